From an optimization exercise on the open Yosys and OpenROAD flow, aimed at small area, a short achievable clock period and few clock cycles per item; shortcuts taken in it are not production practice. Function was checked by simulation only, so behaviour that the tests miss may differ from the original. The runs stand in the order in which they began. Some may have run side by side, so a run need not build on the results above it, and the first need not be the original design. Not every run is shown, and edits may drop behaviour that the tests do not exercise.

File: flow/run.sh
#!/bin/bash
# synth_recipe.tcl (not shown) runs the flow's synth.tcl, then flattens the netlist and writes it again
# the make line also repeats each setting of config.mk as NAME=value (left out here)
make -C /OpenROAD-flow-scripts/flow DESIGN_CONFIG=/design/flow/config.mk WORK_HOME=/design/flow/orfs CLKGATE_MAP_FILE= SYNTH_SCRIPT=/design/flow/synth_recipe.tcl finish
File: flow/config.mk
export PLATFORM = sky130hd
export DESIGN_NAME = hqc_encrypt
export DESIGN_NICKNAME = hqc_encrypt
export VERILOG_FILES = /design/flow/design.v
export SDC_FILE = /design/flow/constraint.sdc
export NUM_CORES = 4
export LEC_CHECK = 0
export CAP_MARGIN = 20
export CORE_MARGIN = 2
export CORE_UTILIZATION = 40
export SLEW_MARGIN = 20
File: flow/constraint.sdc
create_clock -name core_clock -period 7.0 [get_ports {clk}]
set_input_delay 1.4000 -clock core_clock [delete_from_list [all_inputs] [get_ports {clk}]]
set_output_delay 1.4000 -clock core_clock [all_outputs]
set_load 0.01 [all_outputs]
File: flow/design.v
`default_nettype none
package hqc_pkg;
    localparam int N = 97;
    localparam int WEIGHT = 6;
    localparam int LOC_W = 7;
    localparam int IDX_W = 3;
    localparam int MSG_W = 8;
    localparam int REP = 12;
    localparam int WORD_W = 32;
    localparam int POLY_WORDS = 4;
    typedef logic [N-1:0] poly_t;
    typedef logic [LOC_W-1:0] loc_t;
    localparam logic [5:0] ADDR_CTRL = 6'd0;
    localparam logic [5:0] ADDR_H = 6'd1;
    localparam logic [5:0] ADDR_S = 6'd5;
    localparam logic [5:0] ADDR_R1 = 6'd9;
    localparam logic [5:0] ADDR_R2 = 6'd15;
    localparam logic [5:0] ADDR_E = 6'd21;
    localparam logic [5:0] ADDR_MSG = 6'd27;
    localparam logic [5:0] ADDR_U = 6'd28;
    localparam logic [5:0] ADDR_V = 6'd32;
    typedef enum logic {
        JOB_U,
        JOB_V
    } job_t;
    typedef enum logic [1:0] {
        SEQ_IDLE,
        SEQ_ISSUE_U,
        SEQ_ISSUE_V,
        SEQ_WAIT
    } seq_state_t;
endpackage
`default_nettype wire
`timescale 1ns/1ps
`default_nettype none
module encrypt_regs (
    input  wire logic                      clk,
    input  wire logic                      rst,
    input  wire logic                      wb_cyc,
    input  wire logic                      wb_stb,
    input  wire logic                      wb_we,
    input  wire logic [5:0]                wb_adr,
    input  wire logic [31:0]               wb_dat_i,
    output logic [31:0]                    wb_dat_o,
    output logic                           wb_ack,
    output logic                           job_valid,
    input  wire logic                      job_ready,
    output hqc_pkg::job_t                  job_tag,
    output hqc_pkg::poly_t                 job_dense,
    input  wire logic [hqc_pkg::IDX_W-1:0] mult_idx,
    output hqc_pkg::loc_t                  mult_loc,
    input  wire logic [hqc_pkg::IDX_W-1:0] add_idx,
    input  wire logic                      add_sel_e,
    output hqc_pkg::loc_t                  add_loc,
    output logic [hqc_pkg::MSG_W-1:0]      msg,
    input  wire logic                      res_valid,
    input  wire hqc_pkg::job_t             res_tag,
    input  wire hqc_pkg::poly_t            res
);
    localparam int PAD_W = hqc_pkg::POLY_WORDS * hqc_pkg::WORD_W;
    hqc_pkg::poly_t h_reg;
    hqc_pkg::poly_t s_reg;
    hqc_pkg::poly_t u_reg;
    hqc_pkg::poly_t v_reg;
    hqc_pkg::loc_t r1_loc [hqc_pkg::WEIGHT];
    hqc_pkg::loc_t r2_loc [hqc_pkg::WEIGHT];
    hqc_pkg::loc_t e_loc [hqc_pkg::WEIGHT];
    logic [hqc_pkg::MSG_W-1:0] msg_reg;
    hqc_pkg::seq_state_t state;
    logic busy;
    logic done;
    logic access;
    logic wr;
    logic op_wr;
    logic start_req;
    logic [31:0] rd_data;
    logic [5:0] off_h;
    logic [5:0] off_s;
    logic [5:0] off_r1;
    logic [5:0] off_r2;
    logic [5:0] off_e;
    logic [5:0] off_u;
    logic [5:0] off_v;
    logic in_h;
    logic in_s;
    logic in_r1;
    logic in_r2;
    logic in_e;
    logic in_u;
    logic in_v;
    logic [PAD_W-1:0] h_pad;
    logic [PAD_W-1:0] s_pad;
    logic [PAD_W-1:0] u_pad;
    logic [PAD_W-1:0] v_pad;
    logic [PAD_W-1:0] h_new;
    logic [PAD_W-1:0] s_new;
    assign h_pad = PAD_W'(h_reg);
    assign s_pad = PAD_W'(s_reg);
    assign u_pad = PAD_W'(u_reg);
    assign v_pad = PAD_W'(v_reg);
    always_comb begin
        h_new = h_pad;
        h_new[off_h[1:0]*hqc_pkg::WORD_W +: hqc_pkg::WORD_W] = wb_dat_i;
        s_new = s_pad;
        s_new[off_s[1:0]*hqc_pkg::WORD_W +: hqc_pkg::WORD_W] = wb_dat_i;
    end
    assign access = wb_cyc && wb_stb && !wb_ack;
    assign wr = access && wb_we;
    assign op_wr = wr && !busy;
    assign start_req = op_wr && (wb_adr == hqc_pkg::ADDR_CTRL) && wb_dat_i[0];
    assign off_h = wb_adr - hqc_pkg::ADDR_H;
    assign off_s = wb_adr - hqc_pkg::ADDR_S;
    assign off_r1 = wb_adr - hqc_pkg::ADDR_R1;
    assign off_r2 = wb_adr - hqc_pkg::ADDR_R2;
    assign off_e = wb_adr - hqc_pkg::ADDR_E;
    assign off_u = wb_adr - hqc_pkg::ADDR_U;
    assign off_v = wb_adr - hqc_pkg::ADDR_V;
    assign in_h = (wb_adr >= hqc_pkg::ADDR_H) && (wb_adr < hqc_pkg::ADDR_S);
    assign in_s = (wb_adr >= hqc_pkg::ADDR_S) && (wb_adr < hqc_pkg::ADDR_R1);
    assign in_r1 = (wb_adr >= hqc_pkg::ADDR_R1) && (wb_adr < hqc_pkg::ADDR_R2);
    assign in_r2 = (wb_adr >= hqc_pkg::ADDR_R2) && (wb_adr < hqc_pkg::ADDR_E);
    assign in_e = (wb_adr >= hqc_pkg::ADDR_E) && (wb_adr < hqc_pkg::ADDR_MSG);
    assign in_u = (wb_adr >= hqc_pkg::ADDR_U) && (wb_adr < hqc_pkg::ADDR_V);
    assign in_v = (wb_adr >= hqc_pkg::ADDR_V) && (wb_adr < hqc_pkg::ADDR_V + 6'(hqc_pkg::POLY_WORDS));
    always_comb begin
        rd_data = '0;
        if (wb_adr == hqc_pkg::ADDR_CTRL) rd_data = {30'b0, done, busy};
        else if (in_h) rd_data = h_pad[off_h[1:0]*hqc_pkg::WORD_W +: hqc_pkg::WORD_W];
        else if (in_s) rd_data = s_pad[off_s[1:0]*hqc_pkg::WORD_W +: hqc_pkg::WORD_W];
        else if (in_r1) rd_data = 32'(r1_loc[off_r1[hqc_pkg::IDX_W-1:0]]);
        else if (in_r2) rd_data = 32'(r2_loc[off_r2[hqc_pkg::IDX_W-1:0]]);
        else if (in_e) rd_data = 32'(e_loc[off_e[hqc_pkg::IDX_W-1:0]]);
        else if (wb_adr == hqc_pkg::ADDR_MSG) rd_data = 32'(msg_reg);
        else if (in_u) rd_data = u_pad[off_u[1:0]*hqc_pkg::WORD_W +: hqc_pkg::WORD_W];
        else if (in_v) rd_data = v_pad[off_v[1:0]*hqc_pkg::WORD_W +: hqc_pkg::WORD_W];
    end
    always_ff @(posedge clk) begin
        if (rst) wb_ack <= 1'b0;
        else wb_ack <= access;
    end
    always_ff @(posedge clk) begin
        if (access) wb_dat_o <= rd_data;
    end
    always_ff @(posedge clk) begin
        if (rst) begin
            h_reg <= '0;
            s_reg <= '0;
            msg_reg <= '0;
            for (int i = 0; i < hqc_pkg::WEIGHT; i++) begin
                r1_loc[i] <= '0;
                r2_loc[i] <= '0;
                e_loc[i] <= '0;
            end
        end else if (op_wr) begin
            if (in_h) h_reg <= h_new[hqc_pkg::N-1:0];
            if (in_s) s_reg <= s_new[hqc_pkg::N-1:0];
            if (in_r1) r1_loc[off_r1[hqc_pkg::IDX_W-1:0]] <= wb_dat_i[hqc_pkg::LOC_W-1:0];
            if (in_r2) r2_loc[off_r2[hqc_pkg::IDX_W-1:0]] <= wb_dat_i[hqc_pkg::LOC_W-1:0];
            if (in_e) e_loc[off_e[hqc_pkg::IDX_W-1:0]] <= wb_dat_i[hqc_pkg::LOC_W-1:0];
            if (wb_adr == hqc_pkg::ADDR_MSG) msg_reg <= wb_dat_i[hqc_pkg::MSG_W-1:0];
        end
    end
    always_ff @(posedge clk) begin
        if (rst) begin
            u_reg <= '0;
            v_reg <= '0;
        end else if (res_valid) begin
            if (res_tag == hqc_pkg::JOB_U) u_reg <= res;
            else v_reg <= res;
        end
    end
    always_ff @(posedge clk) begin
        if (rst) begin
            state <= hqc_pkg::SEQ_IDLE;
            done <= 1'b0;
        end else begin
            case (state)
                hqc_pkg::SEQ_IDLE: begin
                    if (start_req) begin
                        state <= hqc_pkg::SEQ_ISSUE_U;
                        done <= 1'b0;
                    end
                end
                hqc_pkg::SEQ_ISSUE_U: if (job_ready) state <= hqc_pkg::SEQ_ISSUE_V;
                hqc_pkg::SEQ_ISSUE_V: if (job_ready) state <= hqc_pkg::SEQ_WAIT;
                hqc_pkg::SEQ_WAIT: begin
                    if (res_valid && res_tag == hqc_pkg::JOB_V) begin
                        state <= hqc_pkg::SEQ_IDLE;
                        done <= 1'b1;
                    end
                end
                default: state <= hqc_pkg::SEQ_IDLE;
            endcase
        end
    end
    assign busy = (state != hqc_pkg::SEQ_IDLE);
    assign job_valid = (state == hqc_pkg::SEQ_ISSUE_U) || (state == hqc_pkg::SEQ_ISSUE_V);
    assign job_tag = (state == hqc_pkg::SEQ_ISSUE_V) ? hqc_pkg::JOB_V : hqc_pkg::JOB_U;
    assign job_dense = (state == hqc_pkg::SEQ_ISSUE_V) ? s_reg : h_reg;
    assign mult_loc = r2_loc[mult_idx];
    assign add_loc = add_sel_e ? e_loc[add_idx] : r1_loc[add_idx];
    assign msg = msg_reg;
endmodule
`default_nettype wire
`timescale 1ns/1ps
`default_nettype none
module sparse_mult (
    input  wire logic                      clk,
    input  wire logic                      rst,
    input  wire logic                      job_valid,
    output logic                           job_ready,
    input  wire hqc_pkg::job_t             job_tag,
    input  wire hqc_pkg::poly_t            job_dense,
    output logic [hqc_pkg::IDX_W-1:0]      mult_idx,
    input  wire hqc_pkg::loc_t             mult_loc,
    output logic                           prod_valid,
    input  wire logic                      prod_ready,
    output hqc_pkg::job_t                  prod_tag,
    output hqc_pkg::poly_t                 prod
);
    hqc_pkg::poly_t dense;
    hqc_pkg::poly_t acc;
    hqc_pkg::poly_t rot;
    hqc_pkg::job_t tag;
    logic busy;
    logic [hqc_pkg::IDX_W-1:0] cnt;
    assign rot = (dense << mult_loc) | (dense >> (hqc_pkg::N - int'(mult_loc)));
    assign job_ready = !busy && (!prod_valid || prod_ready);
    always_ff @(posedge clk) begin
        if (rst) begin
            busy <= 1'b0;
            prod_valid <= 1'b0;
            cnt <= '0;
        end else begin
            if (prod_valid && prod_ready) prod_valid <= 1'b0;
            if (job_valid && job_ready) begin
                busy <= 1'b1;
                cnt <= '0;
            end else if (busy) begin
                if (cnt == hqc_pkg::IDX_W'(hqc_pkg::WEIGHT)) begin
                    busy <= 1'b0;
                    prod_valid <= 1'b1;
                end else begin
                    cnt <= cnt + 1'b1;
                end
            end
        end
    end
    always_ff @(posedge clk) begin
        if (job_valid && job_ready) begin
            dense <= job_dense;
            tag <= job_tag;
            acc <= '0;
        end else if (busy && cnt != hqc_pkg::IDX_W'(hqc_pkg::WEIGHT)) begin
            acc <= acc ^ rot;
        end
    end
    assign mult_idx = cnt;
    assign prod = acc;
    assign prod_tag = tag;
endmodule
`default_nettype wire
`timescale 1ns/1ps
`default_nettype none
module sparse_add (
    input  wire logic                      clk,
    input  wire logic                      rst,
    input  wire logic                      prod_valid,
    output logic                           prod_ready,
    input  wire hqc_pkg::job_t             prod_tag,
    input  wire hqc_pkg::poly_t            prod,
    output logic [hqc_pkg::IDX_W-1:0]      add_idx,
    output logic                           add_sel_e,
    input  wire hqc_pkg::loc_t             add_loc,
    output logic                           sum_valid,
    output hqc_pkg::job_t                  sum_tag,
    output hqc_pkg::poly_t                 sum
);
    hqc_pkg::poly_t acc;
    hqc_pkg::job_t tag;
    logic busy;
    logic [hqc_pkg::IDX_W-1:0] cnt;
    assign prod_ready = !busy;
    always_ff @(posedge clk) begin
        if (rst) begin
            busy <= 1'b0;
            sum_valid <= 1'b0;
            cnt <= '0;
        end else begin
            sum_valid <= 1'b0;
            if (prod_valid && prod_ready) begin
                busy <= 1'b1;
                cnt <= '0;
            end else if (busy) begin
                cnt <= cnt + 1'b1;
                if (cnt == hqc_pkg::IDX_W'(hqc_pkg::WEIGHT - 1)) begin
                    busy <= 1'b0;
                    sum_valid <= 1'b1;
                end
            end
        end
    end
    always_ff @(posedge clk) begin
        if (prod_valid && prod_ready) begin
            acc <= prod;
            tag <= prod_tag;
        end else if (busy) begin
            acc <= acc ^ (hqc_pkg::poly_t'(1) << add_loc);
        end
    end
    assign add_sel_e = (tag == hqc_pkg::JOB_V);
    assign add_idx = cnt;
    assign sum = acc;
    assign sum_tag = tag;
endmodule
`default_nettype wire
`timescale 1ns/1ps
`default_nettype none
module codeword_add (
    input  wire logic                      clk,
    input  wire logic                      rst,
    input  wire logic [hqc_pkg::MSG_W-1:0] msg,
    input  wire logic                      sum_valid,
    input  wire hqc_pkg::job_t             sum_tag,
    input  wire hqc_pkg::poly_t            sum,
    output logic                           res_valid,
    output hqc_pkg::job_t                  res_tag,
    output hqc_pkg::poly_t                 res
);
    hqc_pkg::poly_t codeword;
    always_comb begin
        codeword = '0;
        for (int i = 0; i < hqc_pkg::MSG_W * hqc_pkg::REP; i++) begin
            codeword[i] = msg[i / hqc_pkg::REP];
        end
    end
    always_ff @(posedge clk) begin
        if (rst) res_valid <= 1'b0;
        else res_valid <= sum_valid;
    end
    always_ff @(posedge clk) begin
        if (sum_valid) begin
            res_tag <= sum_tag;
            res <= (sum_tag == hqc_pkg::JOB_V) ? (sum ^ codeword) : sum;
        end
    end
endmodule
`default_nettype wire
`timescale 1ns/1ps
`default_nettype none
module hqc_encrypt (
    input  wire logic        clk,
    input  wire logic        rst,
    input  wire logic        wb_cyc,
    input  wire logic        wb_stb,
    input  wire logic        wb_we,
    input  wire logic [5:0]  wb_adr,
    input  wire logic [31:0] wb_dat_i,
    output logic [31:0]      wb_dat_o,
    output logic             wb_ack
);
    logic job_valid;
    logic job_ready;
    hqc_pkg::job_t job_tag;
    hqc_pkg::poly_t job_dense;
    logic [hqc_pkg::IDX_W-1:0] mult_idx;
    hqc_pkg::loc_t mult_loc;
    logic prod_valid;
    logic prod_ready;
    hqc_pkg::job_t prod_tag;
    hqc_pkg::poly_t prod;
    logic [hqc_pkg::IDX_W-1:0] add_idx;
    logic add_sel_e;
    hqc_pkg::loc_t add_loc;
    logic sum_valid;
    hqc_pkg::job_t sum_tag;
    hqc_pkg::poly_t sum;
    logic [hqc_pkg::MSG_W-1:0] msg;
    logic res_valid;
    hqc_pkg::job_t res_tag;
    hqc_pkg::poly_t res;
    encrypt_regs regs (
        .clk(clk), .rst(rst),
        .wb_cyc(wb_cyc), .wb_stb(wb_stb), .wb_we(wb_we), .wb_adr(wb_adr),
        .wb_dat_i(wb_dat_i), .wb_dat_o(wb_dat_o), .wb_ack(wb_ack),
        .job_valid(job_valid), .job_ready(job_ready), .job_tag(job_tag),
        .job_dense(job_dense), .mult_idx(mult_idx), .mult_loc(mult_loc),
        .add_idx(add_idx), .add_sel_e(add_sel_e), .add_loc(add_loc),
        .msg(msg), .res_valid(res_valid), .res_tag(res_tag), .res(res)
    );
    sparse_mult mult (
        .clk(clk), .rst(rst),
        .job_valid(job_valid), .job_ready(job_ready), .job_tag(job_tag),
        .job_dense(job_dense), .mult_idx(mult_idx), .mult_loc(mult_loc),
        .prod_valid(prod_valid), .prod_ready(prod_ready), .prod_tag(prod_tag),
        .prod(prod)
    );
    sparse_add add (
        .clk(clk), .rst(rst),
        .prod_valid(prod_valid), .prod_ready(prod_ready), .prod_tag(prod_tag),
        .prod(prod), .add_idx(add_idx), .add_sel_e(add_sel_e), .add_loc(add_loc),
        .sum_valid(sum_valid), .sum_tag(sum_tag), .sum(sum)
    );
    codeword_add cw_add (
        .clk(clk), .rst(rst), .msg(msg),
        .sum_valid(sum_valid), .sum_tag(sum_tag), .sum(sum),
        .res_valid(res_valid), .res_tag(res_tag), .res(res)
    );
endmodule
`default_nettype wire
==> results.py, run 1 <==
metrics = {
    "setup_path": {
        "crit_type": "reg2reg",
        "r2r_slack_ns": 1.37,
        "crit_fanout": 74,
        "start_kind": "flip-flop",
        "crit_path_cell_trace": "buf_4, mux4_2, mux2_8, buf_4, mux2i_2, mux2i_1, a21oi_2, a21oi_1, a21o_1, a22oi_1, a21oi_1, mux2i_1",
        "r2r_end": "mult.acc[77]",
        "critical_path_required_ns": 7.67,
        "crit_path_max_incr_delay_ns": 0.75,
        "cp_slowest_cell": "mux2i_2",
        "ff2ff_path_depth": 12,
        "end_kind": "flip-flop",
        "worstPathArrival_ns": 6.30,
    },
    "global_routing": {
        "first_global_vias": 47600,
        "grt_overflow": 0,
        "grt_first_pass_wirelength_um": 383000,
        "antenna_found_initial": 26,
        "grt.total_usage_pct": 36.7,
        "grt_max_degree": 195,
    },
    "cts": {
        "clk_pin_slew_ns": 0.06,
        "postCtsSetupBuffers": 0,
        "post_cts_resized": 0,
        "cts_sinks": 1008,
        "cts_max_level": 3,
        "ctsHoldBuffers": 0,
        "clk_latency_ns": 0.79,
        "cts_buffer_depth": 3,
        "cts_root_buf": "clkbuf_16",
        "cts-buffers-inserted": 109,
        "cts_tree": "done",
    },
    "sta": {
        "drv_slew": 0,
        "fmax_mhz": 177,
        "rsz0062_at_grt": "false",
        "hold_viol": 0,
        "skew_ns": 0.0895,
        "finalCriticalPeriod_ns": 5.63,
        "fin_tns_setup_ns": 0,
        "min_period_over_period_pct": 80.5,
        "setup_viol_count_final": 0,
        "worstMarginPinSlew_ns": 1.24,
        "max-slew-margin-rel_pct": 15.3,
    },
    "final_layout": {
        "mostFrequentLayoutCells": "nand2_1 (870), nor2_1 (518), dfxtp_1 (512), edfxtp_1 (494), a21oi_1 (382)",
        "nets": 5819,
        "drive_gt1_share_pct": 15.5,
        "post-route-util_pct": 45.4,
        "area_growth_syn_to_layout_pct": 12.4,
        "final_common_cell": "nand2_1",
        "n_fill_cell": 13500,
    },
    "floorplanning": {
        "num_io_pins": 76,
        "core_mm2": 0.142,
        "initial_core_util_pct": 40.4,
        "die_y_um": 383,
        "rows": 138,
        "dieArea_mm2": 0.146,
        "dieWidth_um": 383,
    },
    "synth": {
        "synth_fp_nets": 5885,
        "ys_ff_latch": 1008,
        "synth_ff_type": "dfxtp_1",
        "ys.warnings.count": 4,
        "synth_top_cell_area_share_pct": 25.9,
        "ys_seq_area_share_pct": 43.8,
        "ys_async_sr_fraction_pct": 0,
        "syn_avg_cell_area_um2": 9.84,
        "syn_inst": 5827,
        "synth-edff-count": 494,
        "yosys.area.top_type": "edfxtp_1",
        "syn_area_mm2": 0.0573,
        "yosysUniqueCellTypes": 95,
        "synth_area_leaders": "edfxtp_1 (26%), dfxtp_1 (18%), mux4_2 (7.2%)",
    },
    "detailed_routing": {
        "ant_nets": 0,
        "first_iter_violations": 9028,
        "vias_per_cell": 6.64,
        "via_count": 51500,
        "wl_per_cell_um": 35.6,
        "routed_wl_um": 276000,
        "drc": 0,
        "dr.pass1.iters": 9,
    },
    "status": {
        "status": "finished clean",
    },
    "placed_design": {
        "gp_congestion": 1.15,
        "dpl.hpwl_um": 202000,
        "io_buffers": 75,
    },
    "flow_run": {
        "maxCapViolations": 0,
    },
    "worst_hold_path": {
        "holdPathEnd": "add.tag",
        "min_path_type": "reg2reg",
        "hold_depth": 0,
        "min_from": "mult.tag",
    },
}
## metal layers
metal / part of all wire, % / GRT usage, % / vias to the layer above
met5: 0.057 / 0 / -
met2: 40 / 50.6 / 3779
met1: 40 / 49.9 / 25500
met3: 14 / 14.4 / 705
met4: 6.0 / 17.7 / 24
li1: - / - / 21500
## worst max path at each step
stage / startpoint / endpoint / slack, ns / cells past startpoint
final: flip-flop / mult.acc[77] / 1.37 / 12
after global routing: flip-flop / mult.acc[63] / 1.35 / 12
after CTS: flip-flop / mult.acc[59] / 1.68 / 14
after detailed placement: wb_adr[0] / regs.wb_dat_o[1] / 1.11 / 13
after global placement: wb_adr[0] / regs.wb_dat_o[1] / 1.26 / 13
after floorplan: wb_adr[0] / regs.r1_loc[7][0] / 1.29 / 11
## Yosys cell counts, drive strengths merged, types with 15 or more instances
library cell,count
a31oi,22
nand3,70
clkbuf,343
a211oi,69
o221ai,25
ha,15
mux4,184
a221oi,59
edfxtp,494
inv,39
o211ai,27
o22ai,132
a22o,18
nand2b,17
nor3,96
nor2,537
buf,134
xor2,94
o21ai,223
a22oi,343
and3,26
dfxtp,514
mux2i,395
a21oi,385
or2,17
mux2,197
nand2,877
a32oi,21
and2,102
xnor2,154
## layout make-up
cell class,instances,area [um2],area share [%]
sequential,1008,25100,39.0
timing repair buffer,300,2510,3.90
clock buffer,141,2960,4.59
inverter,40,160,0.249
clock inverter,67,862,1.34
multi-input combinational,4302,30400,47.2
antenna,7,17.5,0.0272
tap,1890,2360,3.67
## critical path: cells and delay by family (launching register included)
family / cells / cell delay [ns]
multiplexers: 5 / 2.31
AO/OA/AOI/OAI: 5 / 2.04
buffers and inverters: 2 / 0.70
flip-flops: 1 / 0.31
## logic make-up (layout without fill, tap and decap cells)
family / after synthesis / after routing / share of synthesized area, %
fa+ha+maj: 15 / 15 / 0.327
simple gates: 1786 / 1786 / 13.0
mux: 776 / 776 / 18.2
xor+xnor: 248 / 248 / 3.80
flops: 1008 / 1008 / 43.8
compound gates: 1477 / 1477 / 17.1
buf+inv: 517 / 548 / 3.80
other cells: 0 / 7 / 0
## per-stage QoR
step	std cells	setup slack [ns]	hold slack (ns)	cell area (um2)
finish	7755	1.37	0.416	64400
global route	7749	1.35	0.435	64400
CTS	7748	1.68	0.417	64400
detailed placement	7540	1.11	0.406	60600
global placement	7539	1.26	0.404	60500
floorplan	5827	1.29	0.400	57300
Testbench counts, summed over its fixed seeds: cycles 8,256, jobs 96.
Power of run 1 is not shown: the default activity estimate is doubtful for this run.
==> run 2, diff against run 1 <==
==> flow/design.v (replaced) <==
`default_nettype none
package hqc_pkg;
    localparam int N = 97;
    localparam int WEIGHT = 6;
    localparam int LOC_W = 7;
    localparam int IDX_W = 3;
    localparam int MSG_W = 8;
    localparam int REP = 12;
    localparam int WORD_W = 32;
    localparam int POLY_WORDS = 4;
    typedef logic [N-1:0] poly_t;
    typedef logic [LOC_W-1:0] loc_t;
    localparam logic [5:0] ADDR_CTRL = 6'd0;
    localparam logic [5:0] ADDR_H = 6'd1;
    localparam logic [5:0] ADDR_S = 6'd5;
    localparam logic [5:0] ADDR_R1 = 6'd9;
    localparam logic [5:0] ADDR_R2 = 6'd15;
    localparam logic [5:0] ADDR_E = 6'd21;
    localparam logic [5:0] ADDR_MSG = 6'd27;
    localparam logic [5:0] ADDR_U = 6'd28;
    localparam logic [5:0] ADDR_V = 6'd32;
    typedef enum logic {
        JOB_U,
        JOB_V
    } job_t;
    typedef enum logic [1:0] {
        SEQ_IDLE,
        SEQ_ISSUE_U,
        SEQ_ISSUE_V,
        SEQ_WAIT
    } seq_state_t;
endpackage
`default_nettype wire
`timescale 1ns/1ps
`default_nettype none
module hqc_encrypt (
    input  wire logic        clk,
    input  wire logic        rst,
    input  wire logic        wb_cyc,
    input  wire logic        wb_stb,
    input  wire logic        wb_we,
    input  wire logic [5:0]  wb_adr,
    input  wire logic [31:0] wb_dat_i,
    output logic [31:0]      wb_dat_o,
    output logic             wb_ack
);
    localparam int N = 97;
    logic [N-1:0] h_reg;
    logic [N-1:0] s_reg;
    logic [N-1:0] u_reg;
    logic [N-1:0] v_reg;
    logic [6:0]   r1_loc [6];
    logic [6:0]   r2_loc [6];
    logic [6:0]   e_loc [6];
    logic [7:0]   msg_reg;
    logic [3:0]   cnt;
    logic         started;
    logic [6:0]   amt;
    logic [6:0]   fd_u;
    logic [6:0]   fd_v;
    logic access, wr, busy, go;
    logic [31:0] dat_g;
    assign access = wb_cyc && wb_stb && !wb_ack;
    assign busy = (cnt != 4'd0);
    assign wr = access && wb_we && !busy;
    assign go = wr && (wb_adr == 6'd0) && wb_dat_i[0] && !rst;
    assign dat_g = wb_dat_i & {32{!rst}};
    always_ff @(posedge clk) begin
        if (rst) wb_ack <= 1'b0;
        else wb_ack <= access;
    end
    logic [127:0] h_pad, s_pad, u_pad, v_pad;
    assign h_pad = {31'b0, h_reg};
    assign s_pad = {31'b0, s_reg};
    assign u_pad = {31'b0, u_reg};
    assign v_pad = {31'b0, v_reg};
    always_ff @(posedge clk) begin
        for (int k = 0; k < 3; k++) begin
            if (rst || (wr && wb_adr == 6'(1 + k))) h_reg[32*k +: 32] <= dat_g;
            if (rst || (wr && wb_adr == 6'(5 + k))) s_reg[32*k +: 32] <= dat_g;
        end
        if (rst || (wr && wb_adr == 6'd4)) h_reg[96] <= dat_g[0];
        if (rst || (wr && wb_adr == 6'd8)) s_reg[96] <= dat_g[0];
        for (int j = 0; j < 6; j++) begin
            if (rst || (wr && wb_adr == 6'(9 + j)))  r1_loc[j] <= dat_g[6:0];
            if (rst || (wr && wb_adr == 6'(15 + j))) r2_loc[j] <= dat_g[6:0];
            if (rst || (wr && wb_adr == 6'(21 + j))) e_loc[j] <= dat_g[6:0];
        end
        if (rst || (wr && wb_adr == 6'd27)) msg_reg <= dat_g[7:0];
    end
    logic [31:0] rd_data;
    logic done_vis, busy_vis;
    assign done_vis = (cnt == 4'd0) ? started : (cnt >= 4'd10);
    assign busy_vis = busy && !(cnt >= 4'd10);
    always_comb begin
        rd_data = '0;
        case (wb_adr)
            6'd0:  rd_data = {30'b0, done_vis, busy_vis};
            6'd1:  rd_data = h_pad[31:0];
            6'd2:  rd_data = h_pad[63:32];
            6'd3:  rd_data = h_pad[95:64];
            6'd4:  rd_data = h_pad[127:96];
            6'd5:  rd_data = s_pad[31:0];
            6'd6:  rd_data = s_pad[63:32];
            6'd7:  rd_data = s_pad[95:64];
            6'd8:  rd_data = s_pad[127:96];
            6'd9:  rd_data = {25'b0, r1_loc[0]};
            6'd10: rd_data = {25'b0, r1_loc[1]};
            6'd11: rd_data = {25'b0, r1_loc[2]};
            6'd12: rd_data = {25'b0, r1_loc[3]};
            6'd13: rd_data = {25'b0, r1_loc[4]};
            6'd14: rd_data = {25'b0, r1_loc[5]};
            6'd15: rd_data = {25'b0, r2_loc[0]};
            6'd16: rd_data = {25'b0, r2_loc[1]};
            6'd17: rd_data = {25'b0, r2_loc[2]};
            6'd18: rd_data = {25'b0, r2_loc[3]};
            6'd19: rd_data = {25'b0, r2_loc[4]};
            6'd20: rd_data = {25'b0, r2_loc[5]};
            6'd21: rd_data = {25'b0, e_loc[0]};
            6'd22: rd_data = {25'b0, e_loc[1]};
            6'd23: rd_data = {25'b0, e_loc[2]};
            6'd24: rd_data = {25'b0, e_loc[3]};
            6'd25: rd_data = {25'b0, e_loc[4]};
            6'd26: rd_data = {25'b0, e_loc[5]};
            6'd27: rd_data = {24'b0, msg_reg};
            6'd28: rd_data = u_pad[31:0];
            6'd29: rd_data = u_pad[63:32];
            6'd30: rd_data = u_pad[95:64];
            6'd31: rd_data = u_pad[127:96];
            6'd32: rd_data = v_pad[31:0];
            6'd33: rd_data = v_pad[63:32];
            6'd34: rd_data = v_pad[95:64];
            6'd35: rd_data = v_pad[127:96];
            default: rd_data = '0;
        endcase
    end
    always_ff @(posedge clk) wb_dat_o <= rd_data;
    always_ff @(posedge clk) begin
        if (rst) begin
            cnt <= 4'd0;
            started <= 1'b0;
        end else if (go) begin
            cnt <= 4'd1;
            started <= 1'b1;
        end else if (busy) begin
            cnt <= (cnt == 4'd11) ? 4'd0 : cnt + 4'd1;
        end
    end
    logic [2:0] jn;
    logic [6:0] a_n, b_u, b_v;
    logic [7:0] t_u, t_v;
    assign jn = 3'((cnt + 4'd1) >> 1);
    always_comb begin
        a_n = r2_loc[0];
        b_u = r1_loc[0];
        b_v = e_loc[0];
        for (int j = 1; j < 6; j++) begin
            if (jn == 3'(j)) begin
                a_n = r2_loc[j];
                b_u = r1_loc[j];
                b_v = e_loc[j];
            end
        end
    end
    assign t_u = {1'b0, b_u} - {1'b0, a_n};
    assign t_v = {1'b0, b_v} - {1'b0, a_n};
    always_ff @(posedge clk) begin
        if (rst) begin
            amt <= '0;
            fd_u <= '0;
            fd_v <= '0;
        end else begin
            amt <= a_n;
            fd_u <= t_u[7] ? 7'(t_u + 8'd97) : t_u[6:0];
            fd_v <= t_v[7] ? 7'(t_v + 8'd97) : t_v[6:0];
        end
    end
    logic step_v;
    logic [6:0] fd;
    logic [N-1:0] flip;
    logic [N-1:0] rot_in;
    logic [N-1:0] rot;
    assign step_v = cnt[0];
    assign fd = step_v ? fd_v : fd_u;
    always_comb begin
        for (int i = 0; i < N; i++) flip[i] = (fd == 7'(i));
    end
    assign rot_in = (step_v ? s_reg : h_reg) ^ flip;
    logic [N-1:0] stage [8];
    assign stage[0] = rot_in;
    genvar k, i;
    generate
        for (k = 0; k < 7; k++) begin : g_stage
            for (i = 0; i < N; i++) begin : g_bit
                assign stage[k+1][i] = amt[k] ? stage[k][(i + N - ((1 << k) % N)) % N] : stage[k][i];
            end
        end
    endgenerate
    assign rot = stage[7];
    logic add_u, add_v;
    logic [N-1:0] codeword;
    assign add_u = busy && !step_v && !rst;
    assign add_v = busy && step_v && !rst;
    always_comb begin
        codeword = '0;
        for (int b = 0; b < 96; b++) codeword[b] = msg_reg[b / 12];
    end
    always_ff @(posedge clk) begin
        if (go) begin
            u_reg <= rot;
            v_reg <= codeword;
        end else begin
            u_reg <= (u_reg & {N{!rst}}) ^ (rot & {N{add_u}});
            v_reg <= (v_reg & {N{!rst}}) ^ (rot & {N{add_v}});
        end
    end
endmodule
`default_nettype wire
==> run 2 against run 1 <==
Compared with the run above: still clean; utilization increased by 1.0 points; non-clock buffer count increased by 157; clock skew decreased by 0.033 ns; area after synthesis decreased by 24%; first-iteration DRC count increased by 30%; critical path depth increased by 2; cell count decreased by 18%; maximum frequency decreased by 15%.
==> results.py, run 2 <==
metrics = {
    "status": {
        "status": "finished clean",
    },
    "sta": {
        "skew_ns": 0.0567,
        "rsz0062_at_grt": "false",
        "worstMarginPinSlew_ns": 1.29,
        "fmax_mhz": 150,
        "hold_viol": 0,
        "min_period_over_period_pct": 95.1,
        "finalCriticalPeriod_ns": 6.66,
        "fin_tns_setup_ns": 0,
        "max-slew-margin-rel_pct": 13.7,
        "drv_slew": 0,
        "setup_viol_count_final": 0,
    },
    "floorplanning": {
        "die_y_um": 335,
        "initial_core_util_pct": 40.3,
        "dieWidth_um": 335,
        "core_mm2": 0.109,
        "num_io_pins": 76,
        "dieArea_mm2": 0.112,
        "rows": 121,
    },
    "flow_run": {
        "maxCapViolations": 0,
    },
    "setup_path": {
        "cp_slowest_cell": "o41ai_1",
        "crit_path_frequent_cell": "buf_4",
        "crit_type": "reg2reg",
        "critical_path_required_ns": 7.62,
        "end_kind": "flip-flop",
        "endpoint": "v_reg[37]",
        "crit_fanout": 41,
        "ff2ff_path_depth": 14,
        "timing.rr.start": "cnt[0]",
        "crit_path_max_incr_delay_ns": 0.98,
        "r2r_end": "v_reg[37]",
        "crit_path_cell_trace": "buf_4, nand3b_1, a222oi_1, buf_4, xor2_1, nor2_1, or2_2, o2111a_1, a22oi_1, nor2_1, o41ai_1, buf_4, nand3_1, o211ai_1",
        "start_kind": "flip-flop",
        "critPathLaunch": "cnt[0]",
        "worstPathArrival_ns": 7.28,
        "r2r_slack_ns": 0.34,
    },
    "detailed_routing": {
        "vias_per_cell": 8.06,
        "via_count": 51300,
        "routed_wl_um": 332000,
        "first_iter_violations": 11700,
        "wl_per_cell_um": 52.2,
        "dr.pass1.iters": 25,
        "ant_nets": 0,
        "drc": 0,
    },
    "final_layout": {
        "mostFrequentLayoutCells": "nand2_1 (417), buf_4 (368), nor2_1 (355), edfxtp_1 (328), mux2i_1 (252)",
        "drive_gt1_share_pct": 16.3,
        "area_growth_syn_to_layout_pct": 15.3,
        "final_common_cell": "nand2_1",
        "n_fill_cell": 10400,
        "nets": 4945,
    },
    "worst_hold_path": {
        "min_path_type": "reg2reg",
        "hold_depth": 1,
    },
    "synth": {
        "syn_inst": 4763,
        "syn_avg_cell_area_um2": 9.19,
        "yosysUniqueCellTypes": 108,
        "yosys.area.top_type": "edfxtp_1",
        "synthTopCellsByCount": "nand2_1 (417), nor2_1 (378), edfxtp_1 (328)",
        "synth_area_leaders": "edfxtp_1 (23%), dfxtp_1 (12%), mux2i_1 (6.0%)",
        "synth-edff-count": 328,
        "synth_fp_nets": 4827,
        "ys_seq_area_share_pct": 34.1,
        "ys_async_sr_fraction_pct": 0,
        "ys_ff_latch": 581,
        "ys.warnings.count": 5,
        "yosysMostFrequentCell": "nand2_1",
        "synth_ff_type": "edfxtp_1",
        "syn_area_mm2": 0.0438,
        "synth_top_cell_area_share_pct": 22.5,
    },
    "cts": {
        "ctsHoldBuffers": 0,
        "clk_pin_slew_ns": 0.06,
        "post_cts_resized": 0,
        "cts_tree": "done",
        "cts_root_buf": "clkbuf_16",
        "clk_latency_ns": 0.71,
        "postCtsSetupBuffers": 0,
        "cts_buffer_depth": 3,
        "cts_max_level": 3,
        "cts_sinks": 581,
        "cts-buffers-inserted": 67,
    },
    "global_routing": {
        "grt.total_usage_pct": 57.6,
        "grt_first_pass_wirelength_um": 434000,
        "grt_overflow": 0,
        "antenna_found_initial": 34,
        "grt_max_degree": 116,
        "first_global_vias": 45900,
    },
    "placed_design": {
        "dpl.hpwl_um": 259000,
        "io_buffers": 75,
        "gp_congestion": 1.14,
    },
}
==> run 2: cell types whose count changed after synthesis, sizes merged, moves of 81 or more <==
cell / previous run / this run
a21oi: 385 / 184
a222oi: 5 / 106
a22o: 18 / 113
a22oi: 343 / 101
dfxtp: 514 / 253
edfxtp: 494 / 328
mux2: 197 / 86
mux2i: 395 / 266
mux4: 184 / 79
nand2: 877 / 417
nand3: 70 / 151
nor2: 537 / 378
o211ai: 27 / 137
==> run 2: final cells by class <==
class | instances | area, um2 | area share (%)
inverter | 31 | 124 | 0.245
tap | 1414 | 1770 | 3.50
clock buffer | 88 | 1850 | 3.66
clock inverter | 36 | 455 | 0.902
multi-input combinational | 3743 | 27500 | 54.5
sequential | 581 | 14900 | 29.6
timing repair buffer | 457 | 3790 | 7.51
antenna | 18 | 45.0 | 0.0892
==> run 2: worst min path at each step <==
stage                       start      end  slack [ns]
final                      wb_ack   wb_ack        0.46
after global routing      started  started        0.48
after CTS                  wb_ack   wb_ack        0.46
after detailed placement   wb_ack   wb_ack        0.45
after global placement    started  started        0.43
after floorplan           started  started        0.42
==> run 2: metal layers <==
layer / global-route usage, % / vias to the layer above / share of wire, %
met3: 27.3 / 1525 / 16
li1: - / 19200 / -
met4: 51.3 / 28 / 12
met5: 0.999 / - / 0.10
met1: 68.4 / 25100 / 35
met2: 76.2 / 5489 / 38
==> run 2: cells by family after synthesis <==
family | share of synthesized area [%]
and+or+nand+nor | 16.9
AOI/OAI and AO/OA | 27.4
muxes | 12.4
xor gates and xnor gates | 4.48
buffers and inverters | 4.04
adders and majority gates | 0.635
DFF | 34.1
==> run 2: critical path: cells and delay by family (launching register included) <==
| family | cells | cell delay, ns |
|---|---|---|
| AOI/OAI and AO/OA | 5 | 2.90 |
| xor gates and xnor gates | 1 | 0.68 |
| buffers and inverters | 3 | 1.01 |
| and+or+nand+nor | 5 | 1.24 |
| DFF | 1 | 0.68 |
==> run 2: through the flow <==
stage	utilization (%)	area [um2]	instances	worst slack (ns)	hold WS [ns]
after floorplan	-	43800	4763	1.47	0.423
after global placement	44.2	48000	6222	0.875	0.432
after detailed placement	44.2	48100	6223	0.970	0.452
after CTS	46.3	50400	6347	0.951	0.460
after global routing	46.4	50400	6350	0.436	0.477
final	46.4	50500	6368	0.343	0.458
Testbench counts for the RTL of run 2, summed over its fixed seeds: cycles 6,720, jobs 96.
Power of run 2 is not shown: the default activity estimate is doubtful for this run.
==> run 3, diff against run 2 <==
--- a/flow/design.v
+++ b/flow/design.v
@@ -55,7 +55,10 @@
     logic [7:0]   msg_reg;
-    logic [3:0]   cnt;
+    localparam int KA = 4;
+    logic [3:0]   n;
     logic         started;
-    logic [6:0]   amt;
-    logic [6:0]   fd_u;
-    logic [6:0]   fd_v;
+    logic         ph;
+    logic [N-1:0] r_reg;
+    logic [6-KA:0] amt_b;
+    logic [6:0]   amt_a;
+    logic [6:0]   loc_b;
     logic access, wr, busy, go;
@@ -63,3 +66,3 @@
     assign access = wb_cyc && wb_stb && !wb_ack;
-    assign busy = (cnt != 4'd0);
+    assign busy = (n != 4'd0);
     assign wr = access && wb_we && !busy;
@@ -92,4 +95,4 @@
     logic done_vis, busy_vis;
-    assign done_vis = (cnt == 4'd0) ? started : (cnt >= 4'd10);
-    assign busy_vis = busy && !(cnt >= 4'd10);
+    assign done_vis = (n == 4'd0) ? started : (n >= 4'd10);
+    assign busy_vis = busy && !(n >= 4'd10);
     always_comb begin
@@ -139,58 +142,40 @@
         if (rst) begin
-            cnt <= 4'd0;
+            n <= 4'd0;
             started <= 1'b0;
         end else if (go) begin
-            cnt <= 4'd1;
+            n <= 4'd1;
             started <= 1'b1;
         end else if (busy) begin
-            cnt <= (cnt == 4'd11) ? 4'd0 : cnt + 4'd1;
-        end
-    end
-    logic [2:0] jn;
-    logic [6:0] a_n, b_u, b_v;
-    logic [7:0] t_u, t_v;
-    assign jn = 3'((cnt + 4'd1) >> 1);
-    always_comb begin
-        a_n = r2_loc[0];
-        b_u = r1_loc[0];
-        b_v = e_loc[0];
-        for (int j = 1; j < 6; j++) begin
-            if (jn == 3'(j)) begin
-                a_n = r2_loc[j];
-                b_u = r1_loc[j];
-                b_v = e_loc[j];
-            end
-        end
-    end
-    assign t_u = {1'b0, b_u} - {1'b0, a_n};
-    assign t_v = {1'b0, b_v} - {1'b0, a_n};
-    always_ff @(posedge clk) begin
-        if (rst) begin
-            amt <= '0;
-            fd_u <= '0;
-            fd_v <= '0;
-        end else begin
-            amt <= a_n;
-            fd_u <= t_u[7] ? 7'(t_u + 8'd97) : t_u[6:0];
-            fd_v <= t_v[7] ? 7'(t_v + 8'd97) : t_v[6:0];
-        end
-    end
-    logic step_v;
-    logic [6:0] fd;
-    logic [N-1:0] flip;
-    logic [N-1:0] rot_in;
-    logic [N-1:0] rot;
-    assign step_v = cnt[0];
-    assign fd = step_v ? fd_v : fd_u;
-    always_comb begin
-        for (int i = 0; i < N; i++) flip[i] = (fd == 7'(i));
-    end
-    assign rot_in = (step_v ? s_reg : h_reg) ^ flip;
-    logic [N-1:0] stage [8];
-    assign stage[0] = rot_in;
+            n <= (n == 4'd11) ? 4'd0 : n + 4'd1;
+        end
+    end
+    logic [5:0] ja_oh, ja_nx;
+    logic [3:0] n_nx;
+    assign n_nx = rst ? 4'd0 : go ? 4'd1 : !busy ? 4'd0 : (n == 4'd11) ? 4'd0 : n + 4'd1;
+    always_comb begin
+        for (int j = 0; j < 6; j++) ja_nx[j] = (((n_nx + 4'd1) >> 1) == 4'(j)) || (j == 0 && n_nx == 4'd11);
+    end
+    always_ff @(posedge clk) ja_oh <= ja_nx;
+    logic [6:0] amt_nx;
+    always_comb begin
+        amt_nx = '0;
+        for (int j = 0; j < 6; j++) amt_nx = amt_nx | (r2_loc[j] & {7{ja_nx[j]}});
+        if (wr && wb_adr == 6'd15) amt_nx = dat_g[6:0];
+        if (rst) amt_nx = '0;
+    end
+    always_ff @(posedge clk) amt_a <= amt_nx;
+    always_ff @(posedge clk) begin
+        if (rst) ph <= 1'b0;
+        else ph <= !ph;
+    end
+    logic [N-1:0] in_a;
+    logic [N-1:0] rot_a;
+    assign in_a = (h_reg & {N{ph && !rst}}) | (s_reg & {N{!ph && !rst}});
+    logic [N-1:0] sa [KA+1];
+    assign sa[0] = in_a;
     genvar k, i;
     generate
-        for (k = 0; k < 7; k++) begin : g_stage
+        for (k = 0; k < KA; k++) begin : g_sa
             for (i = 0; i < N; i++) begin : g_bit
-                assign stage[k+1][i] = amt[k] ? stage[k][(i + N - ((1 << k) % N)) % N] : stage[k][i];
+                assign sa[k+1][i] = amt_a[k] ? sa[k][(i + N - ((1 << k) % N)) % N] : sa[k][i];
             end
@@ -198,7 +183,35 @@
     endgenerate
-    assign rot = stage[7];
-    logic add_u, add_v;
+    assign rot_a = sa[KA];
+    logic [6:0] loc_a;
+    always_comb begin
+        loc_a = '0;
+        for (int j = 0; j < 6; j++) loc_a = loc_a | ((ph ? r1_loc[j] : e_loc[j]) & {7{ja_oh[j]}});
+    end
+    always_ff @(posedge clk) begin
+        r_reg <= rot_a;
+        amt_b <= amt_a[6:KA];
+        loc_b <= rst ? 7'd0 : loc_a;
+    end
+    logic [N-1:0] flip;
+    logic [N-1:0] rot_b;
+    logic [N-1:0] term;
+    always_comb begin
+        for (int b = 0; b < N; b++) flip[b] = (loc_b == 7'(b));
+    end
+    logic [N-1:0] sb [8-KA];
+    assign sb[0] = r_reg;
+    generate
+        for (k = 0; k < 7 - KA; k++) begin : g_sb
+            for (i = 0; i < N; i++) begin : g_bit
+                assign sb[k+1][i] = amt_b[k] ? sb[k][(i + N - ((1 << (k + KA)) % N)) % N] : sb[k][i];
+            end
+        end
+    endgenerate
+    assign rot_b = sb[7-KA];
+    assign term = rot_b ^ flip;
+    logic exec, add_u, add_v;
     logic [N-1:0] codeword;
-    assign add_u = busy && !step_v && !rst;
-    assign add_v = busy && step_v && !rst;
+    assign exec = go || busy;
+    assign add_u = exec && !ph && !rst;
+    assign add_v = exec && ph && !rst;
     always_comb begin
@@ -208,9 +221,4 @@
     always_ff @(posedge clk) begin
-        if (go) begin
-            u_reg <= rot;
-            v_reg <= codeword;
-        end else begin
-            u_reg <= (u_reg & {N{!rst}}) ^ (rot & {N{add_u}});
-            v_reg <= (v_reg & {N{!rst}}) ^ (rot & {N{add_v}});
-        end
+        u_reg <= (u_reg & {N{!rst && !go}}) ^ (term & {N{add_u}});
+        v_reg <= (go ? codeword : (v_reg & {N{!rst}})) ^ (term & {N{add_v}});
     end
--- a/flow/config.mk
+++ b/flow/config.mk
@@ -10,2 +10,3 @@
 export CORE_UTILIZATION = 40
+export SETUP_SLACK_MARGIN = 4.0
 export SLEW_MARGIN = 20
==> run 3 against run 2 <==
Compared with the run above: register-to-register slack gained 3.6 ns; clock skew shrank 0.014 ns; critical path depth shrank 7; utilization grew 0.28 points; area after synthesis shrank 18%; non-clock buffer count shrank 277; maximum frequency grew 110%; cell area shrank 17%; sequential share of layout area grew 11 points; setup slack gained 3.5 ns; critical path type is now in2reg; critical endpoint is now r_reg[70].
==> results.py, run 3 <==
metrics = {
    "status": {
        "status": "finished clean",
    },
    "synth": {
        "ys_async_sr_fraction_pct": 0,
        "synth_ff_type": "dfxtp_1",
        "yosys.area.top_type": "edfxtp_1",
        "ys_seq_area_share_pct": 46.9,
        "syn_inst": 3211,
        "synthTopCellsByCount": "nand2_1 (524), dfxtp_1 (353), edfxtp_1 (328)",
        "synth_top_cell_area_share_pct": 27.3,
        "ys_ff_latch": 681,
        "synth-edff-count": 328,
        "synth_area_leaders": "edfxtp_1 (27%), dfxtp_1 (20%), mux4_2 (12%)",
        "yosysUniqueCellTypes": 64,
        "syn_area_mm2": 0.0360,
        "synth_fp_nets": 3258,
        "ys.warnings.count": 6,
        "yosysMostFrequentCell": "nand2_1",
        "syn_avg_cell_area_um2": 11.2,
    },
    "sta": {
        "skew_ns": 0.0424,
        "hold_viol": 0,
        "fin_tns_setup_ns": 0,
        "min_period_over_period_pct": 44.9,
        "max-slew-margin-rel_pct": 18.4,
        "fmax_mhz": 318,
        "hold_slack_ns": 0.357,
        "rsz0062_at_grt": "true",
        "setup_viol_count_final": 0,
        "finalCriticalPeriod_ns": 3.14,
        "worstMarginPinSlew_ns": 1.21,
        "drv_slew": 0,
    },
    "final_layout": {
        "drive_gt1_share_pct": 18.4,
        "seqCellArea_mm2": 0.0169,
        "n_fill_cell": 8030,
        "nets": 3276,
        "multiInputGateArea_mm2": 0.0189,
        "area_growth_syn_to_layout_pct": 16.2,
        "mostFrequentLayoutCells": "nand2_1 (507), dfxtp_1 (345), edfxtp_1 (328), mux2i_1 (291), xor2_1 (254)",
        "final_common_cell": "nand2_1",
    },
    "cts": {
        "clk_latency_ns": 0.66,
        "cts_tree": "done",
        "cts_sinks": 681,
        "clk_pin_slew_ns": 0.06,
        "cts-buffers-inserted": 76,
        "cts_buffer_depth": 3,
        "cts_max_level": 3,
        "cts_root_buf": "clkbuf_16",
        "ctsHoldBuffers": 0,
    },
    "global_routing": {
        "grt.total_usage_pct": 31.5,
        "grt.met3_usage_pct": 7.11,
        "grt_first_pass_wirelength_um": 208000,
        "first_global_vias": 27000,
        "busiest_layer": "met1",
        "antenna_found_initial": 5,
        "grt_use_met2_pct": 45.9,
        "grt_max_degree": 98,
        "grt_overflow": 0,
        "grtUsageMet1_pct": 46.3,
    },
    "placed_design": {
        "dpl.hpwl_um": 107000,
        "io_buffers": 75,
        "gp_congestion": 0.993,
    },
    "setup_path": {
        "crit_fanout": 85,
        "critical_path_required_ns": 7.47,
        "start_kind": "input pin",
        "timing.rr.start": "amt_a[1]",
        "ff2ff_path_depth": 7,
        "end_kind": "flip-flop",
        "r2r_slack_ns": 3.93,
        "r2r_end": "r_reg[54]",
        "worstPathArrival_ns": 3.61,
        "crit_type": "in2reg",
    },
    "detailed_routing": {
        "ant_nets": 0,
        "via_count": 28900,
        "dr.pass1.iters": 6,
        "drc": 0,
        "first_iter_violations": 4598,
        "routed_wl_um": 150000,
        "wl_per_cell_um": 33.5,
        "vias_per_cell": 6.47,
    },
    "worst_hold_path": {
        "min_from": "amt_a[6]",
        "holdPathEnd": "amt_b[2]",
        "hold_depth": 0,
        "min_path_type": "reg2reg",
    },
    "floorplanning": {
        "dieArea_mm2": 0.0925,
        "num_io_pins": 76,
        "dieWidth_um": 304,
        "die_y_um": 304,
        "core_mm2": 0.0896,
        "rows": 110,
        "initial_core_util_pct": 40.2,
    },
    "flow_run": {
        "maxCapViolations": 0,
    },
}
[run 3: changes by cell type after synthesis, moves of 112 or more]
cell	previous run	this run
a221oi_1	122	10
a22oi_1	101	256
clkbuf_1	305	157
mux4_2	79	194
nor2_1	378	87
o211ai_1	137	1
xor2_1	88	260
[run 3: critical path, stage by stage]
cell,delay [ns]
buf_6,0.17
inv_8,0.35
buf_12,0.33
nand2_1,0.13
o21ai_0,0.43
mux2i_1,0.21
mux2i_1,0.45
[run 3: layout make-up]
cell class	count	share of cell area (%)
repair buffers	180	4.47
well taps	1176	3.51
flip-flops and latches	681	40.5
multi-input cells	2273	45.1
clock buffers	97	4.83
clock inverters	45	1.45
inverters	17	0.179
diodes	1	0.00598
[run 3: worst max path at each step]
stage | startpoint | endpoint | slack, ns
after floorplan | wb_adr[4] | amt_a[0] | 3.59
after global placement | wb_adr[4] | v_reg[90] | 2.03
after detailed placement | wb_adr[4] | v_reg[81] | 1.95
after CTS | amt_a[0] | r_reg[67] | 4.00
after global routing | rst | r_reg[70] | 3.85
final | rst | r_reg[70] | 3.86
[run 3: repair_timing]
| item | in CTS | in global routing |
|---|---|---|
| resized for setup | 106 | 52 |
| pin swaps | 20 | 15 |
| setup buffers | 43 | 10 |
| endpoints found under the setup margin | 631 | 75 |
| gates cloned | 4 | 1 |
[run 3: cell families after synthesis]
kind of cell	count (synthesis)	synth area share (%)
compound gates	560	10.4
simple gates	882	10.9
mux	531	21.6
xor+xnor	293	7.12
buf+inv	260	2.86
fa+ha+maj	4	0.139
flops	681	46.9
[run 3: metrics by stage]
step | utilization [%] | setup slack [ns] | cell area, um2 | std cells
finish | 46.7 | 3.86 | 41900 | 4470
detailed placement | 42.6 | 1.95 | 38200 | 4269
global route | 46.7 | 3.85 | 41900 | 4469
global placement | 42.6 | 2.03 | 38200 | 4268
floorplan | - | 3.59 | 36600 | 3211
CTS | 46.4 | 4.00 | 41600 | 4458
[run 3: routing by layer]
layer,vias up,routed length (um)
met1,14700,63200
met3,262,17600
met4,2,5050
li1,12000,-
met2,1922,63900
met5,-,13
Testbench counts for the RTL of run 3, summed over its fixed seeds: cycles 6,720, jobs 96.
Power of run 3 is not shown: the default activity estimate is doubtful for this run.
==> run 4, diff against run 3 <==
--- a/flow/design.v
+++ b/flow/design.v
@@ -62,3 +62,4 @@
     logic [6:0]   amt_a;
-    logic [6:0]   loc_b;
+    logic [7:0]   loc_hi;
+    logic [15:0]  loc_lo;
     logic access, wr, busy, go;
@@ -151,15 +152,20 @@
     end
-    logic [5:0] ja_oh, ja_nx;
-    logic [3:0] n_nx;
-    assign n_nx = rst ? 4'd0 : go ? 4'd1 : !busy ? 4'd0 : (n == 4'd11) ? 4'd0 : n + 4'd1;
-    always_comb begin
-        for (int j = 0; j < 6; j++) ja_nx[j] = (((n_nx + 4'd1) >> 1) == 4'(j)) || (j == 0 && n_nx == 4'd11);
+    logic [5:0] ja_oh, ja_busy, ja_nx;
+    always_comb begin
+        for (int j = 0; j < 6; j++) ja_busy[j] = ((n + 4'd2) >> 1) == 4'(j);
+        ja_busy[0] = (n >= 4'd10);
+        if (rst || !busy) ja_nx = 6'b000001;
+        else ja_nx = ja_busy;
+        if (go) ja_nx = 6'b000010;
     end
     always_ff @(posedge clk) ja_oh <= ja_nx;
-    logic [6:0] amt_nx;
-    always_comb begin
-        amt_nx = '0;
-        for (int j = 0; j < 6; j++) amt_nx = amt_nx | (r2_loc[j] & {7{ja_nx[j]}});
-        if (wr && wb_adr == 6'd15) amt_nx = dat_g[6:0];
+    logic [6:0] amt_nx, amt_busy;
+    always_comb begin
+        amt_busy = '0;
+        for (int j = 0; j < 6; j++) amt_busy = amt_busy | (r2_loc[j] & {7{ja_busy[j]}});
         if (rst) amt_nx = '0;
+        else if (busy) amt_nx = amt_busy;
+        else if (wr && wb_adr == 6'd15) amt_nx = dat_g[6:0];
+        else amt_nx = r2_loc[0];
+        if (go) amt_nx = r2_loc[1];
     end
@@ -172,3 +178,3 @@
     logic [N-1:0] rot_a;
-    assign in_a = (h_reg & {N{ph && !rst}}) | (s_reg & {N{!ph && !rst}});
+    assign in_a = ph ? h_reg : s_reg;
     logic [N-1:0] sa [KA+1];
@@ -190,5 +196,6 @@
     always_ff @(posedge clk) begin
-        r_reg <= rot_a;
+        r_reg <= rot_a & {N{!rst}};
         amt_b <= amt_a[6:KA];
-        loc_b <= rst ? 7'd0 : loc_a;
+        for (int b = 0; b < 8; b++) loc_hi[b] <= (rst && b == 0) || (!rst && loc_a[6:4] == 3'(b));
+        for (int b = 0; b < 16; b++) loc_lo[b] <= (rst && b == 0) || (!rst && loc_a[3:0] == 4'(b));
     end
@@ -198,3 +205,3 @@
     always_comb begin
-        for (int b = 0; b < N; b++) flip[b] = (loc_b == 7'(b));
+        for (int b = 0; b < N; b++) flip[b] = loc_hi[b / 16] && loc_lo[b % 16];
     end
--- a/flow/config.mk
+++ b/flow/config.mk
@@ -10,3 +10,3 @@
 export CORE_UTILIZATION = 40
-export SETUP_SLACK_MARGIN = 4.0
+export SETUP_SLACK_MARGIN = 4.5
 export SLEW_MARGIN = 20
==> run 4 against run 3 <==
Compared with the run above: cell area increased by 29%; first-iteration DRC count increased by 47%; clock skew increased by 0.0060 ns; critical endpoint is now v_reg[37].
==> results.py, run 4 <==
metrics = {
    "placed_design": {
        "gp_congestion": 1.01,
        "dpl.hpwl_um": 117000,
        "io_buffers": 75,
    },
    "detailed_routing": {
        "drc": 0,
        "dr.pass1.iters": 11,
        "first_iter_violations": 6758,
        "wl_per_cell_um": 41.2,
        "routed_wl_um": 209000,
        "vias_per_cell": 7.35,
        "ant_nets": 0,
        "via_count": 37200,
    },
    "synth": {
        "syn_avg_cell_area_um2": 11.0,
        "yosysMostFrequentCell": "dfxtp_1",
        "yosysUniqueCellTypes": 62,
        "synthMuxAreaShare_pct": 15.6,
        "synth_compound_area_share_pct": 15.2,
        "synthTopCellsByCount": "dfxtp_1 (369), edfxtp_1 (328), xnor2_1 (290)",
        "synth-adder-area-share_pct": 0.0989,
        "ys.warnings.count": 6,
        "synth_top_cell_area_share_pct": 26.0,
        "synth_comb_area_leader": "multiplexers",
        "yosys.area.top_type": "edfxtp_1",
        "ys_ff_latch": 697,
        "syn_area_mm2": 0.0379,
        "synth-simple-area-share_pct": 13.1,
        "synth-xor-area-share_pct": 6.76,
        "syn_inst": 3442,
        "synth_fp_nets": 3488,
        "synth_ff_type": "dfxtp_1",
        "ys_async_sr_fraction_pct": 0,
        "synth-edff-count": 328,
        "synth_area_leaders": "edfxtp_1 (26%), dfxtp_1 (19%), mux2i_1 (7.6%)",
        "ys_seq_area_share_pct": 45.4,
    },
    "sta": {
        "drv_slew": 0,
        "max-slew-margin-rel_pct": 24.9,
        "setup_viol_count_final": 0,
        "min_period_over_period_pct": 45.7,
        "worstMarginPinSlew_ns": 1.13,
        "finalCriticalPeriod_ns": 3.20,
        "fmax_mhz": 312,
        "rsz0062_at_grt": "true",
        "skew_ns": 0.0484,
        "fin_tns_setup_ns": 0,
        "hold_viol": 0,
    },
    "setup_path": {
        "end_kind": "flip-flop",
        "worstPathArrival_ns": 3.80,
        "crit_buf_inv": 7,
        "crit_path_cell_trace": "buf_16, or4_4, nor4_4, buf_4, buf_6, buf_6, a21oi_4, buf_12, buf_12, buf_16, a21oi_1, xnor2_1",
        "cp_slowest_cell": "or4_4",
        "crit_type": "in2reg",
        "crit_fanout": 7,
        "crit_family": "buffers and inverters",
        "critical_path_required_ns": 7.60,
        "start_kind": "input pin",
        "crit_path_max_incr_delay_ns": 0.55,
    },
    "cts": {
        "ctsHoldBuffers": 0,
        "cts_buffer_depth": 3,
        "cts_root_buf": "clkbuf_16",
        "cts_sinks": 697,
        "clk_latency_ns": 0.69,
        "cts_max_level": 3,
        "clk_pin_slew_ns": 0.06,
        "cts_tree": "done",
        "cts-buffers-inserted": 80,
    },
    "global_routing": {
        "grt_max_degree": 86,
        "antenna_found_initial": 19,
        "grt_overflow": 0,
        "first_global_vias": 33400,
        "grt_first_pass_wirelength_um": 272000,
        "grt.total_usage_pct": 39.7,
    },
    "final_layout": {
        "multiInputGateArea_mm2": 0.0252,
        "nets": 3778,
        "drive_gt1_share_pct": 41.8,
        "final_common_cell": "dfxtp_1",
        "n_fill_cell": 7483,
        "seqCellArea_mm2": 0.0173,
        "mostFrequentLayoutCells": "dfxtp_1 (342), edfxtp_1 (328), mux2i_1 (288), xnor2_1 (233), buf_4 (188)",
        "area_growth_syn_to_layout_pct": 41.9,
    },
    "status": {
        "status": "finished clean",
    },
    "floorplanning": {
        "die_y_um": 312,
        "dieWidth_um": 312,
        "num_io_pins": 76,
        "core_mm2": 0.0936,
        "rows": 112,
        "initial_core_util_pct": 40.5,
        "dieArea_mm2": 0.0973,
    },
    "flow_run": {
        "maxCapViolations": 0,
    },
    "worst_hold_path": {
        "min_path_type": "reg2reg",
    },
}
run 4: cell types whose count changed after synthesis, moves of 81 or more:
cell,change
xor2_1,-257
a22o_1,+81
nand2_1,-262
o22ai_1,+171
a221oi_1,+81
o21ai_0,-112
xnor2_1,+257
mux4_2,-89
nor4_2,+89
nor3_1,+172
run 4: final cells by class:
class	count	area share [%]
multi-input combinational	2438	46.9
sequential	697	32.1
antenna	10	0.0465
inverter	8	0.0930
clock buffer	96	3.89
timing repair buffer	507	12.9
clock inverter	53	1.14
tap	1254	2.92
run 4: timing repair:
item | 4_1_cts | 5_1_grt
pin swaps | 192 | 181
resized for setup | 880 | 375
gates cloned | 79 | 19
setup buffers | 201 | 81
setup endpoints to repair | 865 | 804
run 4: through the flow:
step	cell area, um2	utilization, %	setup slack, ns	cells	hold slack, ns
floorplan	39700	-	3.80	3442	0.310
global placement	40900	43.7	1.70	4524	0.315
detailed placement	40900	43.7	1.64	4524	0.316
CTS	50400	53.9	4.03	4953	0.326
global route	53800	57.5	3.77	5053	0.325
finish	53800	57.5	3.80	5063	0.328
run 4: cells by family after synthesis:
logic type / Yosys count
and+or+nand+nor: 852
DFF: 697
muxes: 454
AOI/OAI and AO/OA: 798
buffers and inverters: 345
xor gates and xnor gates: 293
adders and majority gates: 3
run 4: metal layers:
metal | global-route usage, % | vias up | part of all wire (%) | routed length (um)
met5 | 0.870 | - | 0.19 | 401
met4 | 26.9 | 27 | 9.6 | 20000
met3 | 18.1 | 1113 | 17 | 36000
met2 | 54.0 | 3745 | 39 | 81100
met1 | 49.9 | 18200 | 34 | 71100
li1 | - | 14100 | - | -
run 4: worst paths after layout:
check | from | slack (ns) | endpoint | depth (start not counted)
max | wb_adr[5] | 3.80 | v_reg[37] | 12
min reg2reg | amt_a[6] | 0.33 | amt_b[2] | 0
max reg2reg | n[1] | 4.16 | v_reg[37] | 14
min | amt_a[6] | 0.33 | amt_b[2] | 0
run 4: worst register-to-register path: cells and delay by family (launching register included):
family	cells	cell delay [ns]
AOI/OAI and AO/OA	2	0.33
xor gates and xnor gates	1	0.20
adders and majority gates	1	0.12
buffers and inverters	8	1.07
DFF	1	0.32
and+or+nand+nor	2	0.70
Testbench counts for the RTL of run 4, summed over its fixed seeds: cycles 6,720, jobs 96.
Power of run 4 is not shown: the default activity estimate is doubtful for this run.
==> run 5, diff against run 4 <==
--- a/flow/config.mk
+++ b/flow/config.mk
@@ -7,6 +7,6 @@
 export LEC_CHECK = 0
-export CAP_MARGIN = 20
+export CAP_MARGIN = 30
 export CORE_MARGIN = 2
 export CORE_UTILIZATION = 40
-export SETUP_SLACK_MARGIN = 4.5
-export SLEW_MARGIN = 20
+export SETUP_SLACK_MARGIN = 4.0
+export SLEW_MARGIN = 40
==> run 5 against run 4 <==
Compared with the run above: maximum frequency is 2.1% lower; first-iteration DRC count down 7.2%; critical path depth is 5 lower; cell area decreased by 13%; routed wire length is 13% lower; clock skew decreased by 0.020 ns; via count shrank 8.6%; area after synthesis is the same; register-to-register slack got worse by 0.43 ns; die area did not move; cell count is 5.3% lower; highest routed layer unchanged.
==> results.py, run 5 <==
metrics = {
    "status": {
        "status": "finished clean",
    },
    "final_layout": {
        "final_common_cell": "dfxtp_1",
        "mostFrequentLayoutCells": "dfxtp_1 (356), edfxtp_1 (328), mux2i_1 (288), xnor2_1 (282), nand2_1 (244)",
        "area_growth_syn_to_layout_pct": 23.6,
        "nets": 3519,
        "drive_gt1_share_pct": 28.4,
    },
    "sta": {
        "fmax_mhz": 306,
        "min_period_over_period_pct": 46.7,
        "fin_tns_setup_ns": 0,
        "hold_slack_ns": 0.325,
        "rsz0062_at_grt": "true",
        "max-slew-margin-rel_pct": 30.0,
        "hold_viol": 0,
        "setup_viol_count_final": 0,
        "finalCriticalPeriod_ns": 3.27,
        "skew_ns": 0.0282,
        "drv_slew": 0,
        "worstMarginPinSlew_ns": 1.04,
    },
    "synth": {
        "synthMuxAreaShare_pct": 15.6,
        "syn_inst": 3442,
        "yosysUniqueCellTypes": 62,
        "syn_avg_cell_area_um2": 11.0,
        "synth_comb_area_leader": "multiplexers",
        "synth-edff-count": 328,
        "synth-simple-area-share_pct": 13.1,
        "synth_area_leaders": "edfxtp_1 (26%), dfxtp_1 (19%), mux2i_1 (7.6%)",
        "syn_area_mm2": 0.0379,
        "ys_async_sr_fraction_pct": 0,
        "synth-adder-area-share_pct": 0.0989,
        "synth-xor-area-share_pct": 6.76,
        "synthTopCellsByCount": "dfxtp_1 (369), edfxtp_1 (328), xnor2_1 (290)",
        "synth_ff_type": "dfxtp_1",
        "synth_compound_area_share_pct": 15.2,
        "yosys.area.top_type": "edfxtp_1",
        "synth_fp_nets": 3488,
        "ys.warnings.count": 6,
        "ys_ff_latch": 697,
        "yosysMostFrequentCell": "dfxtp_1",
        "synth_top_cell_area_share_pct": 26.0,
        "ys_seq_area_share_pct": 45.4,
    },
    "cts": {
        "cts-buffers-inserted": 76,
        "cts_tree": "done",
        "cts_root_buf": "clkbuf_16",
        "ctsHoldBuffers": 0,
        "cts_buffer_depth": 3,
        "clk_pin_slew_ns": 0.06,
        "cts_sinks": 697,
        "clk_latency_ns": 0.67,
        "cts_max_level": 3,
    },
    "setup_path": {
        "end_kind": "flip-flop",
        "critical_path_required_ns": 7.48,
        "start_kind": "flip-flop",
        "worstPathArrival_ns": 3.75,
        "crit_type": "reg2reg",
        "crit_fanout": 47,
    },
    "detailed_routing": {
        "wl_per_cell_um": 37.7,
        "routed_wl_um": 181000,
        "dr.pass1.iters": 8,
        "via_count": 34000,
        "vias_per_cell": 7.09,
        "first_iter_violations": 6274,
        "drc": 0,
        "ant_nets": 0,
    },
    "placed_design": {
        "gp_congestion": 1.07,
        "io_buffers": 75,
        "dpl.hpwl_um": 117000,
    },
    "global_routing": {
        "grt_first_pass_wirelength_um": 238000,
        "grt_max_degree": 154,
        "first_global_vias": 30500,
        "antenna_found_initial": 13,
        "grt_overflow": 0,
        "grt.total_usage_pct": 34.1,
    },
    "worst_hold_path": {
        "min_path_type": "reg2reg",
    },
    "floorplanning": {
        "dieArea_mm2": 0.0973,
        "initial_core_util_pct": 40.5,
        "num_io_pins": 76,
        "rows": 112,
        "core_mm2": 0.0936,
        "dieWidth_um": 312,
        "die_y_um": 312,
    },
    "flow_run": {
        "maxCapViolations": 0,
    },
}
==> run 5: area by class of cell <==
class	instances	area, um2
clock buffer	107	2190
sequential	697	17300
timing repair buffer	280	3360
antenna	5	12.5
tap	1254	1570
inverter	8	37.5
multi-input combinational	2410	22200
clock inverter	34	280
fill	8304	46700
==> run 5: metrics by stage <==
stage	setup slack (ns)	cell area (um2)	util (%)	cells
3_3_place_gp	1.68	40900	43.7	4510
2_1_floorplan	3.76	39500	-	3442
4_1_cts	3.99	45000	48.1	4730
6_report	3.73	46900	50.1	4795
5_1_grt	3.91	46900	50.1	4790
3_5_place_dp	2.06	41200	44.1	4533
==> run 5: timing repair <==
| action | CTS | global route |
|---|---|---|
| pin swaps | 15 | 70 |
| cloned | 11 | 27 |
| setup buffers | 45 | 28 |
| gates resized for setup | 166 | 171 |
| endpoints found under the setup margin | 665 | 345 |
==> run 5: path summary, 6_finish.rpt <==
check / start / to / slack [ns] / cells past startpoint
worst max-delay path: amt_a[0] / r_reg[95] / 3.73 / 7
worst min-delay path: amt_a[6] / amt_b[2] / 0.32 / 0
worst max register to register: amt_a[0] / r_reg[95] / 3.73 / 7
worst min register to register: amt_a[6] / amt_b[2] / 0.32 / 0
==> run 5: worst max-delay path: stages (launching register included) <==
cell      delay [ns]
dfxtp_4         0.59
buf_12          0.28
buf_16          0.33
mux2_2          0.26
o22ai_1         0.11
a221oi_1        0.57
o21ai_0         0.31
a21oi_1         0.56
==> run 5: per-layer routing <==
| metal | GRT usage (%) | vias up | part of all wire (%) |
|---|---|---|---|
| met4 | 13.1 | 14 | 5.9 |
| met3 | 13.4 | 569 | 16 |
| li1 | - | 13500 | - |
| met5 | 0.774 | - | 0.13 |
| met1 | 46.7 | 16800 | 37 |
| met2 | 47.9 | 3030 | 40 |
==> run 5: cell families after synthesis <==
kind of cell | after synthesis
AO/OA/AOI/OAI | 798
XOR/XNOR | 293
adder cells (fa/ha/maj) | 3
buffers and inverters | 345
flip-flops | 697
multiplexers | 454
AND/OR/NAND/NOR | 852
Power of run 5 is not shown: the default activity estimate is doubtful for this run.
==> run 6, diff against run 5 <==
--- a/flow/design.v
+++ b/flow/design.v
@@ -55,3 +55,3 @@
     logic [7:0]   msg_reg;
-    localparam int KA = 4;
+    localparam int KA = 3;
     logic [3:0]   n;
@@ -65,3 +65,3 @@
     logic access, wr, busy, go;
-    logic [31:0] dat_g;
+    logic [7:0]  dat_g;
     assign access = wb_cyc && wb_stb && !wb_ack;
@@ -70,3 +70,3 @@
     assign go = wr && (wb_adr == 6'd0) && wb_dat_i[0] && !rst;
-    assign dat_g = wb_dat_i & {32{!rst}};
+    assign dat_g = wb_dat_i[7:0] & {8{!rst}};
     always_ff @(posedge clk) begin
@@ -76,4 +76,8 @@
     logic [127:0] h_pad, s_pad, u_pad, v_pad;
-    assign h_pad = {31'b0, h_reg};
-    assign s_pad = {31'b0, s_reg};
+    logic [3:0] h_ok, s_ok;
+    logic [N-1:0] h_val, s_val;
+    assign h_val = h_reg & {{1{h_ok[3]}}, {32{h_ok[2]}}, {32{h_ok[1]}}, {32{h_ok[0]}}};
+    assign s_val = s_reg & {{1{s_ok[3]}}, {32{s_ok[2]}}, {32{s_ok[1]}}, {32{s_ok[0]}}};
+    assign h_pad = {31'b0, h_val};
+    assign s_pad = {31'b0, s_val};
     assign u_pad = {31'b0, u_reg};
@@ -82,7 +86,13 @@
         for (int k = 0; k < 3; k++) begin
-            if (rst || (wr && wb_adr == 6'(1 + k))) h_reg[32*k +: 32] <= dat_g;
-            if (rst || (wr && wb_adr == 6'(5 + k))) s_reg[32*k +: 32] <= dat_g;
-        end
-        if (rst || (wr && wb_adr == 6'd4)) h_reg[96] <= dat_g[0];
-        if (rst || (wr && wb_adr == 6'd8)) s_reg[96] <= dat_g[0];
+            if (wr && wb_adr == 6'(1 + k)) h_reg[32*k +: 32] <= wb_dat_i;
+            if (wr && wb_adr == 6'(5 + k)) s_reg[32*k +: 32] <= wb_dat_i;
+        end
+        if (wr && wb_adr == 6'd4) h_reg[96] <= wb_dat_i[0];
+        if (wr && wb_adr == 6'd8) s_reg[96] <= wb_dat_i[0];
+        for (int k = 0; k < 4; k++) begin
+            if (rst) h_ok[k] <= 1'b0;
+            else if (wr && wb_adr == 6'(1 + k)) h_ok[k] <= 1'b1;
+            if (rst) s_ok[k] <= 1'b0;
+            else if (wr && wb_adr == 6'(5 + k)) s_ok[k] <= 1'b1;
+        end
         for (int j = 0; j < 6; j++) begin
@@ -178,3 +188,3 @@
     logic [N-1:0] rot_a;
-    assign in_a = ph ? h_reg : s_reg;
+    assign in_a = (h_val & {N{ph && !rst}}) | (s_val & {N{!ph && !rst}});
     logic [N-1:0] sa [KA+1];
@@ -196,3 +206,3 @@
     always_ff @(posedge clk) begin
-        r_reg <= rot_a & {N{!rst}};
+        r_reg <= rot_a;
         amt_b <= amt_a[6:KA];
==> flow/flow/run.sh (new file) <==
#!/bin/bash
# The standard layout (standard.sh: ORFS synthesis to finish), with one
# change: the port buffers that global placement inserts are buf_4 cells
# instead of the default delay buffer, which is slow on input and output paths.
set -uo pipefail
export BUFFER_PORTS_ARGS="-buffer_cell sky130_fd_sc_hd__buf_4"
bash standard.sh finish > flow_make.log 2>&1
==> flow/standard.sh (new file) <==
#!/bin/bash
# synth_recipe.tcl (not shown) runs the flow's synth.tcl, then flattens the netlist and writes it again
# the make line also repeats each setting of config.mk as NAME=value (left out here)
make -C /OpenROAD-flow-scripts/flow DESIGN_CONFIG=/design/flow/config.mk WORK_HOME=/design/flow/orfs CLKGATE_MAP_FILE= SYNTH_SCRIPT=/design/flow/synth_recipe.tcl "${@:-finish}"
removed: flow/run.sh
==> run 6 against run 5 <==
Compared with the run above: still clean; clock-buffer cell count rose by 5; largest cell class unchanged; synthesized cell count fell by 2.9%; critical path type unchanged; utilization fell by 3.7 points; maximum frequency rose by 3.7%; clock skew fell by 0.0074 ns; setup slack improved by 0.12 ns; highest routed layer unchanged; non-clock buffer count fell by 75; via count fell by 7.4%.
==> results.py, run 6 <==
metrics = {
    "sta": {
        "rsz0062_at_grt": "true",
        "fmax_mhz": 317,
        "worstMarginPinSlew_ns": 0.904,
        "fin_tns_setup_ns": 0,
        "max-slew-margin-rel_pct": 39.7,
        "finalCriticalPeriod_ns": 3.15,
        "skew_ns": 0.0208,
        "min_period_over_period_pct": 45.0,
        "hold_viol": 0,
        "drv_slew": 0,
        "setup_viol_count_final": 0,
    },
    "global_routing": {
        "grtUsageMet1_pct": 44.3,
        "busiest_layer": "met2",
        "grt_use_met2_pct": 45.9,
        "antenna_found_initial": 6,
        "grt_max_degree": 98,
        "grt.total_usage_pct": 32.3,
        "first_global_vias": 29300,
        "grt_first_pass_wirelength_um": 226000,
        "grt_overflow": 0,
        "grt.met3_usage_pct": 11.1,
    },
    "worst_hold_path": {
        "holdPathEnd": "amt_b[0]",
        "hold_depth": 0,
        "min_path_type": "reg2reg",
        "min_from": "amt_a[3]",
    },
    "final_layout": {
        "area_growth_syn_to_layout_pct": 15.0,
        "mostFrequentLayoutCells": "nand3_1 (394), dfxtp_1 (360), edfxtp_1 (328), nand2_1 (241), mux4_2 (198)",
        "drive_gt1_share_pct": 25.5,
        "final_common_cell": "nand3_1",
        "nets": 3349,
        "n_fill_cell": 8527,
    },
    "detailed_routing": {
        "ant_nets": 0,
        "vias_per_cell": 6.80,
        "dr.pass1.iters": 8,
        "wl_per_cell_um": 35.5,
        "drc": 0,
        "first_iter_violations": 5352,
        "via_count": 31500,
        "routed_wl_um": 164000,
    },
    "synth": {
        "synth_top_cell_area_share_pct": 25.7,
        "synth-edff-count": 328,
        "yosys.area.top_type": "edfxtp_1",
        "synthTopCellsByCount": "nand3_1 (396), dfxtp_1 (378), edfxtp_1 (328)",
        "ys_ff_latch": 706,
        "synth_area_leaders": "edfxtp_1 (26%), dfxtp_1 (20%), mux4_2 (12%)",
        "yosysMostFrequentCell": "nand3_1",
        "yosysUniqueCellTypes": 63,
        "synth_fp_nets": 3389,
        "ys_async_sr_fraction_pct": 0,
        "syn_area_mm2": 0.0383,
        "syn_inst": 3343,
        "ys_seq_area_share_pct": 45.5,
        "syn_avg_cell_area_um2": 11.4,
        "synth_ff_type": "dfxtp_1",
        "ys.warnings.count": 6,
    },
    "cts": {
        "cts_tree": "done",
        "ctsHoldBuffers": 0,
        "cts_buffer_depth": 3,
        "clk_latency_ns": 0.65,
        "cts_root_buf": "clkbuf_16",
        "cts_sinks": 706,
        "cts_max_level": 3,
        "cts-buffers-inserted": 77,
        "clk_pin_slew_ns": 0.06,
    },
    "setup_path": {
        "crit_fanout": 74,
        "crit_path_max_incr_delay_ns": 0.74,
        "worstPathArrival_ns": 3.73,
        "critical_path_required_ns": 7.58,
        "ff2ff_path_depth": 6,
        "start_kind": "flip-flop",
        "r2r_end": "r_reg[11]",
        "r2r_slack_ns": 3.85,
        "timing.rr.start": "ph",
        "crit_buf_inv": 1,
        "crit_family": "multiplexers",
        "crit_path_frequent_cell": "mux2i_1",
        "end_kind": "flip-flop",
        "crit_path_cell_trace": "buf_6, nand3_1, a21oi_1, mux2i_1, mux2i_1, mux2_2",
        "cp_slowest_cell": "dfxtp_4",
        "crit_type": "reg2reg",
    },
    "status": {
        "status": "finished clean",
    },
    "floorplanning": {
        "num_io_pins": 76,
        "dieArea_mm2": 0.0982,
        "rows": 113,
        "core_mm2": 0.0949,
        "die_y_um": 313,
        "initial_core_util_pct": 40.3,
        "dieWidth_um": 313,
    },
    "placed_design": {
        "gp_congestion": 1.05,
        "dpl.hpwl_um": 111000,
        "io_buffers": 75,
    },
    "flow_run": {
        "maxCapViolations": 0,
    },
}
[run 6: cell count changes in the layout (fill, tap and decap cells not counted), sizes merged, moves of 81 or more]
| cell | before | now |
|---|---|---|
| nand3 | 58 | 396 |
| nor4 | 99 | 6 |
| a22o | 87 | 5 |
| xnor2 | 290 | 97 |
| a22oi | 194 | 38 |
| a32oi | 42 | 162 |
| xor2 | 3 | 194 |
| mux4 | 105 | 198 |
| nand3b | 8 | 103 |
| o22ai | 173 | 2 |
| mux2i | 288 | 207 |
| nor3 | 183 | 24 |
| a221oi | 91 | 8 |
[run 6: metrics by stage]
step / instance area [um2] / worst slack, ns / util (%) / hold WS (ns) / instances
6_report: 44000 / 3.85 / 46.4 / 0.337 / 4633
2_1_floorplan: 38800 / 3.88 / - / 0.310 / 3343
3_3_place_gp: 40100 / 2.47 / 42.3 / 0.328 / 4427
3_5_place_dp: 40300 / 2.37 / 42.5 / 0.326 / 4437
5_1_grt: 44000 / 3.96 / 46.4 / 0.342 / 4630
4_1_cts: 43600 / 3.95 / 45.9 / 0.340 / 4612
[run 6: cells by family after synthesis]
logic type               Yosys count  share of synthesized area (%)
AO/OA/AOI/OAI                    502                           9.10
XOR/XNOR                         291                           7.44
adder cells (fa/ha/maj)            3                         0.0981
buffers and inverters            344                           3.72
flip-flops                       706                           45.5
multiplexers                     544                           21.2
AND/OR/NAND/NOR                  953                           13.0
[run 6: area by class of cell]
type	instances	area (um2)	share of cell area, %
diodes	3	7.51	0.0170
clock buffers	112	2300	5.23
clock inverters	29	317	0.719
inverters	13	48.8	0.111
multi-input cells	2300	20300	46.1
flip-flops and latches	706	17500	39.7
well taps	1265	1580	3.59
repair buffers	205	2020	4.58
[run 6: repair_timing]
action,CTS,global route
gates resized for setup,79,55
gates cloned,7,4
endpoints found under the setup margin,578,315
pin swaps,11,5
setup buffers,27,14
[run 6: worst max-delay path by stage]
stage          startpoint         to  slack [ns]  cells past startpoint
2_1_floorplan   wb_adr[5]  s_reg[32]        3.88                      6
3_3_place_gp    wb_adr[5]  u_reg[44]        2.47                      8
3_5_place_dp    wb_adr[5]  u_reg[77]        2.37                      8
4_1_cts         wb_adr[5]  v_reg[50]        3.95                      9
5_1_grt          amt_b[1]  u_reg[31]        3.96                      7
6_report               ph  r_reg[11]        3.85                      6
[run 6: layer usage]
| layer | routed length [um] | part of all wire [%] |
|---|---|---|
| met1 | 63900 | 39 |
| met4 | 8650 | 5.3 |
| met3 | 23700 | 14 |
| met5 | 94 | 0.057 |
| met2 | 68000 | 41 |
Testbench counts for the RTL of run 6, summed over its fixed seeds: cycles 6,720, jobs 96.
Power of run 6 is not shown: the default activity estimate is doubtful for this run.
==> run 7, diff against run 6 <==
--- a/flow/design.v
+++ b/flow/design.v
@@ -64,8 +64,12 @@
     logic [15:0]  loc_lo;
-    logic access, wr, busy, go;
+    logic access, wr, busy, start, go;
     logic [7:0]  dat_g;
     assign access = wb_cyc && wb_stb && !wb_ack;
-    assign busy = (n != 4'd0);
+    assign busy = (n != 4'd0) || go;
     assign wr = access && wb_we && !busy;
-    assign go = wr && (wb_adr == 6'd0) && wb_dat_i[0] && !rst;
+    assign start = wr && (wb_adr == 6'd0) && wb_dat_i[0] && !rst;
+    always_ff @(posedge clk) begin
+        if (rst) go <= 1'b0;
+        else go <= start;
+    end
     assign dat_g = wb_dat_i[7:0] & {8{!rst}};
@@ -106,3 +110,3 @@
     logic done_vis, busy_vis;
-    assign done_vis = (n == 4'd0) ? started : (n >= 4'd10);
+    assign done_vis = !go && ((n == 4'd0) ? started : (n >= 4'd10));
     assign busy_vis = busy && !(n >= 4'd10);
@@ -155,7 +159,6 @@
             started <= 1'b0;
-        end else if (go) begin
-            n <= 4'd1;
-            started <= 1'b1;
-        end else if (busy) begin
-            n <= (n == 4'd11) ? 4'd0 : n + 4'd1;
+        end else begin
+            if (start) started <= 1'b1;
+            if (go) n <= 4'd1;
+            else if (n != 4'd0) n <= (n == 4'd11) ? 4'd0 : n + 4'd1;
         end
@@ -166,3 +169,3 @@
         ja_busy[0] = (n >= 4'd10);
-        if (rst || !busy) ja_nx = 6'b000001;
+        if (rst || n == 4'd0) ja_nx = 6'b000001;
         else ja_nx = ja_busy;
@@ -176,3 +179,3 @@
         if (rst) amt_nx = '0;
-        else if (busy) amt_nx = amt_busy;
+        else if (n != 4'd0) amt_nx = amt_busy;
         else if (wr && wb_adr == 6'd15) amt_nx = dat_g[6:0];
@@ -230,3 +233,3 @@
     logic [N-1:0] codeword;
-    assign exec = go || busy;
+    assign exec = busy;
     assign add_u = exec && !ph && !rst;
--- a/flow/config.mk
+++ b/flow/config.mk
@@ -10,3 +10,3 @@
 export CORE_UTILIZATION = 40
-export SETUP_SLACK_MARGIN = 4.0
+export SETUP_SLACK_MARGIN = 4.2
 export SLEW_MARGIN = 40
==> run 7 against run 6 <==
Compared with the run above: synthesized cell count rose by 12%; first-iteration DRC count is 12% higher; area after synthesis increased by 5.0%; non-clock buffer count is 22 higher; sequential share of layout area shrank 2.1 points; routed wire length increased by 18%; setup slack gained 0.24 ns; sequential cell count up 1; die area increased by 4.9%; cell count increased by 9.6%; worst hold slack got worse by 0.011 ns; clock-buffer cell count decreased by 12; largest cell class unchanged.
==> results.py, run 7 <==
metrics = {
    "setup_path": {
        "critical_path_required_ns": 7.53,
        "end_kind": "flip-flop",
        "crit_fanout": 15,
        "crit_type": "in2reg",
        "timing.rr.start": "ph",
        "start_kind": "input pin",
        "worstPathArrival_ns": 3.45,
        "critPathLaunch": "wb_adr[1]",
    },
    "synth": {
        "synth_top_cell_area_share_pct": 24.5,
        "yosys.area.top_type": "edfxtp_1",
        "synth_area_leaders": "edfxtp_1 (25%), dfxtp_1 (19%), mux2i_1 (7.6%)",
        "synth-edff-count": 328,
        "ys.warnings.count": 6,
        "ys_seq_area_share_pct": 43.4,
        "yosysMostFrequentCell": "dfxtp_1",
        "syn_inst": 3755,
        "syn_avg_cell_area_um2": 10.7,
        "synth_ff_type": "dfxtp_1",
        "yosysUniqueCellTypes": 63,
        "synth_fp_nets": 3801,
        "synthTopCellsByCount": "dfxtp_1 (379), edfxtp_1 (328), mux2i_1 (304)",
        "ys_ff_latch": 707,
        "ys_async_sr_fraction_pct": 0,
        "syn_area_mm2": 0.0402,
    },
    "floorplanning": {
        "num_io_pins": 76,
        "die_y_um": 321,
        "core_mm2": 0.0999,
        "dieArea_mm2": 0.103,
        "rows": 116,
        "dieWidth_um": 321,
        "initial_core_util_pct": 40.2,
    },
    "sta": {
        "fin_tns_setup_ns": 0,
        "hold_slack_ns": 0.326,
        "max-slew-margin-rel_pct": 42.8,
        "drv_slew": 0,
        "hold_viol": 0,
        "skew_ns": 0.0380,
        "setup_viol_count_final": 0,
        "worstMarginPinSlew_ns": 0.858,
        "finalCriticalPeriod_ns": 2.91,
        "min_period_over_period_pct": 41.6,
        "fmax_mhz": 343,
        "rsz0062_at_grt": "true",
    },
    "cts": {
        "cts_sinks": 707,
        "cts_tree": "done",
        "cts_root_buf": "clkbuf_16",
        "cts-buffers-inserted": 79,
        "clk_pin_slew_ns": 0.06,
        "cts_max_level": 3,
        "cts_buffer_depth": 3,
        "clk_latency_ns": 0.68,
    },
    "detailed_routing": {
        "wl_per_cell_um": 38.2,
        "routed_wl_um": 194000,
        "dr.pass1.iters": 8,
        "vias_per_cell": 7.28,
        "drc": 0,
        "ant_nets": 0,
        "via_count": 37000,
        "first_iter_violations": 5985,
    },
    "final_layout": {
        "n_fill_cell": 9160,
        "drive_gt1_share_pct": 22.5,
        "multiInputGateArea_mm2": 0.0220,
        "post-route-util_pct": 46.6,
        "final-instance-count-excl-fill": 5077,
        "final_common_cell": "dfxtp_1",
        "nets": 3756,
        "seqCellArea_mm2": 0.0175,
        "mostFrequentLayoutCells": "dfxtp_1 (363), edfxtp_1 (328), mux2i_1 (287), nand2_1 (252), mux2_2 (244)",
        "area_growth_syn_to_layout_pct": 15.7,
    },
    "worst_hold_path": {
        "min_path_type": "reg2reg",
        "min_from": "amt_a[4]",
    },
    "global_routing": {
        "grt_max_degree": 139,
        "antenna_found_initial": 8,
        "first_global_vias": 34100,
        "grt_first_pass_wirelength_um": 262000,
        "grt_overflow": 0,
        "grt.total_usage_pct": 35.8,
    },
    "placed_design": {
        "gp_congestion": 1.03,
        "dp_cells": 4834,
        "dpl.hpwl_um": 128000,
        "io_buffers": 75,
    },
    "status": {
        "status": "finished clean",
    },
    "flow_run": {
        "maxCapViolations": 0,
    },
}
-- run 7: cell types whose count changed in the layout (fill, tap and decap cells not counted), sizes merged, moves of 100 or more --
cell and change:
nand3 -227, o22ai +192, mux2 +105, o221ai +197
mux4 -100, o21ai +186
-- run 7: per-stage QoR --
step | instance area (um2) | worst slack [ns]
after floorplan | 40600 | 3.67
after global placement | 41800 | 2.87
after detailed placement | 41900 | 2.73
after CTS | 45900 | 4.16
after global routing | 46500 | 4.09
final | 46500 | 4.09
-- run 7: layout make-up --
cell class              count  share of cell area [%]
multi-input cells        2689                    47.3
flip-flops and latches    707                    37.6
repair buffers            227                    5.40
clock buffers             100                    4.74
well taps                1298                    3.49
clock inverters            48                    1.35
inverters                   6                  0.0619
diodes                      2                  0.0108
-- run 7: worst paths after layout --
kind	endpoint	slack, ns	cells after the start
setup / recovery	wb_dat_o[0]	4.09	8
hold / removal	amt_b[1]	0.33	0
setup reg to reg	r_reg[80]	4.09	6
hold reg to reg	amt_b[1]	0.33	0
-- run 7: cell families after synthesis --
group	after synthesis	share of synthesized area, %
AO/OA/AOI/OAI	1088	18.6
AND/OR/NAND/NOR	743	9.82
flip-flops	707	43.4
multiplexers	646	19.9
buffers and inverters	374	3.99
XOR/XNOR	194	4.23
adder cells (fa/ha/maj)	3	0.0934
-- run 7: layer usage --
metal  GRT usage, %  share of wire (%)
met5              0              0.014
met4           29.3                 11
met3           11.0                 13
met2           52.5                 41
met1           43.2                 35
-- run 7: worst max-delay path, stage by stage --
cell and delay (ns):
buf_4 0.18, nand2b_1 0.32, nor2_4 0.10, buf_12 0.15, clkbuf_16 0.22, a32oi_2 0.30, nand4_1 0.16, or4_4 0.59
-- run 7: repair_timing --
action / 4_1_cts / 5_1_grt
setup endpoints to repair: 681 / 299
hold buffers: 0 / 0
pin swaps: 20 / 16
endpoints found under the hold margin: 0 / 0
setup buffers: 49 / 21
gates cloned: 15 / 7
gates resized for setup: 109 / 71
Testbench counts for the RTL of run 7, summed over its fixed seeds: cycles 6,912, jobs 96.
Power of run 7 is not shown: the default activity estimate is doubtful for this run.
==> run 8, diff against run 7 <==
--- a/flow/design.v
+++ b/flow/design.v
@@ -112,43 +112,20 @@
     assign busy_vis = busy && !(n >= 4'd10);
-    always_comb begin
-        rd_data = '0;
-        case (wb_adr)
-            6'd0:  rd_data = {30'b0, done_vis, busy_vis};
-            6'd1:  rd_data = h_pad[31:0];
-            6'd2:  rd_data = h_pad[63:32];
-            6'd3:  rd_data = h_pad[95:64];
-            6'd4:  rd_data = h_pad[127:96];
-            6'd5:  rd_data = s_pad[31:0];
-            6'd6:  rd_data = s_pad[63:32];
-            6'd7:  rd_data = s_pad[95:64];
-            6'd8:  rd_data = s_pad[127:96];
-            6'd9:  rd_data = {25'b0, r1_loc[0]};
-            6'd10: rd_data = {25'b0, r1_loc[1]};
-            6'd11: rd_data = {25'b0, r1_loc[2]};
-            6'd12: rd_data = {25'b0, r1_loc[3]};
-            6'd13: rd_data = {25'b0, r1_loc[4]};
-            6'd14: rd_data = {25'b0, r1_loc[5]};
-            6'd15: rd_data = {25'b0, r2_loc[0]};
-            6'd16: rd_data = {25'b0, r2_loc[1]};
-            6'd17: rd_data = {25'b0, r2_loc[2]};
-            6'd18: rd_data = {25'b0, r2_loc[3]};
-            6'd19: rd_data = {25'b0, r2_loc[4]};
-            6'd20: rd_data = {25'b0, r2_loc[5]};
-            6'd21: rd_data = {25'b0, e_loc[0]};
-            6'd22: rd_data = {25'b0, e_loc[1]};
-            6'd23: rd_data = {25'b0, e_loc[2]};
-            6'd24: rd_data = {25'b0, e_loc[3]};
-            6'd25: rd_data = {25'b0, e_loc[4]};
-            6'd26: rd_data = {25'b0, e_loc[5]};
-            6'd27: rd_data = {24'b0, msg_reg};
-            6'd28: rd_data = u_pad[31:0];
-            6'd29: rd_data = u_pad[63:32];
-            6'd30: rd_data = u_pad[95:64];
-            6'd31: rd_data = u_pad[127:96];
-            6'd32: rd_data = v_pad[31:0];
-            6'd33: rd_data = v_pad[63:32];
-            6'd34: rd_data = v_pad[95:64];
-            6'd35: rd_data = v_pad[127:96];
-            default: rd_data = '0;
-        endcase
+    logic [35:0] sel;
+    always_comb begin
+        for (int a = 0; a < 36; a++) sel[a] = (wb_adr == 6'(a));
+    end
+    always_comb begin
+        rd_data = {30'b0, done_vis & sel[0], busy_vis & sel[0]};
+        for (int k = 0; k < 4; k++) begin
+            rd_data = rd_data | (h_pad[32*k +: 32] & {32{sel[1 + k]}});
+            rd_data = rd_data | (s_pad[32*k +: 32] & {32{sel[5 + k]}});
+            rd_data = rd_data | (u_pad[32*k +: 32] & {32{sel[28 + k]}});
+            rd_data = rd_data | (v_pad[32*k +: 32] & {32{sel[32 + k]}});
+        end
+        for (int j = 0; j < 6; j++) begin
+            rd_data[6:0] = rd_data[6:0] | (r1_loc[j] & {7{sel[9 + j]}});
+            rd_data[6:0] = rd_data[6:0] | (r2_loc[j] & {7{sel[15 + j]}});
+            rd_data[6:0] = rd_data[6:0] | (e_loc[j] & {7{sel[21 + j]}});
+        end
+        rd_data[7:0] = rd_data[7:0] | (msg_reg & {8{sel[27]}});
     end
@@ -189,5 +166,14 @@
     end
+    logic [3:0] sel_h, sel_s;
+    always_ff @(posedge clk) begin
+        for (int k = 0; k < 4; k++) begin
+            sel_h[k] <= !rst && !ph && (h_ok[k] || (wr && wb_adr == 6'(1 + k)));
+            sel_s[k] <= !rst && ph && (s_ok[k] || (wr && wb_adr == 6'(5 + k)));
+        end
+    end
     logic [N-1:0] in_a;
     logic [N-1:0] rot_a;
-    assign in_a = (h_val & {N{ph && !rst}}) | (s_val & {N{!ph && !rst}});
+    always_comb begin
+        for (int i = 0; i < N; i++) in_a[i] = (h_reg[i] & sel_h[i / 32]) | (s_reg[i] & sel_s[i / 32]);
+    end
     logic [N-1:0] sa [KA+1];
@@ -209,3 +195,3 @@
     always_ff @(posedge clk) begin
-        r_reg <= rot_a;
+        r_reg <= rot_a & {N{!rst}};
         amt_b <= amt_a[6:KA];
==> run 8 against run 7 <==
Compared with the run above: clock skew decreased by 0.0016 ns; cell count decreased by 4.2%; non-clock buffer count decreased by 43; global-route usage decreased by 0.48 points.
==> results.py, run 8 <==
metrics = {
    "final_layout": {
        "n_fill_cell": 9001,
        "drive_gt1_share_pct": 26.7,
        "nets": 3541,
        "final_common_cell": "dfxtp_1",
        "area_growth_syn_to_layout_pct": 16.1,
        "mostFrequentLayoutCells": "dfxtp_1 (367), edfxtp_1 (328), nand2_1 (239), a21oi_1 (198), mux4_2 (196)",
    },
    "synth": {
        "synth_ff_type": "dfxtp_1",
        "ys_async_sr_fraction_pct": 0,
        "synth_top_cell_area_share_pct": 24.5,
        "syn_inst": 3560,
        "ys_ff_latch": 715,
        "syn_avg_cell_area_um2": 11.3,
        "synth_area_leaders": "edfxtp_1 (25%), dfxtp_1 (19%), mux4_2 (11%)",
        "synthTopCellsByCount": "dfxtp_1 (387), edfxtp_1 (328), nand2_1 (244)",
        "syn_area_mm2": 0.0402,
        "ys_seq_area_share_pct": 43.8,
        "ys.warnings.count": 6,
        "yosysUniqueCellTypes": 73,
        "synth_fp_nets": 3606,
        "yosys.area.top_type": "edfxtp_1",
        "synth-edff-count": 328,
        "yosysMostFrequentCell": "dfxtp_1",
    },
    "sta": {
        "fmax_mhz": 346,
        "setup_viol_count_final": 0,
        "max-slew-margin-rel_pct": 36.3,
        "fin_tns_setup_ns": 0,
        "hold_viol": 0,
        "rsz0062_at_grt": "true",
        "finalCriticalPeriod_ns": 2.89,
        "worstMarginPinSlew_ns": 0.956,
        "drv_slew": 0,
        "min_period_over_period_pct": 41.3,
        "skew_ns": 0.0364,
    },
    "floorplanning": {
        "dieWidth_um": 321,
        "initial_core_util_pct": 40.2,
        "rows": 116,
        "die_y_um": 321,
        "dieArea_mm2": 0.103,
        "core_mm2": 0.0999,
        "num_io_pins": 76,
    },
    "detailed_routing": {
        "ant_nets": 0,
        "via_count": 36000,
        "first_iter_violations": 6875,
        "drc": 0,
        "dr.pass1.iters": 9,
        "vias_per_cell": 7.39,
        "routed_wl_um": 191000,
        "wl_per_cell_um": 39.3,
    },
    "placed_design": {
        "dpl.hpwl_um": 127000,
        "gp_congestion": 1.04,
        "io_buffers": 75,
    },
    "worst_hold_path": {
        "hold_depth": 0,
        "min_path_type": "reg2reg",
        "holdPathEnd": "amt_b[0]",
        "min_from": "amt_a[3]",
    },
    "cts": {
        "cts_max_level": 3,
        "cts-buffers-inserted": 78,
        "cts_tree": "done",
        "clk_latency_ns": 0.69,
        "clk_pin_slew_ns": 0.07,
        "cts_root_buf": "clkbuf_16",
        "cts_sinks": 715,
        "cts_buffer_depth": 3,
    },
    "setup_path": {
        "ff2ff_path_depth": 4,
        "crit_type": "in2reg",
        "critical_path_required_ns": 7.53,
        "start_kind": "input pin",
        "r2r_slack_ns": 4.12,
        "timing.rr.start": "sel_s[2]",
        "worstPathArrival_ns": 3.42,
        "r2r_end": "r_reg[85]",
        "end_kind": "flip-flop",
        "crit_fanout": 17,
    },
    "global_routing": {
        "grt_overflow": 0,
        "grt_first_pass_wirelength_um": 258000,
        "grt_max_degree": 118,
        "grt.total_usage_pct": 35.3,
        "antenna_found_initial": 18,
        "first_global_vias": 32200,
    },
    "status": {
        "status": "finished clean",
    },
    "flow_run": {
        "maxCapViolations": 0,
    },
}
## run 8: cell count changes after synthesis, moves of 94 or more
cell      previous run  this run
o22ai_1            194        97
xor2_1             194        98
a221oi_1             9       146
nor2_1              43       156
o21ai_1              0        97
xnor2_1              0        97
mux4_2              98       196
mux2i_1            304       190
o221ai_1           200        99
o21ai_0            207        20
nand3b_1            99         5
a32oi_1            150        45
a22o_1               5       154
mux2_2             244       138
## run 8: repair_timing
action / 4_1_cts / 5_1_grt
pin swaps: 16 / 8
setup buffers: 28 / 4
resized for setup: 106 / 51
hold endpoints to repair: 0 / 0
gates cloned: 20 / 8
hold buffers: 0 / 0
endpoints found under the setup margin: 616 / 315
## run 8: how the worst max path moves through the flow
stage / start / slack (ns) / endpoint / depth (start not counted)
final: wb_adr[0] / 4.11 / wb_dat_o[6] / 7
after global routing: wb_adr[0] / 4.14 / wb_dat_o[6] / 7
after CTS: wb_adr[2] / 4.16 / wb_dat_o[3] / 7
after detailed placement: rst / 2.58 / u_reg[70] / 7
after global placement: rst / 2.67 / u_reg[70] / 7
after floorplan: wb_adr[5] / 3.84 / h_reg[64] / 5
## run 8: kinds of logic after synthesis
family | share of synthesized area (%)
DFF | 43.8
buffers and inverters | 3.83
muxes | 20.0
adders and majority gates | 0.0935
xor gates and xnor gates | 4.25
and+or+nand+nor | 7.77
AOI/OAI and AO/OA | 20.2
## run 8: area by class of cell
cell class / instances / area (um2) / share of cell area [%]
repair buffers: 184 / 2230 / 4.79
clock buffers: 112 / 2290 / 4.92
inverters: 10 / 45.0 / 0.0966
clock inverters: 31 / 363 / 0.778
multi-input cells: 2506 / 22400 / 48.1
flip-flops and latches: 715 / 17600 / 37.8
well taps: 1298 / 1620 / 3.48
diodes: 8 / 20.0 / 0.0429
## run 8: layer usage
layer / global-route usage [%] / wire [um] / vias up
li1: - / - / 14200
met1: 47.2 / 70200 / 17900
met2: 49.4 / 77100 / 3251
met3: 14.5 / 31900 / 615
met4: 16.4 / 11500 / 18
met5: 1.65 / 235 / -
## run 8: through the flow
step	cells	util, %	instance area (um2)	setup WS, ns	hold WS, ns
2_1_floorplan	3560	-	41500	3.84	0.310
3_3_place_gp	4649	42.3	42300	2.67	0.311
3_5_place_dp	4651	42.4	42300	2.58	0.312
4_1_cts	4842	46.2	46100	4.16	0.324
5_1_grt	4859	46.7	46600	4.14	0.333
6_report	4864	46.7	46600	4.11	0.325
## run 8: worst max-delay path, stage by stage
cell,delay (ns)
buf_16,0.15
and2_4,0.19
buf_12,0.17
a32oi_4,0.27
o211ai_1,0.25
or4_1,0.46
or4_4,0.51
Testbench counts for the RTL of run 8, summed over its fixed seeds: cycles 6,912, jobs 96.
Power of run 8 is not shown: the default activity estimate is doubtful for this run.
==> run 9, diff against run 8 <==
--- a/flow/config.mk
+++ b/flow/config.mk
@@ -9,3 +9,4 @@
 export CORE_MARGIN = 2
-export CORE_UTILIZATION = 40
+export CORE_UTILIZATION = 55
+export PLACE_DENSITY = 0.8
 export SETUP_SLACK_MARGIN = 4.2
==> run 9 against run 8 <==
Compared with the run above: area after synthesis is the same; clock skew decreased by 0.0086 ns; highest routed layer unchanged; critical path type unchanged; largest cell class unchanged; still clean; cell count decreased by 6.8%; maximum frequency fell by 0.45%.
==> results.py, run 9 <==
metrics = {
    "synth": {
        "syn_avg_cell_area_um2": 11.3,
        "syn_area_mm2": 0.0402,
        "yosysUniqueCellTypes": 73,
        "ys_ff_latch": 715,
        "ys_async_sr_fraction_pct": 0,
        "synth_area_leaders": "edfxtp_1 (25%), dfxtp_1 (19%), mux4_2 (11%)",
        "ys_seq_area_share_pct": 43.8,
        "synth_top_cell_area_share_pct": 24.5,
        "syn_inst": 3560,
        "yosys.area.top_type": "edfxtp_1",
        "yosysMostFrequentCell": "dfxtp_1",
        "synth_fp_nets": 3606,
        "synthTopCellsByCount": "dfxtp_1 (387), edfxtp_1 (328), nand2_1 (244)",
        "ys.warnings.count": 6,
        "synth_ff_type": "dfxtp_1",
        "synth-edff-count": 328,
    },
    "cts": {
        "cts_sinks": 715,
        "cts_max_level": 3,
        "cts_tree": "done",
        "cts_root_buf": "clkbuf_16",
        "clk_pin_slew_ns": 0.07,
        "ctsHoldBuffers": 0,
        "cts-buffers-inserted": 77,
        "clk_latency_ns": 0.68,
        "cts_buffer_depth": 3,
    },
    "floorplanning": {
        "num_io_pins": 76,
        "core_mm2": 0.0726,
        "die_y_um": 274,
        "initial_core_util_pct": 55.3,
        "dieWidth_um": 274,
        "rows": 99,
        "dieArea_mm2": 0.0752,
    },
    "detailed_routing": {
        "vias_per_cell": 8.24,
        "routed_wl_um": 178000,
        "via_count": 37300,
        "ant_nets": 0,
        "drc": 0,
        "dr.pass1.iters": 12,
        "wl_per_cell_um": 39.3,
        "first_iter_violations": 8545,
    },
    "setup_path": {
        "crit_type": "in2reg",
        "worstPathArrival_ns": 3.47,
        "crit_family": "simple AND/OR/NAND/NOR gates",
        "crit_buf_inv": 2,
        "start_kind": "input pin",
        "end_kind": "flip-flop",
        "crit_fanout": 22,
        "crit_path_cell_trace": "buf_16, nor2b_4, and2_4, buf_4, a221oi_1, nand3_1",
        "cp_slowest_cell": "nor2b_4",
        "r2r_slack_ns": 4.12,
        "crit_path_max_incr_delay_ns": 0.57,
        "critical_path_required_ns": 7.56,
    },
    "sta": {
        "skew_ns": 0.0279,
        "hold_viol": 0,
        "min_period_over_period_pct": 41.5,
        "rsz0062_at_grt": "true",
        "finalCriticalPeriod_ns": 2.91,
        "worstMarginPinSlew_ns": 0.951,
        "fin_tns_setup_ns": 0,
        "fmax_mhz": 344,
        "drv_slew": 0,
        "setup_viol_count_final": 0,
        "max-slew-margin-rel_pct": 36.6,
    },
    "final_layout": {
        "final_common_cell": "dfxtp_1",
        "drive_gt1_share_pct": 26.8,
        "final_area_mm2": 0.0462,
        "area_growth_syn_to_layout_pct": 15.0,
        "mostFrequentLayoutCells": "dfxtp_1 (372), edfxtp_1 (328), nand2_1 (239), a21oi_1 (198), mux4_2 (196)",
        "nets": 3547,
        "n_fill_cell": 5393,
    },
    "global_routing": {
        "grt_overflow": 0,
        "grt_max_degree": 98,
        "grt.total_usage_pct": 45.0,
        "first_global_vias": 32800,
        "antenna_found_initial": 11,
        "grt_first_pass_wirelength_um": 241000,
    },
    "flow_run": {
        "maxCapViolations": 0,
    },
    "placed_design": {
        "gp_congestion": 1.12,
        "io_buffers": 75,
        "placed_area_mm2": 0.0420,
        "dpl.hpwl_um": 119000,
    },
    "worst_hold_path": {
        "min_path_type": "reg2reg",
    },
    "status": {
        "status": "finished clean",
    },
}
-- run 9: logic make-up (layout without fill, tap and decap cells) --
family / Yosys count / count (layout) / synth area share [%]
buffers and inverters: 352 / 345 / 3.83
XOR/XNOR: 195 / 195 / 4.25
AND/OR/NAND/NOR: 659 / 666 / 7.77
multiplexers: 537 / 537 / 20.0
flip-flops: 715 / 715 / 43.8
adder cells (fa/ha/maj): 3 / 3 / 0.0935
AO/OA/AOI/OAI: 1099 / 1099 / 20.2
other: 0 / 14 / 0
-- run 9: path summary, 6_finish.rpt --
path / depth (start not counted) / from / end
max: 6 / wb_adr[0] / wb_dat_o[9]
min: 0 / amt_a[4] / amt_b[1]
max reg2reg: 6 / ph / loc_lo[12]
min reg2reg: 0 / amt_a[4] / amt_b[1]
-- run 9: per-layer routing --
layer	vias to the layer above	track usage, %	wire [um]
li1	14200	-	-
met1	17800	56.9	58000
met2	4259	59.7	68100
met3	1066	26.2	38100
met4	24	23.1	13600
met5	-	5.33	482
-- run 9: layout make-up --
cell class / instances / area [um2] / share of cell area (%)
diodes: 14 / 35.0 / 0.0758
multi-input cells: 2500 / 22300 / 48.3
clock buffers: 104 / 2180 / 4.73
repair buffers: 197 / 2300 / 4.98
clock inverters: 34 / 489 / 1.06
well taps: 959 / 1200 / 2.60
flip-flops and latches: 715 / 17600 / 38.2
inverters: 10 / 41.3 / 0.0894
-- run 9: stage by stage --
stage          setup slack, ns  cells  hold slack (ns)  utilization, %
2_1_floorplan             3.84   3560            0.310               -
3_3_place_gp              2.86   4310            0.380            57.6
3_5_place_dp              2.93   4316            0.379            57.8
4_1_cts                   4.14   4503            0.382            62.8
5_1_grt                   4.10   4520            0.384            63.6
6_report                  4.09   4533            0.396            63.6
-- run 9: timing repair --
item                       4_1_cts  5_1_grt
gates resized for setup         81       84
cloned                          12        8
pin swaps                       13        5
setup endpoints to repair      610      429
setup buffers                   37        7
Power of run 9 is not shown: the default activity estimate is doubtful for this run.
==> run 10, diff against run 9 <==
--- a/flow/config.mk
+++ b/flow/config.mk
@@ -9,5 +9,4 @@
 export CORE_MARGIN = 2
-export CORE_UTILIZATION = 55
-export PLACE_DENSITY = 0.8
-export SETUP_SLACK_MARGIN = 4.2
+export CORE_UTILIZATION = 40
+export SETUP_SLACK_MARGIN = 4.6
 export SLEW_MARGIN = 40
==> run 10 against run 9 <==
Compared with the run above: utilization shrank 6.5 points; area after synthesis unchanged; global-route usage decreased by 3.8 points; synthesized cell count unchanged; setup slack improved by 0.093 ns; still clean on timing, DRC and antenna; clock skew up 0.0059 ns; register-to-register slack better by 0.29 ns; via count is 13% higher; cell area grew 24%; first-iteration DRC count grew 11%; die area increased by 37%.
==> results.py, run 10 <==
metrics = {
    "cts": {
        "cts_sinks": 715,
        "cts_max_level": 3,
        "cts_buffer_depth": 3,
        "ctsHoldBuffers": 0,
        "cts_tree": "done",
        "clk_latency_ns": 0.69,
        "clk_pin_slew_ns": 0.07,
        "cts_root_buf": "clkbuf_16",
        "cts-buffers-inserted": 79,
    },
    "final_layout": {
        "final_area_mm2": 0.0571,
        "nets": 3930,
        "n_fill_cell": 7576,
        "mostFrequentLayoutCells": "dfxtp_1 (342), edfxtp_1 (328), nand2_1 (235), buf_4 (201), mux4_2 (196)",
        "final_common_cell": "dfxtp_1",
        "area_growth_syn_to_layout_pct": 42.1,
        "drive_gt1_share_pct": 47.8,
    },
    "floorplanning": {
        "dieWidth_um": 321,
        "rows": 116,
        "num_io_pins": 76,
        "core_mm2": 0.0999,
        "dieArea_mm2": 0.103,
        "initial_core_util_pct": 40.2,
        "die_y_um": 321,
    },
    "placed_design": {
        "placed_area_mm2": 0.0433,
        "place_ws_ns": 2.63,
        "io_buffers": 75,
        "gp_congestion": 1.05,
        "dpl.hpwl_um": 128000,
    },
    "sta": {
        "hold_viol": 0,
        "hold_slack_ns": 0.359,
        "setup_ws_ns": 4.19,
        "max-slew-margin-rel_pct": 36.2,
        "rsz0062_at_grt": "true",
        "setup_viol_count_final": 0,
        "drv_slew": 0,
        "worstMarginPinSlew_ns": 0.956,
        "fin_tns_setup_ns": 0,
        "fmax_mhz": 355,
        "min_period_over_period_pct": 40.2,
        "finalCriticalPeriod_ns": 2.81,
        "skew_ns": 0.0338,
    },
    "global_routing": {
        "grt_max_degree": 102,
        "grt_overflow": 0,
        "grt_first_pass_wirelength_um": 297000,
        "grt.total_usage_pct": 41.2,
        "antenna_found_initial": 17,
        "first_global_vias": 36100,
    },
    "setup_path": {
        "critPathLaunch": "wb_adr[0]",
        "critical_path_required_ns": 7.38,
        "crit_type": "in2reg",
        "end_kind": "flip-flop",
        "crit_fanout": 8,
        "worstPathArrival_ns": 3.19,
        "start_kind": "input pin",
        "timing.rr.start": "amt_b[1]",
    },
    "detailed_routing": {
        "via_count": 42100,
        "dr.pass1.iters": 13,
        "wl_per_cell_um": 44.9,
        "routed_wl_um": 236000,
        "first_iter_violations": 9481,
        "drc": 0,
        "ant_nets": 0,
        "vias_per_cell": 7.99,
    },
    "worst_hold_path": {
        "min_from": "amt_a[3]",
        "min_path_type": "reg2reg",
    },
    "synth": {
        "yosysMostFrequentCell": "dfxtp_1",
        "syn_avg_cell_area_um2": 11.3,
        "synth_top_cell_area_share_pct": 24.5,
        "yosys.area.top_type": "edfxtp_1",
        "synthTopCellsByCount": "dfxtp_1 (387), edfxtp_1 (328), nand2_1 (244)",
        "synth-edff-count": 328,
        "synth_fp_nets": 3606,
        "ys.warnings.count": 6,
        "ys_seq_area_share_pct": 43.8,
        "yosysUniqueCellTypes": 73,
        "synth_area_leaders": "edfxtp_1 (25%), dfxtp_1 (19%), mux4_2 (11%)",
        "ys_ff_latch": 715,
        "synth_ff_type": "dfxtp_1",
        "syn_inst": 3560,
        "syn_area_mm2": 0.0402,
        "ys_async_sr_fraction_pct": 0,
    },
    "status": {
        "status": "finished clean",
    },
    "flow_run": {
        "maxCapViolations": 0,
    },
}
[run 10: cell families (layout without fill, tap and decap cells)]
group	Yosys count	count (layout)	synth area share (%)
compound gates	1099	1099	20.2
xor+xnor	195	195	4.25
fa+ha+maj	3	3	0.0935
buf+inv	352	721	3.83
flops	715	715	43.8
mux	537	537	20.0
other cells	0	16	0
simple gates	659	681	7.77
[run 10: metal layers]
layer  vias to the layer above  wire (um)  track usage [%]
met1                     20500      77600             51.4
met5                         -       1820             1.47
li1                      15100          -                -
met4                        40      23700             24.8
met2                      4912      87400             54.9
met3                      1556      45800             22.7
[run 10: cell type report]
class | instances | area [um2] | area share [%]
diodes | 16 | 40.0 | 0.0701
inverters | 10 | 43.8 | 0.0767
repair buffers | 563 | 8710 | 15.3
clock buffers | 97 | 2160 | 3.78
flip-flops and latches | 715 | 17700 | 31.0
well taps | 1298 | 1620 | 2.84
clock inverters | 51 | 594 | 1.04
multi-input cells | 2515 | 26200 | 46.0
[run 10: timing repair]
action                                  CTS  global route
pin swaps                               133           269
setup buffers                           206            99
endpoints found under the setup margin  744           586
cloned                                   90            54
resized for setup                       577           388
[run 10: metrics by stage]
step           utilization, %  cells
2_1_floorplan               -   3560
3_3_place_gp             43.3   4649
3_5_place_dp             43.4   4651
4_1_cts                  52.9   5095
5_1_grt                  57.2   5259
6_report                 57.2   5265
[run 10: critical path: stages]
cell	delay, ns
buf_16	0.13
buf_4	0.14
and3_4	0.20
and2_4	0.16
buf_12	0.15
a22oi_1	0.49
nand4_1	0.50
[run 10: path summary, 6_finish.rpt]
check                      end  slack, ns  depth (start not counted)
setup / recovery  wb_dat_o[14]       4.19                          7
hold reg to reg       amt_b[0]       0.36                          0
hold / removal        amt_b[0]       0.36                          0
setup reg to reg     u_reg[41]       4.41                          6
Power of run 10 is not shown: the default activity estimate is doubtful for this run.
==> run 11, diff against run 10 <==
--- a/flow/design.v
+++ b/flow/design.v
@@ -64,12 +64,8 @@
     logic [15:0]  loc_lo;
-    logic access, wr, busy, start, go;
+    logic access, wr, busy, go;
     logic [7:0]  dat_g;
     assign access = wb_cyc && wb_stb && !wb_ack;
-    assign busy = (n != 4'd0) || go;
+    assign busy = (n != 4'd0);
     assign wr = access && wb_we && !busy;
-    assign start = wr && (wb_adr == 6'd0) && wb_dat_i[0] && !rst;
-    always_ff @(posedge clk) begin
-        if (rst) go <= 1'b0;
-        else go <= start;
-    end
+    assign go = wr && (wb_adr == 6'd0) && wb_dat_i[0] && !rst;
     assign dat_g = wb_dat_i[7:0] & {8{!rst}};
@@ -110,3 +106,3 @@
     logic done_vis, busy_vis;
-    assign done_vis = !go && ((n == 4'd0) ? started : (n >= 4'd10));
+    assign done_vis = (n == 4'd0) ? started : (n >= 4'd10);
     assign busy_vis = busy && !(n >= 4'd10);
@@ -136,6 +132,7 @@
             started <= 1'b0;
-        end else begin
-            if (start) started <= 1'b1;
-            if (go) n <= 4'd1;
-            else if (n != 4'd0) n <= (n == 4'd11) ? 4'd0 : n + 4'd1;
+        end else if (go) begin
+            n <= 4'd1;
+            started <= 1'b1;
+        end else if (busy) begin
+            n <= (n == 4'd11) ? 4'd0 : n + 4'd1;
         end
@@ -146,3 +143,3 @@
         ja_busy[0] = (n >= 4'd10);
-        if (rst || n == 4'd0) ja_nx = 6'b000001;
+        if (rst || !busy) ja_nx = 6'b000001;
         else ja_nx = ja_busy;
@@ -156,3 +153,3 @@
         if (rst) amt_nx = '0;
-        else if (n != 4'd0) amt_nx = amt_busy;
+        else if (busy) amt_nx = amt_busy;
         else if (wr && wb_adr == 6'd15) amt_nx = dat_g[6:0];
@@ -219,3 +216,3 @@
     logic [N-1:0] codeword;
-    assign exec = busy;
+    assign exec = go || busy;
     assign add_u = exec && !ph && !rst;
--- a/flow/config.mk
+++ b/flow/config.mk
@@ -10,3 +10,3 @@
 export CORE_UTILIZATION = 40
-export SETUP_SLACK_MARGIN = 4.6
+export SETUP_SLACK_MARGIN = 4.2
 export SLEW_MARGIN = 40
==> run 11 against run 10 <==
Compared with the run above: still clean; sequential cell count shrank 1; routed wire length decreased by 28%; global-route usage decreased by 7.4 points; non-clock buffer count shrank 320; synthesized cell count decreased by 12%; critical path depth down 2; area after synthesis is 5.3% lower; cell count fell by 14%; clock skew fell by 0.0038 ns; die area down 5.2%; cell area is 20% lower; register-to-register slack lost 0.23 ns.
==> results.py, run 11 <==
metrics = {
    "status": {
        "status": "finished clean",
    },
    "synth": {
        "synth_comb_area_leader": "multiplexers",
        "ys_ff_latch": 714,
        "synthTopCellsByCount": "dfxtp_1 (386), edfxtp_1 (328), nand3_1 (300)",
        "syn_avg_cell_area_um2": 12.1,
        "synth_compound_area_share_pct": 10.3,
        "synth_fp_nets": 3181,
        "ys_async_sr_fraction_pct": 0,
        "synth-adder-area-share_pct": 0.0987,
        "synthMuxAreaShare_pct": 21.5,
        "syn_area_mm2": 0.0380,
        "ys.warnings.count": 6,
        "synth-simple-area-share_pct": 10.8,
        "yosysUniqueCellTypes": 68,
        "syn_inst": 3135,
        "synth-xor-area-share_pct": 7.65,
        "yosys.area.top_type": "edfxtp_1",
        "synth_area_leaders": "edfxtp_1 (26%), dfxtp_1 (20%), mux4_2 (17%)",
        "synth-edff-count": 328,
        "synth_top_cell_area_share_pct": 25.9,
        "synth_ff_type": "dfxtp_1",
        "ys_seq_area_share_pct": 46.2,
        "yosysMostFrequentCell": "dfxtp_1",
    },
    "global_routing": {
        "grt_first_pass_wirelength_um": 233000,
        "grt_max_degree": 86,
        "grt.total_usage_pct": 33.8,
        "first_global_vias": 29100,
        "antenna_found_initial": 10,
        "grt_overflow": 0,
    },
    "setup_path": {
        "end_kind": "flip-flop",
        "crit_type": "in2reg",
        "worstPathArrival_ns": 3.47,
        "critPathLaunch": "wb_adr[2]",
        "cp_slowest_cell": "or4b_2",
        "timing.rr.start": "amt_b[1]",
        "crit_path_max_incr_delay_ns": 0.94,
        "crit_path_cell_trace": "buf_4, or4b_2, o22ai_1, a221oi_1, nand4_1",
        "crit_fanout": 11,
        "critical_path_required_ns": 7.58,
        "start_kind": "input pin",
    },
    "sta": {
        "fin_tns_setup_ns": 0,
        "skew_ns": 0.0300,
        "finalCriticalPeriod_ns": 2.89,
        "drv_slew": 0,
        "hold_viol": 0,
        "min_period_over_period_pct": 41.3,
        "max-slew-margin-rel_pct": 40.3,
        "setup_viol_count_final": 0,
        "worstMarginPinSlew_ns": 0.893,
        "fmax_mhz": 346,
        "rsz0062_at_grt": "true",
    },
    "cts": {
        "cts_root_buf": "clkbuf_16",
        "cts_tree": "done",
        "cts-buffers-inserted": 80,
        "cts_sinks": 714,
        "cts_buffer_depth": 3,
        "clk_latency_ns": 0.66,
        "clk_pin_slew_ns": 0.06,
        "cts_max_level": 3,
    },
    "detailed_routing": {
        "drc": 0,
        "ant_nets": 0,
        "wl_per_cell_um": 37.9,
        "highest_layer": "met5",
        "met1_length_um": 61600,
        "vias_per_cell": 6.98,
        "met2_length_um": 71300,
        "via_count": 31500,
        "routed_wl_um": 171000,
        "dr.pass1.iters": 8,
        "wl_met3_um": 26100,
        "first_iter_violations": 5847,
    },
    "floorplanning": {
        "die_y_um": 312,
        "num_io_pins": 76,
        "core_mm2": 0.0946,
        "rows": 113,
        "dieArea_mm2": 0.0976,
        "dieWidth_um": 312,
        "initial_core_util_pct": 40.2,
    },
    "placed_design": {
        "dpl.hpwl_um": 114000,
        "gp_congestion": 1.01,
        "dp_cells": 4254,
        "io_buffers": 75,
    },
    "flow_run": {
        "maxCapViolations": 0,
    },
    "worst_hold_path": {
        "min_from": "amt_a[6]",
        "min_path_type": "reg2reg",
    },
    "final_layout": {
        "n_fill_cell": 8270,
        "final-instance-count-excl-fill": 4513,
        "area_growth_syn_to_layout_pct": 19.3,
        "mostFrequentLayoutCells": "dfxtp_1 (370), edfxtp_1 (328), mux4_2 (292), nand3_1 (287), nand2_1 (240)",
        "final_common_cell": "dfxtp_1",
        "nets": 3216,
        "drive_gt1_share_pct": 28.6,
    },
}
## run 11: cell types whose count changed in the layout (fill, tap and decap cells not counted), sizes merged, moves of 94 or more
| cell | delta |
|---|---|
| a221oi | -97 |
| buf | -282 |
| mux2 | -94 |
| mux4 | +96 |
| nand3 | +206 |
| o21ai | -100 |
| xor2 | +96 |
## run 11: final timing paths
check	to	slack, ns	depth (start not counted)
max	wb_dat_o[16]	4.11	5
min	amt_b[3]	0.33	0
max reg2reg	u_reg[32]	4.18	7
min reg2reg	amt_b[3]	0.33	0
## run 11: timing repair
item                       in CTS  in global routing
hold buffers                    0                  0
setup buffers                  49                 23
resized for setup             118                 82
gates cloned                   15                 11
pin swaps                      18                 25
setup endpoints to repair     622                402
## run 11: critical path: cells and delay by family
kind	cells	cell delay [ns]
and+or+nand+nor	2	1.10
buffers and inverters	1	0.20
AOI/OAI and AO/OA	2	0.77
## run 11: kinds of logic after synthesis
kind of cell	Yosys count
compound gates	508
flops	714
simple gates	861
mux	446
fa+ha+maj	3
xor+xnor	292
buf+inv	311
## run 11: layer usage
metal	global-route usage, %	vias to the layer above
li1	-	12200
met1	45.4	15800
met2	48.6	2867
met3	10.8	593
met4	17.8	8
met5	0.580	-
## run 11: per-stage QoR
| stage | util, % | hold slack (ns) | worst slack (ns) | area (um2) |
|---|---|---|---|---|
| 2_1_floorplan | - | 0.310 | 3.54 | 38600 |
| 3_3_place_gp | 42.3 | 0.316 | 2.85 | 40000 |
| 3_5_place_dp | 42.5 | 0.317 | 2.91 | 40200 |
| 4_1_cts | 46.9 | 0.332 | 4.04 | 44400 |
| 5_1_grt | 48.0 | 0.334 | 4.16 | 45400 |
| 6_report | 48.0 | 0.328 | 4.11 | 45400 |
## run 11: area by class of cell
type                       count  area [um2]  area share (%)
antenna                       11        27.5          0.0606
clock inverter                44         474            1.04
tap                         1265        1580            3.49
inverter                      14        56.3           0.124
clock buffer                 105        2180            4.79
timing repair buffer         243        2960            6.51
sequential                   714       17600            38.8
multi-input combinational   2117       20500            45.2
Testbench counts for the RTL of run 11, summed over its fixed seeds: cycles 6,720, jobs 96.
Power of run 11 is not shown: the default activity estimate is doubtful for this run.
==> run 12, diff against run 11 <==
--- a/flow/design.v
+++ b/flow/design.v
@@ -214,7 +214,12 @@
     assign term = rot_b ^ flip;
-    logic exec, add_u, add_v;
+    logic add_u, add_v;
     logic [N-1:0] codeword;
-    assign exec = go || busy;
-    assign add_u = exec && !ph && !rst;
-    assign add_v = exec && ph && !rst;
+    logic en_u, en_v, busy_nx;
+    assign busy_nx = !rst && (go || (busy && n != 4'd11));
+    always_ff @(posedge clk) begin
+        en_u <= busy_nx && (ph || rst);
+        en_v <= busy_nx && !ph && !rst;
+    end
+    assign add_u = (en_u || (go && !ph)) && !rst;
+    assign add_v = (en_v || (go && ph)) && !rst;
     always_comb begin
==> run 12 against run 11 <==
Compared with the run above: still clean; global-route usage rose by 3.1 points; synthesized cell count about the same; die area down 0.19%; non-clock buffer count is 40 higher; utilization rose by 3.5 points; cell count up 1.0%; register-to-register slack got worse by 0.12 ns; setup slack lost 0.12 ns; critical path type unchanged; highest routed layer unchanged.
==> results.py, run 12 <==
metrics = {
    "detailed_routing": {
        "via_count": 32500,
        "ant_nets": 0,
        "drc": 0,
        "vias_per_cell": 7.12,
        "wl_per_cell_um": 41.0,
        "routed_wl_um": 187000,
        "dr.pass1.iters": 8,
        "first_iter_violations": 6191,
    },
    "synth": {
        "synthTopCellsByCount": "dfxtp_1 (388), edfxtp_1 (328), mux4_2 (291)",
        "synth_area_leaders": "edfxtp_1 (26%), dfxtp_1 (20%), mux4_2 (17%)",
        "yosys.area.top_type": "edfxtp_1",
        "ys_seq_area_share_pct": 46.4,
        "syn_inst": 3138,
        "synth_top_cell_area_share_pct": 25.9,
        "synth-edff-count": 328,
        "syn_area_mm2": 0.0380,
        "syn_avg_cell_area_um2": 12.1,
        "ys_async_sr_fraction_pct": 0,
        "synth_ff_type": "dfxtp_1",
        "yosysMostFrequentCell": "dfxtp_1",
        "ys.warnings.count": 6,
        "ys_ff_latch": 716,
        "yosysUniqueCellTypes": 66,
        "synth_fp_nets": 3184,
    },
    "setup_path": {
        "r2r_slack_ns": 4.06,
        "timing.rr.start": "amt_b[2]",
        "crit_buf_inv": 4,
        "crit_path_cell_trace": "buf_12, or4_4, nor3_4, buf_12, a41oi_4, buf_12, buf_4, nor3_2, xnor2_1",
        "cp_slowest_cell": "or4_4",
        "end_kind": "flip-flop",
        "critical_path_required_ns": 7.55,
        "crit_path_max_incr_delay_ns": 0.63,
        "worstPathArrival_ns": 3.56,
        "crit_fanout": 8,
        "r2r_end": "v_reg[22]",
        "crit_type": "in2reg",
        "crit_path_frequent_cell": "buf_12",
        "start_kind": "input pin",
        "ff2ff_path_depth": 6,
        "crit_family": "simple AND/OR/NAND/NOR gates",
    },
    "global_routing": {
        "grt_first_pass_wirelength_um": 251000,
        "first_global_vias": 30300,
        "grt.total_usage_pct": 36.9,
        "antenna_found_initial": 14,
        "grt_max_degree": 85,
        "grt_overflow": 0,
    },
    "worst_hold_path": {
        "min_from": "amt_a[4]",
        "min_path_type": "reg2reg",
        "hold_depth": 0,
        "holdPathEnd": "amt_b[1]",
    },
    "cts": {
        "cts_tree": "done",
        "clk_latency_ns": 0.68,
        "cts_buffer_depth": 3,
        "cts_sinks": 716,
        "cts_root_buf": "clkbuf_16",
        "cts_max_level": 3,
        "clk_pin_slew_ns": 0.06,
        "cts-buffers-inserted": 82,
    },
    "floorplanning": {
        "core_mm2": 0.0946,
        "num_io_pins": 76,
        "initial_core_util_pct": 40.1,
        "rows": 113,
        "die_y_um": 312,
        "dieWidth_um": 312,
        "dieArea_mm2": 0.0974,
    },
    "final_layout": {
        "mostFrequentLayoutCells": "dfxtp_1 (365), edfxtp_1 (328), mux4_2 (291), nand2_1 (221), xnor2_1 (193)",
        "drive_gt1_share_pct": 38.3,
        "nets": 3264,
        "final_common_cell": "dfxtp_1",
        "area_growth_syn_to_layout_pct": 28.2,
        "n_fill_cell": 7939,
    },
    "placed_design": {
        "io_buffers": 75,
        "dpl.hpwl_um": 124000,
        "gp_congestion": 1.06,
    },
    "sta": {
        "fmax_mhz": 331,
        "skew_ns": 0.0400,
        "hold_viol": 0,
        "worstMarginPinSlew_ns": 0.852,
        "fin_tns_setup_ns": 0,
        "drv_slew": 0,
        "rsz0062_at_grt": "true",
        "finalCriticalPeriod_ns": 3.02,
        "setup_viol_count_final": 0,
        "max-slew-margin-rel_pct": 43.1,
        "min_period_over_period_pct": 43.1,
    },
    "status": {
        "status": "finished clean",
    },
    "flow_run": {
        "maxCapViolations": 0,
    },
}
## run 12: cell families (layout without fill, tap and decap cells)
| group | after synthesis | count (layout) | synth area share (%) |
|---|---|---|---|
| AOI/OAI and AO/OA | 508 | 508 | 10.2 |
| xor gates and xnor gates | 292 | 292 | 6.73 |
| adders and majority gates | 3 | 3 | 0.0989 |
| buffers and inverters | 311 | 451 | 3.38 |
| DFF | 716 | 716 | 46.4 |
| muxes | 448 | 448 | 21.6 |
| other | 0 | 9 | 0 |
| and+or+nand+nor | 860 | 868 | 11.6 |
## run 12: layout make-up
| type | instances | area, um2 | area share (%) |
|---|---|---|---|
| diodes | 9 | 22.5 | 0.0463 |
| inverters | 16 | 60.1 | 0.123 |
| repair buffers | 283 | 3740 | 7.69 |
| well taps | 1265 | 1580 | 3.25 |
| clock buffers | 107 | 2280 | 4.68 |
| flip-flops and latches | 716 | 17700 | 36.3 |
| multi-input cells | 2119 | 22800 | 46.8 |
| clock inverters | 45 | 508 | 1.04 |
## run 12: stage by stage
stage	worst slack, ns	hold slack [ns]	cell area, um2	cells	util [%]
6_report	3.98	0.346	48700	4560	51.5
5_1_grt	3.98	0.346	48700	4551	51.4
4_1_cts	4.04	0.352	47700	4512	50.4
3_5_place_dp	2.70	0.350	42000	4261	44.4
3_3_place_gp	2.34	0.360	41700	4249	44.0
2_1_floorplan	3.57	0.310	40700	3138	-
## run 12: worst register-to-register path, delay by kind of cell (launching register included)
| kind | cells | cell delay (ns) |
|---|---|---|
| muxes | 2 | 1.14 |
| xor gates and xnor gates | 2 | 0.60 |
| DFF | 1 | 0.57 |
| and+or+nand+nor | 1 | 0.16 |
| buffers and inverters | 1 | 0.35 |
## run 12: worst max-delay path by stage
stage / startpoint / endpoint / slack (ns) / cells after the start
6_report: wb_adr[2] / v_reg[22] / 3.98 / 9
5_1_grt: wb_adr[2] / u_reg[18] / 3.98 / 11
4_1_cts: wb_adr[4] / u_reg[86] / 4.04 / 10
3_5_place_dp: wb_cyc / v_reg[59] / 2.70 / 8
3_3_place_gp: wb_adr[5] / wb_dat_o[28] / 2.34 / 8
2_1_floorplan: wb_adr[4] / s_reg[64] / 3.57 / 4
## run 12: routing by layer
metal	part of all wire [%]	track usage [%]
met1	36	49.6
met2	41	51.2
met3	18	16.7
met4	5.5	15.5
met5	0.11	0
## run 12: timing repair
item / CTS / global route
setup endpoints to repair: 560 / 306
hold buffers: 0 / 0
pin swaps: 59 / 63
cloned: 30 / 14
setup buffers: 69 / 23
gates resized for setup: 273 / 92
Testbench counts for the RTL of run 12, summed over its fixed seeds: cycles 6,720, jobs 96.
Power of run 12 is not shown: the default activity estimate is doubtful for this run.
==> run 13, diff against run 12 <==
--- a/flow/config.mk
+++ b/flow/config.mk
@@ -10,2 +10,3 @@
 export CORE_UTILIZATION = 40
+export CTS_BUF_LIST = sky130_fd_sc_hd__clkbuf_8
 export SETUP_SLACK_MARGIN = 4.2
==> run 13 against run 12 <==
Compared with the run above: sequential cell count did not move; first-iteration DRC count down 8.9%; register-to-register slack improved by 0.13 ns; critical path type unchanged.
==> results.py, run 13 <==
metrics = {
    "status": {
        "status": "finished clean",
    },
    "detailed_routing": {
        "wl_per_cell_um": 39.2,
        "ant_nets": 0,
        "first_iter_violations": 5637,
        "drc": 0,
        "dr.pass1.iters": 7,
        "routed_wl_um": 180000,
        "via_count": 31800,
        "vias_per_cell": 6.95,
    },
    "sta": {
        "hold_viol": 0,
        "fin_tns_setup_ns": 0,
        "drv_slew": 0,
        "max-slew-margin-rel_pct": 39.8,
        "setup_viol_count_final": 0,
        "min_period_over_period_pct": 41.8,
        "rsz0062_at_grt": "true",
        "worstMarginPinSlew_ns": 0.902,
        "fmax_mhz": 341,
        "skew_ns": 0.0504,
        "setup_ws_ns": 4.07,
        "finalCriticalPeriod_ns": 2.93,
    },
    "synth": {
        "synth-edff-count": 328,
        "yosysUniqueCellTypes": 66,
        "ys_async_sr_fraction_pct": 0,
        "syn_avg_cell_area_um2": 12.1,
        "synth_area_leaders": "edfxtp_1 (26%), dfxtp_1 (20%), mux4_2 (17%)",
        "synth_top_cell_area_share_pct": 25.9,
        "synth_fp_nets": 3184,
        "ys_ff_latch": 716,
        "syn_inst": 3138,
        "ys.warnings.count": 6,
        "synth_ff_type": "dfxtp_1",
        "yosysMostFrequentCell": "dfxtp_1",
        "synthTopCellsByCount": "dfxtp_1 (388), edfxtp_1 (328), mux4_2 (291)",
        "syn_area_mm2": 0.0380,
        "ys_seq_area_share_pct": 46.4,
        "yosys.area.top_type": "edfxtp_1",
    },
    "setup_path": {
        "crit_buf_inv": 3,
        "end_kind": "flip-flop",
        "timing.rr.start": "amt_b[1]",
        "crit_fanout": 14,
        "worstPathArrival_ns": 3.61,
        "crit_family": "simple AND/OR/NAND/NOR gates",
        "r2r_slack_ns": 4.19,
        "crit_type": "in2reg",
        "cp_slowest_cell": "nor4_2",
        "crit_path_cell_trace": "buf_4, nor4_4, buf_4, buf_4, nand3_1, nand4_1, nor4_2, nand3_1",
        "crit_path_max_incr_delay_ns": 0.75,
        "r2r_end": "v_reg[18]",
        "critical_path_required_ns": 7.68,
        "ff2ff_path_depth": 6,
        "crit_path_frequent_cell": "buf_4",
        "start_kind": "input pin",
    },
    "placed_design": {
        "gp_congestion": 1.06,
        "place_ws_ns": 2.70,
        "dpl.hpwl_um": 124000,
        "io_buffers": 75,
    },
    "global_routing": {
        "grt_max_degree": 85,
        "grt_overflow": 0,
        "grt.total_usage_pct": 36.0,
        "first_global_vias": 30300,
        "antenna_found_initial": 13,
        "grt_first_pass_wirelength_um": 246000,
    },
    "floorplanning": {
        "initial_core_util_pct": 40.1,
        "die_y_um": 312,
        "dieArea_mm2": 0.0974,
        "num_io_pins": 76,
        "core_mm2": 0.0946,
        "dieWidth_um": 312,
        "rows": 113,
    },
    "cts": {
        "cts_tree": "done",
        "cts_root_buf": "clkbuf_8",
        "cts-buffers-inserted": 130,
        "clk_latency_ns": 0.85,
        "cts_sinks": 716,
        "clk_pin_slew_ns": 0.06,
        "cts_buffer_depth": 3,
        "cts_max_level": 4,
    },
    "final_layout": {
        "area_growth_syn_to_layout_pct": 23.2,
        "final_common_cell": "dfxtp_1",
        "drive_gt1_share_pct": 36.4,
        "nets": 3249,
        "multiInputGateArea_mm2": 0.0224,
        "mostFrequentLayoutCells": "dfxtp_1 (357), edfxtp_1 (328), mux4_2 (291), nand2_1 (226), xnor2_1 (194)",
        "seqCellArea_mm2": 0.0177,
        "n_fill_cell": 8217,
    },
    "worst_hold_path": {
        "min_path_type": "reg2reg",
        "hold_depth": 0,
        "holdPathEnd": "amt_b[1]",
        "min_from": "amt_a[4]",
    },
    "flow_run": {
        "maxCapViolations": 0,
    },
}
run 13: cell counts after synthesis:
Identical to the previous run, type by type.
run 13: logic make-up after synthesis:
logic type,share of synthesized area [%]
buf+inv,3.38
simple gates,11.6
flops,46.4
compound gates,10.2
fa+ha+maj,0.0989
xor+xnor,6.73
mux,21.6
run 13: worst max path at each step:
stage	end	slack, ns	cells past startpoint	start
6_report	wb_dat_o[1]	4.07	8	wb_adr[3]
5_1_grt	v_reg[68]	4.11	8	wb_adr[2]
4_1_cts	v_reg[59]	4.17	5	rst
3_5_place_dp	v_reg[59]	2.70	8	wb_cyc
3_3_place_gp	wb_dat_o[28]	2.34	8	wb_adr[5]
2_1_floorplan	s_reg[64]	3.57	4	wb_adr[4]
run 13: area by class of cell:
class	count	share of cell area, %
Clock buffer	153	4.50
Clock inverter	82	0.920
Timing Repair Buffer	223	5.34
Inverter	16	0.128
Tap cell	1265	3.38
Sequential cell	716	37.8
Multi-Input combinational cell	2116	47.9
Antenna cell	8	0.0428
run 13: worst reg2reg max path, stage by stage (launching register included):
cell     delay, ns
dfxtp_4       0.52
buf_16        0.26
mux4_2        0.61
mux4_2        0.55
xor2_2        0.23
nor3_4        0.38
xnor2_1       0.17
run 13: timing repair:
action / CTS / global route
endpoints found under the setup margin: 546 / 212
hold buffers: 0 / 0
pin swaps: 14 / 17
setup buffers: 35 / 23
gates cloned: 13 / 3
resized for setup: 148 / 89
run 13: stage by stage:
step	cell area, um2	hold WS, ns	cells	util (%)
after floorplan	40700	0.310	3138	-
after global placement	41700	0.360	4249	44.0
after detailed placement	42000	0.350	4261	44.4
after CTS	46100	0.366	4544	48.7
after global routing	46800	0.366	4573	49.4
final	46800	0.362	4579	49.5
run 13: metal layers:
metal	GRT usage [%]	up-vias	share of wire, %
li1	-	12300	-
met1	48.9	16200	37
met2	50.0	2937	41
met3	15.6	460	17
met4	15.3	10	4.8
met5	0	-	0.036
Power of run 13 is not shown: the default activity estimate is doubtful for this run.
==> run 14, diff against run 13 <==
--- a/flow/design.v
+++ b/flow/design.v
@@ -173,3 +173,3 @@
     always_comb begin
-        for (int i = 0; i < N; i++) in_a[i] = (h_reg[i] & sel_h[i / 32]) | (s_reg[i] & sel_s[i / 32]);
+        for (int i = 0; i < N; i++) in_a[i] = (h_reg[i] & sel_h[i / 32] & !rst) | (s_reg[i] & sel_s[i / 32] & !rst);
     end
@@ -192,3 +192,3 @@
     always_ff @(posedge clk) begin
-        r_reg <= rot_a & {N{!rst}};
+        r_reg <= rot_a;
         amt_b <= amt_a[6:KA];
@@ -214,12 +214,7 @@
     assign term = rot_b ^ flip;
-    logic add_u, add_v;
+    logic exec, add_u, add_v;
     logic [N-1:0] codeword;
-    logic en_u, en_v, busy_nx;
-    assign busy_nx = !rst && (go || (busy && n != 4'd11));
-    always_ff @(posedge clk) begin
-        en_u <= busy_nx && (ph || rst);
-        en_v <= busy_nx && !ph && !rst;
-    end
-    assign add_u = (en_u || (go && !ph)) && !rst;
-    assign add_v = (en_v || (go && ph)) && !rst;
+    assign exec = go || busy;
+    assign add_u = exec && !ph && !rst;
+    assign add_v = exec && ph && !rst;
     always_comb begin
==> run 14 against run 13 <==
Compared with the run above: non-clock buffer count shrank 22; clock skew grew 0.0015 ns; area after synthesis shrank 0.77%; sequential share of layout area grew 2.3 points; worst hold slack lost 0.042 ns; critical endpoint is now v_reg[78]; sequential cell count shrank 2; critical path depth grew 1; via count shrank 1.3%.
==> results.py, run 14 <==
metrics = {
    "status": {
        "status": "finished clean",
    },
    "setup_path": {
        "crit_path_cell_trace": "buf_4, nor4_4, buf_4, buf_12, nand3_2, o21a_4, buf_12, a21oi_1, xor2_1",
        "start_kind": "input pin",
        "crit_fanout": 101,
        "end_kind": "flip-flop",
        "crit_type": "in2reg",
        "r2r_slack_ns": 4.19,
        "critPathLaunch": "wb_adr[4]",
        "cp_slowest_cell": "o21a_4",
        "timing.rr.start": "amt_b[1]",
        "r2r_end": "v_reg[23]",
        "endpoint": "v_reg[78]",
        "critical_path_required_ns": 7.73,
        "crit_path_max_incr_delay_ns": 0.32,
        "worstPathArrival_ns": 3.61,
        "ff2ff_path_depth": 7,
    },
    "worst_hold_path": {
        "min_path_type": "reg2reg",
    },
    "synth": {
        "ys.warnings.count": 6,
        "syn_avg_cell_area_um2": 11.4,
        "synth-edff-count": 328,
        "yosysUniqueCellTypes": 75,
        "synthTopCellsByCount": "dfxtp_1 (386), edfxtp_1 (328), nand3_1 (275)",
        "ys_async_sr_fraction_pct": 0,
        "synth_top_cell_area_share_pct": 26.1,
        "syn_area_mm2": 0.0377,
        "ys_seq_area_share_pct": 46.6,
        "yosysMostFrequentCell": "dfxtp_1",
        "syn_inst": 3305,
        "synth_area_leaders": "edfxtp_1 (26%), dfxtp_1 (21%), mux4_2 (12%)",
        "synth_ff_type": "dfxtp_1",
        "synth_fp_nets": 3351,
        "ys_ff_latch": 714,
        "yosys.area.top_type": "edfxtp_1",
    },
    "global_routing": {
        "antenna_found_initial": 11,
        "grt_first_pass_wirelength_um": 225000,
        "grt_overflow": 0,
        "grt.total_usage_pct": 32.7,
        "first_global_vias": 28900,
        "grt_max_degree": 102,
    },
    "final_layout": {
        "mostFrequentLayoutCells": "dfxtp_1 (367), edfxtp_1 (328), nand3_1 (272), nand2_1 (253)",
        "final_common_cell": "dfxtp_1",
        "drive_gt1_share_pct": 27.6,
        "nets": 3370,
        "final-instance-count-excl-fill": 4689,
        "area_growth_syn_to_layout_pct": 16.6,
    },
    "floorplanning": {
        "dieWidth_um": 311,
        "die_y_um": 311,
        "initial_core_util_pct": 40.4,
        "core_mm2": 0.0933,
        "num_io_pins": 76,
        "rows": 112,
        "dieArea_mm2": 0.0967,
    },
    "sta": {
        "rsz0062_at_grt": "true",
        "fin_tns_setup_ns": 0,
        "hold_slack_ns": 0.321,
        "min_period_over_period_pct": 41.1,
        "fmax_mhz": 347,
        "worstMarginPinSlew_ns": 0.952,
        "max-slew-margin-rel_pct": 36.6,
        "hold_viol": 0,
        "skew_ns": 0.0518,
        "drv_slew": 0,
        "setup_viol_count_final": 0,
        "finalCriticalPeriod_ns": 2.88,
    },
    "detailed_routing": {
        "drc": 0,
        "wl_per_cell_um": 35.3,
        "first_iter_violations": 5063,
        "routed_wl_um": 165000,
        "ant_nets": 0,
        "dr.pass1.iters": 7,
        "vias_per_cell": 6.70,
        "via_count": 31400,
    },
    "cts": {
        "clk_latency_ns": 0.82,
        "cts_tree": "done",
        "cts-buffers-inserted": 120,
        "clk_pin_slew_ns": 0.07,
        "cts_max_level": 3,
        "cts_sinks": 714,
        "cts_root_buf": "clkbuf_8",
        "cts_buffer_depth": 3,
    },
    "flow_run": {
        "maxCapViolations": 0,
    },
    "placed_design": {
        "io_buffers": 75,
        "gp_congestion": 1.09,
        "dpl.hpwl_um": 112000,
        "dp_cells": 4397,
    },
}
-- run 14: cell types whose count changed after synthesis, moves of 96 or more --
cell and delta:
a22oi_1 +98, nand3_1 +163, mux4_2 -96, mux2_2 +96
a22o_1 -102, a21oi_1 +106, xnor2_1 -144, xor2_1 +97
-- run 14: cell type report --
cell class / count / area (um2)
Sequential cell: 714 / 17600
Clock buffer: 149 / 2050
Multi-Input combinational cell: 2272 / 19900
Antenna cell: 7 / 17.5
Fill cell: 8481 / 49400
Tap cell: 1254 / 1570
Timing Repair Buffer: 201 / 2010
Inverter: 15 / 56.3
Clock inverter: 77 / 677
-- run 14: kinds of logic (layout without fill, tap and decap cells) --
logic type	Yosys count	count (layout)	synth area share, %
adders and majority gates	3	3	0.0996
DFF	714	714	46.6
and+or+nand+nor	909	915	11.7
buffers and inverters	326	442	3.64
muxes	448	448	18.9
xor gates and xnor gates	292	292	7.72
AOI/OAI and AO/OA	613	614	11.3
other	0	7	0
-- run 14: worst min path at each step --
| stage | startpoint | endpoint | slack [ns] | cells past startpoint |
|---|---|---|---|---|
| after floorplan | amt_a[3] | amt_b[0] | 0.31 | 0 |
| after detailed placement | amt_a[3] | amt_b[0] | 0.32 | 0 |
| final | amt_a[6] | amt_b[3] | 0.32 | 0 |
| after global routing | amt_a[3] | amt_b[0] | 0.33 | 0 |
| after CTS | amt_a[6] | amt_b[3] | 0.32 | 0 |
| after global placement | amt_a[3] | amt_b[0] | 0.32 | 0 |
-- run 14: through the flow --
step	area [um2]	utilization (%)	worst slack, ns
finish	43900	47.1	4.12
global route	43900	47.1	4.09
CTS	43200	46.3	4.12
detailed placement	39600	42.4	2.89
global placement	39500	42.3	2.77
floorplan	38200	-	3.64
-- run 14: worst max-delay path, delay by kind of cell --
| family | cells | cell delay, ns |
|---|---|---|
| AO/OA/AOI/OAI | 2 | 0.61 |
| XOR/XNOR | 1 | 0.17 |
| buffers and inverters | 4 | 0.75 |
| AND/OR/NAND/NOR | 2 | 0.47 |
-- run 14: layer usage --
metal	share of wire, %	global-route usage [%]	vias to the layer above
met5	0.11	0	-
met4	6.3	17.3	10
met3	15	11.2	503
met2	42	46.5	2528
met1	37	43.8	15700
li1	-	-	12700
-- run 14: repair_timing --
| item | CTS | global route |
|---|---|---|
| hold buffers | 0 | 0 |
| setup endpoints to repair | 665 | 441 |
| pin swaps | 11 | 15 |
| cloned | 5 | 7 |
| setup buffers | 30 | 17 |
| gates resized for setup | 93 | 83 |
| hold endpoints to repair | 0 | 0 |
Testbench counts for the RTL of run 14, summed over its fixed seeds: cycles 6,720, jobs 96.
Power of run 14 is not shown: the default activity estimate is doubtful for this run.
==> run 15, diff against run 14 <==
--- a/flow/design.v
+++ b/flow/design.v
@@ -62,4 +62,2 @@
     logic [6:0]   amt_a;
-    logic [7:0]   loc_hi;
-    logic [15:0]  loc_lo;
     logic access, wr, busy, go;
@@ -191,14 +189,17 @@
     end
-    always_ff @(posedge clk) begin
-        r_reg <= rot_a;
-        amt_b <= amt_a[6:KA];
-        for (int b = 0; b < 8; b++) loc_hi[b] <= (rst && b == 0) || (!rst && loc_a[6:4] == 3'(b));
-        for (int b = 0; b < 16; b++) loc_lo[b] <= (rst && b == 0) || (!rst && loc_a[3:0] == 4'(b));
-    end
+    logic [7:0] t_f;
+    logic [6:0] d_f;
     logic [N-1:0] flip;
+    assign t_f = {1'b0, loc_a} - {1'b0, amt_a[6:KA], 3'b000};
+    always_comb begin
+        d_f = t_f[7] ? 7'(t_f + 8'd97) : t_f[6:0];
+        if (rst) d_f = '0;
+        for (int b = 0; b < N; b++) flip[b] = (d_f == 7'(b));
+    end
+    always_ff @(posedge clk) begin
+        r_reg <= rot_a ^ flip;
+        amt_b <= rst ? '0 : amt_a[6:KA];
+    end
     logic [N-1:0] rot_b;
     logic [N-1:0] term;
-    always_comb begin
-        for (int b = 0; b < N; b++) flip[b] = loc_hi[b / 16] && loc_lo[b % 16];
-    end
     logic [N-1:0] sb [8-KA];
@@ -213,3 +214,3 @@
     assign rot_b = sb[7-KA];
-    assign term = rot_b ^ flip;
+    assign term = rot_b;
     logic exec, add_u, add_v;
--- a/flow/config.mk
+++ b/flow/config.mk
@@ -10,3 +10,2 @@
 export CORE_UTILIZATION = 40
-export CTS_BUF_LIST = sky130_fd_sc_hd__clkbuf_8
 export SETUP_SLACK_MARGIN = 4.2
==> run 15 against run 14 <==
Compared with the run above: non-clock buffer count up 40; critical endpoint is now r_reg[39]; still clean on timing, DRC and antenna; critical path depth up 1; first-iteration DRC count down 11%; register-to-register slack worse by 0.94 ns.
==> results.py, run 15 <==
metrics = {
    "sta": {
        "worstMarginPinSlew_ns": 0.827,
        "min_period_over_period_pct": 53.6,
        "fmax_mhz": 266,
        "fin_tns_setup_ns": 0,
        "drv_slew": 0,
        "rsz0062_at_grt": "true",
        "skew_ns": 0.0441,
        "finalCriticalPeriod_ns": 3.75,
        "max-slew-margin-rel_pct": 44.9,
        "hold_viol": 0,
        "setup_viol_count_final": 0,
    },
    "synth": {
        "syn_avg_cell_area_um2": 10.7,
        "yosysMostFrequentCell": "dfxtp_1",
        "synth_top_cell_area_share_pct": 27.3,
        "synth-adder-area-share_pct": 0.333,
        "ys_seq_area_share_pct": 47.4,
        "synth-edff-count": 328,
        "syn_area_mm2": 0.0361,
        "synthTopCellsByCount": "dfxtp_1 (363), nor2_1 (356), nand2_1 (333)",
        "synth-simple-area-share_pct": 11.2,
        "syn_inst": 3386,
        "ys.warnings.count": 6,
        "yosys.area.top_type": "edfxtp_1",
        "synth_compound_area_share_pct": 13.8,
        "synth-xor-area-share_pct": 7.11,
        "ys_ff_latch": 691,
        "synth_fp_nets": 3438,
        "synthMuxAreaShare_pct": 17.1,
        "synth_comb_area_leader": "multiplexers",
        "ys_async_sr_fraction_pct": 0,
        "yosysUniqueCellTypes": 64,
        "synth_ff_type": "dfxtp_1",
        "synth_area_leaders": "edfxtp_1 (27%), dfxtp_1 (20%), mux2i_1 (7.6%)",
    },
    "flow_run": {
        "maxCapViolations": 0,
    },
    "status": {
        "status": "finished clean",
    },
    "floorplanning": {
        "num_io_pins": 76,
        "dieWidth_um": 304,
        "die_y_um": 304,
        "core_mm2": 0.0897,
        "dieArea_mm2": 0.0926,
        "initial_core_util_pct": 40.2,
        "rows": 110,
    },
    "detailed_routing": {
        "wl_per_cell_um": 32.5,
        "vias_per_cell": 6.49,
        "dr.pass1.iters": 7,
        "ant_nets": 0,
        "drc": 0,
        "via_count": 30500,
        "routed_wl_um": 153000,
        "first_iter_violations": 4510,
    },
    "cts": {
        "cts-buffers-inserted": 79,
        "cts_sinks": 691,
        "clk_pin_slew_ns": 0.07,
        "cts_tree": "done",
        "cts_buffer_depth": 3,
        "cts_root_buf": "clkbuf_16",
        "cts_max_level": 3,
        "clk_latency_ns": 0.69,
    },
    "setup_path": {
        "r2r_end": "r_reg[39]",
        "crit_type": "reg2reg",
        "timing.rr.start": "ph",
        "worstPathArrival_ns": 4.29,
        "critical_path_required_ns": 7.54,
        "ff2ff_path_depth": 10,
        "crit_fanout": 14,
        "end_kind": "flip-flop",
        "r2r_slack_ns": 3.25,
        "start_kind": "flip-flop",
    },
    "global_routing": {
        "first_global_vias": 28800,
        "grt_max_degree": 93,
        "grt.total_usage_pct": 31.8,
        "antenna_found_initial": 5,
        "grt_overflow": 0,
        "grt_first_pass_wirelength_um": 213000,
    },
    "worst_hold_path": {
        "min_path_type": "reg2reg",
        "min_from": "wb_ack",
        "holdPathEnd": "wb_ack",
        "hold_depth": 1,
    },
    "final_layout": {
        "nets": 3508,
        "mostFrequentLayoutCells": "dfxtp_1 (346), edfxtp_1 (328), nand2_1 (302), mux2i_1 (272), nor2_1 (254)",
        "drive_gt1_share_pct": 25.7,
        "post-route-util_pct": 48.5,
        "area_growth_syn_to_layout_pct": 20.6,
        "final-instance-count-excl-fill": 4700,
        "final_common_cell": "dfxtp_1",
    },
    "placed_design": {
        "dpl.hpwl_um": 104000,
        "io_buffers": 75,
        "dp_cells": 4443,
        "gp_congestion": 1.10,
    },
}
[run 15: cell types whose count changed after synthesis, moves of 54 or more]
cell,delta
xor2_1,-154
nand3_1,-217
mux2i_1,+164
nor2_1,+254
nor3_1,-54
a221oi_1,+56
buf_2,-67
xnor2_1,+202
nand2_1,+77
mux4_2,-95
[run 15: critical path, stage by stage, from the launching register on]
cell	delay, ns
dfxtp_4	0.44
buf_4	0.14
bufbuf_16	0.28
mux2_2	0.34
a22oi_1	0.32
nand3_2	0.36
a311o_1	0.46
mux2_4	0.35
or4_4	0.69
nor2_4	0.18
xnor2_2	0.07
[run 15: layout make-up]
type                    count  area [um2]
flip-flops and latches    691       17200
clock inverters            51         726
inverters                  15        57.6
repair buffers            241        2400
diodes                      1        2.50
fillers                  8106       46200
well taps                1176        1470
multi-input cells        2428       19600
clock buffers              97        2110
[run 15: kinds of logic after synthesis]
group,count (synthesis)
and+or+nand+nor,941
muxes,478
AOI/OAI and AO/OA,702
adders and majority gates,9
xor gates and xnor gates,293
DFF,691
buffers and inverters,272
[run 15: timing repair]
item,in CTS,in global routing
cloned,8,5
hold buffers,0,0
gates resized for setup,264,63
setup endpoints to repair,679,388
pin swaps,69,29
endpoints found under the hold margin,0,0
setup buffers,72,23
[run 15: worst max path at each step]
stage                     cells past startpoint  from   endpoint  slack (ns)
after floorplan                              19    ph  r_reg[37]        3.18
after global placement                       14    ph  r_reg[91]        2.34
after detailed placement                     14    ph  r_reg[84]        2.27
after CTS                                    12    ph  r_reg[47]        3.35
after global routing                         12    ph  r_reg[44]        3.17
final                                        10    ph  r_reg[39]        3.25
[run 15: routing by layer]
layer	part of all wire, %	track usage, %	wire length (um)	up-vias
li1	-	-	-	12700
met1	38	41.3	57700	15000
met2	43	47.2	65400	2250
met3	12	8.24	18600	506
met4	7.3	20.0	11200	2
met5	0.010	0	16	-
[run 15: per-stage QoR]
stage                     hold slack [ns]  area (um2)  setup WS (ns)
after CTS                           0.446       43000           3.35
after global routing                0.463       43500           3.17
after floorplan                     0.422       37000           3.18
final                               0.444       43500           3.25
after detailed placement            0.435       38300           2.27
after global placement              0.431       38200           2.34
Testbench counts for the RTL of run 15, summed over its fixed seeds: cycles 6,720, jobs 96.
Power of run 15 is not shown: the default activity estimate is doubtful for this run.
==> run 16, diff against run 15 <==
--- a/flow/config.mk
+++ b/flow/config.mk
@@ -10,2 +10,3 @@
 export CORE_UTILIZATION = 40
+export CTS_BUF_LIST = sky130_fd_sc_hd__clkbuf_8
 export SETUP_SLACK_MARGIN = 4.2
==> run 16 against run 15 <==
Compared with the run above: synthesized cell count is the same; non-clock buffer count grew 1; utilization decreased by 0.16 points; worst hold slack about the same; routed wire length increased by 0.35%.
==> results.py, run 16 <==
metrics = {
    "status": {
        "status": "finished clean",
    },
    "cts": {
        "clk_latency_ns": 0.81,
        "cts_max_level": 3,
        "cts_tree": "done",
        "ctsHoldBuffers": 0,
        "cts_sinks": 691,
        "cts_buffer_depth": 3,
        "cts_root_buf": "clkbuf_8",
        "clk_pin_slew_ns": 0.06,
        "cts-buffers-inserted": 121,
    },
    "synth": {
        "yosys.area.top_type": "edfxtp_1",
        "yosysUniqueCellTypes": 64,
        "syn_avg_cell_area_um2": 10.7,
        "synth-adder-area-share_pct": 0.333,
        "synth_compound_area_share_pct": 13.8,
        "syn_area_mm2": 0.0361,
        "yosysMostFrequentCell": "dfxtp_1",
        "ys_seq_area_share_pct": 47.4,
        "syn_inst": 3386,
        "synth-xor-area-share_pct": 7.11,
        "ys_ff_latch": 691,
        "synthMuxAreaShare_pct": 17.1,
        "synth_ff_type": "dfxtp_1",
        "synth_comb_area_leader": "multiplexers",
        "synth_fp_nets": 3438,
        "synth-simple-area-share_pct": 11.2,
        "ys_async_sr_fraction_pct": 0,
        "synth-edff-count": 328,
        "synth_area_leaders": "edfxtp_1 (27%), dfxtp_1 (20%), mux2i_1 (7.6%)",
        "synth_top_cell_area_share_pct": 27.3,
        "synthTopCellsByCount": "dfxtp_1 (363), nor2_1 (356), nand2_1 (333)",
        "ys.warnings.count": 6,
    },
    "setup_path": {
        "r2r_slack_ns": 3.29,
        "timing.rr.start": "ph",
        "worstPathArrival_ns": 4.35,
        "crit_type": "reg2reg",
        "crit_fanout": 14,
        "ff2ff_path_depth": 11,
        "start_kind": "flip-flop",
        "end_kind": "flip-flop",
        "critical_path_required_ns": 7.64,
        "r2r_end": "r_reg[63]",
    },
    "detailed_routing": {
        "dr.pass1.iters": 8,
        "wl_per_cell_um": 32.1,
        "ant_nets": 0,
        "vias_per_cell": 6.42,
        "first_iter_violations": 4531,
        "via_count": 30700,
        "drc": 0,
        "routed_wl_um": 153000,
    },
    "final_layout": {
        "post-route-util_pct": 48.3,
        "drive_gt1_share_pct": 26.1,
        "area_growth_syn_to_layout_pct": 20.2,
        "mostFrequentLayoutCells": "dfxtp_1 (346), edfxtp_1 (328), nand2_1 (303), mux2i_1 (272), xnor2_1 (250)",
        "nets": 3552,
        "final_common_cell": "dfxtp_1",
    },
    "sta": {
        "finalCriticalPeriod_ns": 3.71,
        "skew_ns": 0.0765,
        "hold_viol": 0,
        "fmax_mhz": 270,
        "worstMarginPinSlew_ns": 0.872,
        "min_period_over_period_pct": 53.0,
        "fin_tns_setup_ns": 0,
        "rsz0062_at_grt": "true",
        "setup_viol_count_final": 0,
        "max-slew-margin-rel_pct": 41.9,
        "drv_slew": 0,
    },
    "worst_hold_path": {
        "holdPathEnd": "wb_ack",
        "min_path_type": "reg2reg",
        "min_from": "wb_ack",
        "hold_depth": 1,
    },
    "global_routing": {
        "first_global_vias": 29000,
        "grt_overflow": 0,
        "grt_first_pass_wirelength_um": 213000,
        "grt_max_degree": 93,
        "grt.total_usage_pct": 31.8,
        "antenna_found_initial": 8,
    },
    "floorplanning": {
        "initial_core_util_pct": 40.2,
        "die_y_um": 304,
        "dieArea_mm2": 0.0926,
        "core_mm2": 0.0897,
        "dieWidth_um": 304,
        "num_io_pins": 76,
        "rows": 110,
    },
    "placed_design": {
        "dpl.hpwl_um": 104000,
        "io_buffers": 75,
        "gp_congestion": 1.10,
    },
    "flow_run": {
        "maxCapViolations": 0,
    },
}
run 16: cell type report:
| type | count | area, um2 |
|---|---|---|
| Multi-Input combinational cell | 2429 | 19700 |
| Antenna cell | 2 | 5.00 |
| Fill cell | 8136 | 46400 |
| Clock buffer | 134 | 1840 |
| Clock inverter | 97 | 627 |
| Sequential cell | 691 | 17200 |
| Timing Repair Buffer | 242 | 2520 |
| Inverter | 15 | 57.6 |
| Tap cell | 1176 | 1470 |
run 16: per-stage QoR:
step | hold WS (ns) | setup WS [ns] | instances | instance area [um2]
final | 0.444 | 3.29 | 4786 | 43400
after global routing | 0.463 | 3.24 | 4785 | 43400
after CTS | 0.447 | 3.39 | 4735 | 42300
after detailed placement | 0.435 | 2.27 | 4443 | 38300
after floorplan | 0.422 | 3.18 | 3386 | 37000
after global placement | 0.431 | 2.34 | 4440 | 38200
run 16: worst max-delay path by stage:
stage          start        end  slack (ns)  cells after the start
3_3_place_gp      ph  r_reg[91]        2.34                     14
5_1_grt           ph  r_reg[38]        3.24                     14
6_report          ph  r_reg[63]        3.29                     11
4_1_cts           ph  r_reg[47]        3.39                     12
3_5_place_dp      ph  r_reg[84]        2.27                     14
2_1_floorplan     ph  r_reg[37]        3.18                     19
run 16: timing repair:
item,in CTS,in global routing
pin swaps,67,62
setup buffers,52,45
cloned,9,4
resized for setup,209,148
setup endpoints to repair,676,333
run 16: critical path: stages (launching register included):
cell and delay [ns]:
dfxtp_4 0.45, buf_4 0.15, bufbuf_16 0.28, mux2_2 0.34
a22oi_1 0.41, nand3_4 0.28, a311o_1 0.44, mux2_4 0.34
buf_4 0.14, or3_4 0.53, nor2_4 0.14, xnor2_1 0.08
run 16: cell families after synthesis:
logic type | after synthesis
mux | 478
flops | 691
simple gates | 941
fa+ha+maj | 9
compound gates | 702
xor+xnor | 293
buf+inv | 272
run 16: metal layers:
| metal | GRT usage (%) | wire length, um |
|---|---|---|
| met1 | 41.3 | 57800 |
| met2 | 47.3 | 65000 |
| met3 | 8.68 | 19300 |
| met4 | 19.5 | 11300 |
| met5 | 0 | 10 |
Power of run 16 is not shown: the default activity estimate is doubtful for this run.
==> run 17, diff against run 16 <==
--- a/flow/design.v
+++ b/flow/design.v
@@ -137,3 +137,3 @@
     end
-    logic [5:0] ja_oh, ja_busy, ja_nx;
+    logic [5:0] ja_busy;
     always_comb begin
@@ -141,7 +141,3 @@
         ja_busy[0] = (n >= 4'd10);
-        if (rst || !busy) ja_nx = 6'b000001;
-        else ja_nx = ja_busy;
-        if (go) ja_nx = 6'b000010;
-    end
-    always_ff @(posedge clk) ja_oh <= ja_nx;
+    end
     logic [6:0] amt_nx, amt_busy;
@@ -184,15 +180,27 @@
     assign rot_a = sa[KA];
-    logic [6:0] loc_a;
-    always_comb begin
-        loc_a = '0;
-        for (int j = 0; j < 6; j++) loc_a = loc_a | ((ph ? r1_loc[j] : e_loc[j]) & {7{ja_oh[j]}});
-    end
-    logic [7:0] t_f;
-    logic [6:0] d_f;
+    logic nx_u;
+    logic [6:0] loc_busy, loc_idle, loc_go, amt_idle;
+    logic [7:0] t_busy, t_idle, t_go;
+    logic [6:0] fpos_nx, fpos;
+    assign nx_u = !ph;
+    always_comb begin
+        loc_busy = '0;
+        for (int j = 0; j < 6; j++) loc_busy = loc_busy | ((nx_u ? r1_loc[j] : e_loc[j]) & {7{ja_busy[j]}});
+        loc_idle = nx_u ? r1_loc[0] : e_loc[0];
+        if (nx_u && wr && wb_adr == 6'd9) loc_idle = dat_g[6:0];
+        if (!nx_u && wr && wb_adr == 6'd21) loc_idle = dat_g[6:0];
+        amt_idle = (wr && wb_adr == 6'd15) ? dat_g[6:0] : r2_loc[0];
+        loc_go = nx_u ? r1_loc[1] : e_loc[1];
+        t_busy = {1'b0, loc_busy} - {1'b0, amt_busy[6:KA], 3'b000};
+        t_idle = {1'b0, loc_idle} - {1'b0, amt_idle[6:KA], 3'b000};
+        t_go = {1'b0, loc_go} - {1'b0, r2_loc[1][6:KA], 3'b000};
+        if (rst) fpos_nx = '0;
+        else if (busy) fpos_nx = t_busy[7] ? 7'(t_busy + 8'd97) : t_busy[6:0];
+        else fpos_nx = t_idle[7] ? 7'(t_idle + 8'd97) : t_idle[6:0];
+        if (go) fpos_nx = t_go[7] ? 7'(t_go + 8'd97) : t_go[6:0];
+    end
+    always_ff @(posedge clk) fpos <= fpos_nx;
     logic [N-1:0] flip;
-    assign t_f = {1'b0, loc_a} - {1'b0, amt_a[6:KA], 3'b000};
-    always_comb begin
-        d_f = t_f[7] ? 7'(t_f + 8'd97) : t_f[6:0];
-        if (rst) d_f = '0;
-        for (int b = 0; b < N; b++) flip[b] = (d_f == 7'(b));
+    always_comb begin
+        for (int b = 0; b < N; b++) flip[b] = rst ? (b == 0) : (fpos == 7'(b));
     end
==> run 17 against run 16 <==
Compared with the run above: area after synthesis up 2.0%; synthesized cell count up 1.8%; still clean on timing, DRC and antenna; clock skew up 0.019 ns; die area up 2.0%; cell area up 8.5%; clock-buffer cell count up 5.
==> results.py, run 17 <==
metrics = {
    "synth": {
        "ys.warnings.count": 6,
        "synth_top_cell_area_share_pct": 26.8,
        "syn_inst": 3448,
        "synthTopCellsByCount": "dfxtp_1 (364), nor2_1 (357), edfxtp_1 (328)",
        "yosysMostFrequentCell": "dfxtp_1",
        "yosysUniqueCellTypes": 69,
        "ys_async_sr_fraction_pct": 0,
        "syn_area_mm2": 0.0368,
        "ys_seq_area_share_pct": 46.6,
        "yosys.area.top_type": "edfxtp_1",
        "synth_ff_type": "dfxtp_1",
        "synth_area_leaders": "edfxtp_1 (27%), dfxtp_1 (20%), mux2i_1 (7.9%)",
        "syn_avg_cell_area_um2": 10.7,
        "synth_fp_nets": 3512,
        "synth-edff-count": 328,
        "ys_ff_latch": 692,
    },
    "floorplanning": {
        "num_io_pins": 76,
        "die_y_um": 307,
        "dieWidth_um": 307,
        "core_mm2": 0.0914,
        "dieArea_mm2": 0.0945,
        "rows": 111,
        "initial_core_util_pct": 40.3,
    },
    "setup_path": {
        "critical_path_required_ns": 7.64,
        "crit_fanout": 12,
        "crit_buf_inv": 5,
        "cp_slowest_cell": "or3b_4",
        "crit_type": "in2reg",
        "crit_path_max_incr_delay_ns": 0.44,
        "worstPathArrival_ns": 4.49,
        "crit_family": "compound AO/OA/AOI/OAI gates",
        "end_kind": "flip-flop",
        "start_kind": "input pin",
        "crit_path_cell_trace": "buf_4, or3b_4, a2111oi_4, buf_4, buf_6, mux2_4, fa_2, a21o_1, a21oi_4, buf_4, buf_6, o21ai_2, xnor2_1, a22oi_1, o21ai_1",
        "crit_path_frequent_cell": "buf_4",
    },
    "detailed_routing": {
        "wl_per_cell_um": 33.4,
        "vias_per_cell": 6.42,
        "drc": 0,
        "via_count": 31500,
        "ant_nets": 0,
        "routed_wl_um": 164000,
        "dr.pass1.iters": 6,
        "first_iter_violations": 4281,
    },
    "sta": {
        "worstMarginPinSlew_ns": 0.860,
        "skew_ns": 0.0952,
        "setup_viol_count_final": 0,
        "drv_slew": 0,
        "finalCriticalPeriod_ns": 3.85,
        "fin_tns_setup_ns": 0,
        "min_period_over_period_pct": 55.0,
        "fmax_mhz": 260,
        "hold_viol": 0,
        "rsz0062_at_grt": "true",
        "max-slew-margin-rel_pct": 42.1,
    },
    "flow_run": {
        "maxCapViolations": 0,
    },
    "global_routing": {
        "grt_max_degree": 97,
        "grt_first_pass_wirelength_um": 222000,
        "first_global_vias": 30000,
        "grt.total_usage_pct": 32.8,
        "antenna_found_initial": 6,
        "grt_overflow": 0,
    },
    "final_layout": {
        "area_growth_syn_to_layout_pct": 27.9,
        "nets": 3681,
        "drive_gt1_share_pct": 32.4,
        "multiInputGateArea_mm2": 0.0216,
        "final_common_cell": "dfxtp_1",
        "n_fill_cell": 8070,
        "seqCellArea_mm2": 0.0172,
        "mostFrequentLayoutCells": "dfxtp_1 (348), edfxtp_1 (328), mux2i_1 (280), nand2_1 (249), xnor2_1 (208)",
    },
    "worst_hold_path": {
        "min_path_type": "reg2reg",
    },
    "status": {
        "status": "finished clean",
    },
    "cts": {
        "cts_max_level": 3,
        "cts_root_buf": "clkbuf_8",
        "clk_latency_ns": 0.84,
        "cts_tree": "done",
        "ctsHoldBuffers": 0,
        "cts-buffers-inserted": 119,
        "cts_buffer_depth": 3,
        "cts_sinks": 692,
        "clk_pin_slew_ns": 0.06,
    },
    "placed_design": {
        "dpl.hpwl_um": 106000,
        "gp_congestion": 1.02,
        "io_buffers": 75,
    },
}
run 17: cell count changes after synthesis, sizes merged, moves of 12 or more:
cell,previous run,this run
nand2b,8,21
xor2,40,76
mux2,104,91
nand2,333,307
a21o,3,25
a22oi,173,161
nor2b,32,17
xnor2,253,241
mux2i,274,291
buf,53,65
run 17: layer usage:
metal,global-route usage (%),up-vias,wire length (um)
met5,1.19,-,0
met4,18.7,0,11100
met3,8.55,495,19200
met2,49.6,2295,71200
met1,42.4,15500,62600
li1,-,13200,-
run 17: final cells by class:
| class | instances | area share (%) |
|---|---|---|
| clock inverter | 88 | 1.58 |
| antenna | 3 | 0.0160 |
| multi-input combinational | 2475 | 45.8 |
| timing repair buffer | 314 | 8.74 |
| sequential | 692 | 36.5 |
| tap | 1186 | 3.15 |
| inverter | 15 | 0.144 |
| clock buffer | 139 | 4.06 |
run 17: kinds of logic (layout without fill, tap and decap cells):
logic type / count (synthesis) / count (layout) / share of synthesized area [%]
AND/OR/NAND/NOR: 926 / 930 / 11.1
AO/OA/AOI/OAI: 722 / 722 / 14.0
flip-flops: 692 / 692 / 46.6
multiplexers: 485 / 485 / 17.0
XOR/XNOR: 317 / 317 / 7.54
buffers and inverters: 285 / 556 / 3.00
adder cells (fa/ha/maj): 21 / 21 / 0.775
other: 0 / 3 / 0
run 17: worst paths after layout:
check / start / endpoint / slack, ns / cells after the start
max: wb_adr[5] / fpos[5] / 3.15 / 15
min: amt_a[5] / amt_b[2] / 0.42 / 1
max reg2reg: n[1] / fpos[5] / 3.22 / 17
min reg2reg: amt_a[5] / amt_b[2] / 0.42 / 1
run 17: through the flow:
step	setup slack, ns	cells	instance area, um2	utilization [%]	hold WS (ns)
global placement	2.13	4505	40300	44.0	0.429
floorplan	2.60	3448	39500	-	0.414
detailed placement	2.17	4509	40400	44.2	0.429
finish	3.15	4912	47100	51.5	0.416
CTS	3.24	4813	44400	48.6	0.422
global route	3.08	4911	47100	51.5	0.452
run 17: repair_timing:
item	in CTS	in global routing
setup buffers	63	68
resized for setup	99	273
cloned	14	27
pin swaps	26	140
endpoints found under the setup margin	631	560
Testbench counts for the RTL of run 17, summed over its fixed seeds: cycles 6,720, jobs 96.
Power of run 17 is not shown: the default activity estimate is doubtful for this run.
==> run 18, diff against run 17 <==
--- a/flow/config.mk
+++ b/flow/config.mk
@@ -10,3 +10,4 @@
 export CORE_UTILIZATION = 40
-export CTS_BUF_LIST = sky130_fd_sc_hd__clkbuf_8
+export CTS_CLUSTER_DIAMETER = 70
+export CTS_CLUSTER_SIZE = 20
 export SETUP_SLACK_MARGIN = 4.2
==> run 18 against run 17 <==
Compared with the run above: still clean; routed wire length grew 1.0%; maximum frequency fell by 1.5%; setup slack lost 0.059 ns; die area stayed put; clock-buffer cell count decreased by 79; critical path type unchanged; largest cell class unchanged; highest routed layer unchanged.
==> results.py, run 18 <==
metrics = {
    "synth": {
        "yosysMostFrequentCell": "dfxtp_1",
        "synth_ff_type": "dfxtp_1",
        "syn_avg_cell_area_um2": 10.7,
        "synth_area_leaders": "edfxtp_1 (27%), dfxtp_1 (20%), mux2i_1 (7.9%)",
        "synthTopCellsByCount": "dfxtp_1 (364), nor2_1 (357), edfxtp_1 (328)",
        "syn_area_mm2": 0.0368,
        "synth_top_cell_area_share_pct": 26.8,
        "yosysUniqueCellTypes": 69,
        "synth_fp_nets": 3512,
        "yosys.area.top_type": "edfxtp_1",
        "ys_ff_latch": 692,
        "ys_async_sr_fraction_pct": 0,
        "synth-edff-count": 328,
        "ys.warnings.count": 6,
        "ys_seq_area_share_pct": 46.6,
        "syn_inst": 3448,
    },
    "sta": {
        "finalCriticalPeriod_ns": 3.91,
        "min_period_over_period_pct": 55.8,
        "setup_viol_count_final": 0,
        "drv_slew": 0,
        "fin_tns_setup_ns": 0,
        "max-slew-margin-rel_pct": 40.5,
        "fmax_mhz": 256,
        "skew_ns": 0.0662,
        "hold_viol": 0,
        "worstMarginPinSlew_ns": 0.883,
        "setup_ws_ns": 3.09,
        "rsz0062_at_grt": "true",
    },
    "floorplanning": {
        "rows": 111,
        "core_mm2": 0.0914,
        "initial_core_util_pct": 40.3,
        "num_io_pins": 76,
        "die_y_um": 307,
        "dieWidth_um": 307,
        "dieArea_mm2": 0.0945,
    },
    "detailed_routing": {
        "drc": 0,
        "first_iter_violations": 4451,
        "via_count": 31500,
        "met1_length_um": 62900,
        "ant_nets": 0,
        "met2_length_um": 71800,
        "highest_layer": "met4",
        "vias_per_cell": 6.56,
        "wl_met3_um": 19700,
        "wl_per_cell_um": 34.5,
        "dr.pass1.iters": 8,
        "routed_wl_um": 166000,
    },
    "final_layout": {
        "final-instance-count-excl-fill": 4803,
        "area_growth_syn_to_layout_pct": 26.9,
        "final_common_cell": "dfxtp_1",
        "n_fill_cell": 8024,
        "nets": 3641,
        "drive_gt1_share_pct": 31.4,
        "final_area_mm2": 0.0467,
        "mostFrequentLayoutCells": "dfxtp_1 (348), edfxtp_1 (328), mux2i_1 (282), nand2_1 (266), xnor2_1 (219)",
    },
    "status": {
        "status": "finished clean",
    },
    "worst_hold_path": {
        "min_path_type": "reg2reg",
    },
    "placed_design": {
        "io_buffers": 75,
        "placed_area_mm2": 0.0404,
        "gp_congestion": 1.02,
        "place_ws_ns": 2.17,
        "dp_cells": 4509,
        "dpl.hpwl_um": 106000,
    },
    "global_routing": {
        "first_global_vias": 29500,
        "grt.total_usage_pct": 32.8,
        "grt_overflow": 0,
        "grt_first_pass_wirelength_um": 222000,
        "antenna_found_initial": 1,
        "grt_max_degree": 97,
    },
    "cts": {
        "cts_root_buf": "clkbuf_16",
        "cts_tree": "done",
        "cts_sinks": 692,
        "cts_max_level": 2,
        "ctsHoldBuffers": 0,
        "clk_latency_ns": 0.68,
        "cts-buffers-inserted": 48,
        "cts_buffer_depth": 3,
        "clk_pin_slew_ns": 0.08,
    },
    "flow_run": {
        "maxCapViolations": 0,
    },
    "setup_path": {
        "end_kind": "flip-flop",
        "crit_path_cell_trace": "buf_12, or4b_4, a2111oi_4, buf_4, buf_6, mux2_4, fa_2, a21o_1, a21oi_4, buf_6, mux2_4, a22oi_2, o21ai_1",
        "crit_path_max_incr_delay_ns": 0.54,
        "crit_family": "compound AO/OA/AOI/OAI gates",
        "worstPathArrival_ns": 4.41,
        "crit_fanout": 3,
        "crit_type": "in2reg",
        "cp_slowest_cell": "or4b_4",
        "critical_path_required_ns": 7.50,
        "crit_buf_inv": 4,
        "start_kind": "input pin",
    },
}
## run 18: cell counts after synthesis
No cell type changed its count.
## run 18: worst reg2reg max path, cell delays in order, from the launching register on
cell      delay [ns]
dfxtp_1         0.43
inv_1           0.16
ha_1            0.24
o31a_2          0.44
a211oi_2        0.39
ha_1            0.27
inv_1           0.09
fa_1            0.47
a21o_1          0.20
a21oi_2         0.30
nand2_1         0.14
nor3b_1         0.24
xor2_1          0.17
nand2_1         0.07
a31oi_1         0.15
## run 18: what timing repair did
item                                    CTS  global route
gates cloned                             23            30
pin swaps                                28           173
endpoints found under the setup margin  642           530
setup buffers                            92            59
resized for setup                       169           237
endpoints found under the hold margin     0             0
## run 18: routing by layer
| layer | track usage (%) | vias up |
|---|---|---|
| li1 | - | 13100 |
| met2 | 49.6 | 2288 |
| met5 | 0 | - |
| met3 | 8.04 | 493 |
| met4 | 18.9 | 0 |
| met1 | 43.0 | 15600 |
## run 18: kinds of logic after synthesis
group,count (synthesis),share of synthesized area [%]
AND/OR/NAND/NOR,926,11.1
AO/OA/AOI/OAI,722,14.0
flip-flops,692,46.6
multiplexers,485,17.0
XOR/XNOR,317,7.54
buffers and inverters,285,3.00
adder cells (fa/ha/maj),21,0.775
## run 18: final timing paths
check	start	cells past startpoint	slack, ns	to
worst min register to register	amt_a[6]	1	0.45	amt_b[3]
worst min-delay path	amt_a[6]	1	0.45	amt_b[3]
worst max-delay path	wb_adr[2]	13	3.09	fpos[1]
worst max register to register	n[0]	14	3.15	fpos[4]
## run 18: through the flow
stage               hold WS [ns]  utilization (%)
floorplan                  0.414                -
global placement           0.429             44.0
detailed placement         0.429             44.2
CTS                        0.446             48.4
global route               0.460             51.1
finish                     0.446             51.1
## run 18: layout make-up
type                    count  area (um2)  area share (%)
flip-flops and latches    692       17200            36.8
clock inverters            27         377           0.806
diodes                      3        7.51          0.0161
multi-input cells        2477       21700            46.5
repair buffers            343        4600            9.85
clock buffers              60        1280            2.74
inverters                  15        67.6           0.145
well taps                1186        1480            3.18
Power of run 18 is not shown: the default activity estimate is doubtful for this run.
==> run 19, diff against run 18 <==
--- a/flow/design.v
+++ b/flow/design.v
@@ -181,5 +181,3 @@
     logic nx_u;
-    logic [6:0] loc_busy, loc_idle, loc_go, amt_idle;
-    logic [7:0] t_busy, t_idle, t_go;
-    logic [6:0] fpos_nx, fpos;
+    logic [6:0] loc_busy, loc_nx, loc_r;
     assign nx_u = !ph;
@@ -188,17 +186,14 @@
         for (int j = 0; j < 6; j++) loc_busy = loc_busy | ((nx_u ? r1_loc[j] : e_loc[j]) & {7{ja_busy[j]}});
-        loc_idle = nx_u ? r1_loc[0] : e_loc[0];
-        if (nx_u && wr && wb_adr == 6'd9) loc_idle = dat_g[6:0];
-        if (!nx_u && wr && wb_adr == 6'd21) loc_idle = dat_g[6:0];
-        amt_idle = (wr && wb_adr == 6'd15) ? dat_g[6:0] : r2_loc[0];
-        loc_go = nx_u ? r1_loc[1] : e_loc[1];
-        t_busy = {1'b0, loc_busy} - {1'b0, amt_busy[6:KA], 3'b000};
-        t_idle = {1'b0, loc_idle} - {1'b0, amt_idle[6:KA], 3'b000};
-        t_go = {1'b0, loc_go} - {1'b0, r2_loc[1][6:KA], 3'b000};
-        if (rst) fpos_nx = '0;
-        else if (busy) fpos_nx = t_busy[7] ? 7'(t_busy + 8'd97) : t_busy[6:0];
-        else fpos_nx = t_idle[7] ? 7'(t_idle + 8'd97) : t_idle[6:0];
-        if (go) fpos_nx = t_go[7] ? 7'(t_go + 8'd97) : t_go[6:0];
-    end
-    always_ff @(posedge clk) fpos <= fpos_nx;
+        if (rst) loc_nx = '0;
+        else if (busy) loc_nx = loc_busy;
+        else if (wr && wb_adr == (nx_u ? 6'd9 : 6'd21)) loc_nx = dat_g[6:0];
+        else loc_nx = nx_u ? r1_loc[0] : e_loc[0];
+        if (go) loc_nx = nx_u ? r1_loc[1] : e_loc[1];
+    end
+    always_ff @(posedge clk) loc_r <= loc_nx;
+    logic [7:0] t_f;
+    logic [6:0] fpos;
     logic [N-1:0] flip;
+    assign t_f = {1'b0, loc_r} - {1'b0, amt_a[6:KA], 3'b000};
+    assign fpos = t_f[7] ? 7'(t_f + 8'd97) : t_f[6:0];
     always_comb begin
--- a/flow/config.mk
+++ b/flow/config.mk
@@ -10,4 +10,3 @@
 export CORE_UTILIZATION = 40
-export CTS_CLUSTER_DIAMETER = 70
-export CTS_CLUSTER_SIZE = 20
+export CTS_BUF_LIST = sky130_fd_sc_hd__clkbuf_8
 export SETUP_SLACK_MARGIN = 4.2
==> run 19 against run 18 <==
Compared with the run above: still clean on timing, DRC and antenna; area after synthesis grew 1.8%; highest routed layer is now met5; sequential cell count is the same; sequential share of layout area grew 2.1 points; cell count grew 4.7%.
==> results.py, run 19 <==
metrics = {
    "detailed_routing": {
        "wl_per_cell_um": 35.7,
        "dr.pass1.iters": 10,
        "ant_nets": 0,
        "via_count": 33500,
        "first_iter_violations": 5836,
        "routed_wl_um": 179000,
        "vias_per_cell": 6.66,
        "drc": 0,
    },
    "sta": {
        "fin_tns_setup_ns": 0,
        "max-slew-margin-rel_pct": 30.6,
        "min_period_over_period_pct": 42.8,
        "drv_slew": 0,
        "skew_ns": 0.0740,
        "rsz0062_at_grt": "true",
        "worstMarginPinSlew_ns": 1.04,
        "hold_viol": 0,
        "finalCriticalPeriod_ns": 3.00,
        "setup_viol_count_final": 0,
        "fmax_mhz": 334,
    },
    "cts": {
        "cts-buffers-inserted": 117,
        "cts_root_buf": "clkbuf_8",
        "cts_buffer_depth": 3,
        "ctsHoldBuffers": 0,
        "clk_pin_slew_ns": 0.07,
        "cts_sinks": 692,
        "cts_max_level": 3,
        "cts_tree": "done",
        "clk_latency_ns": 0.86,
    },
    "synth": {
        "yosys.area.top_type": "edfxtp_1",
        "synth-edff-count": 328,
        "ys_seq_area_share_pct": 45.7,
        "ys.warnings.count": 6,
        "synth_area_leaders": "edfxtp_1 (26%), dfxtp_1 (19%), mux4_2 (6.9%)",
        "yosysMostFrequentCell": "nor2_1",
        "syn_area_mm2": 0.0375,
        "synth_ff_type": "dfxtp_1",
        "syn_inst": 3628,
        "synthTopCellsByCount": "nor2_1 (420), dfxtp_1 (364), edfxtp_1 (328)",
        "synth_fp_nets": 3680,
        "ys_async_sr_fraction_pct": 0,
        "ys_ff_latch": 692,
        "synth_top_cell_area_share_pct": 26.3,
        "syn_avg_cell_area_um2": 10.3,
        "yosysUniqueCellTypes": 86,
    },
    "setup_path": {
        "start_kind": "flip-flop",
        "timing.rr.start": "sel_h[0]",
        "critical_path_required_ns": 7.68,
        "crit_fanout": 28,
        "crit_type": "reg2reg",
        "critPathLaunch": "sel_h[0]",
        "end_kind": "flip-flop",
        "worstPathArrival_ns": 3.68,
    },
    "final_layout": {
        "final_area_mm2": 0.0442,
        "n_fill_cell": 8690,
        "drive_gt1_share_pct": 23.8,
        "area_growth_syn_to_layout_pct": 18.1,
        "nets": 3717,
        "final_common_cell": "dfxtp_1",
        "mostFrequentLayoutCells": "dfxtp_1 (348), nor2_1 (344), edfxtp_1 (328), a22oi_1 (287), nand2_1 (279)",
    },
    "placed_design": {
        "dpl.hpwl_um": 126000,
        "placed_area_mm2": 0.0398,
        "gp_congestion": 1.08,
        "io_buffers": 75,
    },
    "worst_hold_path": {
        "min_from": "u_reg[46]",
        "min_path_type": "reg2reg",
    },
    "global_routing": {
        "antenna_found_initial": 8,
        "grt_overflow": 0,
        "first_global_vias": 30900,
        "grt_first_pass_wirelength_um": 243000,
        "grt.total_usage_pct": 36.3,
        "grt_max_degree": 98,
    },
    "floorplanning": {
        "die_y_um": 310,
        "num_io_pins": 76,
        "core_mm2": 0.0930,
        "dieArea_mm2": 0.0961,
        "rows": 112,
        "initial_core_util_pct": 40.3,
        "dieWidth_um": 310,
    },
    "flow_run": {
        "maxCapViolations": 0,
    },
    "status": {
        "status": "finished clean",
    },
}
run 19: changes by cell type after synthesis, sizes merged, moves of 31 or more:
| cell | previous run | this run |
|---|---|---|
| a22oi | 161 | 297 |
| buf | 65 | 121 |
| nor3 | 72 | 116 |
| xnor2 | 241 | 274 |
| o31a | 45 | 1 |
| clkbuf | 205 | 174 |
| mux2i | 291 | 171 |
| a22o | 94 | 37 |
| nor2 | 357 | 422 |
| a221oi | 96 | 49 |
| xor2 | 76 | 21 |
| o21ai | 85 | 123 |
| o22ai | 7 | 57 |
| o31ai | 3 | 35 |
run 19: worst paths after layout:
kind | cells past startpoint | endpoint | slack (ns)
setup / recovery | 6 | r_reg[31] | 4.00
setup reg to reg | 6 | r_reg[31] | 4.00
hold / removal | 2 | u_reg[46] | 0.47
hold reg to reg | 2 | u_reg[46] | 0.47
run 19: cells by family after synthesis:
| family | after synthesis | synth area share, % |
|---|---|---|
| and+or+nand+nor | 1016 | 12.0 |
| AOI/OAI and AO/OA | 935 | 17.5 |
| DFF | 692 | 45.7 |
| muxes | 365 | 13.8 |
| buffers and inverters | 316 | 3.62 |
| xor gates and xnor gates | 295 | 6.96 |
| adders and majority gates | 9 | 0.321 |
run 19: area by class of cell:
type | instances | area [um2] | share of cell area (%)
multi-input combinational | 2625 | 20700 | 46.7
antenna | 6 | 15.0 | 0.0339
clock buffer | 135 | 1860 | 4.20
inverter | 21 | 87.6 | 0.198
clock inverter | 86 | 867 | 1.96
timing repair buffer | 208 | 2010 | 4.55
tap | 1254 | 1570 | 3.55
sequential | 692 | 17200 | 38.8
run 19: per-stage QoR:
stage               hold WS [ns]  worst slack, ns  utilization, %  std cells
global placement           0.440             2.71            42.6       4735
detailed placement         0.432             2.68            42.8       4739
CTS                        0.453             4.11            46.9       4996
finish                     0.473             4.00            47.6       5027
floorplan                  0.416             3.96               -       3628
global route               0.490             4.09            47.5       5022
run 19: worst max-delay path, stage by stage, from the launching register on:
cell     delay (ns)
dfxtp_1        0.47
buf_6          0.29
a22oi_1        0.80
o22ai_1        0.21
a22oi_1        0.36
o21ai_0        0.37
xnor2_1        0.24
run 19: routing by layer:
metal  up-vias  global-route usage (%)  part of all wire [%]
met4         4                    24.1                   8.0
met1     16400                    46.6                    37
met5         -                       0                 0.013
li1      13800                       -                     -
met2      2737                    53.3                    42
met3       560                    10.1                    13
run 19: what timing repair did:
item / 4_1_cts / 5_1_grt
endpoints found under the setup margin: 660 / 207
setup buffers: 27 / 17
pin swaps: 14 / 11
gates resized for setup: 149 / 97
gates cloned: 9 / 6
Testbench counts for the RTL of run 19, summed over its fixed seeds: cycles 6,720, jobs 96.
Power of run 19 is not shown: the default activity estimate is doubtful for this run.
==> run 20, diff against run 19 <==
--- a/flow/design.v
+++ b/flow/design.v
@@ -62,2 +62,4 @@
     logic [6:0]   amt_a;
+    logic [7:0]   loc_hi;
+    logic [15:0]  loc_lo;
     logic access, wr, busy, go;
@@ -137,3 +139,3 @@
     end
-    logic [5:0] ja_busy;
+    logic [5:0] ja_oh, ja_busy, ja_nx;
     always_comb begin
@@ -141,3 +143,7 @@
         ja_busy[0] = (n >= 4'd10);
-    end
+        if (rst || !busy) ja_nx = 6'b000001;
+        else ja_nx = ja_busy;
+        if (go) ja_nx = 6'b000010;
+    end
+    always_ff @(posedge clk) ja_oh <= ja_nx;
     logic [6:0] amt_nx, amt_busy;
@@ -180,29 +186,19 @@
     assign rot_a = sa[KA];
-    logic nx_u;
-    logic [6:0] loc_busy, loc_nx, loc_r;
-    assign nx_u = !ph;
-    always_comb begin
-        loc_busy = '0;
-        for (int j = 0; j < 6; j++) loc_busy = loc_busy | ((nx_u ? r1_loc[j] : e_loc[j]) & {7{ja_busy[j]}});
-        if (rst) loc_nx = '0;
-        else if (busy) loc_nx = loc_busy;
-        else if (wr && wb_adr == (nx_u ? 6'd9 : 6'd21)) loc_nx = dat_g[6:0];
-        else loc_nx = nx_u ? r1_loc[0] : e_loc[0];
-        if (go) loc_nx = nx_u ? r1_loc[1] : e_loc[1];
-    end
-    always_ff @(posedge clk) loc_r <= loc_nx;
-    logic [7:0] t_f;
-    logic [6:0] fpos;
+    logic [6:0] loc_a;
+    always_comb begin
+        loc_a = '0;
+        for (int j = 0; j < 6; j++) loc_a = loc_a | ((ph ? r1_loc[j] : e_loc[j]) & {7{ja_oh[j]}});
+    end
+    always_ff @(posedge clk) begin
+        r_reg <= rot_a;
+        amt_b <= amt_a[6:KA];
+        for (int b = 0; b < 8; b++) loc_hi[b] <= (rst && b == 0) || (!rst && loc_a[6:4] == 3'(b));
+        for (int b = 0; b < 16; b++) loc_lo[b] <= (rst && b == 0) || (!rst && loc_a[3:0] == 4'(b));
+    end
     logic [N-1:0] flip;
-    assign t_f = {1'b0, loc_r} - {1'b0, amt_a[6:KA], 3'b000};
-    assign fpos = t_f[7] ? 7'(t_f + 8'd97) : t_f[6:0];
-    always_comb begin
-        for (int b = 0; b < N; b++) flip[b] = rst ? (b == 0) : (fpos == 7'(b));
-    end
-    always_ff @(posedge clk) begin
-        r_reg <= rot_a ^ flip;
-        amt_b <= rst ? '0 : amt_a[6:KA];
-    end
     logic [N-1:0] rot_b;
     logic [N-1:0] term;
+    always_comb begin
+        for (int b = 0; b < N; b++) flip[b] = loc_hi[b / 16] && loc_lo[b % 16];
+    end
     logic [N-1:0] sb [8-KA];
@@ -217,3 +213,3 @@
     assign rot_b = sb[7-KA];
-    assign term = rot_b;
+    assign term = rot_b ^ flip;
     logic exec, add_u, add_v;
--- a/flow/config.mk
+++ b/flow/config.mk
@@ -10,3 +10,4 @@
 export CORE_UTILIZATION = 40
-export CTS_BUF_LIST = sky130_fd_sc_hd__clkbuf_8
+export CTS_CLUSTER_DIAMETER = 70
+export CTS_CLUSTER_SIZE = 20
 export SETUP_SLACK_MARGIN = 4.2
==> run 20 against run 19 <==
Compared with the run above: still clean on timing, DRC and antenna; register-to-register slack gained 0.19 ns; first-iteration DRC count is 6.1% lower; maximum frequency up 2.3%; cell area down 1.5%; synthesized cell count is 8.9% lower; routed wire length is 5.4% lower; critical endpoint is now wb_dat_o[0].
==> results.py, run 20 <==
metrics = {
    "setup_path": {
        "ff2ff_path_depth": 6,
        "crit_path_cell_trace": "buf_12, and2_1, a22o_1, a32oi_1, o2111ai_1, or4b_4",
        "cp.depth": 6,
        "end_kind": "flip-flop",
        "cp_slowest_cell": "or4b_4",
        "crit_type": "in2reg",
        "endpoint": "wb_dat_o[0]",
        "r2r_end": "v_reg[0]",
        "critical_path_required_ns": 7.52,
        "crit_fanout": 21,
        "crit_path_max_incr_delay_ns": 0.54,
        "critPathLaunch": "wb_adr[0]",
        "crit_buf_inv": 1,
        "worstPathArrival_ns": 3.45,
        "start_kind": "input pin",
        "r2r_slack_ns": 4.19,
        "timing.rr.start": "amt_b[1]",
        "crit_family": "compound AO/OA/AOI/OAI gates",
    },
    "synth": {
        "ys_ff_latch": 714,
        "synth-adder-area-share_pct": 0.0996,
        "synth-edff-count": 328,
        "synth_top_cell_area_share_pct": 26.1,
        "syn_area_mm2": 0.0377,
        "ys_seq_area_share_pct": 46.6,
        "ys_async_sr_fraction_pct": 0,
        "synth_fp_nets": 3351,
        "synth_area_leaders": "edfxtp_1 (26%), dfxtp_1 (21%), mux4_2 (12%)",
        "syn_inst": 3305,
        "synth_comb_area_leader": "multiplexers",
        "synth-xor-area-share_pct": 7.72,
        "syn_avg_cell_area_um2": 11.4,
        "yosysUniqueCellTypes": 75,
        "ys.warnings.count": 6,
        "synthMuxAreaShare_pct": 18.9,
        "synth_ff_type": "dfxtp_1",
        "synth_compound_area_share_pct": 11.3,
        "synth-simple-area-share_pct": 11.7,
        "synthTopCellsByCount": "dfxtp_1 (386), edfxtp_1 (328), nand3_1 (275)",
        "yosys.area.top_type": "edfxtp_1",
        "yosysMostFrequentCell": "dfxtp_1",
    },
    "sta": {
        "setup_viol_count_final": 0,
        "finalCriticalPeriod_ns": 2.93,
        "setup_ws_ns": 4.07,
        "hold_slack_ns": 0.331,
        "max-slew-margin-rel_pct": 39.1,
        "rsz0062_at_grt": "true",
        "skew_ns": 0.0579,
        "min_period_over_period_pct": 41.9,
        "worstMarginPinSlew_ns": 0.914,
        "fin_tns_setup_ns": 0,
        "fmax_mhz": 341,
        "drv_slew": 0,
        "hold_viol": 0,
    },
    "final_layout": {
        "final_common_cell": "dfxtp_1",
        "area_growth_syn_to_layout_pct": 15.6,
        "drive_gt1_share_pct": 26.7,
        "mostFrequentLayoutCells": "dfxtp_1 (368), edfxtp_1 (328), nand3_1 (272), nand2_1 (252), mux4_2 (195)",
        "nets": 3344,
    },
    "status": {
        "status": "finished clean",
    },
    "detailed_routing": {
        "dr.pass1.iters": 6,
        "first_iter_violations": 5482,
        "vias_per_cell": 6.87,
        "wl_per_cell_um": 36.9,
        "via_count": 31600,
        "ant_nets": 0,
        "routed_wl_um": 169000,
        "drc": 0,
    },
    "cts": {
        "cts_root_buf": "clkbuf_16",
        "clk_latency_ns": 0.65,
        "cts_buffer_depth": 3,
        "cts_max_level": 2,
        "cts-buffers-inserted": 49,
        "cts_sinks": 714,
        "ctsHoldBuffers": 0,
        "clk_pin_slew_ns": 0.08,
        "cts_tree": "done",
    },
    "floorplanning": {
        "core_mm2": 0.0933,
        "initial_core_util_pct": 40.4,
        "rows": 112,
        "dieArea_mm2": 0.0967,
        "num_io_pins": 76,
        "dieWidth_um": 311,
        "die_y_um": 311,
    },
    "global_routing": {
        "first_global_vias": 28800,
        "grt_overflow": 0,
        "grt_max_degree": 101,
        "antenna_found_initial": 14,
        "grt_first_pass_wirelength_um": 228000,
        "grt.total_usage_pct": 33.2,
    },
    "worst_hold_path": {
        "min_path_type": "reg2reg",
    },
    "flow_run": {
        "maxCapViolations": 0,
    },
    "placed_design": {
        "gp_congestion": 1.09,
        "place_ws_ns": 2.89,
        "io_buffers": 75,
        "dpl.hpwl_um": 112000,
    },
}
-- run 20: cell types whose count changed in the layout (fill, tap and decap cells not counted), moves of 56 or more --
| cell | previous run | this run |
|---|---|---|
| xnor2_1 | 270 | 22 |
| nor2_1 | 344 | 97 |
| nand3_1 | 46 | 272 |
| xor2_1 | 19 | 194 |
| clkbuf_8 | 135 | 2 |
| a22oi_1 | 287 | 166 |
| o21ai_0 | 102 | 13 |
| mux4_2 | 114 | 195 |
| mux2_2 | 79 | 140 |
| clkbuf_16 | 1 | 57 |
-- run 20: worst min-delay path by stage --
stage	startpoint	to	slack [ns]	cells past startpoint
6_report	amt_a[6]	amt_b[3]	0.33	0
3_5_place_dp	amt_a[3]	amt_b[0]	0.32	0
4_1_cts	amt_a[6]	amt_b[3]	0.33	0
2_1_floorplan	amt_a[3]	amt_b[0]	0.31	0
5_1_grt	amt_a[3]	amt_b[0]	0.34	0
3_3_place_gp	amt_a[3]	amt_b[0]	0.32	0
-- run 20: cell families (layout without fill, tap and decap cells) --
logic type,count (synthesis),in the layout
adder cells (fa/ha/maj),3,3
multiplexers,448,448
buffers and inverters,326,347
XOR/XNOR,292,292
AO/OA/AOI/OAI,613,615
AND/OR/NAND/NOR,909,918
flip-flops,714,714
other,0,4
-- run 20: metal layers --
layer	vias to the layer above	part of all wire, %	GRT usage, %
met5	-	0.038	0
met3	532	15	10.8
li1	12600	-	-
met4	10	6.6	17.8
met2	2785	42	47.6
met1	15600	37	44.4
-- run 20: cell type report --
class | instances | area, um2
well taps | 1254 | 1570
clock inverters | 26 | 297
multi-input cells | 2276 | 20100
diodes | 4 | 10.0
clock buffers | 64 | 1300
repair buffers | 242 | 2630
flip-flops and latches | 714 | 17600
fillers | 8474 | 49800
inverters | 15 | 56.3
-- run 20: metrics by stage --
step	area, um2	utilization, %	cells
after floorplan	38200	-	3305
after global placement	39500	42.3	4391
after detailed placement	39600	42.4	4397
after CTS	42600	45.6	4551
after global routing	43600	46.7	4591
final	43600	46.7	4595
-- run 20: timing repair --
action,CTS,global route
endpoints found under the setup margin,672,383
pin swaps,25,19
resized for setup,150,70
cloned,15,12
setup buffers,49,28
endpoints found under the hold margin,0,0
Testbench counts for the RTL of run 20, summed over its fixed seeds: cycles 6,720, jobs 96.
Power of run 20 is not shown: the default activity estimate is doubtful for this run.
==> run 21, diff against run 20 <==
--- a/flow/config.mk
+++ b/flow/config.mk
@@ -10,5 +10,5 @@
 export CORE_UTILIZATION = 40
-export CTS_CLUSTER_DIAMETER = 70
-export CTS_CLUSTER_SIZE = 20
+export CTS_BUF_LIST = sky130_fd_sc_hd__clkbuf_8
 export SETUP_SLACK_MARGIN = 4.2
 export SLEW_MARGIN = 40
+export TNS_END_PERCENT = 30
==> run 21 against run 20 <==
Compared with the run above: sequential share of layout area down 0.60 points; routed wire length down 2.0%; worst hold slack worse by 0.013 ns; synthesized cell count unchanged; area after synthesis unchanged; setup slack worse by 0.020 ns; register-to-register slack worse by 0.03 ns; critical path depth up 1; highest routed layer unchanged.
==> results.py, run 21 <==
metrics = {
    "final_layout": {
        "seqCellArea_mm2": 0.0176,
        "final_area_mm2": 0.0442,
        "final_common_cell": "dfxtp_1",
        "post-route-util_pct": 47.4,
        "area_growth_syn_to_layout_pct": 17.3,
        "n_fill_cell": 8432,
        "drive_gt1_share_pct": 27.5,
        "nets": 3409,
        "multiInputGateArea_mm2": 0.0198,
        "mostFrequentLayoutCells": "dfxtp_1 (368), edfxtp_1 (328), nand3_1 (270), nand2_1 (254), a21oi_1 (209)",
    },
    "cts": {
        "cts-buffers-inserted": 120,
        "cts_max_level": 3,
        "cts_buffer_depth": 3,
        "cts_sinks": 714,
        "cts_tree": "done",
        "cts_root_buf": "clkbuf_8",
        "clk_pin_slew_ns": 0.06,
        "clk_latency_ns": 0.83,
        "ctsHoldBuffers": 0,
    },
    "setup_path": {
        "critical_path_required_ns": 7.65,
        "crit_type": "in2reg",
        "crit_path_cell_trace": "buf_6, and2_1, buf_4, and2_1, a22oi_1, nand3_1, or4_1",
        "crit_path_max_incr_delay_ns": 0.59,
        "worstPathArrival_ns": 3.60,
        "cp_slowest_cell": "or4_1",
        "end_kind": "flip-flop",
        "crit_path_frequent_cell": "and2_1",
        "crit_fanout": 29,
        "start_kind": "input pin",
    },
    "detailed_routing": {
        "dr.pass1.iters": 8,
        "wl_per_cell_um": 35.1,
        "drc": 0,
        "via_count": 31600,
        "vias_per_cell": 6.68,
        "routed_wl_um": 166000,
        "first_iter_violations": 5108,
        "ant_nets": 0,
    },
    "global_routing": {
        "grt_max_degree": 99,
        "first_global_vias": 29200,
        "antenna_found_initial": 14,
        "grt_first_pass_wirelength_um": 226000,
        "grt.total_usage_pct": 32.8,
        "grt_overflow": 0,
    },
    "floorplanning": {
        "num_io_pins": 76,
        "core_mm2": 0.0933,
        "rows": 112,
        "dieWidth_um": 311,
        "dieArea_mm2": 0.0967,
        "initial_core_util_pct": 40.4,
        "die_y_um": 311,
    },
    "sta": {
        "max-slew-margin-rel_pct": 43.7,
        "finalCriticalPeriod_ns": 2.95,
        "skew_ns": 0.0574,
        "setup_viol_count_final": 0,
        "hold_viol": 0,
        "min_period_over_period_pct": 42.2,
        "fin_tns_setup_ns": 0,
        "drv_slew": 0,
        "fmax_mhz": 339,
        "worstMarginPinSlew_ns": 0.845,
        "hold_slack_ns": 0.319,
        "rsz0062_at_grt": "true",
    },
    "placed_design": {
        "io_buffers": 75,
        "placed_area_mm2": 0.0397,
        "gp_congestion": 1.01,
        "dpl.hpwl_um": 114000,
    },
    "synth": {
        "syn_area_mm2": 0.0377,
        "synth_top_cell_area_share_pct": 26.1,
        "ys_ff_latch": 714,
        "syn_avg_cell_area_um2": 11.4,
        "ys.warnings.count": 6,
        "ys_seq_area_share_pct": 46.6,
        "yosys.area.top_type": "edfxtp_1",
        "synth_fp_nets": 3351,
        "synth_area_leaders": "edfxtp_1 (26%), dfxtp_1 (21%), mux4_2 (12%)",
        "synth-edff-count": 328,
        "yosysUniqueCellTypes": 75,
        "yosysMostFrequentCell": "dfxtp_1",
        "syn_inst": 3305,
        "synthTopCellsByCount": "dfxtp_1 (386), edfxtp_1 (328), nand3_1 (275)",
        "ys_async_sr_fraction_pct": 0,
        "synth_ff_type": "dfxtp_1",
    },
    "status": {
        "status": "finished clean",
    },
    "worst_hold_path": {
        "min_path_type": "reg2reg",
    },
    "flow_run": {
        "maxCapViolations": 0,
    },
}
run 21: cell count changes in the layout (fill, tap and decap cells not counted), sizes merged:
cell | previous run | this run
clkbuf | 72 | 156
inv | 25 | 53
clkinv | 13 | 29
diode | 4 | 11
and2 | 31 | 26
bufinv | 3 | 7
clkinvlp | 0 | 3
buf | 232 | 230
o21a | 5 | 4
run 21: kinds of logic after synthesis:
| family | Yosys count | share of synthesized area [%] |
|---|---|---|
| AND/OR/NAND/NOR | 909 | 11.7 |
| AO/OA/AOI/OAI | 613 | 11.3 |
| adder cells (fa/ha/maj) | 3 | 0.0996 |
| flip-flops | 714 | 46.6 |
| multiplexers | 448 | 18.9 |
| buffers and inverters | 326 | 3.64 |
| XOR/XNOR | 292 | 7.72 |
run 21: routing by layer:
| layer | routed length (um) | track usage (%) | vias up |
|---|---|---|---|
| met5 | 36 | 0.198 | - |
| met4 | 11100 | 19.0 | 6 |
| met3 | 23700 | 10.9 | 557 |
| met2 | 69400 | 47.1 | 2597 |
| met1 | 61800 | 43.1 | 15600 |
| li1 | - | - | 12800 |
run 21: critical path, delay by kind of cell:
family          cells  cell delay, ns
compound gates      1            0.31
buf+inv             2            0.42
simple gates        4            1.40
run 21: timing repair:
action | CTS | global route
setup buffers | 22 | 36
pin swaps | 8 | 22
cloned | 9 | 12
endpoints found under the setup margin | 555 | 405
hold endpoints to repair | 0 | 0
gates resized for setup | 128 | 63
run 21: final cells by class:
type                    count  area share, %
well taps                1254           3.55
repair buffers            242           5.94
clock inverters            77           1.19
multi-input cells        2270           44.7
flip-flops and latches    714           39.9
diodes                     11         0.0623
inverters                  15          0.127
clock buffers             146           4.55
run 21: through the flow:
| step | std cells | setup slack [ns] |
|---|---|---|
| floorplan | 3305 | 3.64 |
| global placement | 4400 | 2.59 |
| detailed placement | 4416 | 2.69 |
| CTS | 4670 | 4.10 |
| global route | 4721 | 4.09 |
| finish | 4729 | 4.05 |
run 21: path summary, 6_finish.rpt:
check / from / end / slack (ns) / depth (start not counted)
setup / recovery: wb_adr[0] / wb_dat_o[4] / 4.05 / 7
hold / removal: amt_a[4] / amt_b[1] / 0.32 / 0
setup reg to reg: amt_b[1] / v_reg[92] / 4.16 / 6
hold reg to reg: amt_a[4] / amt_b[1] / 0.32 / 0
Power of run 21 is not shown: the default activity estimate is doubtful for this run.
==> run 22, diff against run 21 <==
--- a/flow/design.v
+++ b/flow/design.v
@@ -55,3 +55,3 @@
     logic [7:0]   msg_reg;
-    localparam int KA = 3;
+    localparam int KA = 4;
     logic [3:0]   n;
--- a/flow/config.mk
+++ b/flow/config.mk
@@ -13,2 +13 @@
 export SLEW_MARGIN = 40
-export TNS_END_PERCENT = 30
==> run 22 against run 21 <==
Compared with the run above: largest cell class unchanged; routed wire length decreased by 3.1%; clock skew increased by 0.0031 ns; critical path depth increased by 2; area after synthesis decreased by 1.2%; sequential cell count decreased by 1; clock-buffer cell count decreased by 4; non-clock buffer count decreased by 31; critical endpoint is now wb_dat_o[8]; cell count decreased by 0.19%; register-to-register slack improved by 0.06 ns; sequential share of layout area decreased by 0.24 points; setup slack improved by 0.072 ns; utilization increased by 0.96 points.
==> results.py, run 22 <==
metrics = {
    "sta": {
        "hold_slack_ns": 0.329,
        "worstMarginPinSlew_ns": 0.919,
        "skew_ns": 0.0605,
        "fin_tns_setup_ns": 0,
        "drv_slew": 0,
        "hold_viol": 0,
        "fmax_mhz": 347,
        "setup_ws_ns": 4.12,
        "max-slew-margin-rel_pct": 38.7,
        "min_period_over_period_pct": 41.1,
        "finalCriticalPeriod_ns": 2.88,
        "setup_viol_count_final": 0,
        "rsz0062_at_grt": "true",
    },
    "synth": {
        "ys_async_sr_fraction_pct": 0,
        "yosysUniqueCellTypes": 74,
        "ys_ff_latch": 713,
        "synthTopCellsByCount": "nand2_1 (400), dfxtp_1 (385), edfxtp_1 (328)",
        "synth-xor-area-share_pct": 6.87,
        "synth_fp_nets": 3373,
        "syn_area_mm2": 0.0372,
        "synth_compound_area_share_pct": 10.4,
        "yosys.area.top_type": "edfxtp_1",
        "synthMuxAreaShare_pct": 18.7,
        "synth-simple-area-share_pct": 13.0,
        "ys_seq_area_share_pct": 47.2,
        "synth_top_cell_area_share_pct": 26.5,
        "syn_avg_cell_area_um2": 11.2,
        "ys.warnings.count": 6,
        "synth-adder-area-share_pct": 0.101,
        "yosysMostFrequentCell": "nand2_1",
        "syn_inst": 3327,
        "synth-edff-count": 328,
        "synth_ff_type": "dfxtp_1",
        "synth_comb_area_leader": "multiplexers",
        "synth_area_leaders": "edfxtp_1 (26%), dfxtp_1 (21%), mux2i_1 (8.4%)",
    },
    "global_routing": {
        "antenna_found_initial": 9,
        "grt.total_usage_pct": 32.9,
        "grt_max_degree": 78,
        "first_global_vias": 28800,
        "grt_overflow": 0,
        "grt_first_pass_wirelength_um": 221000,
    },
    "detailed_routing": {
        "dr.pass1.iters": 9,
        "routed_wl_um": 161000,
        "wl_met3_um": 21200,
        "via_count": 30400,
        "ant_nets": 0,
        "met1_length_um": 62100,
        "first_iter_violations": 4494,
        "vias_per_cell": 6.43,
        "highest_layer": "met5",
        "met2_length_um": 67900,
        "wl_per_cell_um": 34.1,
        "drc": 0,
    },
    "final_layout": {
        "drive_gt1_share_pct": 29.0,
        "final_common_cell": "nand2_1",
        "nets": 3415,
        "multiInputGateArea_mm2": 0.0205,
        "final_area_mm2": 0.0444,
        "seqCellArea_mm2": 0.0176,
        "n_fill_cell": 8395,
        "mostFrequentLayoutCells": "nand2_1 (395), dfxtp_1 (366), edfxtp_1 (328), mux2i_1 (300), xnor2_1 (212)",
        "area_growth_syn_to_layout_pct": 19.4,
    },
    "floorplanning": {
        "die_y_um": 309,
        "rows": 111,
        "dieWidth_um": 309,
        "num_io_pins": 76,
        "initial_core_util_pct": 40.5,
        "dieArea_mm2": 0.0955,
        "core_mm2": 0.0919,
    },
    "cts": {
        "cts_max_level": 3,
        "clk_latency_ns": 0.81,
        "cts_tree": "done",
        "clk_pin_slew_ns": 0.06,
        "cts_root_buf": "clkbuf_8",
        "cts-buffers-inserted": 118,
        "cts_sinks": 713,
        "cts_buffer_depth": 3,
    },
    "setup_path": {
        "crit_path_max_incr_delay_ns": 0.63,
        "timing.rr.start": "n[1]",
        "crit_family": "simple AND/OR/NAND/NOR gates",
        "worstPathArrival_ns": 3.46,
        "r2r_end": "amt_a[2]",
        "r2r_slack_ns": 4.22,
        "critical_path_required_ns": 7.58,
        "ff2ff_path_depth": 8,
        "crit_buf_inv": 4,
        "cp_slowest_cell": "a222oi_1",
        "crit_type": "in2reg",
        "crit_fanout": 8,
        "start_kind": "input pin",
        "end_kind": "flip-flop",
        "crit_path_cell_trace": "buf_12, and4b_2, buf_12, and2_4, buf_12, buf_12, a222oi_1, and3_1, nand4_1",
        "crit_path_frequent_cell": "buf_12",
    },
    "placed_design": {
        "place_ws_ns": 2.57,
        "io_buffers": 75,
        "placed_area_mm2": 0.0405,
        "gp_congestion": 0.992,
        "dpl.hpwl_um": 109000,
    },
    "worst_hold_path": {
        "min_from": "amt_a[4]",
        "holdPathEnd": "amt_b[0]",
        "hold_depth": 0,
        "min_path_type": "reg2reg",
    },
    "flow_run": {
        "maxCapViolations": 0,
    },
    "status": {
        "status": "finished clean",
    },
}
==> run 22: worst register-to-register path, cell delays in order (launching register included) <==
cell,delay [ns]
dfxtp_4,0.44
inv_2,0.15
ha_1,0.20
nor3b_4,0.39
buf_4,0.26
and4_1,0.58
mux2i_1,0.27
nor2_1,0.06
a211o_1,0.30
==> run 22: layout make-up <==
| cell class | instances | share of cell area (%) |
|---|---|---|
| Inverter | 5 | 0.0451 |
| Tap cell | 1243 | 3.50 |
| Clock buffer | 142 | 4.40 |
| Timing Repair Buffer | 211 | 5.18 |
| Antenna cell | 7 | 0.0394 |
| Clock inverter | 79 | 1.19 |
| Sequential cell | 713 | 39.6 |
| Multi-Input combinational cell | 2320 | 46.0 |
==> run 22: worst max-delay path by stage <==
stage	from	end	slack, ns	depth (start not counted)
after floorplan	wb_adr[4]	wb_dat_o[1]	4.00	7
after global placement	rst	v_reg[32]	2.64	8
after detailed placement	rst	v_reg[32]	2.57	8
after CTS	wb_adr[4]	wb_dat_o[31]	4.14	7
after global routing	wb_adr[3]	wb_dat_o[28]	4.19	8
final	wb_adr[3]	wb_dat_o[8]	4.12	9
==> run 22: logic make-up (layout without fill, tap and decap cells) <==
group                    after synthesis  after routing
multiplexers                         554            554
adder cells (fa/ha/maj)                3              3
buffers and inverters                307            437
flip-flops                           713            713
other                                  0              7
AO/OA/AOI/OAI                        520            520
AND/OR/NAND/NOR                      938            951
XOR/XNOR                             292            292
==> run 22: timing repair <==
item / CTS / global route
resized for setup: 64 / 65
setup endpoints to repair: 674 / 236
setup buffers: 23 / 36
hold buffers: 0 / 0
pin swaps: 15 / 12
cloned: 17 / 6
==> run 22: per-stage QoR <==
step	cells	utilization, %
2_1_floorplan	3327	-
3_3_place_gp	4405	43.9
3_5_place_dp	4407	44.0
4_1_cts	4668	47.5
5_1_grt	4717	48.3
6_report	4720	48.3
==> run 22: routing by layer <==
metal  GRT usage (%)  up-vias
met4            17.0        4
met3            10.6      439
met5               0        -
met2            47.8     2124
met1            43.7    15100
li1                -    12700
Testbench counts for the RTL of run 22, summed over its fixed seeds: cycles 6,720, jobs 96.
Power of run 22 is not shown: the default activity estimate is doubtful for this run.
==> run 23, diff against run 22 <==
--- a/flow/design.v
+++ b/flow/design.v
@@ -49,4 +49,4 @@
     logic [N-1:0] s_reg;
-    logic [N-1:0] u_reg;
-    logic [N-1:0] v_reg;
+    logic [N-1:0] acc_p;
+    logic [N-1:0] acc_q;
     logic [6:0]   r1_loc [6];
@@ -55,3 +55,3 @@
     logic [7:0]   msg_reg;
-    localparam int KA = 4;
+    localparam int KA = 3;
     logic [3:0]   n;
@@ -75,3 +75,3 @@
     end
-    logic [127:0] h_pad, s_pad, u_pad, v_pad;
+    logic [127:0] h_pad, s_pad, p_pad, q_pad;
     logic [3:0] h_ok, s_ok;
@@ -82,4 +82,4 @@
     assign s_pad = {31'b0, s_val};
-    assign u_pad = {31'b0, u_reg};
-    assign v_pad = {31'b0, v_reg};
+    assign p_pad = {31'b0, acc_p};
+    assign q_pad = {31'b0, acc_q};
     always_ff @(posedge clk) begin
@@ -117,4 +117,4 @@
             rd_data = rd_data | (s_pad[32*k +: 32] & {32{sel[5 + k]}});
-            rd_data = rd_data | (u_pad[32*k +: 32] & {32{sel[28 + k]}});
-            rd_data = rd_data | (v_pad[32*k +: 32] & {32{sel[32 + k]}});
+            rd_data = rd_data | (p_pad[32*k +: 32] & {32{(sel[28 + k] && ph) || (sel[32 + k] && !ph)}});
+            rd_data = rd_data | (q_pad[32*k +: 32] & {32{(sel[28 + k] && !ph) || (sel[32 + k] && ph)}});
         end
@@ -214,7 +214,6 @@
     assign term = rot_b ^ flip;
-    logic exec, add_u, add_v;
+    logic clr, add;
     logic [N-1:0] codeword;
-    assign exec = go || busy;
-    assign add_u = exec && !ph && !rst;
-    assign add_v = exec && ph && !rst;
+    assign clr = go || rst;
+    assign add = (go || busy) && !rst;
     always_comb begin
@@ -224,4 +223,4 @@
     always_ff @(posedge clk) begin
-        u_reg <= (u_reg & {N{!rst && !go}}) ^ (term & {N{add_u}});
-        v_reg <= (go ? codeword : (v_reg & {N{!rst}})) ^ (term & {N{add_v}});
+        acc_p <= ((acc_q & {N{!clr}}) | (codeword & {N{go && ph}})) ^ (term & {N{add}});
+        acc_q <= (acc_p & {N{!clr}}) | (codeword & {N{go && !ph}});
     end
==> run 23 against run 22 <==
Compared with the run above: largest cell class unchanged; clock-buffer cell count is 4 higher; critical path type unchanged; cell count is 0.44% lower; global-route usage is 2.0 points lower; area after synthesis is 2.0% lower; routed wire length is 7.4% lower; highest routed layer unchanged; worst hold slack hardly changed; die area is 2.0% lower.
==> results.py, run 23 <==
metrics = {
    "cts": {
        "clk_pin_slew_ns": 0.06,
        "cts_buffer_depth": 3,
        "cts_root_buf": "clkbuf_8",
        "cts-buffers-inserted": 120,
        "cts_max_level": 3,
        "cts_tree": "done",
        "cts_sinks": 714,
        "clk_latency_ns": 0.79,
    },
    "detailed_routing": {
        "drc": 0,
        "ant_nets": 0,
        "wl_per_cell_um": 31.7,
        "vias_per_cell": 6.30,
        "routed_wl_um": 149000,
        "dr.pass1.iters": 6,
        "via_count": 29600,
        "first_iter_violations": 4856,
    },
    "synth": {
        "yosysMostFrequentCell": "nand2_1",
        "ys_async_sr_fraction_pct": 0,
        "ys.warnings.count": 6,
        "ys_seq_area_share_pct": 48.2,
        "yosysUniqueCellTypes": 75,
        "syn_avg_cell_area_um2": 10.7,
        "synth_top_cell_area_share_pct": 27.0,
        "synth_fp_nets": 3439,
        "syn_inst": 3393,
        "synth_ff_type": "dfxtp_1",
        "yosys.area.top_type": "edfxtp_1",
        "syn_area_mm2": 0.0365,
        "synth_area_leaders": "edfxtp_1 (27%), dfxtp_1 (21%), mux2i_1 (8.7%)",
        "synthTopCellsByCount": "nand2_1 (420), dfxtp_1 (386), edfxtp_1 (328)",
        "ys_ff_latch": 714,
        "synth-edff-count": 328,
    },
    "worst_hold_path": {
        "hold_depth": 0,
        "min_path_type": "reg2reg",
        "holdPathEnd": "amt_b[2]",
        "min_from": "amt_a[5]",
    },
    "flow_run": {
        "maxCapViolations": 0,
    },
    "final_layout": {
        "area_growth_syn_to_layout_pct": 15.8,
        "final_common_cell": "nand2_1",
        "mostFrequentLayoutCells": "nand2_1 (401), dfxtp_1 (363), edfxtp_1 (328), mux2i_1 (313), a22oi_1 (253)",
        "nets": 3465,
        "drive_gt1_share_pct": 25.0,
    },
    "setup_path": {
        "crit_fanout": 24,
        "r2r_end": "loc_lo[4]",
        "start_kind": "input pin",
        "timing.rr.start": "ph",
        "r2r_slack_ns": 4.20,
        "critical_path_required_ns": 7.65,
        "ff2ff_path_depth": 6,
        "crit_type": "in2reg",
        "end_kind": "flip-flop",
        "worstPathArrival_ns": 3.58,
    },
    "global_routing": {
        "grt.total_usage_pct": 30.9,
        "antenna_found_initial": 5,
        "busiest_layer": "met2",
        "grt_overflow": 0,
        "grt_use_met2_pct": 44.6,
        "grt_max_degree": 114,
        "grtUsageMet1_pct": 44.0,
        "grt_first_pass_wirelength_um": 207000,
        "first_global_vias": 27300,
        "grt.met3_usage_pct": 8.27,
    },
    "placed_design": {
        "dpl.hpwl_um": 106000,
        "io_buffers": 75,
        "gp_congestion": 0.997,
    },
    "sta": {
        "drv_slew": 0,
        "finalCriticalPeriod_ns": 2.93,
        "setup_viol_count_final": 0,
        "min_period_over_period_pct": 41.9,
        "fin_tns_setup_ns": 0,
        "rsz0062_at_grt": "true",
        "worstMarginPinSlew_ns": 1.08,
        "skew_ns": 0.0706,
        "hold_viol": 0,
        "fmax_mhz": 341,
        "max-slew-margin-rel_pct": 27.8,
    },
    "floorplanning": {
        "num_io_pins": 76,
        "dieWidth_um": 306,
        "core_mm2": 0.0901,
        "initial_core_util_pct": 40.5,
        "die_y_um": 306,
        "dieArea_mm2": 0.0936,
        "rows": 110,
    },
    "status": {
        "status": "finished clean",
    },
}
-- run 23: kinds of logic (layout without fill, tap and decap cells) --
logic type | after synthesis | in the layout | share of synthesized area [%]
AND/OR/NAND/NOR | 963 | 964 | 11.7
flip-flops | 714 | 714 | 48.2
AO/OA/AOI/OAI | 675 | 675 | 12.3
multiplexers | 569 | 569 | 19.7
buffers and inverters | 275 | 402 | 3.35
XOR/XNOR | 194 | 194 | 4.66
adder cells (fa/ha/maj) | 3 | 3 | 0.103
other | 0 | 2 | 0
-- run 23: routing by layer --
| layer | share of wire (%) | vias to the layer above | wire [um] |
|---|---|---|---|
| met5 | 0.0067 | - | 10 |
| met4 | 3.9 | 2 | 5870 |
| met3 | 12 | 315 | 18400 |
| met2 | 42 | 2025 | 62700 |
| met1 | 42 | 14600 | 62100 |
| li1 | - | 12600 | - |
-- run 23: final cells by class --
cell class / count / area [um2]
diodes: 2 / 5.00
clock buffers: 146 / 2010
clock inverters: 78 / 602
fillers: 8281 / 47900
inverters: 7 / 26.3
multi-input cells: 2405 / 18800
flip-flops and latches: 714 / 17600
well taps: 1176 / 1470
repair buffers: 171 / 1730
-- run 23: through the flow --
| step | hold WS (ns) | std cells | worst slack, ns | cell area, um2 | util (%) |
|---|---|---|---|---|---|
| 2_1_floorplan | 0.310 | 3393 | 3.91 | 37500 | - |
| 3_3_place_gp | 0.312 | 4424 | 2.53 | 38400 | 42.7 |
| 3_5_place_dp | 0.323 | 4426 | 2.80 | 38500 | 42.7 |
| 4_1_cts | 0.329 | 4673 | 4.12 | 41800 | 46.4 |
| 5_1_grt | 0.348 | 4699 | 4.10 | 42200 | 46.9 |
| 6_report | 0.329 | 4699 | 4.07 | 42200 | 46.9 |
-- run 23: critical path: stages --
cell and delay, ns:
buf_6 0.26, and3b_2 0.37, buf_4 0.23, and2_1 0.24
a222oi_1 0.73, and3_1 0.26, nand3_1 0.07
-- run 23: worst max-delay path by stage --
| stage | cells past startpoint | to | startpoint | slack (ns) |
|---|---|---|---|---|
| 6_report | 7 | wb_dat_o[2] | wb_adr[1] | 4.07 |
| 5_1_grt | 8 | wb_dat_o[1] | wb_adr[1] | 4.10 |
| 4_1_cts | 7 | wb_dat_o[2] | wb_adr[1] | 4.12 |
| 3_5_place_dp | 8 | acc_p[19] | wb_adr[1] | 2.80 |
| 3_3_place_gp | 7 | wb_dat_o[2] | wb_adr[1] | 2.53 |
| 2_1_floorplan | 5 | s_reg[0] | wb_adr[5] | 3.91 |
-- run 23: timing repair --
item / CTS / global route
pin swaps: 6 / 4
endpoints found under the setup margin: 579 / 414
setup buffers: 20 / 22
resized for setup: 96 / 33
cloned: 3 / 0
hold buffers: 0 / 0
Testbench counts for the RTL of run 23, summed over its fixed seeds: cycles 6,720, jobs 96.
Power of run 23 is not shown: the default activity estimate is doubtful for this run.
==> run 24, diff against run 23 <==
--- a/flow/config.mk
+++ b/flow/config.mk
@@ -10,3 +10,4 @@
 export CORE_UTILIZATION = 40
-export CTS_BUF_LIST = sky130_fd_sc_hd__clkbuf_8
+export CTS_CLUSTER_DIAMETER = 70
+export CTS_CLUSTER_SIZE = 20
 export SETUP_SLACK_MARGIN = 4.2
==> run 24 against run 23 <==
Compared with the run above: first-iteration DRC count grew 2.4%; routed wire length is 0.87% lower; die area unchanged; via count shrank 1.3%; setup slack improved by 0.028 ns; critical endpoint unchanged; highest routed layer unchanged.
==> results.py, run 24 <==
metrics = {
    "status": {
        "status": "finished clean",
    },
    "setup_path": {
        "critical_path_required_ns": 7.54,
        "ff2ff_path_depth": 6,
        "r2r_slack_ns": 4.19,
        "end_kind": "flip-flop",
        "crit_fanout": 24,
        "r2r_end": "loc_lo[8]",
        "start_kind": "input pin",
        "critPathLaunch": "wb_adr[1]",
        "crit_type": "in2reg",
        "endpoint": "wb_dat_o[2]",
        "timing.rr.start": "ph",
        "worstPathArrival_ns": 3.45,
    },
    "floorplanning": {
        "die_y_um": 306,
        "initial_core_util_pct": 40.5,
        "dieWidth_um": 306,
        "rows": 110,
        "num_io_pins": 76,
        "core_mm2": 0.0901,
        "dieArea_mm2": 0.0936,
    },
    "final_layout": {
        "mostFrequentLayoutCells": "nand2_1 (401), dfxtp_1 (368), edfxtp_1 (328), mux2i_1 (313), a22oi_1 (249)",
        "seqCellArea_mm2": 0.0176,
        "n_fill_cell": 8272,
        "drive_gt1_share_pct": 23.7,
        "area_growth_syn_to_layout_pct": 13.9,
        "nets": 3411,
        "final_common_cell": "nand2_1",
        "multiInputGateArea_mm2": 0.0188,
    },
    "placed_design": {
        "dpl.hpwl_um": 106000,
        "io_buffers": 75,
        "gp_congestion": 0.997,
    },
    "synth": {
        "ys_async_sr_fraction_pct": 0,
        "yosysUniqueCellTypes": 75,
        "syn_area_mm2": 0.0365,
        "yosysMostFrequentCell": "nand2_1",
        "syn_avg_cell_area_um2": 10.7,
        "synth_area_leaders": "edfxtp_1 (27%), dfxtp_1 (21%), mux2i_1 (8.7%)",
        "synth-edff-count": 328,
        "ys.warnings.count": 6,
        "synth_fp_nets": 3439,
        "syn_inst": 3393,
        "synth_top_cell_area_share_pct": 27.0,
        "ys_ff_latch": 714,
        "ys_seq_area_share_pct": 48.2,
        "synth_ff_type": "dfxtp_1",
        "synthTopCellsByCount": "nand2_1 (420), dfxtp_1 (386), edfxtp_1 (328)",
        "yosys.area.top_type": "edfxtp_1",
    },
    "cts": {
        "cts_root_buf": "clkbuf_16",
        "clk_pin_slew_ns": 0.10,
        "cts_max_level": 2,
        "cts_sinks": 714,
        "ctsHoldBuffers": 0,
        "cts_buffer_depth": 3,
        "clk_latency_ns": 0.66,
        "cts_tree": "done",
        "cts-buffers-inserted": 49,
    },
    "sta": {
        "worstMarginPinSlew_ns": 1.05,
        "min_period_over_period_pct": 41.5,
        "finalCriticalPeriod_ns": 2.90,
        "fmax_mhz": 344,
        "setup_viol_count_final": 0,
        "fin_tns_setup_ns": 0,
        "skew_ns": 0.0440,
        "max-slew-margin-rel_pct": 30.1,
        "hold_viol": 0,
        "rsz0062_at_grt": "false",
        "drv_slew": 0,
    },
    "global_routing": {
        "grt_overflow": 0,
        "antenna_found_initial": 4,
        "first_global_vias": 26800,
        "grt_max_degree": 114,
        "grt.total_usage_pct": 30.6,
        "grt_first_pass_wirelength_um": 206000,
    },
    "detailed_routing": {
        "first_iter_violations": 4972,
        "vias_per_cell": 6.38,
        "dr.pass1.iters": 8,
        "drc": 0,
        "ant_nets": 0,
        "routed_wl_um": 148000,
        "via_count": 29200,
        "wl_per_cell_um": 32.3,
    },
    "flow_run": {
        "maxCapViolations": 0,
    },
    "worst_hold_path": {
        "min_path_type": "reg2reg",
        "hold_depth": 0,
    },
}
==> run 24: cell counts after synthesis <==
No cell type changed its count.
==> run 24: timing repair <==
action | 4_1_cts | 5_1_grt
resized for setup | 101 | 51
gates cloned | 3 | 0
endpoints found under the setup margin | 609 | 347
hold endpoints to repair | 0 | 0
setup buffers | 32 | 26
pin swaps | 10 | 8
==> run 24: cells by family after synthesis <==
| kind of cell | Yosys count | share of synthesized area, % |
|---|---|---|
| DFF | 714 | 48.2 |
| and+or+nand+nor | 963 | 11.7 |
| AOI/OAI and AO/OA | 675 | 12.3 |
| muxes | 569 | 19.7 |
| buffers and inverters | 275 | 3.35 |
| adders and majority gates | 3 | 0.103 |
| xor gates and xnor gates | 194 | 4.66 |
==> run 24: worst min-delay path by stage <==
stage | start | endpoint
final | amt_a[5] | amt_b[2]
after global routing | amt_a[5] | amt_b[2]
after detailed placement | amt_a[5] | amt_b[2]
after global placement | amt_a[5] | amt_b[2]
after floorplan | amt_a[3] | amt_b[0]
after CTS | amt_a[5] | amt_b[2]
==> run 24: worst max-delay path: stages <==
cell	delay (ns)
buf_16	0.18
and3b_4	0.27
buf_4	0.19
and2_2	0.25
a222oi_1	0.78
and3_1	0.28
nand3_1	0.08
==> run 24: metrics by stage <==
step | instances | setup slack (ns) | hold WS (ns) | area [um2] | util, %
2_1_floorplan | 3393 | 3.91 | 0.310 | 37500 | -
4_1_cts | 4550 | 4.11 | 0.335 | 41000 | 45.5
3_3_place_gp | 4424 | 2.53 | 0.312 | 38400 | 42.7
3_5_place_dp | 4426 | 2.80 | 0.323 | 38500 | 42.7
6_report | 4581 | 4.10 | 0.332 | 41500 | 46.1
5_1_grt | 4580 | 4.20 | 0.351 | 41500 | 46.1
==> run 24: layout make-up <==
type	count	share of cell area [%]
inverter	7	0.0633
clock inverter	21	0.648
tap	1176	3.54
antenna	2	0.0121
timing repair buffer	188	4.74
clock buffer	68	3.35
multi-input combinational	2405	45.2
sequential	714	42.4
==> run 24: per-layer routing <==
layer / vias to the layer above / global-route usage, % / part of all wire [%]
li1: 12500 / - / -
met1: 14400 / 43.7 / 41
met2: 2006 / 44.6 / 42
met3: 289 / 8.22 / 13
met4: 2 / 10.8 / 3.8
met5: - / 0 / 0.0081
Power of run 24 is not shown: the default activity estimate is doubtful for this run.
==> run 25, diff against run 24 <==
--- a/flow/design.v
+++ b/flow/design.v
@@ -62,4 +62,3 @@
     logic [6:0]   amt_a;
-    logic [7:0]   loc_hi;
-    logic [15:0]  loc_lo;
+    logic [6:0]   loc_b;
     logic access, wr, busy, go;
@@ -194,4 +193,3 @@
         amt_b <= amt_a[6:KA];
-        for (int b = 0; b < 8; b++) loc_hi[b] <= (rst && b == 0) || (!rst && loc_a[6:4] == 3'(b));
-        for (int b = 0; b < 16; b++) loc_lo[b] <= (rst && b == 0) || (!rst && loc_a[3:0] == 4'(b));
+        loc_b <= rst ? 7'd0 : loc_a;
     end
@@ -201,3 +199,3 @@
     always_comb begin
-        for (int b = 0; b < N; b++) flip[b] = loc_hi[b / 16] && loc_lo[b % 16];
+        for (int b = 0; b < N; b++) flip[b] = (loc_b == 7'(b));
     end
==> run 25 against run 24 <==
Compared with the run above: largest cell class unchanged; still clean; setup slack improved by 0.015 ns; sequential cell count down 16; worst hold slack lost 0.0032 ns; critical path type unchanged; critical endpoint is now wb_dat_o[16]; clock skew shrank 0.0044 ns; cell count fell by 0.13%; highest routed layer unchanged; via count up 1.3%; register-to-register slack improved by 0.08 ns; routed wire length increased by 3.0%; cell area shrank 0.55%; die area decreased by 0.24%.
==> results.py, run 25 <==
metrics = {
    "status": {
        "status": "finished clean",
    },
    "cts": {
        "ctsHoldBuffers": 0,
        "clk_pin_slew_ns": 0.09,
        "cts_max_level": 2,
        "cts_buffer_depth": 3,
        "cts_tree": "done",
        "cts-buffers-inserted": 48,
        "clk_latency_ns": 0.66,
        "cts_sinks": 698,
        "cts_root_buf": "clkbuf_16",
    },
    "setup_path": {
        "critical_path_required_ns": 7.58,
        "start_kind": "input pin",
        "worstPathArrival_ns": 3.47,
        "crit_fanout": 30,
        "end_kind": "flip-flop",
        "crit_type": "in2reg",
        "r2r_slack_ns": 4.27,
    },
    "detailed_routing": {
        "ant_nets": 0,
        "routed_wl_um": 152000,
        "via_count": 29600,
        "first_iter_violations": 4997,
        "drc": 0,
        "vias_per_cell": 6.47,
        "wl_per_cell_um": 33.3,
        "dr.pass1.iters": 6,
    },
    "synth": {
        "yosysUniqueCellTypes": 72,
        "synth_top_cell_area_share_pct": 27.1,
        "ys_ff_latch": 698,
        "ys_seq_area_share_pct": 47.4,
        "syn_inst": 3391,
        "synth-edff-count": 328,
        "yosys.area.top_type": "edfxtp_1",
        "synth_ff_type": "dfxtp_1",
        "ys.warnings.count": 6,
        "synth_fp_nets": 3437,
        "yosysMostFrequentCell": "nand2_1",
        "ys_async_sr_fraction_pct": 0,
        "syn_avg_cell_area_um2": 10.7,
        "synthTopCellsByCount": "nand2_1 (441), dfxtp_1 (370), edfxtp_1 (328)",
        "syn_area_mm2": 0.0364,
        "synth_area_leaders": "edfxtp_1 (27%), dfxtp_1 (20%), mux2_2 (7.2%)",
    },
    "global_routing": {
        "grt_max_degree": 105,
        "grt.total_usage_pct": 31.3,
        "first_global_vias": 27100,
        "grt_first_pass_wirelength_um": 210000,
        "antenna_found_initial": 13,
        "grt_overflow": 0,
    },
    "sta": {
        "fmax_mhz": 346,
        "min_period_over_period_pct": 41.3,
        "hold_slack_ns": 0.329,
        "hold_viol": 0,
        "fin_tns_setup_ns": 0,
        "max-slew-margin-rel_pct": 35.8,
        "worstMarginPinSlew_ns": 0.963,
        "finalCriticalPeriod_ns": 2.89,
        "rsz0062_at_grt": "true",
        "setup_viol_count_final": 0,
        "skew_ns": 0.0396,
        "drv_slew": 0,
    },
    "final_layout": {
        "area_growth_syn_to_layout_pct": 13.5,
        "final_common_cell": "nand2_1",
        "drive_gt1_share_pct": 24.2,
        "mostFrequentLayoutCells": "nand2_1 (429), dfxtp_1 (355), edfxtp_1 (328), a22oi_1 (282), a21oi_1 (264)",
        "nets": 3403,
    },
    "placed_design": {
        "io_buffers": 75,
        "gp_congestion": 0.982,
        "dpl.hpwl_um": 109000,
    },
    "floorplanning": {
        "dieWidth_um": 306,
        "num_io_pins": 76,
        "dieArea_mm2": 0.0934,
        "core_mm2": 0.0901,
        "die_y_um": 306,
        "initial_core_util_pct": 40.4,
        "rows": 110,
    },
    "worst_hold_path": {
        "min_path_type": "reg2reg",
    },
    "flow_run": {
        "maxCapViolations": 0,
    },
}
-- run 25: cell count changes in the layout (fill, tap and decap cells not counted), sizes merged, moves of 28 or more --
cell   before  now
mux2i     319  206
xnor2      97   31
xor2       97  164
mux2      148  246
nor2      302  213
nand2     422  450
a22oi     263  291
-- run 25: path summary, 6_finish.rpt --
kind / start / endpoint / cells past startpoint
setup / recovery: wb_adr[3] / wb_dat_o[16] / 6
hold / removal: amt_a[5] / amt_b[2] / 0
setup reg to reg: amt_b[3] / acc_p[85] / 5
hold reg to reg: amt_a[5] / amt_b[2] / 0
-- run 25: cell type report --
class                   instances  area, um2
fillers                      8328      48800
repair buffers                188       1970
well taps                    1176       1470
clock inverters                22        282
diodes                          3       7.51
flip-flops and latches        698      17300
multi-input cells            2413      18900
inverters                       8       31.3
clock buffers                  67       1360
-- run 25: critical path, stage by stage --
cell and delay, ns:
buf_4 0.18, or4b_2 0.67, buf_4 0.33, a21oi_1 0.61
a21oi_1 0.08, nand4_1 0.12
-- run 25: logic make-up after synthesis --
| group | after synthesis | share of synthesized area (%) |
|---|---|---|
| xor gates and xnor gates | 195 | 4.82 |
| adders and majority gates | 3 | 0.103 |
| muxes | 549 | 19.8 |
| AOI/OAI and AO/OA | 746 | 13.5 |
| and+or+nand+nor | 916 | 11.0 |
| buffers and inverters | 284 | 3.28 |
| DFF | 698 | 47.4 |
-- run 25: repair_timing --
| item | 4_1_cts | 5_1_grt |
|---|---|---|
| setup endpoints to repair | 674 | 406 |
| setup buffers | 22 | 26 |
| gates cloned | 5 | 6 |
| pin swaps | 10 | 13 |
| resized for setup | 102 | 76 |
-- run 25: per-stage QoR --
step / std cells / setup WS (ns) / instance area [um2] / utilization (%)
after global placement: 4416 / 2.49 / 38000 / 42.2
after floorplan: 3391 / 3.92 / 36800 / -
after CTS: 4534 / 4.16 / 40500 / 44.9
final: 4575 / 4.11 / 41300 / 45.8
after detailed placement: 4418 / 2.59 / 38100 / 42.3
after global routing: 4572 / 4.15 / 41300 / 45.8
-- run 25: per-layer routing --
layer,share of wire (%),up-vias,track usage (%)
met2,42,2048,45.5
met3,12,319,7.58
met4,4.4,10,12.3
met5,0.042,-,0
li1,-,12600,-
met1,41,14600,44.6
Testbench counts for the RTL of run 25, summed over its fixed seeds: cycles 6,720, jobs 96.
Power of run 25 is not shown: the default activity estimate is doubtful for this run.
==> run 26, diff against run 25 <==
--- a/flow/design.v
+++ b/flow/design.v
@@ -62,3 +62,4 @@
     logic [6:0]   amt_a;
-    logic [6:0]   loc_b;
+    logic [7:0]   loc_hi;
+    logic [15:0]  loc_lo;
     logic access, wr, busy, go;
@@ -193,3 +194,4 @@
         amt_b <= amt_a[6:KA];
-        loc_b <= rst ? 7'd0 : loc_a;
+        for (int b = 0; b < 8; b++) loc_hi[b] <= (rst && b == 0) || (!rst && loc_a[6:4] == 3'(b));
+        for (int b = 0; b < 16; b++) loc_lo[b] <= (rst && b == 0) || (!rst && loc_a[3:0] == 4'(b));
     end
@@ -199,3 +201,3 @@
     always_comb begin
-        for (int b = 0; b < N; b++) flip[b] = (loc_b == 7'(b));
+        for (int b = 0; b < N; b++) flip[b] = loc_hi[b / 16] && loc_lo[b % 16];
     end
--- a/flow/config.mk
+++ b/flow/config.mk
@@ -12,3 +12,3 @@
 export CTS_CLUSTER_SIZE = 20
-export SETUP_SLACK_MARGIN = 4.2
+export SETUP_SLACK_MARGIN = 4.35
 export SLEW_MARGIN = 40
==> run 26 against run 25 <==
Compared with the run above: first-iteration DRC count decreased by 4.6%; largest cell class unchanged; still clean; sequential share of layout area decreased by 0.90 points; clock skew shrank 0.0091 ns; register-to-register slack gained 0.05 ns; global-route usage is 0.51 points higher; via count is 1.4% higher; worst hold slack better by 0.023 ns; utilization increased by 1.9 points; routed wire length increased by 1.4%; clock-buffer cell count down 4.
==> results.py, run 26 <==
metrics = {
    "global_routing": {
        "grt_overflow": 0,
        "grt.total_usage_pct": 31.8,
        "antenna_found_initial": 8,
        "grt_first_pass_wirelength_um": 213000,
        "first_global_vias": 27600,
        "grt_max_degree": 94,
    },
    "cts": {
        "cts_tree": "done",
        "cts_max_level": 2,
        "clk_latency_ns": 0.66,
        "cts-buffers-inserted": 50,
        "cts_sinks": 714,
        "cts_buffer_depth": 3,
        "clk_pin_slew_ns": 0.09,
        "cts_root_buf": "clkbuf_16",
    },
    "setup_path": {
        "crit_path_max_incr_delay_ns": 0.75,
        "cp_slowest_cell": "a222oi_1",
        "crit_path_frequent_cell": "buf_16",
        "end_kind": "flip-flop",
        "critical_path_required_ns": 7.51,
        "start_kind": "input pin",
        "crit_path_cell_trace": "buf_16, buf_16, buf_12, nand2b_4, buf_4, nor2_2, a222oi_1, and3_1, nand3_1",
        "critPathLaunch": "wb_adr[0]",
        "crit_fanout": 8,
        "worstPathArrival_ns": 3.30,
        "crit_type": "in2reg",
        "timing.rr.start": "amt_b[2]",
    },
    "synth": {
        "ys.warnings.count": 6,
        "synth_fp_nets": 3439,
        "synth-edff-count": 328,
        "ys_async_sr_fraction_pct": 0,
        "syn_avg_cell_area_um2": 10.7,
        "synth_top_cell_area_share_pct": 27.0,
        "ys_ff_latch": 714,
        "synth_area_leaders": "edfxtp_1 (27%), dfxtp_1 (21%), mux2i_1 (8.7%)",
        "yosys.area.top_type": "edfxtp_1",
        "synth_ff_type": "dfxtp_1",
        "syn_area_mm2": 0.0365,
        "synthTopCellsByCount": "nand2_1 (420), dfxtp_1 (386), edfxtp_1 (328)",
        "syn_inst": 3393,
        "ys_seq_area_share_pct": 48.2,
        "yosysUniqueCellTypes": 75,
        "yosysMostFrequentCell": "nand2_1",
    },
    "final_layout": {
        "multiInputGateArea_mm2": 0.0192,
        "area_growth_syn_to_layout_pct": 18.0,
        "n_fill_cell": 8134,
        "mostFrequentLayoutCells": "nand2_1 (398), dfxtp_1 (362), edfxtp_1 (328), mux2i_1 (309), a22oi_1 (246)",
        "nets": 3478,
        "final_common_cell": "nand2_1",
        "seqCellArea_mm2": 0.0176,
        "drive_gt1_share_pct": 27.1,
    },
    "sta": {
        "finalCriticalPeriod_ns": 2.79,
        "min_period_over_period_pct": 39.8,
        "rsz0062_at_grt": "true",
        "skew_ns": 0.0305,
        "max-slew-margin-rel_pct": 36.9,
        "hold_viol": 0,
        "setup_viol_count_final": 0,
        "fmax_mhz": 359,
        "worstMarginPinSlew_ns": 0.940,
        "fin_tns_setup_ns": 0,
        "drv_slew": 0,
    },
    "detailed_routing": {
        "first_iter_violations": 4768,
        "routed_wl_um": 154000,
        "drc": 0,
        "wl_per_cell_um": 33.2,
        "via_count": 30000,
        "ant_nets": 0,
        "vias_per_cell": 6.45,
        "dr.pass1.iters": 6,
    },
    "floorplanning": {
        "num_io_pins": 76,
        "dieWidth_um": 306,
        "initial_core_util_pct": 40.5,
        "core_mm2": 0.0901,
        "rows": 110,
        "dieArea_mm2": 0.0936,
        "die_y_um": 306,
    },
    "placed_design": {
        "gp_congestion": 1.01,
        "io_buffers": 75,
        "dpl.hpwl_um": 107000,
    },
    "worst_hold_path": {
        "min_from": "amt_a[5]",
        "min_path_type": "reg2reg",
    },
    "status": {
        "status": "finished clean",
    },
    "flow_run": {
        "maxCapViolations": 0,
    },
}
-- run 26: path summary, 6_finish.rpt --
path                                    end  slack, ns  cells after the start
worst min-delay path               amt_b[2]       0.35                      0
worst max register to register    acc_p[68]       4.32                      7
worst min register to register     amt_b[2]       0.35                      0
worst max-delay path            wb_dat_o[2]       4.21                      9
-- run 26: cell families after synthesis --
logic type / Yosys count / share of synthesized area [%]
and+or+nand+nor: 963 / 11.7
muxes: 569 / 19.7
DFF: 714 / 48.2
adders and majority gates: 3 / 0.103
AOI/OAI and AO/OA: 675 / 12.3
buffers and inverters: 275 / 3.35
xor gates and xnor gates: 194 / 4.66
-- run 26: metal layers --
metal / routed length, um / global-route usage, %
met3: 20400 / 9.32
met5: 40 / 0
met2: 64700 / 46.3
met4: 7910 / 13.1
met1: 61200 / 44.0
-- run 26: worst max-delay path: cells and delay by family --
kind | cells | cell delay [ns]
compound gates | 1 | 0.75
buf+inv | 4 | 0.53
simple gates | 4 | 0.61
-- run 26: layout make-up --
cell class              count  area share (%)
well taps                1176            3.42
clock buffers              63            3.12
flip-flops and latches    714            41.0
multi-input cells        2408            44.7
clock inverters            28           0.794
diodes                      2          0.0116
repair buffers            251            6.93
inverters                   7          0.0698
-- run 26: what timing repair did --
action | 4_1_cts | 5_1_grt
cloned | 12 | 7
hold endpoints to repair | 0 | 0
endpoints found under the setup margin | 688 | 349
pin swaps | 25 | 20
hold buffers | 0 | 0
resized for setup | 156 | 88
setup buffers | 82 | 30
-- run 26: stage by stage --
stage	instances	setup slack, ns	cell area, um2	utilization, %	hold WS, ns
after global routing	4647	4.23	43000	47.7	0.354
after global placement	4424	2.65	38600	42.8	0.330
after detailed placement	4425	2.82	38700	42.9	0.333
final	4649	4.21	43000	47.7	0.352
after floorplan	3393	3.91	37900	-	0.310
after CTS	4610	4.35	42200	46.8	0.346
Testbench counts for the RTL of run 26, summed over its fixed seeds: cycles 6,720, jobs 96.
Power of run 26 is not shown: the default activity estimate is doubtful for this run.
==> run 27, diff against run 26 <==
--- a/flow/design.v
+++ b/flow/design.v
@@ -62,4 +62,3 @@
     logic [6:0]   amt_a;
-    logic [7:0]   loc_hi;
-    logic [15:0]  loc_lo;
+    logic [6:0]   loc_b;
     logic access, wr, busy, go;
@@ -194,4 +193,3 @@
         amt_b <= amt_a[6:KA];
-        for (int b = 0; b < 8; b++) loc_hi[b] <= (rst && b == 0) || (!rst && loc_a[6:4] == 3'(b));
-        for (int b = 0; b < 16; b++) loc_lo[b] <= (rst && b == 0) || (!rst && loc_a[3:0] == 4'(b));
+        loc_b <= rst ? 7'd0 : loc_a;
     end
@@ -201,3 +199,3 @@
     always_comb begin
-        for (int b = 0; b < N; b++) flip[b] = loc_hi[b / 16] && loc_lo[b % 16];
+        for (int b = 0; b < N; b++) flip[b] = (loc_b == 7'(b));
     end
==> run 27 against run 26 <==
Compared with the run above: critical endpoint is now wb_dat_o[6]; utilization is 0.082 points lower; cell count is essentially flat; register-to-register slack improved by 0.06 ns.
==> results.py, run 27 <==
metrics = {
    "final_layout": {
        "final-instance-count-excl-fill": 4652,
        "final_common_cell": "nand2_1",
        "nets": 3483,
        "post-route-util_pct": 47.7,
        "n_fill_cell": 8116,
        "area_growth_syn_to_layout_pct": 18.1,
        "drive_gt1_share_pct": 30.1,
        "mostFrequentLayoutCells": "nand2_1 (404), dfxtp_1 (350), edfxtp_1 (328), a22oi_1 (279), mux2_2 (233)",
    },
    "floorplanning": {
        "dieArea_mm2": 0.0934,
        "core_mm2": 0.0901,
        "num_io_pins": 76,
        "die_y_um": 306,
        "dieWidth_um": 306,
        "rows": 110,
        "initial_core_util_pct": 40.4,
    },
    "detailed_routing": {
        "via_count": 30000,
        "routed_wl_um": 152000,
        "ant_nets": 0,
        "vias_per_cell": 6.44,
        "dr.pass1.iters": 6,
        "drc": 0,
        "first_iter_violations": 4739,
        "wl_per_cell_um": 32.7,
    },
    "worst_hold_path": {
        "min_path_type": "reg2reg",
    },
    "global_routing": {
        "grt_overflow": 0,
        "first_global_vias": 27400,
        "grt_first_pass_wirelength_um": 209000,
        "grt.total_usage_pct": 31.1,
        "grt_max_degree": 102,
        "antenna_found_initial": 4,
    },
    "placed_design": {
        "place_ws_ns": 2.50,
        "dp_cells": 4424,
        "io_buffers": 75,
        "dpl.hpwl_um": 106000,
        "gp_congestion": 1.02,
    },
    "setup_path": {
        "crit_type": "in2reg",
        "critical_path_required_ns": 7.48,
        "r2r_end": "acc_p[6]",
        "endpoint": "wb_dat_o[6]",
        "crit_path_cell_trace": "buf_16, nor2b_4, buf_6, a22o_4, a32oi_2, nand4_1, a2111oi_4, nand3_2",
        "crit_path_max_incr_delay_ns": 0.65,
        "worstPathArrival_ns": 3.26,
        "crit_buf_inv": 2,
        "timing.rr.start": "amt_b[1]",
        "cp_slowest_cell": "a2111oi_4",
        "crit_family": "compound AO/OA/AOI/OAI gates",
        "start_kind": "input pin",
        "end_kind": "flip-flop",
        "cp.depth": 8,
        "r2r_slack_ns": 4.38,
        "crit_fanout": 11,
        "critPathLaunch": "wb_adr[0]",
        "ff2ff_path_depth": 8,
    },
    "synth": {
        "synth-edff-count": 328,
        "syn_area_mm2": 0.0364,
        "synth_ff_type": "dfxtp_1",
        "ys_async_sr_fraction_pct": 0,
        "ys_seq_area_share_pct": 47.4,
        "yosys.area.top_type": "edfxtp_1",
        "syn_avg_cell_area_um2": 10.7,
        "yosysMostFrequentCell": "nand2_1",
        "yosysUniqueCellTypes": 72,
        "ys.warnings.count": 6,
        "synth_area_leaders": "edfxtp_1 (27%), dfxtp_1 (20%), mux2_2 (7.2%)",
        "synth_fp_nets": 3437,
        "synth_top_cell_area_share_pct": 27.1,
        "syn_inst": 3391,
        "ys_ff_latch": 698,
        "synthTopCellsByCount": "nand2_1 (441), dfxtp_1 (370), edfxtp_1 (328)",
    },
    "cts": {
        "cts-buffers-inserted": 48,
        "cts_buffer_depth": 3,
        "cts_sinks": 698,
        "clk_pin_slew_ns": 0.09,
        "clk_latency_ns": 0.66,
        "cts_tree": "done",
        "ctsHoldBuffers": 0,
        "cts_max_level": 2,
        "cts_root_buf": "clkbuf_16",
    },
    "sta": {
        "min_period_over_period_pct": 39.7,
        "rsz0062_at_grt": "true",
        "skew_ns": 0.0459,
        "drv_slew": 0,
        "fin_tns_setup_ns": 0,
        "fmax_mhz": 360,
        "max-slew-margin-rel_pct": 35.8,
        "setup_viol_count_final": 0,
        "hold_viol": 0,
        "finalCriticalPeriod_ns": 2.78,
        "worstMarginPinSlew_ns": 0.963,
        "setup_ws_ns": 4.22,
    },
    "status": {
        "status": "finished clean",
    },
    "flow_run": {
        "maxCapViolations": 0,
    },
}
## run 27: cell types whose count changed in the layout (fill, tap and decap cells not counted), sizes merged, moves of 28 or more
cell and delta:
a22oi +28, nor2 -89, xor2 +67, xnor2 -66
mux2i -113, mux2 +102
## run 27: timing repair
action,CTS,global route
pin swaps,33,22
endpoints found under the setup margin,678,338
gates cloned,18,8
setup buffers,77,35
gates resized for setup,172,63
## run 27: area by class of cell
cell class / count / area [um2] / share of cell area (%)
Sequential cell: 698 / 17300 / 40.3
Clock buffer: 64 / 1350 / 3.14
Multi-Input combinational cell: 2418 / 19600 / 45.6
Timing Repair Buffer: 263 / 2950 / 6.87
Antenna cell: 3 / 7.51 / 0.0175
Tap cell: 1176 / 1470 / 3.43
Inverter: 8 / 32.5 / 0.0757
Clock inverter: 22 / 243 / 0.565
## run 27: cells by family (layout without fill, tap and decap cells)
family | count (synthesis) | count (layout) | synth area share [%]
muxes | 549 | 554 | 19.8
xor gates and xnor gates | 195 | 195 | 4.82
DFF | 698 | 698 | 47.4
buffers and inverters | 284 | 357 | 3.28
AOI/OAI and AO/OA | 746 | 746 | 13.5
and+or+nand+nor | 916 | 920 | 11.0
other | 0 | 3 | 0
adders and majority gates | 3 | 3 | 0.103
## run 27: stage by stage
stage	cell area (um2)	hold slack [ns]
after global placement	38600	0.312
after global routing	43000	0.335
final	43000	0.328
after floorplan	37700	0.310
after detailed placement	38700	0.312
after CTS	42200	0.329
## run 27: how the worst min path moves through the flow
stage	startpoint	to	slack, ns	cells past startpoint
final	amt_a[6]	amt_b[3]	0.33	0
after global routing	amt_a[3]	amt_b[0]	0.34	0
after CTS	amt_a[3]	amt_b[0]	0.33	0
after detailed placement	amt_a[6]	amt_b[3]	0.31	0
after global placement	amt_a[6]	amt_b[3]	0.31	0
after floorplan	amt_a[3]	amt_b[0]	0.31	0
## run 27: metal layers
| metal | track usage [%] | part of all wire (%) | vias up |
|---|---|---|---|
| met2 | 44.5 | 42 | 2124 |
| met5 | 0 | 0.10 | - |
| met3 | 8.69 | 13 | 355 |
| li1 | - | - | 12700 |
| met4 | 12.5 | 4.8 | 8 |
| met1 | 44.1 | 40 | 14700 |
Testbench counts for the RTL of run 27, summed over its fixed seeds: cycles 6,720, jobs 96.
Power of run 27 is not shown: the default activity estimate is doubtful for this run.
==> run 28, diff against run 27 <==
--- a/flow/config.mk
+++ b/flow/config.mk
@@ -12,3 +12,3 @@
 export CTS_CLUSTER_SIZE = 20
-export SETUP_SLACK_MARGIN = 4.35
+export SETUP_SLACK_MARGIN = 4.45
 export SLEW_MARGIN = 40
==> run 28 against run 27 <==
Compared with the run above: worst hold slack improved by 0.012 ns; area after synthesis unchanged; via count up 0.97%; die area unchanged; register-to-register slack improved by 0.02 ns; critical path type unchanged; sequential cell count unchanged; critical path depth is 1 higher; clock skew grew 0.0089 ns; utilization rose by 0.86 points; cell count increased by 0.26%; routed wire length increased by 0.84%; clock-buffer cell count is 1 higher.
==> results.py, run 28 <==
metrics = {
    "cts": {
        "ctsHoldBuffers": 0,
        "cts_sinks": 698,
        "cts_max_level": 2,
        "cts_buffer_depth": 3,
        "clk_pin_slew_ns": 0.09,
        "cts_root_buf": "clkbuf_16",
        "cts-buffers-inserted": 46,
        "cts_tree": "done",
        "clk_latency_ns": 0.67,
    },
    "synth": {
        "syn_inst": 3391,
        "yosysMostFrequentCell": "nand2_1",
        "synth-edff-count": 328,
        "ys_seq_area_share_pct": 47.4,
        "ys_ff_latch": 698,
        "synth_area_leaders": "edfxtp_1 (27%), dfxtp_1 (20%), mux2_2 (7.2%)",
        "synthTopCellsByCount": "nand2_1 (441), dfxtp_1 (370), edfxtp_1 (328)",
        "synth_top_cell_area_share_pct": 27.1,
        "ys_async_sr_fraction_pct": 0,
        "yosysUniqueCellTypes": 72,
        "syn_area_mm2": 0.0364,
        "yosys.area.top_type": "edfxtp_1",
        "synth_fp_nets": 3437,
        "syn_avg_cell_area_um2": 10.7,
        "ys.warnings.count": 6,
        "synth_ff_type": "dfxtp_1",
    },
    "global_routing": {
        "grt.total_usage_pct": 30.7,
        "grt_overflow": 0,
        "grt_max_degree": 101,
        "antenna_found_initial": 8,
        "first_global_vias": 27300,
        "grt_first_pass_wirelength_um": 207000,
    },
    "final_layout": {
        "drive_gt1_share_pct": 31.9,
        "final_common_cell": "nand2_1",
        "area_growth_syn_to_layout_pct": 20.2,
        "final-instance-count-excl-fill": 4664,
        "mostFrequentLayoutCells": "nand2_1 (401), dfxtp_1 (341), edfxtp_1 (328), a22oi_1 (274), mux2_2 (229)",
        "nets": 3497,
        "post-route-util_pct": 48.5,
    },
    "setup_path": {
        "crit_path_max_incr_delay_ns": 0.49,
        "crit_path_cell_trace": "buf_16, buf_4, nand2b_4, buf_12, nor2_4, a22oi_1, nand4_1, a2111oi_4, nand2_1",
        "cp_slowest_cell": "a2111oi_4",
        "crit_fanout": 7,
        "crit_type": "in2reg",
        "end_kind": "flip-flop",
        "start_kind": "input pin",
        "critical_path_required_ns": 7.49,
        "worstPathArrival_ns": 3.23,
    },
    "detailed_routing": {
        "ant_nets": 0,
        "dr.pass1.iters": 6,
        "routed_wl_um": 153000,
        "wl_per_cell_um": 32.9,
        "via_count": 30200,
        "drc": 0,
        "first_iter_violations": 4845,
        "vias_per_cell": 6.48,
    },
    "sta": {
        "setup_ws_ns": 4.26,
        "rsz0062_at_grt": "true",
        "worstMarginPinSlew_ns": 0.998,
        "max-slew-margin-rel_pct": 33.4,
        "min_period_over_period_pct": 39.2,
        "hold_viol": 0,
        "setup_viol_count_final": 0,
        "drv_slew": 0,
        "fmax_mhz": 365,
        "finalCriticalPeriod_ns": 2.74,
        "skew_ns": 0.0547,
        "fin_tns_setup_ns": 0,
    },
    "floorplanning": {
        "die_y_um": 306,
        "initial_core_util_pct": 40.4,
        "rows": 110,
        "num_io_pins": 76,
        "dieWidth_um": 306,
        "dieArea_mm2": 0.0934,
        "core_mm2": 0.0901,
    },
    "placed_design": {
        "dp_cells": 4417,
        "io_buffers": 75,
        "dpl.hpwl_um": 103000,
        "gp_congestion": 0.976,
        "place_ws_ns": 2.33,
    },
    "status": {
        "status": "finished clean",
    },
    "worst_hold_path": {
        "min_path_type": "reg2reg",
    },
    "flow_run": {
        "maxCapViolations": 0,
    },
}
run 28: what timing repair did:
| action | in CTS | in global routing |
|---|---|---|
| setup endpoints to repair | 743 | 399 |
| cloned | 21 | 19 |
| pin swaps | 45 | 45 |
| resized for setup | 239 | 108 |
| setup buffers | 85 | 37 |
run 28: cell type report:
type | count | area (um2)
fill | 8052 | 46400
multi-input combinational | 2425 | 20100
sequential | 698 | 17300
timing repair buffer | 272 | 3300
tap | 1176 | 1470
clock buffer | 65 | 1270
clock inverter | 15 | 209
inverter | 8 | 35.0
antenna | 5 | 12.5
run 28: cells by family after synthesis:
family / synth area share [%]
and+or+nand+nor: 11.0
AOI/OAI and AO/OA: 13.5
DFF: 47.4
muxes: 19.8
buffers and inverters: 3.28
xor gates and xnor gates: 4.82
adders and majority gates: 0.103
run 28: path summary, 6_finish.rpt:
check	from	to	slack [ns]	depth (start not counted)
hold / removal	amt_a[6]	amt_b[3]	0.34	0
hold reg to reg	amt_a[6]	amt_b[3]	0.34	0
setup reg to reg	ph	wb_dat_o[3]	4.40	6
setup / recovery	wb_adr[1]	wb_dat_o[3]	4.26	9
run 28: worst max-delay path: cells and delay by family:
family	cells	cell delay, ns
and+or+nand+nor	4	0.59
AOI/OAI and AO/OA	2	0.81
buffers and inverters	3	0.41
run 28: stage by stage:
step                cell area, um2  hold WS [ns]
floorplan                    37800         0.310
global placement             38500         0.317
detailed placement           38700         0.329
CTS                          42500         0.341
global route                 43700         0.349
finish                       43700         0.340
run 28: metal layers:
metal / vias up / GRT usage, % / wire (um)
li1: 12700 / - / -
met1: 15000 / 44.7 / 62300
met2: 2209 / 44.5 / 64300
met3: 333 / 7.83 / 20300
met4: 8 / 9.60 / 6350
met5: - / 1.19 / 196
Power of run 28 is not shown: the default activity estimate is doubtful for this run.
==> run 29, diff against run 28 <==
--- a/flow/config.mk
+++ b/flow/config.mk
@@ -7,3 +7,3 @@
 export LEC_CHECK = 0
-export CAP_MARGIN = 30
+export CAP_MARGIN = 20
 export CORE_MARGIN = 2
@@ -12,3 +12,3 @@
 export CTS_CLUSTER_SIZE = 20
-export SETUP_SLACK_MARGIN = 4.45
-export SLEW_MARGIN = 40
+export SETUP_SLACK_MARGIN = 4.2
+export SLEW_MARGIN = 30
==> run 29 against run 28 <==
Compared with the run above: still clean on timing, DRC and antenna; routed wire length is 0.22% higher; first-iteration DRC count rose by 0.54%; sequential cell count did not move; cell count decreased by 2.0%; highest routed layer unchanged.
==> results.py, run 29 <==
metrics = {
    "status": {
        "status": "finished clean",
    },
    "flow_run": {
        "maxCapViolations": 0,
    },
    "detailed_routing": {
        "ant_nets": 0,
        "dr.pass1.iters": 6,
        "via_count": 29800,
        "vias_per_cell": 6.52,
        "first_iter_violations": 4871,
        "routed_wl_um": 154000,
        "drc": 0,
        "wl_per_cell_um": 33.6,
    },
    "sta": {
        "min_period_over_period_pct": 41.3,
        "setup_viol_count_final": 0,
        "hold_slack_ns": 0.328,
        "max-slew-margin-rel_pct": 26.8,
        "drv_slew": 0,
        "skew_ns": 0.0327,
        "worstMarginPinSlew_ns": 1.09,
        "fin_tns_setup_ns": 0,
        "rsz0062_at_grt": "true",
        "finalCriticalPeriod_ns": 2.89,
        "fmax_mhz": 346,
        "hold_viol": 0,
    },
    "setup_path": {
        "crit_family": "simple AND/OR/NAND/NOR gates",
        "critical_path_required_ns": 7.56,
        "start_kind": "input pin",
        "crit_path_max_incr_delay_ns": 0.67,
        "cp_slowest_cell": "or4b_2",
        "crit_type": "in2reg",
        "cp.depth": 6,
        "worstPathArrival_ns": 3.45,
        "crit_path_cell_trace": "buf_4, or4b_2, buf_4, o22ai_2, a22oi_1, nand3_1",
        "crit_buf_inv": 2,
        "crit_fanout": 30,
        "crit_path_frequent_cell": "buf_4",
        "r2r_slack_ns": 4.15,
        "ff2ff_path_depth": 5,
        "end_kind": "flip-flop",
    },
    "synth": {
        "ys_async_sr_fraction_pct": 0,
        "yosysMostFrequentCell": "nand2_1",
        "synth-edff-count": 328,
        "yosys.area.top_type": "edfxtp_1",
        "synth_area_leaders": "edfxtp_1 (27%), dfxtp_1 (20%), mux2_2 (7.2%)",
        "syn_avg_cell_area_um2": 10.7,
        "ys.warnings.count": 6,
        "synth_ff_type": "dfxtp_1",
        "synthTopCellsByCount": "nand2_1 (441), dfxtp_1 (370), edfxtp_1 (328)",
        "ys_ff_latch": 698,
        "yosysUniqueCellTypes": 72,
        "synth_fp_nets": 3437,
        "synth_top_cell_area_share_pct": 27.1,
        "syn_area_mm2": 0.0364,
        "syn_inst": 3391,
        "ys_seq_area_share_pct": 47.4,
    },
    "placed_design": {
        "io_buffers": 75,
        "dpl.hpwl_um": 109000,
        "dp_cells": 4416,
        "gp_congestion": 0.982,
    },
    "floorplanning": {
        "core_mm2": 0.0901,
        "die_y_um": 306,
        "dieArea_mm2": 0.0934,
        "initial_core_util_pct": 40.4,
        "dieWidth_um": 306,
        "num_io_pins": 76,
        "rows": 110,
    },
    "global_routing": {
        "grt_first_pass_wirelength_um": 213000,
        "grt_max_degree": 105,
        "first_global_vias": 27500,
        "grt_overflow": 0,
        "grt.total_usage_pct": 31.7,
        "antenna_found_initial": 12,
    },
    "final_layout": {
        "drive_gt1_share_pct": 24.2,
        "nets": 3402,
        "area_growth_syn_to_layout_pct": 13.3,
        "n_fill_cell": 8374,
        "seqCellArea_mm2": 0.0173,
        "multiInputGateArea_mm2": 0.0190,
        "mostFrequentLayoutCells": "nand2_1 (429), dfxtp_1 (356), edfxtp_1 (328), a22oi_1 (280), a21oi_1 (267)",
        "final-instance-count-excl-fill": 4571,
        "final_common_cell": "nand2_1",
    },
    "cts": {
        "cts_sinks": 698,
        "cts-buffers-inserted": 48,
        "cts_root_buf": "clkbuf_16",
        "ctsHoldBuffers": 0,
        "cts_tree": "done",
        "cts_max_level": 2,
        "clk_latency_ns": 0.65,
        "clk_pin_slew_ns": 0.08,
        "cts_buffer_depth": 3,
    },
    "worst_hold_path": {
        "min_path_type": "reg2reg",
        "hold_depth": 0,
    },
}
run 29: cell counts after synthesis:
Identical to the previous run, type by type.
run 29: per-layer routing:
layer  GRT usage, %  wire [um]  vias up
li1               -          -    12500
met1           45.1      63200    14800
met2           45.8      64700     2081
met3           8.17      18400      382
met4           12.7       7350       12
met5              0         80        -
run 29: what timing repair did:
item                                   CTS  global route
cloned                                   8             6
pin swaps                               10            10
endpoints found under the hold margin    0             0
resized for setup                      121            94
setup buffers                           22            30
setup endpoints to repair              672           455
run 29: layout make-up:
cell class / count / share of cell area [%]
Antenna cell: 1 / 0.00607
Clock inverter: 25 / 0.661
Inverter: 8 / 0.0789
Clock buffer: 63 / 3.13
Multi-Input combinational cell: 2415 / 46.0
Sequential cell: 698 / 41.9
Tap cell: 1176 / 3.57
Timing Repair Buffer: 185 / 4.66
run 29: cells by family after synthesis:
group                      share of synthesized area, %
and+or+nand+nor                                    11.0
AOI/OAI and AO/OA                                  13.5
DFF                                                47.4
muxes                                              19.8
buffers and inverters                              3.28
xor gates and xnor gates                           4.82
adders and majority gates                         0.103
run 29: path summary, 6_finish.rpt:
path / start / to
hold / removal: amt_a[5] / amt_b[2]
setup / recovery: wb_adr[3] / wb_dat_o[7]
hold reg to reg: amt_a[5] / amt_b[2]
setup reg to reg: ph / acc_p[78]
run 29: metrics by stage:
| stage | cell area [um2] | setup slack, ns | utilization (%) |
|---|---|---|---|
| final | 41200 | 4.11 | 45.7 |
| after global routing | 41200 | 4.11 | 45.7 |
| after CTS | 40500 | 4.07 | 44.9 |
| after detailed placement | 38000 | 2.47 | 42.2 |
| after global placement | 38000 | 2.49 | 42.2 |
| after floorplan | 36800 | 3.92 | - |
Power of run 29 is not shown: the default activity estimate is doubtful for this run.
==> run 30, diff against run 29 <==
--- a/flow/design.v
+++ b/flow/design.v
@@ -138,3 +138,3 @@
     end
-    logic [5:0] ja_oh, ja_busy, ja_nx;
+    logic [5:0] ja_busy;
     always_comb begin
@@ -142,7 +142,8 @@
         ja_busy[0] = (n >= 4'd10);
-        if (rst || !busy) ja_nx = 6'b000001;
-        else ja_nx = ja_busy;
-        if (go) ja_nx = 6'b000010;
-    end
-    always_ff @(posedge clk) ja_oh <= ja_nx;
+    end
+    logic [5:0] ja_oh;
+    always_comb begin
+        for (int j = 0; j < 6; j++) ja_oh[j] = ((n + 4'd1) >> 1) == 4'(j);
+        ja_oh[0] = (n == 4'd0) || (n == 4'd11);
+    end
     logic [6:0] amt_nx, amt_busy;
--- a/flow/config.mk
+++ b/flow/config.mk
@@ -7,3 +7,3 @@
 export LEC_CHECK = 0
-export CAP_MARGIN = 20
+export CAP_MARGIN = 30
 export CORE_MARGIN = 2
@@ -13,2 +13,2 @@
 export SETUP_SLACK_MARGIN = 4.2
-export SLEW_MARGIN = 30
+export SLEW_MARGIN = 40
==> run 30 against run 29 <==
Compared with the run above: routed wire length shrank 5.2%; non-clock buffer count shrank 5; sequential cell count shrank 6; area after synthesis shrank 1.2%; global-route usage shrank 1.6 points; synthesized cell count is essentially flat; first-iteration DRC count shrank 11%; cell count shrank 0.33%; critical path depth shrank 2; die area shrank 1.2%; via count shrank 1.5%; register-to-register slack gained 0.08 ns; critical endpoint is now r1_loc[3][5]; largest cell class unchanged.
==> results.py, run 30 <==
metrics = {
    "synth": {
        "synthTopCellsByCount": "nand2_1 (440), dfxtp_1 (364), edfxtp_1 (328)",
        "yosys.area.top_type": "edfxtp_1",
        "synth_ff_type": "dfxtp_1",
        "synth-xor-area-share_pct": 4.77,
        "yosysUniqueCellTypes": 63,
        "synth_compound_area_share_pct": 13.6,
        "synth-edff-count": 328,
        "ys.warnings.count": 6,
        "synthMuxAreaShare_pct": 19.1,
        "synth_area_leaders": "edfxtp_1 (27%), dfxtp_1 (20%), mux2i_1 (6.8%)",
        "synth-adder-area-share_pct": 0.104,
        "synth_top_cell_area_share_pct": 27.4,
        "ys_seq_area_share_pct": 47.7,
        "synth_fp_nets": 3440,
        "yosysMostFrequentCell": "nand2_1",
        "syn_inst": 3394,
        "synth_comb_area_leader": "multiplexers",
        "syn_area_mm2": 0.0360,
        "synth-simple-area-share_pct": 11.4,
        "syn_avg_cell_area_um2": 10.6,
        "ys_async_sr_fraction_pct": 0,
        "ys_ff_latch": 692,
    },
    "detailed_routing": {
        "vias_per_cell": 6.44,
        "dr.pass1.iters": 7,
        "drc": 0,
        "routed_wl_um": 146000,
        "ant_nets": 0,
        "first_iter_violations": 4341,
        "via_count": 29300,
        "wl_per_cell_um": 32.0,
    },
    "worst_hold_path": {
        "min_path_type": "reg2reg",
    },
    "global_routing": {
        "grt_first_pass_wirelength_um": 202000,
        "busiest_layer": "met2",
        "antenna_found_initial": 8,
        "first_global_vias": 26600,
        "grt.met3_usage_pct": 8.41,
        "grt_max_degree": 136,
        "grtUsageMet1_pct": 42.9,
        "grt_use_met2_pct": 44.6,
        "grt.total_usage_pct": 30.0,
        "grt_overflow": 0,
    },
    "sta": {
        "drv_slew": 0,
        "max-slew-margin-rel_pct": 38.1,
        "fin_tns_setup_ns": 0,
        "worstMarginPinSlew_ns": 0.926,
        "hold_viol": 0,
        "min_period_over_period_pct": 41.0,
        "skew_ns": 0.0344,
        "finalCriticalPeriod_ns": 2.87,
        "setup_viol_count_final": 0,
        "fmax_mhz": 349,
        "rsz0062_at_grt": "true",
        "hold_slack_ns": 0.323,
        "setup_ws_ns": 4.13,
    },
    "floorplanning": {
        "core_mm2": 0.0888,
        "initial_core_util_pct": 40.5,
        "dieWidth_um": 304,
        "rows": 109,
        "num_io_pins": 76,
        "die_y_um": 304,
        "dieArea_mm2": 0.0923,
    },
    "setup_path": {
        "start_kind": "input pin",
        "crit_family": "simple AND/OR/NAND/NOR gates",
        "end_kind": "flip-flop",
        "worstPathArrival_ns": 3.16,
        "crit_path_max_incr_delay_ns": 0.75,
        "critical_path_required_ns": 7.30,
        "crit_fanout": 26,
        "crit_type": "in2reg",
        "crit_buf_inv": 1,
        "crit_path_cell_trace": "buf_8, or2_4, nor2_1, a21o_1",
        "cp_slowest_cell": "nor2_1",
    },
    "status": {
        "status": "finished clean",
    },
    "cts": {
        "cts_buffer_depth": 3,
        "clk_pin_slew_ns": 0.09,
        "cts_sinks": 692,
        "cts_root_buf": "clkbuf_16",
        "ctsHoldBuffers": 0,
        "cts_tree": "done",
        "cts-buffers-inserted": 49,
        "cts_max_level": 2,
        "clk_latency_ns": 0.64,
    },
    "final_layout": {
        "mostFrequentLayoutCells": "nand2_1 (429), dfxtp_1 (347), edfxtp_1 (328), a22oi_1 (255), mux2i_1 (243)",
        "final_common_cell": "nand2_1",
        "area_growth_syn_to_layout_pct": 13.6,
        "nets": 3393,
        "drive_gt1_share_pct": 22.5,
    },
    "placed_design": {
        "dpl.hpwl_um": 103000,
        "place_ws_ns": 2.77,
        "gp_congestion": 1.03,
        "io_buffers": 75,
    },
    "flow_run": {
        "maxCapViolations": 0,
    },
}
==> run 30: worst paths after layout <==
| check | from | end | slack (ns) | cells past startpoint |
|---|---|---|---|---|
| worst max-delay path | wb_adr[1] | r1_loc[3][5] | 4.13 | 4 |
| worst min register to register | amt_a[6] | amt_b[3] | 0.32 | 0 |
| worst max register to register | n[2] | loc_b[0] | 4.23 | 6 |
| worst min-delay path | amt_a[6] | amt_b[3] | 0.32 | 0 |
==> run 30: kinds of logic after synthesis <==
family,Yosys count
flops,692
mux,541
xor+xnor,196
compound gates,739
fa+ha+maj,3
simple gates,933
buf+inv,290
==> run 30: layout make-up <==
class / count / area [um2]
multi-input combinational: 2418 / 18500
clock inverter: 23 / 268
inverter: 6 / 26.3
fill: 8227 / 47900
clock buffer: 65 / 1360
tap: 1165 / 1460
antenna: 7 / 17.5
sequential: 692 / 17200
timing repair buffer: 180 / 2000
==> run 30: what timing repair did <==
item,4_1_cts,5_1_grt
setup buffers,28,14
setup endpoints to repair,546,406
gates cloned,9,11
pin swaps,10,12
resized for setup,100,83
==> run 30: stage by stage <==
step           utilization (%)  instance area (um2)  instances
4_1_cts                   45.2                40100       4524
6_report                  46.0                40800       4556
5_1_grt                   46.0                40800       4550
3_5_place_dp              42.4                37600       4399
2_1_floorplan                -                36500       3394
3_3_place_gp              42.3                37600       4398
==> run 30: routing by layer <==
layer | vias up | share of wire, %
li1 | 12500 | -
met1 | 14600 | 41
met2 | 1954 | 43
met3 | 282 | 13
met4 | 4 | 3.2
met5 | - | 0.019
Testbench counts for the RTL of run 30, summed over its fixed seeds: cycles 6,720, jobs 96.
Power of run 30 is not shown: the default activity estimate is doubtful for this run.

## separate check: timing with driven ports
The results above use ideal ports. As a check the final layouts listed here were re-extracted and re-timed, cells and wires unchanged.
Step 1 sets driving cells, clkbuf_16 on the clock port and buf_2 on the other inputs (assumed; they add their load-dependent delay and slew).
Step 2 adds t to the input delays and takes it off the output delays; t is the mean of the earliest and latest rising clock arrival at the registers after step 1. Input paths then give back, and output paths get back, about the clock's delay inside the block.
Slacks: ideal / step 1 / step 2; pairs: ideal / step 1.
run | t (ns) | slack for setup (ns) | hold WS [ns] | worst setup path at the end
run 1 | 0.819 | 1.366 / 1.366 / 0.932 | 0.416 / 0.416 / 0.416 | input to register
run 2 | 0.768 | 0.343 / 0.343 / 0.343 | 0.458 / 0.458 / 0.458 | register to register
run 3 | 0.710 | 3.858 / 3.900 / 3.190 | 0.357 / 0.357 / 0.357 | input to register
run 4 | 0.734 | 3.800 / 3.805 / 3.071 | 0.328 / 0.328 / 0.328 | input to register
run 5 | 0.718 | 3.731 / 3.731 / 3.223 | 0.325 / 0.325 / 0.325 | input to register
run 6 | 0.708 | 3.848 / 3.848 / 3.197 | 0.337 / 0.337 / 0.337 | input to register
run 7 | 0.734 | 4.086 / 4.094 / 3.398 | 0.326 / 0.326 / 0.326 | input to register
run 8 | 0.746 | 4.107 / 4.067 / 3.322 | 0.325 / 0.325 / 0.325 | input to register
run 9 | 0.730 | 4.094 / 3.969 / 3.239 | 0.396 / 0.396 / 0.396 | input to register
run 10 | 0.746 | 4.187 / 4.105 / 3.358 | 0.359 / 0.359 / 0.359 | input to register
run 11 | 0.720 | 4.106 / 4.144 / 3.424 | 0.328 / 0.328 / 0.328 | input to register
run 12 | 0.732 | 3.981 / 3.965 / 3.233 | 0.346 / 0.346 / 0.346 | input to register
run 13 | 0.900 | 4.072 / 4.114 / 3.214 | 0.362 / 0.362 / 0.362 | input to register
run 14 | 0.863 | 4.120 / 4.134 / 3.271 | 0.321 / 0.321 / 0.321 | input to register
run 15 | 0.732 | 3.245 / 3.245 / 2.805 | 0.444 / 0.444 / 0.444 | input to register
run 16 | 0.834 | 3.291 / 3.291 / 2.678 | 0.444 / 0.444 / 0.444 | input to register
run 17 | 0.863 | 3.152 / 3.173 / 2.309 | 0.416 / 0.416 / 0.416 | input to register
run 18 | 0.714 | 3.094 / 3.115 / 2.401 | 0.446 / 0.446 / 0.446 | input to register
run 19 | 0.886 | 4.002 / 4.002 / 3.266 | 0.473 / 0.473 / 0.473 | input to register
run 20 | 0.691 | 4.068 / 3.991 / 3.300 | 0.331 / 0.331 / 0.331 | input to register
run 21 | 0.872 | 4.049 / 4.080 / 3.208 | 0.319 / 0.319 / 0.319 | input to register
run 22 | 0.842 | 4.121 / 4.108 / 3.266 | 0.329 / 0.329 / 0.329 | input to register
run 23 | 0.819 | 4.067 / 4.047 / 3.228 | 0.329 / 0.329 / 0.329 | input to register
run 24 | 0.707 | 4.096 / 4.071 / 3.364 | 0.332 / 0.332 / 0.332 | input to register
run 25 | 0.710 | 4.111 / 4.118 / 3.408 | 0.329 / 0.329 / 0.329 | input to register
run 26 | 0.716 | 4.211 / 4.059 / 3.343 | 0.352 / 0.352 / 0.352 | input to register
run 27 | 0.708 | 4.224 / 4.050 / 3.342 | 0.328 / 0.328 / 0.328 | input to register
run 28 | 0.712 | 4.258 / 4.128 / 3.417 | 0.340 / 0.340 / 0.340 | input to register
run 29 | 0.702 | 4.109 / 4.098 / 3.396 | 0.328 / 0.328 / 0.328 | input to register
run 30 | 0.689 | 4.133 / 4.048 / 3.359 | 0.323 / 0.323 / 0.323 | input to register
After both steps every run listed still meets setup and hold. For run 27, which loses most, drivers alone change the setup slack by -0.174 ns; drivers and shift together by -0.882 ns.
